Source: an optimization exercise on an open RTL-to-GDS flow (aim: small area). Production flows keep margins and buffers that such runs may drop. At most, simulation tests tie the RTL to the original design; equivalence was not proved. Runs are listed by start time; runs that overlapped did not see each other's results, and the first one shown may already differ from the original design. Some runs may be left out. An edit can pass the tests and still lose a function that they never use. No functional check of the RTL was part of run 2. The flow treats the clock pin as an ideal source, which a real chip does not have.

## run.sh

```bash
#!/bin/bash
# synth_recipe.tcl (not shown) runs the flow's synth.tcl, then flattens the netlist and writes it again
# the make line also repeats each setting of config.mk as NAME=value (left out here)
make -C /OpenROAD-flow-scripts/flow DESIGN_CONFIG=/design/flow/config.mk WORK_HOME=/design/flow/orfs CLKGATE_MAP_FILE= SYNTH_SCRIPT=/design/flow/synth_recipe.tcl finish
```

## config.mk

```make
export PLATFORM = sky130hd
export DESIGN_NAME = tft_top
export DESIGN_NICKNAME = tft_top
export VERILOG_FILES = /design/flow/design.v
export SDC_FILE = /design/flow/constraint.sdc
export NUM_CORES = 4
export LEC_CHECK = 0
export CAP_MARGIN = 20
export CORE_MARGIN = 2
export CORE_UTILIZATION = 40
export SLEW_MARGIN = 20
```

## constraint.sdc

```tcl
create_clock -name core_clock -period 10.0 [get_ports {clk}]
set_input_delay 2.0000 -clock core_clock [delete_from_list [all_inputs] [get_ports {clk}]]
set_output_delay 2.0000 -clock core_clock [all_outputs]
set_load 0.01 [all_outputs]
```

## design.v

```verilog
package tft_pkg;
	typedef struct packed {
		logic [4:0] red;
		logic [5:0] green;
		logic [4:0] blue;
	} rgb565_t;
	typedef struct packed {
		logic [7:0] red;
		logic [7:0] green;
		logic [7:0] blue;
	} rgb888_t;
	typedef struct packed {
		logic pixel_stb;
		logic hblank;
		logic vblank;
	} tft_sync_t;
	typedef struct packed {
		rgb888_t rgb;
		logic    de;
	} tft_pixel_t;
	typedef struct packed {
		logic        req;
		logic [23:0] addr;
	} mem_req_t;
endpackage
`timescale 1ns/1ps
module ram_dual #(
	parameter int AW = 6
) (
	input  logic             clk,
	input  logic             n_reset,
	input  logic             wren,
	input  logic [AW-1:0]    wraddress,
	input  tft_pkg::rgb565_t data,
	input  logic [AW-1:0]    rdaddress,
	output tft_pkg::rgb565_t q
);
logic [15:0] mem [0:2**AW-1];
always_ff @(posedge clk) begin
	if (wren)
		mem[wraddress] <= data;
end
always_ff @(posedge clk, negedge n_reset) begin
	if (!n_reset)
		q <= '0;
	else
		q <= mem[rdaddress];
end
endmodule
`timescale 1ns/1ps
module fifo_sync #(
	parameter int AW = 6
) (
	input  logic          clk,
	input  logic          n_reset,
	input  logic          flush,
	input  logic          wrreq,
	input  logic          rdack,
	output logic [AW-1:0] head,
	output logic [AW-1:0] tail,
	output logic          empty,
	output logic          full,
	output logic          overrun
);
logic [AW:0] head_q;
logic [AW:0] tail_q;
assign head = head_q[AW-1:0];
assign tail = tail_q[AW-1:0];
assign empty = head_q == tail_q;
assign full  = (head_q[AW] != tail_q[AW]) && (head_q[AW-1:0] == tail_q[AW-1:0]);
always_ff @(posedge clk, negedge n_reset) begin
	if (!n_reset)
		head_q <= '0;
	else if (flush)
		head_q <= '0;
	else if (wrreq)
		head_q <= head_q + 1'b1;
end
always_ff @(posedge clk, negedge n_reset) begin
	if (!n_reset)
		tail_q <= '0;
	else if (flush)
		tail_q <= '0;
	else if (rdack)
		tail_q <= tail_q + 1'b1;
end
always_ff @(posedge clk, negedge n_reset) begin
	if (!n_reset)
		overrun <= 1'b0;
	else if (flush)
		overrun <= 1'b0;
	else if (wrreq && full)
		overrun <= 1'b1;
end
endmodule
`timescale 1ns/1ps
module tft_timing (
	input  logic               clk,
	input  logic               n_reset,
	output tft_pkg::tft_sync_t sync
);
localparam int H_TOTAL = 16 + 4;
localparam int V_TOTAL = 6 + 2;
localparam int DW = $clog2(8);
localparam int HW = $clog2(H_TOTAL);
localparam int VW = $clog2(V_TOTAL);
logic [DW-1:0] div_cnt;
logic          div_end;
logic [HW-1:0] h_cnt;
logic [HW-1:0] h_next;
logic [VW-1:0] v_cnt;
logic [VW-1:0] v_next;
logic          pixel_stb;
logic          hblank;
logic          vblank;
assign div_end = div_cnt == DW'(8 - 1);
always_comb begin
	h_next = h_cnt + 1'b1;
	v_next = v_cnt;
	if (h_cnt == HW'(H_TOTAL - 1)) begin
		h_next = '0;
		if (v_cnt == VW'(V_TOTAL - 1))
			v_next = '0;
		else
			v_next = v_cnt + 1'b1;
	end
end
always_ff @(posedge clk, negedge n_reset) begin
	if (!n_reset) begin
		div_cnt   <= '0;
		pixel_stb <= 1'b0;
	end else begin
		pixel_stb <= div_end;
		if (div_end)
			div_cnt <= '0;
		else
			div_cnt <= div_cnt + 1'b1;
	end
end
always_ff @(posedge clk, negedge n_reset) begin
	if (!n_reset) begin
		h_cnt  <= '0;
		v_cnt  <= VW'(6);
		hblank <= 1'b1;
		vblank <= 1'b1;
	end else if (div_end) begin
		h_cnt  <= h_next;
		v_cnt  <= v_next;
		hblank <= h_next < HW'(4);
		vblank <= v_next >= VW'(6);
	end
end
assign sync = {pixel_stb, hblank, vblank};
endmodule
`timescale 1ns/1ps
module tft_fetch (
	input  logic                clk,
	input  logic                n_reset,
	input  tft_pkg::tft_sync_t  sync,
	output tft_pkg::mem_req_t   mem,
	input  logic                rdy,
	input  logic                ifrdy,
	input  tft_pkg::rgb565_t    data,
	output tft_pkg::tft_pixel_t pixel,
	output logic                underrun
);
localparam int AW = 6;
localparam int LW = AW + 1;
localparam int REQ_LIMIT = 64 - 2 * 8;
localparam logic [23:0] FB_BASE = 24'hf00000;
logic             flush;
logic             req;
logic             accept;
logic             pop;
logic             rdack;
logic             empty;
logic             empty_d;
logic             avail;
logic             full;
logic [AW-1:0]    head;
logic [AW-1:0]    tail;
logic [LW-1:0]    level;
logic [19:0]      addr_ofs;
tft_pkg::rgb565_t fifo_q;
function automatic logic [23:0] expand(input logic [15:0] c);
	expand = {c[15:11], 3'b000, c[10:5], 2'b00, c[4:0], 3'b000};
endfunction
assign accept = req & rdy;
assign pop    = sync.pixel_stb & ~sync.hblank & ~sync.vblank;
assign avail = ~empty & ~empty_d;
assign rdack = pop & avail;
always_ff @(posedge clk, negedge n_reset) begin
	if (!n_reset) begin
		flush   <= 1'b1;
		empty_d <= 1'b1;
	end else begin
		flush   <= sync.vblank;
		empty_d <= empty;
	end
end
always_ff @(posedge clk, negedge n_reset) begin
	if (!n_reset)
		level <= '0;
	else if (flush)
		level <= '0;
	else
		level <= level + (accept ? LW'(8) : LW'(0)) - (rdack ? LW'(1) : LW'(0));
end
always_ff @(posedge clk, negedge n_reset) begin
	if (!n_reset)
		req <= 1'b0;
	else
		req <= ~flush & ~sync.vblank & (level < LW'(REQ_LIMIT));
end
always_ff @(posedge clk, negedge n_reset) begin
	if (!n_reset)
		addr_ofs <= '0;
	else if (flush)
		addr_ofs <= '0;
	else if (accept)
		addr_ofs <= addr_ofs + 20'(8);
end
assign mem = {req, FB_BASE[23:20], FB_BASE[19:0] + addr_ofs};
fifo_sync #(.AW(AW)) fifo_i (
	.clk     (clk),
	.n_reset (n_reset),
	.flush   (flush),
	.wrreq   (ifrdy),
	.rdack   (rdack),
	.head    (head),
	.tail    (tail),
	.empty   (empty),
	.full    (full),
	.overrun ()
);
ram_dual #(.AW(AW)) ram_i (
	.clk       (clk),
	.n_reset   (n_reset),
	.wren      (ifrdy),
	.wraddress (head),
	.data      (data),
	.rdaddress (tail),
	.q         (fifo_q)
);
always_ff @(posedge clk, negedge n_reset) begin
	if (!n_reset) begin
		pixel    <= '0;
		underrun <= 1'b0;
	end else begin
		underrun <= pop & ~avail;
		if (sync.pixel_stb) begin
			pixel.de  <= pop;
			pixel.rgb <= pop ? expand(fifo_q) : '0;
		end
	end
end
endmodule
`timescale 1ns/1ps
module tft_top (
	input  logic                clk,
	input  logic                n_reset,
	output tft_pkg::mem_req_t   mem,
	input  logic                rdy,
	input  logic                ifrdy,
	input  tft_pkg::rgb565_t    data,
	output tft_pkg::tft_pixel_t pixel,
	output tft_pkg::tft_sync_t  sync,
	output logic                underrun
);
tft_timing timing_i (
	.clk     (clk),
	.n_reset (n_reset),
	.sync    (sync)
);
tft_fetch fetch_i (
	.clk      (clk),
	.n_reset  (n_reset),
	.sync     (sync),
	.mem      (mem),
	.rdy      (rdy),
	.ifrdy    (ifrdy),
	.data     (data),
	.pixel    (pixel),
	.underrun (underrun)
);
endmodule
```

==> results of run 1 <==
## cell families (layout without fill, tap and decap cells)
group           after synthesis  after routing
compound gates              240            240
xor+xnor                     31             31
fa+ha+maj                    17             17
buf+inv                     178            396
flops                      1113           1113
mux                         339            339
other cells                   2             19
simple gates                294            294
## layer usage
layer | global-route usage [%] | vias to the layer above | wire [um]
met2 | 28.1 | 791 | 47200
met1 | 25.4 | 11100 | 42700
met5 | 0 | - | 70
met4 | 6.23 | 10 | 2860
met3 | 4.04 | 167 | 8050
li1 | - | 9264 | -
## metrics by stage
stage	util [%]	std cells
2_1_floorplan	-	2227
3_3_place_gp	42.6	3643
3_5_place_dp	42.6	3643
4_1_cts	45.9	3848
5_1_grt	45.9	3848
6_report	45.9	3852
## synth_stat cells, types with 19 or more instances
cell | number | area, um^2
clkbuf_1 | 55 | 206
nor3_1 | 21 | 105
buf_4 | 36 | 270
mux2_2 | 27 | 304
nand2_1 | 56 | 210
mux4_2 | 200 | 4500
nor2_1 | 110 | 413
inv_1 | 36 | 135
edfxtp_1 | 1024 | 30700
mux2i_1 | 109 | 1090
dfrtp_1 | 83 | 2080
o22ai_1 | 68 | 425
a21oi_1 | 30 | 150
nand3_1 | 27 | 135
nor2b_1 | 22 | 138
buf_2 | 35 | 175
o21ai_0 | 33 | 165
xor2_1 | 19 | 166
## area by class of cell
type / instances / area, um^2 / area share [%]
clock inverter: 76 / 686 / 1.39
timing repair buffer: 154 / 1250 / 2.54
sequential: 1113 / 33000 / 66.9
antenna: 4 / 10.0 / 0.0203
clock buffer: 129 / 2870 / 5.81
multi-input combinational: 936 / 9610 / 19.5
tap: 1403 / 1760 / 3.56
inverter: 37 / 139 / 0.282
## registers in the layout (all words and copies together) (netlist names)
signal and flops:
fetch_i.addr_ofs 17, fetch_i.empty_d 1, fetch_i.fifo_i.head_q 7, fetch_i.fifo_i.tail_q 7, fetch_i.flush 1, fetch_i.level 7, fetch_i.pixel 17, fetch_i.ram_i.mem 1024
fetch_i.ram_i.q 16, fetch_i.req 1, fetch_i.underrun 1, timing_i.div_cnt 3, timing_i.h_cnt 5, timing_i.hblank 1, timing_i.pixel_stb 1, timing_i.v_cnt 3
timing_i.vblank 1
## worst paths after layout
| path | slack (ns) | startpoint | depth (start not counted) | end |
|---|---|---|---|---|
| worst max-delay path | 5.87 | fetch_i.fifo_i.tail_q[0] | 6 | fetch_i.ram_i.q[6] |
| worst min-delay path | 0.43 | fetch_i.level[6] | 1 | fetch_i.req |
| worst max register to register | 5.87 | fetch_i.fifo_i.tail_q[0] | 6 | fetch_i.ram_i.q[6] |
| worst min register to register | 0.43 | fetch_i.level[6] | 1 | fetch_i.req |
| max in group asynchronous | 7.81 | n_reset | 2 | fetch_i.fifo_i.tail_q[1] |
| min in group asynchronous | 1.16 | n_reset | 1 | fetch_i.addr_ofs[13] |
==> flow_summary.toml, run 1 <==
[run_status]
status = "complete, no violations"

[die]
rows = 120
floorplan_die_area_um2 = 111000
ios = 74
die_h_um = 334
initial_utilization_pct = 40.5
fp.coreArea_um2 = 107000
die_w_um = 334

[placement]
place_worst_setup_slack_ns = 5.41
port_buffers = 58
place.detailed.hpwl_um = 60600
weighted_congestion_at_the_end_of_routability_driven_global_placement = 0.835
detailed_place.area_um2 = 45700

[grt]
grt-ovfl-total = 0
grt_first_pass_wirelength_um = 147000
antenna_found_initial = 9
maximum_number_of_pins_on_one_net_before_global_route_repair = 125
vias_in_the_first_global_route = 21400
grt_use_total_pct = 18.1

[worst_setup_path]
timing.setup.critical_path_class = "reg -> reg"
worst_path_maximum_fanout = 42
cp_top_family = "simple AND/OR/NAND/NOR gates"
timing.critical_path.buf_inv = 2
arrival_ns = 4.74
timing.critical_path.from_type = "register"
critical_path.slowest_cell = "nor3_1"
critical_path_required_ns = 10.61
critical-path-top-cell-by-count = "buf_4"
timing.critical_path.slowest_cell_delay_ns = 0.89
critical_path_endpoint_category = "register"
crit_path_cell_trace = "buf_4, buf_4, nand2b_1, o22ai_1, nor3_1, or3_1"

[logic_synthesis]
synth-adder-area-share_pct = 0.507
synth_simple_gate_area_share_pct = 3.22
synthFlopType = "edfxtp_1"
synth_edf_count = 1024
synth_area_um2 = 43500
synthArstFlopShare_pct = 8.00
synth_cells = 2214
synthDistinctLibCells = 59
combinational_family_with_the_most_area_after_synthesis = "multiplexers"
ys_ff_latch = 1113
post_synth_mux_area_share_pct = 13.7
seq_area_frac_synth_pct = 75.9
yosysWarningCount = 4
synthesized_area_fraction_occupied_by_ao_oa_aoi_and_oai_cells_pct = 3.86
synth_xor_xnor_area_share_pct = 0.625
synth_area_per_inst_um2 = 19.6

[clocking]
post-cts-setup-buffer-count = 0
root_buffer_cell = "clkbuf_16"
clock_sinks = 1113
cts.hold.buffers_added = 0
cts_max_path_buffers = 3
cts.clk_slew.worst_paths_ns = 0.06
postCtsResizedCells = 0
clock_tree_from_tritoncts = "built"
cts-buffers-inserted = 110
cts.htree.levels = 3
clock_insertion_delay_worst_skew_ns = 0.67

[drt]
first_iteration_detailed_routing_drc_count = 2189
drcViolationCount = 0
drt-wirelength-per-cell_um = 26.2
firstDrtPassIters = 7
num_vias = 21400
detail_route.vias_per_cell = 5.55
routed_wirelength_um = 101000
ant_nets = 0

[timing]
slew_of_the_pin_with_the_lowest_slew_margin_ns = 1.13
max_slew_margin_pct = 24.4
final_setup_slack_of_the_worst_path_ns = 5.87
report.final.setup_viol = 0
final_hold_viol_count = 0
fmaxAchievable_mhz = 242
rsz0062_at_grt = "false"
timing.clock.skew_ns = 0.0207
timing.final.crit_period_ns = 4.13
max_transition_viols_final = 0
final.period_utilization_pct = 41.3
whs_ns = 0.426
tns_ns = 0

[finish]
layout_commonest_cell = "edfxtp_1"
area_growth_syn_to_layout_pct = 13.5
final_net_count = 2389
most-common-layout-cells = "1024 x edfxtp_1, 200 x mux4_2, 112 x clkbuf_16"
layout.filler_cells = 8896
layout.cell_area.non_filler_um2 = 49300
drive_above_1_share_pct = 21.8

[hold_path]
hold_path.class = "reg -> reg"

[flow_run]
cap_viol_max_count = 0
Power of run 1 is not shown: the default activity estimate is doubtful for this run.
==> run 2, diff against run 1 <==
==> design.v (replaced) <==
package tft_pkg;
	typedef struct packed {
		logic [4:0] red;
		logic [5:0] green;
		logic [4:0] blue;
	} rgb565_t;
	typedef struct packed {
		logic [7:0] red;
		logic [7:0] green;
		logic [7:0] blue;
	} rgb888_t;
	typedef struct packed {
		logic pixel_stb;
		logic hblank;
		logic vblank;
	} tft_sync_t;
	typedef struct packed {
		rgb888_t rgb;
		logic    de;
	} tft_pixel_t;
	typedef struct packed {
		logic        req;
		logic [23:0] addr;
	} mem_req_t;
endpackage
`timescale 1ns/1ps
module tft_timing (
	input  logic               clk,
	input  logic               n_reset,
	output tft_pkg::tft_sync_t sync,
	output logic               flush,
	output logic               first,
	output logic               near_stb
);
logic [2:0] div_cnt;
logic       pixel_stb;
logic [4:0] h_cnt;
logic [2:0] v_cnt;
logic       div_end;
assign div_end = &div_cnt;
always_ff @(posedge clk, negedge n_reset) begin
	if (!n_reset) begin
		div_cnt   <= '0;
		pixel_stb <= 1'b0;
		h_cnt     <= 5'd12;
		v_cnt     <= 3'd6;
	end else begin
		div_cnt   <= div_cnt + 1'b1;
		pixel_stb <= div_end;
		if (div_end) begin
			if (&h_cnt) begin
				h_cnt <= 5'd12;
				v_cnt <= v_cnt + 1'b1;
			end else
				h_cnt <= h_cnt + 1'b1;
		end
	end
end
assign sync  = {pixel_stb, ~h_cnt[4], v_cnt[2] & v_cnt[1]};
assign flush = v_cnt == 3'd6;
assign first = div_cnt == 3'd1;
assign near_stb = div_cnt == 3'd0 | div_cnt[2] & (div_cnt[1] | div_cnt[0]);
endmodule
`timescale 1ns/1ps
module tft_fetch (
	input  logic                clk,
	input  logic                n_reset,
	input  tft_pkg::tft_sync_t  sync,
	input  logic                flush,
	input  logic                first,
	input  logic                near_stb,
	output tft_pkg::mem_req_t   mem,
	input  logic                rdy,
	input  logic                ifrdy,
	input  tft_pkg::rgb565_t    data,
	output tft_pkg::tft_pixel_t pixel,
	output logic                underrun
);
logic        req;
logic        accept;
logic        keep;
logic        pop;
logic        avail;
logic        shift;
logic [2:0]  beat;    
logic [2:0]  level;   
logic [2:0]  wp;      
logic [2:0]  rp;      
logic        show;    
logic        de;
logic [6:0]  ofs;     
logic [15:0] store [4];
logic [15:0] shown;
assign accept = req & rdy;
assign keep   = ifrdy & ~beat[2] & ~(beat[1] & beat[0]) & ~flush;
assign pop    = sync.pixel_stb & ~sync.hblank & ~sync.vblank;
assign avail  = (wp != rp) | keep;
assign shift  = pop & avail;
assign req = ~flush & (~level[2] & ~level[1] | level == 3'd2 & show & near_stb);
always_ff @(posedge clk, negedge n_reset) begin
	if (!n_reset)
		beat <= '0;
	else if (ifrdy)
		beat <= beat + 1'b1;
end
always_ff @(posedge clk, negedge n_reset) begin
	if (!n_reset) begin
		de   <= 1'b0;
		show <= 1'b0;
	end else begin
		de <= ~sync.hblank & ~sync.vblank;
		if (sync.pixel_stb)
			show <= shift;
	end
end
always_ff @(posedge clk) begin
	if (flush) begin
		level <= '0;
		wp    <= '0;
		rp    <= '0;
		ofs   <= '0;
	end else begin
		level <= level + (accept ? 3'd3 : 3'd0) - ((sync.pixel_stb & show) ? 3'd1 : 3'd0);
		if (keep)
			wp <= wp + 1'b1;
		if (shift)
			rp <= rp + 1'b1;
		if (accept)
			ofs <= ofs + 7'd3;
	end
end
always_ff @(posedge clk) begin
	if (keep)
		store[wp[1:0]] <= data;
end
always_comb begin
	shown = '0;
	for (int i = 0; i < 4; i++)
		if (show && rp[1:0] == 2'(i + 1))
			shown = shown | store[i];
end
assign mem      = {req, 4'hf, 13'd0, ofs};
assign pixel    = {shown[15:11], 3'b000, shown[10:5], 2'b00, shown[4:0], 3'b000, de};
assign underrun = de & ~show & first;
endmodule
`timescale 1ns/1ps
module tft_top (
	input  logic                clk,
	input  logic                n_reset,
	output tft_pkg::mem_req_t   mem,
	input  logic                rdy,
	input  logic                ifrdy,
	input  tft_pkg::rgb565_t    data,
	output tft_pkg::tft_pixel_t pixel,
	output tft_pkg::tft_sync_t  sync,
	output logic                underrun
);
logic flush;
logic first;
logic near_stb;
tft_timing timing_i (
	.clk      (clk),
	.n_reset  (n_reset),
	.sync     (sync),
	.flush    (flush),
	.first    (first),
	.near_stb (near_stb)
);
tft_fetch fetch_i (
	.clk      (clk),
	.n_reset  (n_reset),
	.sync     (sync),
	.flush    (flush),
	.first    (first),
	.near_stb (near_stb),
	.mem      (mem),
	.rdy      (rdy),
	.ifrdy    (ifrdy),
	.data     (data),
	.pixel    (pixel),
	.underrun (underrun)
);
endmodule
==> flow/run.sh (new file) <==
#!/bin/bash
# Standard ORFS layout with three changes: ports are buffered with buf_1,
# constants come from one tie cell per value, and CTS adds no dummy loads.
set -euo pipefail
export BUFFER_PORTS_ARGS="-buffer_cell sky130_fd_sc_hd__buf_1"
export SKIP_REPAIR_TIE_FANOUT=1
export CTS_ARGS="-sink_clustering_enable -repair_clock_nets -dont_use_dummy_load"
bash standard.sh synth > synth.log 2>&1
bash standard.sh "BUFFER_PORTS_ARGS=$BUFFER_PORTS_ARGS" "SKIP_REPAIR_TIE_FANOUT=$SKIP_REPAIR_TIE_FANOUT" "CTS_ARGS=$CTS_ARGS" finish > layout.log 2>&1
==> standard.sh (new file) <==
#!/bin/bash
# synth_recipe.tcl (not shown) runs the flow's synth.tcl, then flattens the netlist and writes it again
# the make line also repeats each setting of config.mk as NAME=value (left out here)
make -C /OpenROAD-flow-scripts/flow DESIGN_CONFIG=/design/flow/config.mk WORK_HOME=/design/flow/orfs CLKGATE_MAP_FILE= SYNTH_SCRIPT=/design/flow/synth_recipe.tcl "${@:-finish}"
removed: run.sh
==> flow_summary.toml, run 2 <==
[worst_setup_path]
critical_path_required_ns = 8.00
timing.critical_path.from_type = "register"
crit_path_cell_trace = "ha_1, a22oi_1, a21oi_1, buf_1"
worst_path_maximum_fanout = 18
arrival_ns = 2.15
critical_path.slowest_cell = "ha_1"
regToRegStartpoint = "timing_i.v_cnt[0]"
timing.setup.critical_path_class = "reg -> out"
regToRegSetupSlack_ns = 7.11
reg2regPathDepth = 12
timing.critical_path.slowest_cell_delay_ns = 0.73
r2r-end = "fetch_i.level[2]"
critical_path_endpoint_category = "output port"

[clocking]
cts.htree.levels = 3
postCtsResizedCells = 0
clock_insertion_delay_worst_skew_ns = 0.37
root_buffer_cell = "clkbuf_8"
cts-buffers-inserted = 9
post-cts-setup-buffer-count = 0
cts_max_path_buffers = 2
clock_sinks = 97
cts.clk_slew.worst_paths_ns = 0.08
cts.hold.buffers_added = 0
clock_tree_from_tritoncts = "built"

[logic_synthesis]
synth_cells = 329
synthDistinctLibCells = 48
synth_area_per_inst_um2 = 13.0
synth.area.top_cells = "edfxtp_1 45%, dfrtp_1 7.6%, dfxtp_1 7.5%, ha_1 6.1%, a22oi_1 5.6%"
synth_area_leader_cell = "edfxtp_1"
synth_simple_gate_area_share_pct = 6.60
synthFlopType = "edfxtp_1"
synthArstFlopShare_pct = 17.5
post_synth_mux_area_share_pct = 1.90
seq_area_frac_synth_pct = 62.4
yosysWarningCount = 2
top_cell_type_s_share_of_synthesized_area_pct = 44.9
combinational_family_with_the_most_area_after_synthesis = "compound AO/OA/AOI/OAI gates"
synthesized_area_fraction_occupied_by_ao_oa_aoi_and_oai_cells_pct = 12.0
synthMostInstantiatedCell = "edfxtp_1"
synth_area_um2 = 4280
ys_ff_latch = 97
synth_xor_xnor_area_share_pct = 2.45
synth-adder-area-share_pct = 6.60
synth_edf_count = 64
synth_top_cells_by_count = "64 x edfxtp_1, 32 x a22oi_1, 28 x buf_4"

[die]
rows = 37
floorplan_die_area_um2 = 11500
die_h_um = 107
die_w_um = 107
fp.coreArea_um2 = 10400
initial_utilization_pct = 41.3
ios = 74

[grt]
grt_use_total_pct = 14.5
grt-ovfl-total = 0
vias_in_the_first_global_route = 2488
maximum_number_of_pins_on_one_net_before_global_route_repair = 22
grt_first_pass_wirelength_um = 12600
antenna_found_initial = 0

[drt]
drt-wirelength-per-cell_um = 16.4
first_iteration_detailed_routing_drc_count = 94
drcViolationCount = 0
routed_wirelength_um = 7880
num_vias = 2453
ant_nets = 0
detail_route.vias_per_cell = 5.10
firstDrtPassIters = 4

[timing]
tns_ns = 0
max_transition_viols_final = 0
report.final.setup_viol = 0
timing.clock.skew_ns = 0.0287
slew_of_the_pin_with_the_lowest_slew_margin_ns = 0.932
max_slew_margin_pct = 37.9
fmaxAchievable_mhz = 241
rsz0062_at_grt = "false"
timing.final.crit_period_ns = 4.15
final_hold_viol_count = 0
whs_ns = 0.474
final.period_utilization_pct = 41.5

[finish]
multi_input_comb_area_um2 = 1270
area_growth_syn_to_layout_pct = 4.82
diodes = 0
layout_commonest_cell = "edfxtp_1"
final_net_count = 389
largest_register_ffs = 64
drive_above_1_share_pct = 5.22
most-common-layout-cells = "64 x edfxtp_1, 48 x buf_1, 32 x a22oi_1"
layout.filler_cells = 970
layout.area.seq_um2 = 2670

[hold_path]
worst_hold_path.num_cells = 1
hold_path.class = "reg -> reg"
holdCritStartpoint = "fetch_i.beat[0]"
min_delay_worst_endpoint = "fetch_i.beat[0]"

[flow_run]
cap_viol_max_count = 0

[placement]
port_buffers = 48
weighted_congestion_at_the_end_of_routability_driven_global_placement = 0.726
place.detailed.hpwl_um = 4940

[run_status]
status = "complete, no violations"
run 2: changes by cell type in the layout (fill, tap and decap cells not counted), moves of 41 or more:
cell	previous run	this run
mux2i_1	109	7
clkbuf_16	112	0
buf_4	94	0
buf_1	0	48
mux4_2	200	0
edfxtp_1	1024	64
dfrtp_1	80	13
nor2_1	110	8
o22ai_1	68	0
clkdlybuf4s50_1	41	0
run 2: cell type report:
class	instances	share of cell area, %
clock buffer	9	2.76
multi-input combinational	173	28.4
inverter	18	1.51
tap	136	3.79
sequential	97	59.5
timing repair buffer	48	4.01
run 2: worst max-delay path: cells and delay by family (launching register included):
kind | cells | cell delay [ns]
adders and majority gates | 1 | 0.73
DFF | 1 | 0.46
AOI/OAI and AO/OA | 2 | 0.42
buffers and inverters | 1 | 0.17
run 2: per-stage QoR:
stage               cell area [um^2]  setup slack [ns]  instances  util, %
floorplan                       4280              6.52        329        -
global route                    4490              5.67        481     43.3
finish                          4490              5.85        481     43.3
detailed placement              4360              6.17        472     42.1
global placement                4360              6.24        472     42.1
CTS                             4490              5.81        481     43.3
run 2: worst max path at each step:
| stage | from | to | slack [ns] |
|---|---|---|---|
| after global placement | rdy | fetch_i.level[2] | 6.24 |
| after global routing | fetch_i.rp[0] | pixel[22] | 5.67 |
| after floorplan | rdy | fetch_i.level[2] | 6.52 |
| after detailed placement | rdy | fetch_i.level[2] | 6.17 |
| final | fetch_i.rp[0] | pixel[13] | 5.85 |
| after CTS | fetch_i.rp[0] | pixel[13] | 5.81 |
run 2: layer usage:
| layer | wire length [um] | up-vias | share of wire (%) | GRT usage (%) |
|---|---|---|---|---|
| met1 | 3590 | 1192 | 46 | 19.2 |
| met3 | 407 | 12 | 5.2 | 3.03 |
| met2 | 3720 | 58 | 47 | 22.5 |
| met4 | 165 | 0 | 2.1 | 7.78 |
| met5 | 0 | - | 0 | 0 |
| li1 | - | 1191 | - | - |
run 2: cell families after synthesis:
logic type,Yosys count
AOI/OAI and AO/OA,73
xor gates and xnor gates,12
adders and majority gates,22
buffers and inverters,59
DFF,97
muxes,8
other,2
and+or+nand+nor,56
Power of run 2 is not shown: the default activity estimate is doubtful for this run.
==> run 3, diff against run 2 <==
--- a/design.v
+++ b/design.v
@@ -32,34 +32,23 @@
 	output logic               first,
 	output logic               near_stb
 );
-logic [2:0] div_cnt;
-logic       pixel_stb;
-logic [4:0] h_cnt;
-logic [2:0] v_cnt;
-logic       div_end;
-assign div_end = &div_cnt;
+logic [10:0] cnt;
+logic [10:0] cnt_inc;
+logic [2:0]  div;
+logic [2:0]  line;
+assign cnt_inc = cnt + 1'b1;
+assign div     = cnt[2:0];
+assign line    = cnt[10:8];
 always_ff @(posedge clk, negedge n_reset) begin
-	if (!n_reset) begin
-		div_cnt   <= '0;
-		pixel_stb <= 1'b0;
-		h_cnt     <= 5'd12;
-		v_cnt     <= 3'd6;
-	end else begin
-		div_cnt   <= div_cnt + 1'b1;
-		pixel_stb <= div_end;
-		if (div_end) begin
-			if (&h_cnt) begin
-				h_cnt <= 5'd12;
-				v_cnt <= v_cnt + 1'b1;
-			end else
-				h_cnt <= h_cnt + 1'b1;
-		end
-	end
+	if (!n_reset)
+		cnt <= '0;
+	else
+		cnt <= {cnt_inc[10:7], cnt_inc[6:5] | {2{~cnt_inc[7]}}, cnt_inc[4:0]};
 end
-assign sync  = {pixel_stb, ~h_cnt[4], v_cnt[2] & v_cnt[1]};
-assign flush = v_cnt == 3'd6;
-assign first = div_cnt == 3'd1;
-assign near_stb = div_cnt == 3'd0 | div_cnt[2] & (div_cnt[1] | div_cnt[0]);
+assign sync     = {div == 3'd0 & (cnt[7] | cnt[6]), ~cnt[7], ~line[2] & ~line[1]};
+assign flush    = line == 3'd0;
+assign first    = div == 3'd1;
+assign near_stb = div == 3'd0 | div[2] & (div[1] | div[0]);
 endmodule
 `timescale 1ns/1ps
 module tft_fetch (
@@ -96,7 +85,8 @@
 assign pop    = sync.pixel_stb & ~sync.hblank & ~sync.vblank;
 assign avail  = (wp != rp) | keep;
 assign shift  = pop & avail;
-assign req = ~flush & (~level[2] & ~level[1] | level == 3'd2 & show & near_stb);
+assign level = ofs[2:0] - rp + {2'b00, show};
+assign req   = ~flush & (~level[2] & ~level[1] | level == 3'd2 & show & near_stb);
 always_ff @(posedge clk, negedge n_reset) begin
 	if (!n_reset)
 		beat <= '0;
@@ -115,12 +105,10 @@
 end
 always_ff @(posedge clk) begin
 	if (flush) begin
-		level <= '0;
-		wp    <= '0;
-		rp    <= '0;
-		ofs   <= '0;
+		wp  <= '0;
+		rp  <= '0;
+		ofs <= '0;
 	end else begin
-		level <= level + (accept ? 3'd3 : 3'd0) - ((sync.pixel_stb & show) ? 3'd1 : 3'd0);
 		if (keep)
 			wp <= wp + 1'b1;
 		if (shift)
--- a/flow/run.sh
+++ b/flow/run.sh
@@ -4,6 +4,6 @@
 set -euo pipefail
 export BUFFER_PORTS_ARGS="-buffer_cell sky130_fd_sc_hd__buf_1"
 export SKIP_REPAIR_TIE_FANOUT=1
-export CTS_ARGS="-sink_clustering_enable -repair_clock_nets -dont_use_dummy_load"
+export CTS_ARGS="-sink_clustering_enable -repair_clock_nets -dont_use_dummy_load -buf_list {sky130_fd_sc_hd__clkbuf_4 sky130_fd_sc_hd__clkbuf_8} -sink_clustering_size 16"
 bash standard.sh synth > synth.log 2>&1
 bash standard.sh "BUFFER_PORTS_ARGS=$BUFFER_PORTS_ARGS" "SKIP_REPAIR_TIE_FANOUT=$SKIP_REPAIR_TIE_FANOUT" "CTS_ARGS=$CTS_ARGS" finish > layout.log 2>&1
==> flow_summary.toml, run 3 <==
[clocking]
cts_max_path_buffers = 2
clock_insertion_delay_worst_skew_ns = 0.35
post-cts-setup-buffer-count = 0
cts.clk_slew.worst_paths_ns = 0.07
clock_sinks = 93
cts-buffers-inserted = 9
cts.htree.levels = 3
postCtsResizedCells = 0
cts.hold.buffers_added = 0
clock_tree_from_tritoncts = "built"
root_buffer_cell = "clkbuf_8"

[logic_synthesis]
synth_area_per_inst_um2 = 13.9
top_cell_type_s_share_of_synthesized_area_pct = 46.9
synthArstFlopShare_pct = 17.2
synthFlopType = "edfxtp_1"
seq_area_frac_synth_pct = 63.1
yosysWarningCount = 2
synthMostInstantiatedCell = "edfxtp_1"
synth_cells = 295
synth.area.top_cells = "edfxtp_1 47%, dfrtp_1 9.8%, dfxtp_1 6.4%, ha_1 5.2%, buf_4 5.1%"
synth_top_cells_by_count = "64 x edfxtp_1, 28 x buf_4, 17 x ha_1"
synth_edf_count = 64
synth_area_leader_cell = "edfxtp_1"
synth_area_um2 = 4100
ys_ff_latch = 93
synthDistinctLibCells = 43

[grt]
maximum_number_of_pins_on_one_net_before_global_route_repair = 22
antenna_found_initial = 0
vias_in_the_first_global_route = 2273
grt_use_total_pct = 14.1
grt_first_pass_wirelength_um = 12100
grt-ovfl-total = 0

[worst_setup_path]
timing.setup.critical_path_class = "reg -> out"
arrival_ns = 2.76
reg2regPathDepth = 9
timing.critical_path.slowest_cell_delay_ns = 0.47
critical_path_endpoint_category = "output port"
timing.critical_path.from_type = "register"
worst_path_maximum_fanout = 6
critical_path_required_ns = 8.00
critical_path.slowest_cell = "xnor3_4"
crit_path_cell_trace = "inv_1, ha_1, inv_1, ha_1, fa_1, xnor3_4, xnor2_1, a211oi_1, buf_1"

[placement]
weighted_congestion_at_the_end_of_routability_driven_global_placement = 0.712
place.detailed.hpwl_um = 4710
port_buffers = 48

[die]
floorplan_die_area_um2 = 11100
fp.coreArea_um2 = 9860
rows = 36
die_w_um = 105
ios = 74
die_h_um = 105
initial_utilization_pct = 41.5

[finish]
most-common-layout-cells = "64 x edfxtp_1, 48 x buf_1, 17 x ha_1"
drive_above_1_share_pct = 6.94
diodes = 0
layout.area.seq_um2 = 2580
largest_register_ffs = 64
layout_commonest_cell = "edfxtp_1"
multi_input_comb_area_um2 = 1210
area_growth_syn_to_layout_pct = 5.90
final_net_count = 357
layout.filler_cells = 931
core_occupancy_in_the_finished_layout_pct = 44.0

[timing]
slew_of_the_pin_with_the_lowest_slew_margin_ns = 0.909
tns_ns = 0
max_transition_viols_final = 0
fmaxAchievable_mhz = 210
report.final.setup_viol = 0
rsz0062_at_grt = "false"
max_slew_margin_pct = 39.4
timing.clock.skew_ns = 0.0263
final.period_utilization_pct = 47.6
timing.final.crit_period_ns = 4.76
final_hold_viol_count = 0

[drt]
first_iteration_detailed_routing_drc_count = 108
ant_nets = 0
detail_route.vias_per_cell = 5.07
drcViolationCount = 0
firstDrtPassIters = 4
num_vias = 2283
routed_wirelength_um = 7410
drt-wirelength-per-cell_um = 16.5

[run_status]
status = "complete, no violations"

[hold_path]
worst_hold_path.num_cells = 2
hold_path.class = "reg -> reg"

[flow_run]
cap_viol_max_count = 0
run 3: final cells by class:
type	count	share of cell area, %
inverter	16	1.38
multi-input combinational	149	27.9
sequential	93	59.5
tap	133	3.84
timing repair buffer	50	4.50
clock buffer	9	2.86
run 3: worst paths after layout:
kind                                start               end  slack, ns
max in group asynchronous         n_reset   fetch_i.beat[1]       7.69
min reg2reg                fetch_i.ofs[6]    fetch_i.ofs[6]       0.47
min                        fetch_i.ofs[6]    fetch_i.ofs[6]       0.47
max                          fetch_i.show           mem[24]       5.24
max reg2reg                  fetch_i.show    fetch_i.ofs[1]       7.33
min in group asynchronous         n_reset  timing_i.cnt[10]       1.77
run 3: metrics by stage:
| stage | hold slack [ns] | cell area [um^2] | setup slack [ns] | std cells |
|---|---|---|---|---|
| after floorplan | 0.445 | 4100 | 5.76 | 295 |
| after global placement | 0.454 | 4210 | 5.67 | 441 |
| after detailed placement | 0.463 | 4210 | 5.62 | 441 |
| after CTS | 0.475 | 4340 | 5.23 | 450 |
| after global routing | 0.513 | 4340 | 5.10 | 450 |
| final | 0.470 | 4340 | 5.24 | 450 |
run 3: critical path: cells and delay by family (launching register included):
family | cells | cell delay [ns]
adders and majority gates | 3 | 0.84
DFF | 1 | 0.42
buffers and inverters | 3 | 0.31
xor gates and xnor gates | 2 | 0.64
AOI/OAI and AO/OA | 1 | 0.22
run 3: routing by layer:
layer	global-route usage, %	up-vias	wire length, um
li1	-	1108	-
met1	18.0	1118	3450
met2	23.2	53	3540
met3	4.43	4	337
met4	3.52	0	72
met5	0	-	0
run 3: cells by family after synthesis:
logic type      after synthesis  share of synthesized area (%)
buf+inv                      53                           7.42
other cells                   2                          0.183
flops                        93                           63.1
simple gates                 53                           6.84
fa+ha+maj                    18                           5.68
mux                           6                           1.56
xor+xnor                     17                           4.06
compound gates               53                           11.2
Power of run 3 is not shown: the default activity estimate is doubtful for this run.
==> run 4, diff against run 3 <==
==> flow/run.sh (replaced) <==
#!/bin/bash
# Standard ORFS layout with three changes: ports are buffered with buf_1,
# constants come from one tie cell per value, and CTS adds no dummy loads.
set -euo pipefail
export BUFFER_PORTS_ARGS="-buffer_cell sky130_fd_sc_hd__buf_1"
export SKIP_REPAIR_TIE_FANOUT=1
export CTS_ARGS="-sink_clustering_enable -repair_clock_nets -dont_use_dummy_load -buf_list sky130_fd_sc_hd__clkbuf_8 -sink_clustering_size 25 -sink_clustering_max_diameter 200"
bash standard.sh synth > synth.log 2>&1
bash standard.sh "BUFFER_PORTS_ARGS=$BUFFER_PORTS_ARGS" "SKIP_REPAIR_TIE_FANOUT=$SKIP_REPAIR_TIE_FANOUT" "CTS_ARGS=$CTS_ARGS" finish > layout.log 2>&1
==> flow_summary.toml, run 4 <==
[finish]
final_net_count = 357
diodes = 0
most-common-layout-cells = "64 x edfxtp_1, 48 x buf_1, 17 x ha_1"
layout_commonest_cell = "edfxtp_1"
largest_register_ffs = 64
layout.filler_cells = 931
drive_above_1_share_pct = 6.94
layout.area.seq_um2 = 2580
area_growth_syn_to_layout_pct = 5.90
multi_input_comb_area_um2 = 1210
core_occupancy_in_the_finished_layout_pct = 44.0

[clocking]
clock_insertion_delay_worst_skew_ns = 0.35
post-cts-setup-buffer-count = 0
clock_tree_from_tritoncts = "built"
clock_sinks = 93
root_buffer_cell = "clkbuf_8"
cts.clk_slew.worst_paths_ns = 0.07
cts_max_path_buffers = 2
cts.htree.levels = 3
postCtsResizedCells = 0
cts-buffers-inserted = 9
cts.hold.buffers_added = 0

[worst_setup_path]
timing.setup.critical_path_class = "reg -> out"
worst_path_maximum_fanout = 6
regToRegStartpoint = "fetch_i.show"
critical_path_endpoint_category = "output port"
regToRegSetupSlack_ns = 7.33
r2r-end = "fetch_i.ofs[1]"
timing.critical_path.from_type = "register"
arrival_ns = 2.76
reg2regPathDepth = 9
critical_path_required_ns = 8.00

[drt]
drcViolationCount = 0
ant_nets = 0
drt-met1-wl_um = 3450
routed_wirelength_um = 7410
drt-wirelength-per-cell_um = 16.5
firstDrtPassIters = 4
routed.top_layer = "met4"
met2RoutedLength_um = 3540
first_iteration_detailed_routing_drc_count = 108
detail_route.vias_per_cell = 5.07
num_vias = 2283
met3_length_um = 337

[logic_synthesis]
synth_top_cells_by_count = "64 x edfxtp_1, 28 x buf_4, 17 x ha_1"
synth_edf_count = 64
ys_ff_latch = 93
synth_cells = 295
synthArstFlopShare_pct = 17.2
top_cell_type_s_share_of_synthesized_area_pct = 46.9
synth.area.top_cells = "edfxtp_1 47%, dfrtp_1 9.8%, dfxtp_1 6.4%, ha_1 5.2%, buf_4 5.1%"
synth_area_per_inst_um2 = 13.9
synthMostInstantiatedCell = "edfxtp_1"
synthDistinctLibCells = 43
yosysWarningCount = 2
seq_area_frac_synth_pct = 63.1
synth_area_leader_cell = "edfxtp_1"
synthFlopType = "edfxtp_1"
synth_area_um2 = 4100

[timing]
tns_ns = 0
timing.clock.skew_ns = 0.0263
slew_of_the_pin_with_the_lowest_slew_margin_ns = 0.909
final_setup_slack_of_the_worst_path_ns = 5.24
timing.final.crit_period_ns = 4.76
report.final.setup_viol = 0
final.period_utilization_pct = 47.6
max_slew_margin_pct = 39.4
max_transition_viols_final = 0
whs_ns = 0.470
fmaxAchievable_mhz = 210
final_hold_viol_count = 0
rsz0062_at_grt = "false"

[grt]
vias_in_the_first_global_route = 2273
grt_use_total_pct = 14.1
antenna_found_initial = 0
grt_first_pass_wirelength_um = 12100
grt-ovfl-total = 0
maximum_number_of_pins_on_one_net_before_global_route_repair = 22

[die]
die_w_um = 105
floorplan_die_area_um2 = 11100
die_h_um = 105
ios = 74
fp.coreArea_um2 = 9860
initial_utilization_pct = 41.5
rows = 36

[hold_path]
hold_path.class = "reg -> reg"
holdCritStartpoint = "fetch_i.ofs[6]"
worst_hold_path.num_cells = 2
min_delay_worst_endpoint = "fetch_i.ofs[6]"

[placement]
weighted_congestion_at_the_end_of_routability_driven_global_placement = 0.712
port_buffers = 48
place.detailed.hpwl_um = 4710
place_worst_setup_slack_ns = 5.62

[flow_run]
cap_viol_max_count = 0

[run_status]
status = "complete, no violations"
-- run 4: cell counts in the layout (fill, tap and decap cells not counted) --
Identical to the previous run, type by type.
-- run 4: cells by family after synthesis --
group	Yosys count	share of synthesized area (%)
XOR/XNOR	17	4.06
AND/OR/NAND/NOR	53	6.84
AO/OA/AOI/OAI	53	11.2
buffers and inverters	53	7.42
other	2	0.183
multiplexers	6	1.56
adder cells (fa/ha/maj)	18	5.68
flip-flops	93	63.1
-- run 4: critical path: stages (launching register included) --
cell,delay [ns]
dfrtp_1,0.42
inv_1,0.10
ha_1,0.28
inv_1,0.04
ha_1,0.18
fa_1,0.38
xnor3_4,0.47
xnor2_1,0.17
a211oi_1,0.22
buf_1,0.17
-- run 4: metrics by stage --
step,instances,area (um^2)
detailed placement,441,4210
floorplan,295,4100
CTS,450,4340
global route,450,4340
finish,450,4340
global placement,441,4210
-- run 4: worst max path at each step --
stage | from | to | slack [ns] | cells past startpoint
after global placement | fetch_i.show | mem[24] | 5.67 | 9
after CTS | fetch_i.show | mem[24] | 5.23 | 9
after floorplan | fetch_i.show | mem[24] | 5.76 | 9
final | fetch_i.show | mem[24] | 5.24 | 9
after detailed placement | fetch_i.show | mem[24] | 5.62 | 9
after global routing | fetch_i.show | mem[24] | 5.10 | 9
-- run 4: per-layer routing --
layer  vias up  GRT usage, %
li1       1108             -
met1      1118          18.0
met2        53          23.2
met3         4          4.43
met4         0          3.52
met5         -             0
-- run 4: final cells by class --
type,instances,share of cell area (%)
clock buffers,9,2.86
inverters,16,1.38
multi-input cells,149,27.9
flip-flops and latches,93,59.5
well taps,133,3.84
repair buffers,50,4.50
Power of run 4 is not shown: the default activity estimate is doubtful for this run.
==> run 5, diff against run 4 <==
==> flow/run.sh (replaced) <==
#!/bin/bash
# Standard ORFS layout with three changes: ports are buffered with buf_1,
# constants come from one tie cell per value, and CTS adds no dummy loads.
set -euo pipefail
export BUFFER_PORTS_ARGS="-buffer_cell sky130_fd_sc_hd__buf_1"
export SKIP_REPAIR_TIE_FANOUT=1
export CTS_ARGS="-sink_clustering_enable -repair_clock_nets -dont_use_dummy_load -buf_list sky130_fd_sc_hd__clkbuf_16 -sink_clustering_size 50 -sink_clustering_max_diameter 200"
bash standard.sh synth > synth.log 2>&1
bash standard.sh "BUFFER_PORTS_ARGS=$BUFFER_PORTS_ARGS" "SKIP_REPAIR_TIE_FANOUT=$SKIP_REPAIR_TIE_FANOUT" "CTS_ARGS=$CTS_ARGS" finish > layout.log 2>&1
==> flow_summary.toml, run 5 <==
[run_status]
status = "complete, no violations"

[drt]
routed_wirelength_um = 7360
drt-wirelength-per-cell_um = 16.4
detail_route.vias_per_cell = 5.05
firstDrtPassIters = 7
first_iteration_detailed_routing_drc_count = 100
drcViolationCount = 0
num_vias = 2272
ant_nets = 0

[logic_synthesis]
post_synth_mux_area_share_pct = 1.56
synth_simple_gate_area_share_pct = 6.84
synthArstFlopShare_pct = 17.2
synthMostInstantiatedCell = "edfxtp_1"
synth-adder-area-share_pct = 5.68
synth_area_um2 = 4100
synthFlopType = "edfxtp_1"
synthDistinctLibCells = 43
synth_edf_count = 64
top_cell_type_s_share_of_synthesized_area_pct = 46.9
synth_top_cells_by_count = "64 x edfxtp_1, 28 x buf_4, 17 x ha_1"
synth_area_leader_cell = "edfxtp_1"
combinational_family_with_the_most_area_after_synthesis = "compound AO/OA/AOI/OAI gates"
synth_xor_xnor_area_share_pct = 4.06
seq_area_frac_synth_pct = 63.1
synth.area.top_cells = "edfxtp_1 47%, dfrtp_1 9.8%, dfxtp_1 6.4%, ha_1 5.2%, buf_4 5.1%"
synth_cells = 295
synthesized_area_fraction_occupied_by_ao_oa_aoi_and_oai_cells_pct = 11.2
ys_ff_latch = 93
synth_area_per_inst_um2 = 13.9
yosysWarningCount = 2

[hold_path]
min_delay_worst_endpoint = "fetch_i.ofs[6]"
hold_path.class = "reg -> reg"
worst_hold_path.num_cells = 2
holdCritStartpoint = "fetch_i.ofs[6]"

[timing]
final_setup_slack_of_the_worst_path_ns = 5.26
final.period_utilization_pct = 47.4
max_slew_margin_pct = 39.1
max_transition_viols_final = 0
fmaxAchievable_mhz = 211
tns_ns = 0
rsz0062_at_grt = "false"
report.final.setup_viol = 0
final_hold_viol_count = 0
timing.final.crit_period_ns = 4.74
whs_ns = 0.469
timing.clock.skew_ns = 0.0164
slew_of_the_pin_with_the_lowest_slew_margin_ns = 0.913

[finish]
area_growth_syn_to_layout_pct = 8.37
diodes = 0
layout_commonest_cell = "edfxtp_1"
most-common-layout-cells = "64 x edfxtp_1, 48 x buf_1, 17 x ha_1"
drive_above_1_share_pct = 6.94
largest_register_ffs = 64
final_net_count = 357

[grt]
grt-ovfl-total = 0
vias_in_the_first_global_route = 2272
maximum_number_of_pins_on_one_net_before_global_route_repair = 22
grt_use_total_pct = 14.2
grt_first_pass_wirelength_um = 12000
antenna_found_initial = 0

[worst_setup_path]
timing.setup.critical_path_class = "reg -> out"
cp_top_family = "adder cells"
crit_path_cell_trace = "inv_1, ha_1, inv_1, ha_1, fa_1, xnor3_4, xnor2_1, a211oi_1, buf_1"
reg2regPathDepth = 9
critical_path_required_ns = 8.00
arrival_ns = 2.74
critical_path_endpoint_category = "output port"
critical_path.slowest_cell = "xnor3_4"
worst_path_maximum_fanout = 6
timing.critical_path.slowest_cell_delay_ns = 0.47
regToRegSetupSlack_ns = 7.35
timing.critical_path.from_type = "register"
r2r-end = "fetch_i.ofs[1]"
timing.critical_path.buf_inv = 3
regToRegStartpoint = "fetch_i.show"

[placement]
place.detailed.hpwl_um = 4710
weighted_congestion_at_the_end_of_routability_driven_global_placement = 0.712
port_buffers = 48
place_worst_setup_slack_ns = 5.62

[clocking]
clock_sinks = 93
cts.htree.levels = 3
root_buffer_cell = "clkbuf_16"
cts_max_path_buffers = 2
post-cts-setup-buffer-count = 0
postCtsResizedCells = 0
clock_insertion_delay_worst_skew_ns = 0.34
cts.clk_slew.worst_paths_ns = 0.05
clock_tree_from_tritoncts = "built"
cts-buffers-inserted = 9
cts.hold.buffers_added = 0

[die]
floorplan_die_area_um2 = 11100
rows = 36
ios = 74
initial_utilization_pct = 41.5
fp.coreArea_um2 = 9860
die_h_um = 105
die_w_um = 105

[flow_run]
cap_viol_max_count = 0
run 5: cell counts after synthesis:
No cell type changed its count.
run 5: area by class of cell:
| cell class | count | area, um^2 |
|---|---|---|
| fillers | 915 | 5430 |
| flip-flops and latches | 93 | 2580 |
| multi-input cells | 149 | 1210 |
| clock buffers | 9 | 225 |
| repair buffers | 50 | 195 |
| well taps | 133 | 166 |
| inverters | 16 | 60.1 |
run 5: metrics by stage:
step / instance area (um^2) / utilization (%) / std cells
5_1_grt: 4440 / 45.0 / 450
4_1_cts: 4440 / 45.0 / 450
3_5_place_dp: 4210 / 42.7 / 441
3_3_place_gp: 4210 / 42.7 / 441
6_report: 4440 / 45.0 / 450
2_1_floorplan: 4100 / - / 295
run 5: cell families after synthesis:
kind of cell | after synthesis
other | 2
adder cells (fa/ha/maj) | 18
XOR/XNOR | 17
buffers and inverters | 53
AND/OR/NAND/NOR | 53
multiplexers | 6
AO/OA/AOI/OAI | 53
flip-flops | 93
run 5: per-layer routing:
metal | vias to the layer above | part of all wire (%) | wire, um | global-route usage [%]
met5 | - | 0 | 0 | 0
met4 | 0 | 1.1 | 82 | 4.38
met3 | 6 | 4.5 | 332 | 4.62
met2 | 49 | 48 | 3510 | 22.9
met1 | 1106 | 47 | 3440 | 18.1
li1 | 1111 | - | - | -
run 5: worst reg2reg max path, cell delays in order, from the launching register on:
cell	delay, ns
dfrtp_1	0.41
inv_1	0.10
ha_1	0.28
inv_1	0.04
ha_1	0.18
fa_1	0.38
xnor3_4	0.47
xnor2_1	0.18
or4_1	0.48
o31ai_1	0.08
run 5: how the worst max path moves through the flow:
stage                            start  cells after the start       to  slack [ns]
after floorplan           fetch_i.show                      9  mem[24]        5.76
after global placement    fetch_i.show                      9  mem[24]        5.67
after detailed placement  fetch_i.show                      9  mem[24]        5.62
after CTS                 fetch_i.show                      9  mem[24]        5.25
after global routing      fetch_i.show                      9  mem[24]        5.13
final                     fetch_i.show                      9  mem[24]        5.26
Power of run 5 is not shown: the default activity estimate is doubtful for this run.
==> run 6, diff against run 5 <==
==> flow/run.sh (replaced) <==
#!/bin/bash
# Standard ORFS layout with three changes: ports are buffered with buf_1,
# constants come from one tie cell per value, and CTS adds no dummy loads.
set -euo pipefail
export BUFFER_PORTS_ARGS="-buffer_cell sky130_fd_sc_hd__buf_1"
export SKIP_REPAIR_TIE_FANOUT=1
export CTS_ARGS="-sink_clustering_enable -repair_clock_nets -dont_use_dummy_load"
bash standard.sh synth > synth.log 2>&1
bash standard.sh "BUFFER_PORTS_ARGS=$BUFFER_PORTS_ARGS" "SKIP_REPAIR_TIE_FANOUT=$SKIP_REPAIR_TIE_FANOUT" "CTS_ARGS=$CTS_ARGS" finish > layout.log 2>&1
==> flow_summary.toml, run 6 <==
[run_status]
status = "complete, no violations"

[die]
rows = 36
floorplan_die_area_um2 = 11100
ios = 74
initial_utilization_pct = 41.5
die_w_um = 105
die_h_um = 105
fp.coreArea_um2 = 9860

[logic_synthesis]
ys_ff_latch = 93
synthFlopType = "edfxtp_1"
synth_area_um2 = 4100
top_cell_type_s_share_of_synthesized_area_pct = 46.9
synth.area.top_cells = "edfxtp_1 47%, dfrtp_1 9.8%, dfxtp_1 6.4%, ha_1 5.2%, buf_4 5.1%"
synth_area_per_inst_um2 = 13.9
synthArstFlopShare_pct = 17.2
synth_simple_gate_area_share_pct = 6.84
synthMostInstantiatedCell = "edfxtp_1"
post_synth_mux_area_share_pct = 1.56
combinational_family_with_the_most_area_after_synthesis = "compound AO/OA/AOI/OAI gates"
synth-adder-area-share_pct = 5.68
synth_area_leader_cell = "edfxtp_1"
yosysWarningCount = 2
synthesized_area_fraction_occupied_by_ao_oa_aoi_and_oai_cells_pct = 11.2
synth_xor_xnor_area_share_pct = 4.06
synthDistinctLibCells = 43
synth_top_cells_by_count = "64 x edfxtp_1, 28 x buf_4, 17 x ha_1"
synth_cells = 295
synth_edf_count = 64
seq_area_frac_synth_pct = 63.1

[drt]
first_iteration_detailed_routing_drc_count = 108
drt-wirelength-per-cell_um = 16.5
drcViolationCount = 0
routed_wirelength_um = 7410
firstDrtPassIters = 4
detail_route.vias_per_cell = 5.07
ant_nets = 0
num_vias = 2283

[worst_setup_path]
worst_path_maximum_fanout = 6
critical_path_required_ns = 8.00
timing.critical_path.from_type = "register"
regToRegSetupSlack_ns = 7.33
r2r-end = "fetch_i.ofs[1]"
critical_path_endpoint_category = "output port"
timing.setup.critical_path_class = "reg -> out"
arrival_ns = 2.76
reg2regPathDepth = 9
regToRegStartpoint = "fetch_i.show"

[timing]
timing.clock.skew_ns = 0.0263
max_slew_margin_pct = 39.4
final_hold_viol_count = 0
rsz0062_at_grt = "false"
slew_of_the_pin_with_the_lowest_slew_margin_ns = 0.909
fmaxAchievable_mhz = 210
tns_ns = 0
report.final.setup_viol = 0
timing.final.crit_period_ns = 4.76
final.period_utilization_pct = 47.6
max_transition_viols_final = 0

[finish]
layout.filler_cells = 931
layout.area.seq_um2 = 2580
layout_commonest_cell = "edfxtp_1"
most-common-layout-cells = "64 x edfxtp_1, 48 x buf_1, 17 x ha_1"
area_growth_syn_to_layout_pct = 5.90
diodes = 0
multi_input_comb_area_um2 = 1210
largest_register_ffs = 64
final_net_count = 357
drive_above_1_share_pct = 6.94

[grt]
grt-ovfl-total = 0
grt_use_total_pct = 14.1
grt_first_pass_wirelength_um = 12100
maximum_number_of_pins_on_one_net_before_global_route_repair = 22
antenna_found_initial = 0
vias_in_the_first_global_route = 2273

[hold_path]
worst_hold_path.num_cells = 2
holdCritStartpoint = "fetch_i.ofs[6]"
hold_path.class = "reg -> reg"
min_delay_worst_endpoint = "fetch_i.ofs[6]"

[clocking]
clock_insertion_delay_worst_skew_ns = 0.35
post-cts-setup-buffer-count = 0
cts.htree.levels = 3
postCtsResizedCells = 0
cts.clk_slew.worst_paths_ns = 0.07
clock_sinks = 93
cts_max_path_buffers = 2
root_buffer_cell = "clkbuf_8"
cts-buffers-inserted = 9
clock_tree_from_tritoncts = "built"
cts.hold.buffers_added = 0

[placement]
weighted_congestion_at_the_end_of_routability_driven_global_placement = 0.712
port_buffers = 48
place.detailed.hpwl_um = 4710

[flow_run]
cap_viol_max_count = 0
==> run 6: cell type report <==
cell class                      count  share of cell area, %
Sequential cell                    93                   59.5
Multi-Input combinational cell    149                   27.9
Timing Repair Buffer               50                   4.50
Tap cell                          133                   3.84
Clock buffer                        9                   2.86
Inverter                           16                   1.38
==> run 6: cells by family (layout without fill, tap and decap cells) <==
family	count (synthesis)	count (layout)
mux	6	6
buf+inv	53	75
simple gates	53	53
xor+xnor	17	17
flops	93	93
other cells	2	2
compound gates	53	53
fa+ha+maj	18	18
==> run 6: worst max-delay path by stage <==
stage          cells past startpoint  slack [ns]         start       to
2_1_floorplan                      9        5.76  fetch_i.show  mem[24]
3_3_place_gp                       9        5.67  fetch_i.show  mem[24]
3_5_place_dp                       9        5.62  fetch_i.show  mem[24]
4_1_cts                            9        5.23  fetch_i.show  mem[24]
5_1_grt                            9        5.10  fetch_i.show  mem[24]
6_report                           9        5.24  fetch_i.show  mem[24]
==> run 6: layer usage <==
layer | wire (um) | vias up | track usage (%)
li1 | - | 1108 | -
met2 | 3540 | 53 | 23.2
met4 | 72 | 0 | 3.52
met5 | 0 | - | 0
met3 | 337 | 4 | 4.43
met1 | 3450 | 1118 | 18.0
==> run 6: critical path, stage by stage (launching register included) <==
cell	delay [ns]
dfrtp_1	0.42
inv_1	0.10
ha_1	0.28
inv_1	0.04
ha_1	0.18
fa_1	0.38
xnor3_4	0.47
xnor2_1	0.17
a211oi_1	0.22
buf_1	0.17
==> run 6: metrics by stage <==
step           utilization, %  instance area (um^2)  setup WS, ns  hold slack, ns  cells
3_5_place_dp             42.7                  4210          5.62           0.463    441
3_3_place_gp             42.7                  4210          5.67           0.454    441
6_report                 44.0                  4340          5.24           0.470    450
5_1_grt                  44.0                  4340          5.10           0.513    450
4_1_cts                  44.0                  4340          5.23           0.475    450
2_1_floorplan               -                  4100          5.76           0.445    295
Power of run 6 is not shown: the default activity estimate is doubtful for this run.
==> run 7, diff against run 6 <==
--- a/design.v
+++ b/design.v
@@ -33,17 +33,24 @@
 	output logic               near_stb
 );
 logic [10:0] cnt;
-logic [10:0] cnt_inc;
+logic [10:0] nxt;
+logic [11:0] cy;      
 logic [2:0]  div;
 logic [2:0]  line;
-assign cnt_inc = cnt + 1'b1;
-assign div     = cnt[2:0];
-assign line    = cnt[10:8];
+assign div  = cnt[2:0];
+assign line = cnt[10:8];
+always_comb begin
+	cy[0] = 1'b1;
+	for (int i = 0; i < 11; i++) begin
+		nxt[i]    = cnt[i] ^ cy[i];
+		cy[i + 1] = cnt[i] & cy[i];
+	end
+end
 always_ff @(posedge clk, negedge n_reset) begin
 	if (!n_reset)
 		cnt <= '0;
 	else
-		cnt <= {cnt_inc[10:7], cnt_inc[6:5] | {2{~cnt_inc[7]}}, cnt_inc[4:0]};
+		cnt <= {nxt[10:7], nxt[6:5] | {2{~nxt[7]}}, nxt[4:0]};
 end
 assign sync     = {div == 3'd0 & (cnt[7] | cnt[6]), ~cnt[7], ~line[2] & ~line[1]};
 assign flush    = line == 3'd0;
@@ -85,13 +92,29 @@
 assign pop    = sync.pixel_stb & ~sync.hblank & ~sync.vblank;
 assign avail  = (wp != rp) | keep;
 assign shift  = pop & avail;
-assign level = ofs[2:0] - rp + {2'b00, show};
-assign req   = ~flush & (~level[2] & ~level[1] | level == 3'd2 & show & near_stb);
+logic [2:0] rp_inc;
+logic [6:0] ofs_nxt;
+logic [7:0] oc;
+assign rp_inc = rp + 1'b1;
+function automatic logic [2:0] step3(input logic [2:0] v, input logic en);
+	step3 = {v[2] ^ (v[1] & v[0] & en), v[1] ^ (v[0] & en), v[0] ^ en};
+endfunction
+always_comb begin
+	ofs_nxt[0] = ofs[0] ^ accept;
+	oc[1]      = ofs[0] & accept;
+	ofs_nxt[1] = ofs[1] ^ accept ^ oc[1];
+	oc[2]      = accept & (ofs[1] | ofs[0]);
+	for (int i = 2; i < 7; i++) begin
+		ofs_nxt[i] = ofs[i] ^ oc[i];
+		oc[i + 1]  = ofs[i] & oc[i];
+	end
+end
+assign req   = ~flush & (ofs[2:0] == rp | ofs[2:0] == rp_inc & (~show | near_stb));
 always_ff @(posedge clk, negedge n_reset) begin
 	if (!n_reset)
 		beat <= '0;
-	else if (ifrdy)
-		beat <= beat + 1'b1;
+	else
+		beat <= step3(beat, ifrdy);
 end
 always_ff @(posedge clk, negedge n_reset) begin
 	if (!n_reset) begin
@@ -109,12 +132,9 @@
 		rp  <= '0;
 		ofs <= '0;
 	end else begin
-		if (keep)
-			wp <= wp + 1'b1;
-		if (shift)
-			rp <= rp + 1'b1;
-		if (accept)
-			ofs <= ofs + 7'd3;
+		wp <= step3(wp, keep);
+		rp <= step3(rp, shift);
+		ofs <= ofs_nxt;
 	end
 end
 always_ff @(posedge clk) begin
==> flow_summary.toml, run 7 <==
[clocking]
cts.htree.levels = 3
cts_max_path_buffers = 2
cts-buffers-inserted = 9
clock_insertion_delay_worst_skew_ns = 0.34
root_buffer_cell = "clkbuf_8"
clock_tree_from_tritoncts = "built"
postCtsResizedCells = 0
post-cts-setup-buffer-count = 0
clock_sinks = 93
cts.clk_slew.worst_paths_ns = 0.07
cts.hold.buffers_added = 0

[finish]
final_net_count = 344
drive_above_1_share_pct = 5.37
largest_register_ffs = 64
most-common-layout-cells = "64 x edfxtp_1, 48 x buf_1, 32 x a22oi_1"
layout.cell_area.non_filler_um2 = 4180
diodes = 0
layout_commonest_cell = "edfxtp_1"
layout.filler_cells = 910
area_growth_syn_to_layout_pct = 6.36

[hold_path]
hold_path.class = "reg -> reg"
worst_hold_path.num_cells = 1
min_delay_worst_endpoint = "timing_i.cnt[4]"
holdCritStartpoint = "timing_i.cnt[4]"

[worst_setup_path]
r2r-end = "fetch_i.ofs[6]"
timing.setup.critical_path_class = "reg -> out"
worst_path_maximum_fanout = 18
timing.critical_path.from_type = "register"
reg2regPathDepth = 11
regToRegSetupSlack_ns = 6.80
arrival_ns = 2.49
critical_path_required_ns = 8.00
worst_setup_path_startpoint = "fetch_i.rp[1]"
critical_path_endpoint_category = "output port"
regToRegStartpoint = "fetch_i.rp[1]"

[timing]
timing.clock.skew_ns = 0.0272
final_hold_viol_count = 0
final.period_utilization_pct = 44.9
rsz0062_at_grt = "false"
max_slew_margin_pct = 41.4
report.final.setup_viol = 0
timing.final.crit_period_ns = 4.49
max_transition_viols_final = 0
slew_of_the_pin_with_the_lowest_slew_margin_ns = 0.878
final_setup_slack_of_the_worst_path_ns = 5.51
fmaxAchievable_mhz = 223
tns_ns = 0

[grt]
antenna_found_initial = 0
vias_in_the_first_global_route = 2207
grt_first_pass_wirelength_um = 11000
maximum_number_of_pins_on_one_net_before_global_route_repair = 22
grt-ovfl-total = 0
grt_use_total_pct = 14.0

[placement]
port_buffers = 48
weighted_congestion_at_the_end_of_routability_driven_global_placement = 0.747
detailed_place.area_um2 = 4060
place.detailed.hpwl_um = 4500
place_worst_setup_slack_ns = 5.82

[logic_synthesis]
synth.area.top_cells = "edfxtp_1 49%, dfrtp_1 10%, ha_1 7.6%, dfxtp_1 6.6%, a22oi_1 6.1%"
synth_area_um2 = 3930
ys_ff_latch = 93
synthFlopType = "edfxtp_1"
synthArstFlopShare_pct = 17.2
synth_top_cells_by_count = "64 x edfxtp_1, 32 x a22oi_1, 27 x buf_4"
synthMostInstantiatedCell = "edfxtp_1"
top_cell_type_s_share_of_synthesized_area_pct = 48.9
synth_area_per_inst_um2 = 14.2
yosysWarningCount = 2
synth_cells = 277
synth_edf_count = 64
synth_area_leader_cell = "edfxtp_1"
seq_area_frac_synth_pct = 65.6
synthDistinctLibCells = 35

[flow_run]
cap_viol_max_count = 0

[drt]
ant_nets = 0
first_iteration_detailed_routing_drc_count = 138
num_vias = 2127
detail_route.vias_per_cell = 4.94
drcViolationCount = 0
drt-wirelength-per-cell_um = 16.1
firstDrtPassIters = 4
routed_wirelength_um = 6940

[die]
rows = 36
ios = 74
fp.coreArea_um2 = 9640
die_w_um = 103
floorplan_die_area_um2 = 10600
initial_utilization_pct = 40.8
die_h_um = 103

[run_status]
status = "complete, no violations"
-- run 7: cell count changes after synthesis, sizes merged, moves of 3 or more --
cell,previous run,this run
a21oi,3,19
a22o,16,0
mux2,3,0
or4,3,0
nand2,12,6
inv,16,7
and2,3,8
o31ai,4,0
ha,17,24
a221o,16,0
a22oi,0,32
nor2,12,5
xnor2,11,8
and3,7,1
-- run 7: through the flow --
stage                     hold WS [ns]  cells  utilization [%]
after global placement           0.453    422             42.1
final                            0.473    431             43.4
after global routing             0.491    431             43.4
after detailed placement         0.460    422             42.1
after floorplan                  0.443    277                -
after CTS                        0.477    431             43.4
-- run 7: how the worst max path moves through the flow --
stage,endpoint
after floorplan,fetch_i.store[2][0]
after global placement,mem[24]
after detailed placement,mem[24]
after CTS,mem[24]
after global routing,mem[24]
final,mem[24]
-- run 7: layout make-up --
class	count	area (um^2)	area share [%]
Sequential cell	93	2580	61.7
Multi-Input combinational cell	137	1080	25.8
Timing Repair Buffer	51	203	4.84
Tap cell	133	166	3.98
Clock buffer	9	124	2.96
Inverter	8	30.0	0.718
-- run 7: layer usage --
layer  global-route usage (%)  vias up  share of wire [%]
li1                         -     1023                  -
met5                        0        -                  0
met4                     4.76        0               0.95
met1                     17.8     1044                 46
met3                     4.97        6                6.2
met2                     22.4       54                 47
-- run 7: kinds of logic after synthesis --
logic type                 Yosys count  share of synthesized area [%]
AOI/OAI and AO/OA                   56                           9.64
xor gates and xnor gates            16                           3.91
adders and majority gates           24                           7.63
buffers and inverters               47                           7.32
DFF                                 93                           65.6
muxes                                2                          0.509
other                                2                          0.191
and+or+nand+nor                     37                           5.15
-- run 7: worst max-delay path, stage by stage, from the launching register on --
cell and delay (ns):
dfxtp_1 0.46, ha_1 0.77, xnor3_1 0.53, nand4b_1 0.14
a21oi_2 0.09, buf_1 0.16
Power of run 7 is not shown: the default activity estimate is doubtful for this run.
==> run 8, diff against run 7 <==
--- a/config.mk
+++ b/config.mk
@@ -7,5 +7,5 @@
 export LEC_CHECK = 0
 export CAP_MARGIN = 20
 export CORE_MARGIN = 2
-export CORE_UTILIZATION = 40
+export CORE_UTILIZATION = 70
 export SLEW_MARGIN = 20
==> flow_summary.toml, run 8 <==
[run_status]
status = "complete, no violations"

[logic_synthesis]
seq_area_frac_synth_pct = 65.6
synth_area_leader_cell = "edfxtp_1"
synthFlopType = "edfxtp_1"
yosysWarningCount = 2
synthMostInstantiatedCell = "edfxtp_1"
synth.area.top_cells = "edfxtp_1 49%, dfrtp_1 10%, ha_1 7.6%, dfxtp_1 6.6%, a22oi_1 6.1%"
synth_area_per_inst_um2 = 14.2
synth_edf_count = 64
top_cell_type_s_share_of_synthesized_area_pct = 48.9
synth_top_cells_by_count = "64 x edfxtp_1, 32 x a22oi_1, 27 x buf_4"
synth_cells = 277
synthDistinctLibCells = 35
synth_area_um2 = 3930
ys_ff_latch = 93
synthArstFlopShare_pct = 17.2

[die]
floorplan_die_area_um2 = 6240
fp.coreArea_um2 = 5470
initial_utilization_pct = 71.9
die_h_um = 79.0
die_w_um = 79.0
ios = 74
rows = 27

[placement]
port_buffers = 48
weighted_congestion_at_the_end_of_routability_driven_global_placement = 0.691
detailed_place.area_um2 = 3980
place_worst_setup_slack_ns = 5.90
place.detailed.hpwl_um = 3990

[timing]
tns_ns = 0
report.final.setup_viol = 0
final.period_utilization_pct = 44.3
max_transition_viols_final = 0
rsz0062_at_grt = "false"
final_setup_slack_of_the_worst_path_ns = 5.57
max_slew_margin_pct = 43.1
final_hold_viol_count = 0
fmaxAchievable_mhz = 226
slew_of_the_pin_with_the_lowest_slew_margin_ns = 0.854
timing.clock.skew_ns = 0.0174
timing.final.crit_period_ns = 4.43

[drt]
firstDrtPassIters = 4
num_vias = 2140
detail_route.vias_per_cell = 5.78
drt-wirelength-per-cell_um = 16.8
ant_nets = 0
drcViolationCount = 0
routed_wirelength_um = 6210
first_iteration_detailed_routing_drc_count = 139

[clocking]
clock_sinks = 93
cts.clk_slew.worst_paths_ns = 0.08
cts_max_path_buffers = 2
post-cts-setup-buffer-count = 0
clock_tree_from_tritoncts = "built"
cts-buffers-inserted = 9
cts.hold.buffers_added = 0
cts.htree.levels = 3
postCtsResizedCells = 0
clock_insertion_delay_worst_skew_ns = 0.34
root_buffer_cell = "clkbuf_8"

[grt]
antenna_found_initial = 0
maximum_number_of_pins_on_one_net_before_global_route_repair = 22
grt-ovfl-total = 0
vias_in_the_first_global_route = 2064
grt_first_pass_wirelength_um = 9890
grt_use_total_pct = 21.5

[finish]
largest_register_ffs = 64
drive_above_1_share_pct = 5.37
layout.cell_area.non_filler_um2 = 4110
area_growth_syn_to_layout_pct = 4.42
diodes = 0
layout_commonest_cell = "edfxtp_1"
layout.filler_cells = 367
final_net_count = 344
most-common-layout-cells = "64 x edfxtp_1, 48 x buf_1, 32 x a22oi_1"

[worst_setup_path]
critical_path_required_ns = 8.00
crit_path_cell_trace = "ha_1, xnor3_1, nand4b_1, a21oi_2, buf_1"
critical_path_endpoint_category = "output port"
critical_path.slowest_cell = "ha_1"
timing.critical_path.from_type = "register"
worst_path_maximum_fanout = 18
arrival_ns = 2.43
timing.setup.critical_path_class = "reg -> out"
timing.critical_path.slowest_cell_delay_ns = 0.70

[flow_run]
cap_viol_max_count = 0

[hold_path]
hold_path.class = "reg -> reg"
-- run 8: cell counts after synthesis --
No cell type changed its count.
-- run 8: critical path, delay by kind of cell (launching register included) --
kind	cells	cell delay [ns]
xor gates and xnor gates	1	0.53
buffers and inverters	1	0.17
AOI/OAI and AO/OA	1	0.09
DFF	1	0.48
adders and majority gates	1	0.70
and+or+nand+nor	1	0.14
-- run 8: worst paths after layout --
check	startpoint	depth (start not counted)	slack, ns	to
max reg2reg	fetch_i.rp[0]	11	6.87	fetch_i.ofs[6]
max in group asynchronous	n_reset	1	7.72	fetch_i.beat[2]
min in group asynchronous	n_reset	1	1.75	timing_i.cnt[0]
max	fetch_i.rp[0]	5	5.57	mem[24]
min	timing_i.cnt[3]	1	0.47	timing_i.cnt[3]
min reg2reg	timing_i.cnt[3]	1	0.47	timing_i.cnt[3]
-- run 8: cells by family (layout without fill, tap and decap cells) --
| logic type | count (synthesis) | in the layout | synth area share (%) |
|---|---|---|---|
| other | 2 | 2 | 0.191 |
| AOI/OAI and AO/OA | 56 | 56 | 9.64 |
| DFF | 93 | 93 | 65.6 |
| xor gates and xnor gates | 16 | 16 | 3.91 |
| and+or+nand+nor | 37 | 37 | 5.15 |
| adders and majority gates | 24 | 24 | 7.63 |
| muxes | 2 | 2 | 0.509 |
| buffers and inverters | 47 | 68 | 7.32 |
-- run 8: layout make-up --
cell class	instances	area, um^2	share of cell area [%]
sequential	93	2580	62.9
tap	72	90.1	2.19
inverter	8	30.0	0.731
multi-input combinational	137	1080	26.3
timing repair buffer	51	203	4.93
clock buffer	9	124	3.02
-- run 8: through the flow --
step	utilization (%)	cells	hold WS (ns)
2_1_floorplan	-	277	0.443
3_3_place_gp	72.8	361	0.453
3_5_place_dp	72.8	361	0.461
4_1_cts	75.1	370	0.479
5_1_grt	75.1	370	0.495
6_report	75.1	370	0.473
-- run 8: metal layers --
metal	vias to the layer above	part of all wire (%)	track usage [%]
li1	1024	-	-
met1	1037	42	27.9
met2	73	52	36.3
met3	6	5.1	3.86
met4	0	1.2	8.79
met5	-	0	0
Power of run 8 is not shown: the default activity estimate is doubtful for this run.
==> run 9, diff against run 8 <==
--- a/flow/run.sh
+++ b/flow/run.sh
@@ -4,6 +4,6 @@
 set -euo pipefail
 export BUFFER_PORTS_ARGS="-buffer_cell sky130_fd_sc_hd__buf_1"
 export SKIP_REPAIR_TIE_FANOUT=1
-export CTS_ARGS="-sink_clustering_enable -repair_clock_nets -dont_use_dummy_load"
+export CTS_ARGS="-sink_clustering_enable -repair_clock_nets -dont_use_dummy_load -root_buf sky130_fd_sc_hd__clkbuf_8 -buf_list sky130_fd_sc_hd__clkbuf_4 -sink_clustering_size 8 -sink_clustering_max_diameter 30"
 bash standard.sh synth > synth.log 2>&1
 bash standard.sh "BUFFER_PORTS_ARGS=$BUFFER_PORTS_ARGS" "SKIP_REPAIR_TIE_FANOUT=$SKIP_REPAIR_TIE_FANOUT" "CTS_ARGS=$CTS_ARGS" finish > layout.log 2>&1
==> flow_summary.toml, run 9 <==
[timing]
max_slew_margin_pct = 43.1
final.period_utilization_pct = 44.3
timing.final.crit_period_ns = 4.43
timing.clock.skew_ns = 0.0174
tns_ns = 0
final_hold_viol_count = 0
slew_of_the_pin_with_the_lowest_slew_margin_ns = 0.854
max_transition_viols_final = 0
report.final.setup_viol = 0
rsz0062_at_grt = "false"
fmaxAchievable_mhz = 226

[grt]
grt-ovfl-total = 0
vias_in_the_first_global_route = 2064
grt_first_pass_wirelength_um = 9890
grt.met2_usage_pct = 36.3
groute.layer.met1.usage_pct = 27.9
grt.busiest_layer = "met2"
grt_use_total_pct = 21.5
maximum_number_of_pins_on_one_net_before_global_route_repair = 22
gr-usage-met3_pct = 3.86
antenna_found_initial = 0

[flow_run]
cap_viol_max_count = 0

[clocking]
cts.hold.buffers_added = 0
clock_sinks = 93
postCtsResizedCells = 0
clock_tree_from_tritoncts = "built"
cts-buffers-inserted = 9
post-cts-setup-buffer-count = 0
root_buffer_cell = "clkbuf_8"
cts_max_path_buffers = 2
cts.htree.levels = 3
clock_insertion_delay_worst_skew_ns = 0.34
cts.clk_slew.worst_paths_ns = 0.08

[finish]
area_growth_syn_to_layout_pct = 4.42
layout.filler_cells = 367
diodes = 0
most-common-layout-cells = "64 x edfxtp_1, 48 x buf_1, 32 x a22oi_1"
drive_above_1_share_pct = 5.37
largest_register_ffs = 64
final_net_count = 344
layout_commonest_cell = "edfxtp_1"

[run_status]
status = "complete, no violations"

[drt]
detail_route.vias_per_cell = 5.78
num_vias = 2140
ant_nets = 0
firstDrtPassIters = 4
first_iteration_detailed_routing_drc_count = 139
drt-wirelength-per-cell_um = 16.8
drcViolationCount = 0
routed_wirelength_um = 6210

[worst_setup_path]
timing.setup.critical_path_class = "reg -> out"
timing.critical_path.buf_inv = 1
crit_path_cell_trace = "ha_1, xnor3_1, nand4b_1, a21oi_2, buf_1"
arrival_ns = 2.43
r2r-end = "fetch_i.ofs[6]"
critical_path_endpoint_category = "output port"
critical_path_required_ns = 8.00
timing.critical_path.slowest_cell_delay_ns = 0.70
worst_setup_path_startpoint = "fetch_i.rp[0]"
cp_top_family = "adder cells"
regToRegSetupSlack_ns = 6.87
critical_path.slowest_cell = "ha_1"
timing.critical_path.from_type = "register"
worst_path_maximum_fanout = 18
critical_path.endpoint = "mem[24]"
reg2regPathDepth = 11
regToRegStartpoint = "fetch_i.rp[0]"
worst-path-stages = 5

[logic_synthesis]
seq_area_frac_synth_pct = 65.6
top_cell_type_s_share_of_synthesized_area_pct = 48.9
synth.area.top_cells = "edfxtp_1 49%, dfrtp_1 10%, ha_1 7.6%, dfxtp_1 6.6%, a22oi_1 6.1%"
synth_area_um2 = 3930
synth_cells = 277
synth_edf_count = 64
synthDistinctLibCells = 35
synthArstFlopShare_pct = 17.2
synth_area_per_inst_um2 = 14.2
synthMostInstantiatedCell = "edfxtp_1"
yosysWarningCount = 2
synth_top_cells_by_count = "64 x edfxtp_1, 32 x a22oi_1, 27 x buf_4"
synth_area_leader_cell = "edfxtp_1"
ys_ff_latch = 93
synthFlopType = "edfxtp_1"

[die]
ios = 74
die_h_um = 79.0
die_w_um = 79.0
fp.coreArea_um2 = 5470
floorplan_die_area_um2 = 6240
rows = 27
initial_utilization_pct = 71.9

[placement]
port_buffers = 48
weighted_congestion_at_the_end_of_routability_driven_global_placement = 0.691
place.detailed.hpwl_um = 3990

[hold_path]
hold_path.class = "reg -> reg"
-- run 9: cells by family after synthesis --
group                      after synthesis  share of synthesized area [%]
AOI/OAI and AO/OA                       56                           9.64
xor gates and xnor gates                16                           3.91
and+or+nand+nor                         37                           5.15
adders and majority gates               24                           7.63
other                                    2                          0.191
DFF                                     93                           65.6
muxes                                    2                          0.509
buffers and inverters                   47                           7.32
-- run 9: layout make-up --
type / count / area (um^2) / share of cell area [%]
multi-input cells: 137 / 1080 / 26.3
repair buffers: 51 / 203 / 4.93
well taps: 72 / 90.1 / 2.19
clock buffers: 9 / 124 / 3.02
flip-flops and latches: 93 / 2580 / 62.9
inverters: 8 / 30.0 / 0.731
-- run 9: worst min path at each step --
stage,cells after the start,end,slack [ns],from
5_1_grt,1,fetch_i.beat[2],0.50,fetch_i.beat[2]
6_report,1,timing_i.cnt[3],0.47,timing_i.cnt[3]
3_3_place_gp,1,timing_i.cnt[3],0.45,timing_i.cnt[3]
3_5_place_dp,1,timing_i.cnt[3],0.46,timing_i.cnt[3]
4_1_cts,1,timing_i.cnt[3],0.48,timing_i.cnt[3]
2_1_floorplan,1,timing_i.cnt[3],0.44,timing_i.cnt[3]
-- run 9: routing by layer --
| metal | vias up | share of wire [%] |
|---|---|---|
| met1 | 1037 | 42 |
| met4 | 0 | 1.2 |
| li1 | 1024 | - |
| met5 | - | 0 |
| met3 | 6 | 5.1 |
| met2 | 73 | 52 |
-- run 9: stage by stage --
stage | cells | hold slack, ns | worst slack (ns) | utilization, % | instance area [um^2]
2_1_floorplan | 277 | 0.443 | 5.95 | - | 3930
3_3_place_gp | 361 | 0.453 | 5.98 | 72.8 | 3980
3_5_place_dp | 361 | 0.461 | 5.90 | 72.8 | 3980
4_1_cts | 370 | 0.479 | 5.55 | 75.1 | 4110
5_1_grt | 370 | 0.495 | 5.42 | 75.1 | 4110
6_report | 370 | 0.473 | 5.57 | 75.1 | 4110
Power of run 9 is not shown: the default activity estimate is doubtful for this run.
==> run 10, diff against run 9 <==
==> flow/run.sh (replaced) <==
#!/bin/bash
# Standard ORFS layout with three changes: ports are buffered with buf_1,
# constants come from one tie cell per value, and CTS adds no dummy loads.
set -euo pipefail
export BUFFER_PORTS_ARGS="-buffer_cell sky130_fd_sc_hd__buf_1"
export SKIP_REPAIR_TIE_FANOUT=1
export CTS_ARGS="-sink_clustering_enable -repair_clock_nets -dont_use_dummy_load"
bash standard.sh synth > synth.log 2>&1
bash standard.sh "BUFFER_PORTS_ARGS=$BUFFER_PORTS_ARGS" "SKIP_REPAIR_TIE_FANOUT=$SKIP_REPAIR_TIE_FANOUT" "CTS_ARGS=$CTS_ARGS" finish > layout.log 2>&1
==> config.mk (replaced) <==
export PLATFORM = sky130hd
export DESIGN_NAME = tft_top
export DESIGN_NICKNAME = tft_top
export VERILOG_FILES = /design/flow/design.v
export SDC_FILE = /design/flow/constraint.sdc
export NUM_CORES = 4
export LEC_CHECK = 0
export CAP_MARGIN = 10
export CORE_MARGIN = 2
export CORE_UTILIZATION = 40
export SLEW_MARGIN = 10
==> flow_summary.toml, run 10 <==
[finish]
layout_commonest_cell = "edfxtp_1"
drive_above_1_share_pct = 5.37
largest_register_ffs = 64
most-common-layout-cells = "64 x edfxtp_1, 48 x buf_1, 32 x a22oi_1"
multi_input_comb_area_um2 = 1080
final_net_count = 344
area_growth_syn_to_layout_pct = 6.36
diodes = 0
layout.filler_cells = 910
layout.area.seq_um2 = 2580

[grt]
antenna_found_initial = 0
maximum_number_of_pins_on_one_net_before_global_route_repair = 22
grt_use_total_pct = 14.0
grt_first_pass_wirelength_um = 11000
grt-ovfl-total = 0
vias_in_the_first_global_route = 2207

[drt]
drt-wirelength-per-cell_um = 16.1
num_vias = 2127
firstDrtPassIters = 4
ant_nets = 0
detail_route.vias_per_cell = 4.94
routed_wirelength_um = 6940
drcViolationCount = 0
first_iteration_detailed_routing_drc_count = 138

[logic_synthesis]
yosysWarningCount = 2
synth_cells = 277
synthMostInstantiatedCell = "edfxtp_1"
synth.area.top_cells = "edfxtp_1 49%, dfrtp_1 10%, ha_1 7.6%, dfxtp_1 6.6%, a22oi_1 6.1%"
synthArstFlopShare_pct = 17.2
seq_area_frac_synth_pct = 65.6
ys_ff_latch = 93
synth_area_leader_cell = "edfxtp_1"
synth_area_per_inst_um2 = 14.2
synth_area_um2 = 3930
synth_edf_count = 64
synthFlopType = "edfxtp_1"
top_cell_type_s_share_of_synthesized_area_pct = 48.9
synthDistinctLibCells = 35
synth_top_cells_by_count = "64 x edfxtp_1, 32 x a22oi_1, 27 x buf_4"

[run_status]
status = "complete, no violations"

[clocking]
postCtsResizedCells = 0
cts.hold.buffers_added = 0
cts.htree.levels = 3
cts.clk_slew.worst_paths_ns = 0.07
clock_sinks = 93
root_buffer_cell = "clkbuf_8"
cts-buffers-inserted = 9
cts_max_path_buffers = 2
clock_insertion_delay_worst_skew_ns = 0.34
post-cts-setup-buffer-count = 0
clock_tree_from_tritoncts = "built"

[worst_setup_path]
arrival_ns = 2.49
crit_path_cell_trace = "ha_1, xnor3_1, nand4b_1, a21oi_2, buf_1"
regToRegSetupSlack_ns = 6.80
r2r-end = "fetch_i.ofs[6]"
worst-path-stages = 5
critical_path_required_ns = 8.00
cp_top_family = "adder cells"
regToRegStartpoint = "fetch_i.rp[1]"
critical_path.endpoint = "mem[24]"
timing.critical_path.slowest_cell_delay_ns = 0.77
timing.critical_path.buf_inv = 1
reg2regPathDepth = 11
timing.critical_path.from_type = "register"
critical_path.slowest_cell = "ha_1"
timing.setup.critical_path_class = "reg -> out"
worst_path_maximum_fanout = 18
worst_setup_path_startpoint = "fetch_i.rp[1]"
critical_path_endpoint_category = "output port"

[die]
floorplan_die_area_um2 = 10600
fp.coreArea_um2 = 9640
rows = 36
die_w_um = 103
ios = 74
initial_utilization_pct = 40.8
die_h_um = 103

[timing]
final.period_utilization_pct = 44.9
timing.final.crit_period_ns = 4.49
report.final.setup_viol = 0
fmaxAchievable_mhz = 223
rsz0062_at_grt = "false"
timing.clock.skew_ns = 0.0272
final_hold_viol_count = 0
max_transition_viols_final = 0
whs_ns = 0.473
max_slew_margin_pct = 41.4
slew_of_the_pin_with_the_lowest_slew_margin_ns = 0.878
tns_ns = 0

[placement]
place.detailed.hpwl_um = 4500
port_buffers = 48
weighted_congestion_at_the_end_of_routability_driven_global_placement = 0.747

[flow_run]
cap_viol_max_count = 0

[hold_path]
hold_path.class = "reg -> reg"
worst_hold_path.num_cells = 1
==> run 10: cell counts after synthesis <==
No cell type changed its count.
==> run 10: how the worst min path moves through the flow <==
stage / start / to / slack [ns]
4_1_cts: timing_i.cnt[3] / timing_i.cnt[3] / 0.48
3_5_place_dp: timing_i.cnt[3] / timing_i.cnt[3] / 0.46
3_3_place_gp: timing_i.cnt[3] / timing_i.cnt[3] / 0.45
6_report: timing_i.cnt[4] / timing_i.cnt[4] / 0.47
2_1_floorplan: timing_i.cnt[3] / timing_i.cnt[3] / 0.44
5_1_grt: timing_i.cnt[4] / timing_i.cnt[4] / 0.49
==> run 10: kinds of logic (layout without fill, tap and decap cells) <==
kind of cell,Yosys count,after routing,share of synthesized area [%]
adders and majority gates,24,24,7.63
AOI/OAI and AO/OA,56,56,9.64
muxes,2,2,0.509
and+or+nand+nor,37,37,5.15
buffers and inverters,47,68,7.32
DFF,93,93,65.6
xor gates and xnor gates,16,16,3.91
other,2,2,0.191
==> run 10: cell type report <==
cell class / instances / share of cell area, %
clock buffer: 9 / 2.96
sequential: 93 / 61.7
timing repair buffer: 51 / 4.84
tap: 133 / 3.98
multi-input combinational: 137 / 25.8
inverter: 8 / 0.718
==> run 10: stage by stage <==
stage	cells	util, %	area, um^2	setup slack [ns]
floorplan	277	-	3930	5.95
global placement	422	42.1	4060	5.92
detailed placement	422	42.1	4060	5.82
CTS	431	43.4	4180	5.46
global route	431	43.4	4180	5.30
finish	431	43.4	4180	5.51
==> run 10: worst register-to-register path, delay by kind of cell (launching register included) <==
family | cells | cell delay, ns
AOI/OAI and AO/OA | 2 | 0.24
xor gates and xnor gates | 2 | 0.67
DFF | 1 | 0.46
and+or+nand+nor | 2 | 0.19
adders and majority gates | 5 | 1.50
==> run 10: metal layers <==
metal | wire (um) | GRT usage [%] | part of all wire (%) | up-vias
met4 | 66 | 4.76 | 0.95 | 0
met1 | 3170 | 17.8 | 46 | 1044
met2 | 3280 | 22.4 | 47 | 54
met3 | 428 | 4.97 | 6.2 | 6
li1 | - | - | - | 1023
met5 | 0 | 0 | 0 | -
Power of run 10 is not shown: the default activity estimate is doubtful for this run.
==> run 11, diff against run 10 <==
--- a/config.mk
+++ b/config.mk
@@ -5,7 +5,7 @@
 export SDC_FILE = /design/flow/constraint.sdc
 export NUM_CORES = 4
 export LEC_CHECK = 0
-export CAP_MARGIN = 10
+export CAP_MARGIN = 0
 export CORE_MARGIN = 2
 export CORE_UTILIZATION = 40
-export SLEW_MARGIN = 10
+export SLEW_MARGIN = 0
==> flow_summary.toml, run 11 <==
[run_status]
status = "complete, no violations"

[flow_run]
cap_viol_max_count = 0

[finish]
layout.filler_cells = 910
drive_above_1_share_pct = 5.37
diodes = 0
final_net_count = 344
area_growth_syn_to_layout_pct = 6.36
most-common-layout-cells = "64 x edfxtp_1, 48 x buf_1, 32 x a22oi_1"
layout_commonest_cell = "edfxtp_1"
largest_register_ffs = 64

[die]
floorplan_die_area_um2 = 10600
initial_utilization_pct = 40.8
fp.coreArea_um2 = 9640
die_h_um = 103
rows = 36
die_w_um = 103
ios = 74

[logic_synthesis]
synthMostInstantiatedCell = "edfxtp_1"
synthesized_area_fraction_occupied_by_ao_oa_aoi_and_oai_cells_pct = 9.64
synth_top_cells_by_count = "64 x edfxtp_1, 32 x a22oi_1, 27 x buf_4"
synth_xor_xnor_area_share_pct = 3.91
seq_area_frac_synth_pct = 65.6
synth_area_leader_cell = "edfxtp_1"
combinational_family_with_the_most_area_after_synthesis = "compound AO/OA/AOI/OAI gates"
synth_area_um2 = 3930
synthArstFlopShare_pct = 17.2
yosysWarningCount = 2
synth.area.top_cells = "edfxtp_1 49%, dfrtp_1 10%, ha_1 7.6%, dfxtp_1 6.6%, a22oi_1 6.1%"
synth_edf_count = 64
synth_simple_gate_area_share_pct = 5.15
ys_ff_latch = 93
synth_area_per_inst_um2 = 14.2
top_cell_type_s_share_of_synthesized_area_pct = 48.9
synthFlopType = "edfxtp_1"
post_synth_mux_area_share_pct = 0.509
synth-adder-area-share_pct = 7.63
synthDistinctLibCells = 35
synth_cells = 277

[grt]
vias_in_the_first_global_route = 2207
antenna_found_initial = 0
maximum_number_of_pins_on_one_net_before_global_route_repair = 22
grt-ovfl-total = 0
grt_use_total_pct = 14.0
grt_first_pass_wirelength_um = 11000

[clocking]
cts.clk_slew.worst_paths_ns = 0.07
clock_insertion_delay_worst_skew_ns = 0.34
cts_max_path_buffers = 2
clock_sinks = 93
clock_tree_from_tritoncts = "built"
postCtsResizedCells = 0
cts.hold.buffers_added = 0
cts.htree.levels = 3
cts-buffers-inserted = 9
root_buffer_cell = "clkbuf_8"
post-cts-setup-buffer-count = 0

[placement]
place.detailed.hpwl_um = 4500
port_buffers = 48
weighted_congestion_at_the_end_of_routability_driven_global_placement = 0.747

[timing]
max_transition_viols_final = 0
timing.clock.skew_ns = 0.0272
final.period_utilization_pct = 44.9
fmaxAchievable_mhz = 223
rsz0062_at_grt = "false"
whs_ns = 0.473
max_slew_margin_pct = 41.4
final_hold_viol_count = 0
report.final.setup_viol = 0
slew_of_the_pin_with_the_lowest_slew_margin_ns = 0.878
tns_ns = 0
timing.final.crit_period_ns = 4.49

[drt]
drcViolationCount = 0
firstDrtPassIters = 4
routed_wirelength_um = 6940
num_vias = 2127
first_iteration_detailed_routing_drc_count = 138
detail_route.vias_per_cell = 4.94
drt-wirelength-per-cell_um = 16.1
ant_nets = 0

[worst_setup_path]
critical_path_endpoint_category = "output port"
arrival_ns = 2.49
worst_path_maximum_fanout = 18
timing.setup.critical_path_class = "reg -> out"
regToRegSetupSlack_ns = 6.80
timing.critical_path.from_type = "register"
critical_path_required_ns = 8.00

[hold_path]
hold_path.class = "reg -> reg"
[run 11: final timing paths]
check | depth (start not counted) | to | from
setup / recovery | 5 | mem[24] | fetch_i.rp[1]
hold / removal | 1 | timing_i.cnt[4] | timing_i.cnt[4]
setup reg to reg | 11 | fetch_i.ofs[6] | fetch_i.rp[1]
hold reg to reg | 1 | timing_i.cnt[4] | timing_i.cnt[4]
max in group asynchronous | 1 | timing_i.cnt[0] | n_reset
min in group asynchronous | 1 | fetch_i.show | n_reset
[run 11: routing by layer]
| metal | global-route usage, % | routed length (um) | vias to the layer above | part of all wire (%) |
|---|---|---|---|---|
| li1 | - | - | 1023 | - |
| met3 | 4.97 | 428 | 6 | 6.2 |
| met1 | 17.8 | 3170 | 1044 | 46 |
| met5 | 0 | 0 | - | 0 |
| met4 | 4.76 | 66 | 0 | 0.95 |
| met2 | 22.4 | 3280 | 54 | 47 |
[run 11: final cells by class]
cell class | count | area [um^2] | area share [%]
Clock buffer | 9 | 124 | 2.96
Inverter | 8 | 30.0 | 0.718
Timing Repair Buffer | 51 | 203 | 4.84
Multi-Input combinational cell | 137 | 1080 | 25.8
Tap cell | 133 | 166 | 3.98
Sequential cell | 93 | 2580 | 61.7
[run 11: critical path: stages, from the launching register on]
cell	delay, ns
dfxtp_1	0.46
ha_1	0.77
xnor3_1	0.53
nand4b_1	0.14
a21oi_2	0.09
buf_1	0.16
[run 11: kinds of logic after synthesis]
kind of cell,count (synthesis)
AND/OR/NAND/NOR,37
adder cells (fa/ha/maj),24
buffers and inverters,47
other,2
XOR/XNOR,16
multiplexers,2
flip-flops,93
AO/OA/AOI/OAI,56
[run 11: through the flow]
stage	utilization (%)	setup WS [ns]	area, um^2	cells
after floorplan	-	5.95	3930	277
after global routing	43.4	5.30	4180	431
after global placement	42.1	5.92	4060	422
final	43.4	5.51	4180	431
after detailed placement	42.1	5.82	4060	422
after CTS	43.4	5.46	4180	431
Power of run 11 is not shown: the default activity estimate is doubtful for this run.
==> run 12, diff against run 11 <==
--- a/config.mk
+++ b/config.mk
@@ -5,7 +5,9 @@
 export SDC_FILE = /design/flow/constraint.sdc
 export NUM_CORES = 4
 export LEC_CHECK = 0
-export CAP_MARGIN = 0
+export CAP_MARGIN = 20
 export CORE_MARGIN = 2
 export CORE_UTILIZATION = 40
-export SLEW_MARGIN = 0
+export GPL_ROUTABILITY_DRIVEN = 0
+export GPL_TIMING_DRIVEN = 0
+export SLEW_MARGIN = 20
==> flow_summary.toml, run 12 <==
[logic_synthesis]
seq_area_frac_synth_pct = 65.6
synthMostInstantiatedCell = "edfxtp_1"
synth_area_per_inst_um2 = 14.2
synth.area.top_cells = "edfxtp_1 49%, dfrtp_1 10%, ha_1 7.6%, dfxtp_1 6.6%, a22oi_1 6.1%"
yosysWarningCount = 2
synth_area_leader_cell = "edfxtp_1"
synthFlopType = "edfxtp_1"
synth_top_cells_by_count = "64 x edfxtp_1, 32 x a22oi_1, 27 x buf_4"
top_cell_type_s_share_of_synthesized_area_pct = 48.9
synthArstFlopShare_pct = 17.2
synthDistinctLibCells = 35
synth_area_um2 = 3930
synth_cells = 277
ys_ff_latch = 93
synth_edf_count = 64

[worst_setup_path]
reg2regPathDepth = 12
worst_setup_path_startpoint = "fetch_i.rp[0]"
crit_path_cell_trace = "inv_1, ha_1, clkbuf_1, clkbuf_1, a22oi_1, a21oi_1, buf_1"
r2r-end = "fetch_i.ofs[6]"
critical_path.slowest_cell = "clkbuf_1"
timing.critical_path.slowest_cell_delay_ns = 0.55
critical_path_endpoint_category = "output port"
worst_path_maximum_fanout = 10
critical_path.endpoint = "pixel[23]"
timing.setup.critical_path_class = "reg -> out"
timing.critical_path.from_type = "register"
regToRegSetupSlack_ns = 7.33
regToRegStartpoint = "fetch_i.rp[0]"
arrival_ns = 2.43
critical-path-top-cell-by-count = "clkbuf_1"
critical_path_required_ns = 8.00

[clocking]
clock_sinks = 93
post-cts-setup-buffer-count = 0
cts.htree.levels = 3
cts-buffers-inserted = 9
root_buffer_cell = "clkbuf_8"
cts.hold.buffers_added = 0
postCtsResizedCells = 0
cts.clk_slew.worst_paths_ns = 0.07
clock_tree_from_tritoncts = "built"
cts_max_path_buffers = 2
clock_insertion_delay_worst_skew_ns = 0.34

[die]
die_h_um = 103
ios = 74
floorplan_die_area_um2 = 10600
initial_utilization_pct = 40.8
die_w_um = 103
rows = 36
fp.coreArea_um2 = 9640

[timing]
tns_ns = 0
max_slew_margin_pct = 42.7
timing.final.crit_period_ns = 4.43
report.final.setup_viol = 0
max_transition_viols_final = 0
timing.clock.skew_ns = 0.0218
slew_of_the_pin_with_the_lowest_slew_margin_ns = 0.859
fmaxAchievable_mhz = 226
final.period_utilization_pct = 44.3
rsz0062_at_grt = "false"
final_hold_viol_count = 0

[drt]
detail_route.vias_per_cell = 4.81
drt-wirelength-per-cell_um = 15.3
routed_wirelength_um = 7220
drcViolationCount = 0
num_vias = 2273
first_iteration_detailed_routing_drc_count = 105
ant_nets = 0
firstDrtPassIters = 4

[placement]
detailed_place.area_um2 = 4360
place.detailed.hpwl_um = 5050
number_of_cells_in_the_design_after_placement = 464
port_buffers = 48

[grt]
grt-ovfl-total = 0
maximum_number_of_pins_on_one_net_before_global_route_repair = 22
grt_use_total_pct = 14.3
grt_first_pass_wirelength_um = 11300
antenna_found_initial = 0
vias_in_the_first_global_route = 2241

[hold_path]
hold_path.class = "reg -> reg"
worst_hold_path.num_cells = 1

[finish]
layout_commonest_cell = "edfxtp_1"
final_net_count = 386
layout.cell_area.non_filler_um2 = 4480
stdcell_count = 473
drive_above_1_share_pct = 14.4
layout.filler_cells = 903
largest_register_ffs = 64
diodes = 0
area_growth_syn_to_layout_pct = 13.9
most-common-layout-cells = "64 x edfxtp_1, 48 x buf_1, 32 x a22oi_1"

[run_status]
status = "complete, no violations"

[flow_run]
cap_viol_max_count = 0
[run 12: cell count changes in the layout (fill, tap and decap cells not counted)]
cell | before | now
buf_6 | 0 | 5
clkbuf_1 | 0 | 9
buf_4 | 3 | 29
buf_2 | 0 | 2
[run 12: cells by family after synthesis]
family / count (synthesis) / synth area share (%)
AOI/OAI and AO/OA: 56 / 9.64
xor gates and xnor gates: 16 / 3.91
adders and majority gates: 24 / 7.63
buffers and inverters: 47 / 7.32
DFF: 93 / 65.6
muxes: 2 / 0.509
other: 2 / 0.191
and+or+nand+nor: 37 / 5.15
[run 12: worst max-delay path: cells and delay by family (launching register included)]
family                   cells  cell delay (ns)
AO/OA/AOI/OAI                2             0.38
adder cells (fa/ha/maj)      1             0.15
buffers and inverters        4             1.19
flip-flops                   1             0.39
[run 12: how the worst min path moves through the flow]
stage                                from              end  slack (ns)
after floorplan           timing_i.cnt[3]  timing_i.cnt[3]        0.44
after global placement    timing_i.cnt[4]  timing_i.cnt[4]        0.45
after detailed placement  timing_i.cnt[4]  timing_i.cnt[4]        0.46
after CTS                 timing_i.cnt[3]  timing_i.cnt[3]        0.48
after global routing      timing_i.cnt[3]  timing_i.cnt[3]        0.49
final                     timing_i.cnt[4]  timing_i.cnt[4]        0.47
[run 12: per-layer routing]
layer / track usage [%] / share of wire, %
met2: 23.1 / 48
met5: 0 / 0
met4: 2.73 / 0.78
met1: 18.7 / 45
met3: 5.44 / 6.6
[run 12: cell type report]
cell class              count  area, um^2  share of cell area [%]
plain buffers              39         258                    5.75
clock buffers               9         124                    2.77
inverters                   8        30.0                   0.670
multi-input cells         137        1080                    24.1
flip-flops and latches     93        2580                    57.7
well taps                 133         166                    3.72
repair buffers             54         240                    5.36
[run 12: through the flow]
step,hold slack (ns),setup slack [ns],utilization (%)
floorplan,0.443,5.95,-
global placement,0.453,4.85,44.4
detailed placement,0.461,5.92,45.2
CTS,0.478,5.55,46.5
global route,0.490,5.37,46.5
finish,0.472,5.57,46.5
Power of run 12 is not shown: the default activity estimate is doubtful for this run.
==> run 13, diff against run 12 <==
--- a/config.mk
+++ b/config.mk
@@ -8,6 +8,5 @@
 export CAP_MARGIN = 20
 export CORE_MARGIN = 2
 export CORE_UTILIZATION = 40
-export GPL_ROUTABILITY_DRIVEN = 0
 export GPL_TIMING_DRIVEN = 0
 export SLEW_MARGIN = 20
==> flow_summary.toml, run 13 <==
[grt]
grt_use_total_pct = 14.3
maximum_number_of_pins_on_one_net_before_global_route_repair = 22
gr-usage-met3_pct = 5.44
groute.layer.met1.usage_pct = 18.7
grt_first_pass_wirelength_um = 11300
antenna_found_initial = 0
vias_in_the_first_global_route = 2241
grt.met2_usage_pct = 23.1
grt.busiest_layer = "met2"
grt-ovfl-total = 0

[logic_synthesis]
synthArstFlopShare_pct = 17.2
synthFlopType = "edfxtp_1"
synth_area_um2 = 3930
yosysWarningCount = 2
synthMostInstantiatedCell = "edfxtp_1"
seq_area_frac_synth_pct = 65.6
synth_cells = 277
ys_ff_latch = 93
top_cell_type_s_share_of_synthesized_area_pct = 48.9
synth_area_per_inst_um2 = 14.2
synth_area_leader_cell = "edfxtp_1"
synth_top_cells_by_count = "64 x edfxtp_1, 32 x a22oi_1, 27 x buf_4"
synth_edf_count = 64
synthDistinctLibCells = 35
synth.area.top_cells = "edfxtp_1 49%, dfrtp_1 10%, ha_1 7.6%, dfxtp_1 6.6%, a22oi_1 6.1%"

[hold_path]
hold_path.class = "reg -> reg"
worst_hold_path.num_cells = 1
holdCritStartpoint = "timing_i.cnt[4]"

[drt]
ant_nets = 0
firstDrtPassIters = 4
routed_wirelength_um = 7220
detail_route.vias_per_cell = 4.81
drcViolationCount = 0
first_iteration_detailed_routing_drc_count = 105
drt-wirelength-per-cell_um = 15.3
num_vias = 2273

[worst_setup_path]
critical_path_endpoint_category = "output port"
regToRegSetupSlack_ns = 7.33
arrival_ns = 2.43
worst_setup_path_startpoint = "fetch_i.rp[0]"
critical_path_required_ns = 8.00
reg2regPathDepth = 12
regToRegStartpoint = "fetch_i.rp[0]"
timing.critical_path.from_type = "register"
timing.setup.critical_path_class = "reg -> out"
cp_top_family = "buffers and inverters"
r2r-end = "fetch_i.ofs[6]"
critical-path-top-cell-by-count = "clkbuf_1"
critical_path.slowest_cell = "clkbuf_1"
worst_path_maximum_fanout = 10
timing.critical_path.buf_inv = 4
worst-path-stages = 7
critical_path.endpoint = "pixel[23]"
crit_path_cell_trace = "inv_1, ha_1, clkbuf_1, clkbuf_1, a22oi_1, a21oi_1, buf_1"
timing.critical_path.slowest_cell_delay_ns = 0.55

[finish]
area_growth_syn_to_layout_pct = 13.9
largest_register_ffs = 64
final_net_count = 386
layout_commonest_cell = "edfxtp_1"
drive_above_1_share_pct = 14.4
layout.filler_cells = 903
most-common-layout-cells = "64 x edfxtp_1, 48 x buf_1, 32 x a22oi_1"
diodes = 0

[die]
die_w_um = 103
ios = 74
initial_utilization_pct = 40.8
rows = 36
die_h_um = 103
fp.coreArea_um2 = 9640
floorplan_die_area_um2 = 10600

[timing]
final_hold_viol_count = 0
report.final.setup_viol = 0
slew_of_the_pin_with_the_lowest_slew_margin_ns = 0.859
timing.clock.skew_ns = 0.0218
max_transition_viols_final = 0
final.period_utilization_pct = 44.3
rsz0062_at_grt = "false"
tns_ns = 0
fmaxAchievable_mhz = 226
whs_ns = 0.472
max_slew_margin_pct = 42.7
timing.final.crit_period_ns = 4.43
final_setup_slack_of_the_worst_path_ns = 5.57

[placement]
weighted_congestion_at_the_end_of_routability_driven_global_placement = 0.698
port_buffers = 48
place.detailed.hpwl_um = 5050
place_worst_setup_slack_ns = 5.92

[clocking]
clock_insertion_delay_worst_skew_ns = 0.34
cts.hold.buffers_added = 0
clock_sinks = 93
cts.htree.levels = 3
postCtsResizedCells = 0
cts-buffers-inserted = 9
cts.clk_slew.worst_paths_ns = 0.07
clock_tree_from_tritoncts = "built"
post-cts-setup-buffer-count = 0
cts_max_path_buffers = 2
root_buffer_cell = "clkbuf_8"

[flow_run]
cap_viol_max_count = 0

[run_status]
status = "complete, no violations"
run 13: layout make-up:
cell class | count | area (um^2) | share of cell area [%]
inverter | 8 | 30.0 | 0.670
clock buffer | 9 | 124 | 2.77
multi-input combinational | 137 | 1080 | 24.1
timing repair buffer | 54 | 240 | 5.36
buffer | 39 | 258 | 5.75
sequential | 93 | 2580 | 57.7
tap | 133 | 166 | 3.72
run 13: how the worst min path moves through the flow:
| stage | to | slack, ns |
|---|---|---|
| finish | timing_i.cnt[4] | 0.47 |
| CTS | timing_i.cnt[3] | 0.48 |
| global placement | timing_i.cnt[4] | 0.45 |
| global route | timing_i.cnt[3] | 0.49 |
| detailed placement | timing_i.cnt[4] | 0.46 |
| floorplan | timing_i.cnt[3] | 0.44 |
run 13: stage by stage:
stage | cells | instance area, um^2 | util, %
6_report | 473 | 4480 | 46.5
5_1_grt | 473 | 4480 | 46.5
4_1_cts | 473 | 4480 | 46.5
3_5_place_dp | 464 | 4360 | 45.2
3_3_place_gp | 458 | 4280 | 44.4
2_1_floorplan | 277 | 3930 | -
run 13: cells by family after synthesis:
family	count (synthesis)	share of synthesized area, %
AOI/OAI and AO/OA	56	9.64
adders and majority gates	24	7.63
DFF	93	65.6
and+or+nand+nor	37	5.15
buffers and inverters	47	7.32
muxes	2	0.509
other	2	0.191
xor gates and xnor gates	16	3.91
run 13: metal layers:
layer  vias to the layer above  part of all wire, %
met5                         -                    0
met4                         0                 0.78
met3                         6                  6.6
met2                        63                   48
met1                      1097                   45
li1                       1107                    -
Power of run 13 is not shown: the default activity estimate is doubtful for this run.
==> run 14, diff against run 13 <==
--- a/design.v
+++ b/design.v
@@ -78,38 +78,35 @@
 logic        pop;
 logic        avail;
 logic        shift;
-logic [2:0]  beat;    
-logic [2:0]  level;   
-logic [2:0]  wp;      
-logic [2:0]  rp;      
-logic        show;    
+logic        pending;  
+logic [2:0]  beat;     
+logic [6:0]  kept;     
+logic [2:0]  rp;       
+logic [2:0]  rp_inc;
+logic [6:0]  kept_inc;
+logic [7:0]  kc;
+logic        show;     
 logic        de;
-logic [6:0]  ofs;     
 logic [15:0] store [4];
 logic [15:0] shown;
-assign accept = req & rdy;
-assign keep   = ifrdy & ~beat[2] & ~(beat[1] & beat[0]) & ~flush;
-assign pop    = sync.pixel_stb & ~sync.hblank & ~sync.vblank;
-assign avail  = (wp != rp) | keep;
-assign shift  = pop & avail;
-logic [2:0] rp_inc;
-logic [6:0] ofs_nxt;
-logic [7:0] oc;
-assign rp_inc = rp + 1'b1;
 function automatic logic [2:0] step3(input logic [2:0] v, input logic en);
 	step3 = {v[2] ^ (v[1] & v[0] & en), v[1] ^ (v[0] & en), v[0] ^ en};
 endfunction
 always_comb begin
-	ofs_nxt[0] = ofs[0] ^ accept;
-	oc[1]      = ofs[0] & accept;
-	ofs_nxt[1] = ofs[1] ^ accept ^ oc[1];
-	oc[2]      = accept & (ofs[1] | ofs[0]);
-	for (int i = 2; i < 7; i++) begin
-		ofs_nxt[i] = ofs[i] ^ oc[i];
-		oc[i + 1]  = ofs[i] & oc[i];
+	kc[0] = keep;
+	for (int i = 0; i < 7; i++) begin
+		kept_inc[i] = kept[i] ^ kc[i];
+		kc[i + 1]   = kept[i] & kc[i];
 	end
 end
-assign req   = ~flush & (ofs[2:0] == rp | ofs[2:0] == rp_inc & (~show | near_stb));
+assign rp_inc = rp + 1'b1;
+assign accept = req & rdy;
+assign keep   = ifrdy & ~beat[2] & ~(beat[1] & beat[0]) & ~flush;
+assign pop    = sync.pixel_stb & ~sync.hblank & ~sync.vblank;
+assign avail  = (kept[2:0] != rp) | keep;
+assign shift  = pop & avail;
+assign req = ~flush & ~pending &
+	(kept[2:0] == rp | kept[2:0] == rp_inc & (~show | near_stb));
 always_ff @(posedge clk, negedge n_reset) begin
 	if (!n_reset)
 		beat <= '0;
@@ -128,18 +125,21 @@
 end
 always_ff @(posedge clk) begin
 	if (flush) begin
-		wp  <= '0;
-		rp  <= '0;
-		ofs <= '0;
+		pending <= 1'b0;
+		kept    <= '0;
+		rp      <= '0;
 	end else begin
-		wp <= step3(wp, keep);
-		rp <= step3(rp, shift);
-		ofs <= ofs_nxt;
+		if (accept)
+			pending <= 1'b1;
+		else if (keep & beat[1])
+			pending <= 1'b0;
+		kept <= kept_inc;
+		rp   <= step3(rp, shift);
 	end
 end
 always_ff @(posedge clk) begin
 	if (keep)
-		store[wp[1:0]] <= data;
+		store[kept[1:0]] <= data;
 end
 always_comb begin
 	shown = '0;
@@ -147,7 +147,7 @@
 		if (show && rp[1:0] == 2'(i + 1))
 			shown = shown | store[i];
 end
-assign mem      = {req, 4'hf, 13'd0, ofs};
+assign mem      = {req, 4'hf, 13'd0, kept};
 assign pixel    = {shown[15:11], 3'b000, shown[10:5], 2'b00, shown[4:0], 3'b000, de};
 assign underrun = de & ~show & first;
 endmodule
--- a/config.mk
+++ b/config.mk
@@ -8,5 +8,4 @@
 export CAP_MARGIN = 20
 export CORE_MARGIN = 2
 export CORE_UTILIZATION = 40
-export GPL_TIMING_DRIVEN = 0
 export SLEW_MARGIN = 20
==> flow_summary.toml, run 14 <==
[logic_synthesis]
synth_edf_count = 64
synth-adder-area-share_pct = 7.93
synthesized_area_fraction_occupied_by_ao_oa_aoi_and_oai_cells_pct = 10.2
seq_area_frac_synth_pct = 67.2
synthDistinctLibCells = 33
synthFlopType = "edfxtp_1"
synth_cells = 262
synth_area_leader_cell = "edfxtp_1"
synthMostInstantiatedCell = "edfxtp_1"
synth.area.top_cells = "edfxtp_1 51%, dfrtp_1 11%, ha_1 7.9%, a22oi_1 6.3%, dfxtp_1 5.8%"
synth_area_per_inst_um2 = 14.5
ys_ff_latch = 91
synth_simple_gate_area_share_pct = 4.49
synthArstFlopShare_pct = 17.6
synth_area_um2 = 3790
combinational_family_with_the_most_area_after_synthesis = "compound AO/OA/AOI/OAI gates"
synth_top_cells_by_count = "64 x edfxtp_1, 32 x a22oi_1, 27 x buf_4"
top_cell_type_s_share_of_synthesized_area_pct = 50.8
post_synth_mux_area_share_pct = 0.264
synth_xor_xnor_area_share_pct = 2.31
yosysWarningCount = 2

[grt]
grt_first_pass_wirelength_um = 10300
vias_in_the_first_global_route = 1996
maximum_number_of_pins_on_one_net_before_global_route_repair = 22
antenna_found_initial = 0
grt_use_total_pct = 13.5
grt-ovfl-total = 0

[drt]
num_vias = 2015
ant_nets = 0
first_iteration_detailed_routing_drc_count = 108
detail_route.vias_per_cell = 5.09
drt-wirelength-per-cell_um = 16.5
drcViolationCount = 0
firstDrtPassIters = 4
routed_wirelength_um = 6530

[worst_setup_path]
regToRegStartpoint = "timing_i.cnt[9]"
critical_path_endpoint_category = "output port"
timing.critical_path.from_type = "register"
arrival_ns = 2.14
worst_path_maximum_fanout = 18
reg2regPathDepth = 11
r2r-end = "fetch_i.kept[6]"
timing.setup.critical_path_class = "reg -> out"
regToRegSetupSlack_ns = 7.27
critical_path_required_ns = 8.00

[clocking]
post-cts-setup-buffer-count = 0
cts.htree.levels = 3
root_buffer_cell = "clkbuf_8"
clock_insertion_delay_worst_skew_ns = 0.34
cts.hold.buffers_added = 0
cts.clk_slew.worst_paths_ns = 0.07
cts_max_path_buffers = 2
postCtsResizedCells = 0
clock_sinks = 91
cts-buffers-inserted = 9
clock_tree_from_tritoncts = "built"

[finish]
final_net_count = 331
drive_above_1_share_pct = 5.61
core_occupancy_in_the_finished_layout_pct = 43.6
layout_commonest_cell = "edfxtp_1"
diodes = 0
area_growth_syn_to_layout_pct = 5.92
most-common-layout-cells = "64 x edfxtp_1, 48 x buf_1, 32 x a22oi_1"
largest_register_ffs = 64

[timing]
max_transition_viols_final = 0
fmaxAchievable_mhz = 241
rsz0062_at_grt = "false"
max_slew_margin_pct = 41.7
tns_ns = 0
timing.final.crit_period_ns = 4.14
report.final.setup_viol = 0
final.period_utilization_pct = 41.4
final_hold_viol_count = 0
slew_of_the_pin_with_the_lowest_slew_margin_ns = 0.875
timing.clock.skew_ns = 0.0227

[placement]
port_buffers = 48
place.detailed.hpwl_um = 4050
weighted_congestion_at_the_end_of_routability_driven_global_placement = 0.685

[die]
ios = 74
initial_utilization_pct = 41.2
rows = 35
die_h_um = 101
die_w_um = 101
fp.coreArea_um2 = 9200
floorplan_die_area_um2 = 10300

[hold_path]
worst_hold_path.num_cells = 1
hold_path.class = "reg -> reg"
min_delay_worst_endpoint = "timing_i.cnt[3]"
holdCritStartpoint = "timing_i.cnt[3]"

[run_status]
status = "complete, no violations"

[flow_run]
cap_viol_max_count = 0
run 14: cell type report:
cell class                      count  area (um^2)
Tap cell                          111          139
Sequential cell                    91         2540
Inverter                            9         33.8
Timing Repair Buffer               51          203
Clock buffer                        9          124
Fill cell                         838         5190
Multi-Input combinational cell    125          968
run 14: worst max-delay path, stage by stage (launching register included):
cell	delay (ns)
dfxtp_1	0.43
ha_1	0.73
a22oi_1	0.20
a21oi_1	0.26
buf_1	0.19
run 14: routing by layer:
metal	wire (um)	GRT usage, %	vias up
met5	0	0	-
met3	269	2.83	5
met1	3030	18.3	982
met2	3170	21.3	50
li1	-	-	978
met4	68	5.61	0
run 14: how the worst max path moves through the flow:
stage          cells after the start  slack [ns]          start                   to
3_3_place_gp                      11        6.18          ifrdy      fetch_i.kept[6]
4_1_cts                            4        5.83  fetch_i.rp[1]             pixel[6]
2_1_floorplan                      2        6.32          ifrdy  fetch_i.store[0][0]
5_1_grt                            5        5.69  fetch_i.rp[1]              mem[24]
6_report                           4        5.86  fetch_i.rp[1]             pixel[6]
3_5_place_dp                      11        6.13          ifrdy      fetch_i.kept[6]
run 14: per-stage QoR:
step           setup WS [ns]  hold slack [ns]  area (um^2)  cells
6_report                5.86            0.472         4010    396
5_1_grt                 5.69            0.487         4010    396
4_1_cts                 5.83            0.470         4010    396
3_5_place_dp            6.13            0.461         3890    387
3_3_place_gp            6.18            0.453         3890    387
2_1_floorplan           6.32            0.435         3790    262
run 14: cell families after synthesis:
kind of cell    after synthesis
other cells                   2
compound gates               57
simple gates                 31
buf+inv                      46
mux                           1
flops                        91
xor+xnor                     10
fa+ha+maj                    24
Power of run 14 is not shown: the default activity estimate is doubtful for this run.
==> run 15, diff against run 14 <==
--- a/flow/run.sh
+++ b/flow/run.sh
@@ -4,6 +4,6 @@
 set -euo pipefail
 export BUFFER_PORTS_ARGS="-buffer_cell sky130_fd_sc_hd__buf_1"
 export SKIP_REPAIR_TIE_FANOUT=1
-export CTS_ARGS="-sink_clustering_enable -repair_clock_nets -dont_use_dummy_load"
+export CTS_ARGS="-repair_clock_nets -dont_use_dummy_load"
 bash standard.sh synth > synth.log 2>&1
 bash standard.sh "BUFFER_PORTS_ARGS=$BUFFER_PORTS_ARGS" "SKIP_REPAIR_TIE_FANOUT=$SKIP_REPAIR_TIE_FANOUT" "CTS_ARGS=$CTS_ARGS" finish > layout.log 2>&1
==> flow_summary.toml, run 15 <==
[placement]
detailed_place.area_um2 = 3890
place_worst_setup_slack_ns = 6.13
place.detailed.hpwl_um = 4050
port_buffers = 48
weighted_congestion_at_the_end_of_routability_driven_global_placement = 0.685

[logic_synthesis]
synthDistinctLibCells = 33
ys_ff_latch = 91
synthFlopType = "edfxtp_1"
yosysWarningCount = 2
seq_area_frac_synth_pct = 67.2
synth_edf_count = 64
synthMostInstantiatedCell = "edfxtp_1"
synthArstFlopShare_pct = 17.6
synth.area.top_cells = "edfxtp_1 51%, dfrtp_1 11%, ha_1 7.9%, a22oi_1 6.3%, dfxtp_1 5.8%"
synth_area_um2 = 3790
synth_cells = 262
synth_area_leader_cell = "edfxtp_1"
synth_area_per_inst_um2 = 14.5
synth_top_cells_by_count = "64 x edfxtp_1, 32 x a22oi_1, 27 x buf_4"
top_cell_type_s_share_of_synthesized_area_pct = 50.8

[drt]
first_iteration_detailed_routing_drc_count = 108
firstDrtPassIters = 4
routed_wirelength_um = 6530
routed.top_layer = "met4"
met2RoutedLength_um = 3170
detail_route.vias_per_cell = 5.09
num_vias = 2015
drcViolationCount = 0
met3_length_um = 269
drt-wirelength-per-cell_um = 16.5
ant_nets = 0
drt-met1-wl_um = 3030

[grt]
grt-ovfl-total = 0
vias_in_the_first_global_route = 1996
grt_use_total_pct = 13.5
grt_first_pass_wirelength_um = 10300
maximum_number_of_pins_on_one_net_before_global_route_repair = 22
antenna_found_initial = 0

[clocking]
clock_tree_from_tritoncts = "built"
root_buffer_cell = "clkbuf_8"
clock_insertion_delay_worst_skew_ns = 0.34
clock_sinks = 91
cts-buffers-inserted = 9
postCtsResizedCells = 0
cts.clk_slew.worst_paths_ns = 0.07
cts.hold.buffers_added = 0
cts_max_path_buffers = 2
post-cts-setup-buffer-count = 0
cts.htree.levels = 3

[die]
ios = 74
fp.coreArea_um2 = 9200
initial_utilization_pct = 41.2
rows = 35
die_h_um = 101
floorplan_die_area_um2 = 10300
die_w_um = 101

[worst_setup_path]
crit_path_cell_trace = "ha_1, a22oi_1, a21oi_1, buf_1"
timing.setup.critical_path_class = "reg -> out"
timing.critical_path.from_type = "register"
critical_path.slowest_cell = "ha_1"
critical_path_required_ns = 8.00
cp_top_family = "adder cells"
reg2regPathDepth = 11
timing.critical_path.buf_inv = 1
worst_path_maximum_fanout = 18
timing.critical_path.slowest_cell_delay_ns = 0.73
arrival_ns = 2.14
worst-path-stages = 4
critical_path_endpoint_category = "output port"

[finish]
layout.cell_area.non_filler_um2 = 4010
area_growth_syn_to_layout_pct = 5.92
largest_register_ffs = 64
diodes = 0
most-common-layout-cells = "64 x edfxtp_1, 48 x buf_1, 32 x a22oi_1"
core_occupancy_in_the_finished_layout_pct = 43.6
layout_commonest_cell = "edfxtp_1"
drive_above_1_share_pct = 5.61
final_net_count = 331

[timing]
final_hold_viol_count = 0
max_transition_viols_final = 0
timing.clock.skew_ns = 0.0227
timing.final.crit_period_ns = 4.14
fmaxAchievable_mhz = 241
slew_of_the_pin_with_the_lowest_slew_margin_ns = 0.875
rsz0062_at_grt = "false"
tns_ns = 0
max_slew_margin_pct = 41.7
report.final.setup_viol = 0
final_setup_slack_of_the_worst_path_ns = 5.86
final.period_utilization_pct = 41.4

[run_status]
status = "complete, no violations"

[hold_path]
worst_hold_path.num_cells = 1
hold_path.class = "reg -> reg"

[flow_run]
cap_viol_max_count = 0
## run 15: cell counts after synthesis
Identical to the previous run, type by type.
## run 15: kinds of logic (layout without fill, tap and decap cells)
kind of cell,Yosys count,count (layout),share of synthesized area (%)
flip-flops,91,91,67.2
AO/OA/AOI/OAI,57,57,10.2
buffers and inverters,46,69,7.40
AND/OR/NAND/NOR,31,31,4.49
adder cells (fa/ha/maj),24,24,7.93
XOR/XNOR,10,10,2.31
other,2,2,0.198
multiplexers,1,1,0.264
## run 15: through the flow
step | hold slack [ns] | instances
6_report | 0.472 | 396
5_1_grt | 0.487 | 396
4_1_cts | 0.470 | 396
3_5_place_dp | 0.461 | 387
3_3_place_gp | 0.453 | 387
2_1_floorplan | 0.435 | 262
## run 15: worst paths after layout
kind                                 start         endpoint  slack (ns)
setup reg to reg           timing_i.cnt[9]  fetch_i.kept[6]        7.27
min in group asynchronous          n_reset  fetch_i.beat[0]        1.76
hold reg to reg            timing_i.cnt[3]  timing_i.cnt[3]        0.47
hold / removal             timing_i.cnt[3]  timing_i.cnt[3]        0.47
max in group asynchronous          n_reset  timing_i.cnt[0]        7.70
setup / recovery             fetch_i.rp[1]         pixel[6]        5.86
## run 15: final cells by class
| cell class | count | area (um^2) |
|---|---|---|
| clock buffers | 9 | 124 |
| flip-flops and latches | 91 | 2540 |
| inverters | 9 | 33.8 |
| well taps | 111 | 139 |
| fillers | 838 | 5190 |
| multi-input cells | 125 | 968 |
| repair buffers | 51 | 203 |
## run 15: worst register-to-register path, stage by stage (launching register included)
cell      delay [ns]
dfrtp_1         0.42
or3_1           0.55
nand4b_1        0.24
inv_1           0.11
ha_1            0.19
ha_1            0.18
ha_1            0.18
ha_1            0.18
ha_1            0.18
ha_1            0.19
xnor2_1         0.15
nor2_1          0.05
## run 15: routing by layer
metal	global-route usage [%]	up-vias
li1	-	978
met3	2.83	5
met2	21.3	50
met1	18.3	982
met5	0	-
met4	5.61	0
Power of run 15 is not shown: the default activity estimate is doubtful for this run.
==> run 16, diff against run 15 <==
--- a/flow/run.sh
+++ b/flow/run.sh
@@ -4,6 +4,6 @@
 set -euo pipefail
 export BUFFER_PORTS_ARGS="-buffer_cell sky130_fd_sc_hd__buf_1"
 export SKIP_REPAIR_TIE_FANOUT=1
-export CTS_ARGS="-repair_clock_nets -dont_use_dummy_load"
+export CTS_ARGS="-sink_clustering_enable -repair_clock_nets -dont_use_dummy_load -sink_clustering_levels 1 -sink_clustering_size 30 -sink_clustering_max_diameter 100"
 bash standard.sh synth > synth.log 2>&1
 bash standard.sh "BUFFER_PORTS_ARGS=$BUFFER_PORTS_ARGS" "SKIP_REPAIR_TIE_FANOUT=$SKIP_REPAIR_TIE_FANOUT" "CTS_ARGS=$CTS_ARGS" finish > layout.log 2>&1
==> flow_summary.toml, run 16 <==
[timing]
timing.final.crit_period_ns = 4.14
rsz0062_at_grt = "false"
max_slew_margin_pct = 41.7
fmaxAchievable_mhz = 241
final.period_utilization_pct = 41.4
final_hold_viol_count = 0
tns_ns = 0
report.final.setup_viol = 0
slew_of_the_pin_with_the_lowest_slew_margin_ns = 0.875
max_transition_viols_final = 0
timing.clock.skew_ns = 0.0227

[grt]
groute.layer.met1.usage_pct = 18.3
maximum_number_of_pins_on_one_net_before_global_route_repair = 22
grt.met2_usage_pct = 21.3
grt_use_total_pct = 13.5
vias_in_the_first_global_route = 1996
gr-usage-met3_pct = 2.83
grt.busiest_layer = "met2"
grt-ovfl-total = 0
antenna_found_initial = 0
grt_first_pass_wirelength_um = 10300

[finish]
layout.filler_cells = 838
drive_above_1_share_pct = 5.61
largest_register_ffs = 64
area_growth_syn_to_layout_pct = 5.92
most-common-layout-cells = "64 x edfxtp_1, 48 x buf_1, 32 x a22oi_1"
final_net_count = 331
diodes = 0
layout_commonest_cell = "edfxtp_1"

[worst_setup_path]
critical_path_endpoint_category = "output port"
regToRegSetupSlack_ns = 7.27
timing.critical_path.from_type = "register"
critical_path_required_ns = 8.00
arrival_ns = 2.14
regToRegStartpoint = "timing_i.cnt[9]"
worst_path_maximum_fanout = 18
r2r-end = "fetch_i.kept[6]"
timing.setup.critical_path_class = "reg -> out"
reg2regPathDepth = 11

[drt]
num_vias = 2015
drt-wirelength-per-cell_um = 16.5
firstDrtPassIters = 4
drcViolationCount = 0
first_iteration_detailed_routing_drc_count = 108
routed_wirelength_um = 6530
ant_nets = 0
detail_route.vias_per_cell = 5.09

[clocking]
cts.clk_slew.worst_paths_ns = 0.07
cts.htree.levels = 3
clock_tree_from_tritoncts = "built"
root_buffer_cell = "clkbuf_8"
postCtsResizedCells = 0
clock_sinks = 91
post-cts-setup-buffer-count = 0
clock_insertion_delay_worst_skew_ns = 0.34
cts_max_path_buffers = 2
cts.hold.buffers_added = 0
cts-buffers-inserted = 9

[die]
fp.coreArea_um2 = 9200
rows = 35
die_h_um = 101
die_w_um = 101
initial_utilization_pct = 41.2
floorplan_die_area_um2 = 10300
ios = 74

[run_status]
status = "complete, no violations"

[logic_synthesis]
ys_ff_latch = 91
synth_cells = 262
synthArstFlopShare_pct = 17.6
yosysWarningCount = 2
synth_top_cells_by_count = "64 x edfxtp_1, 32 x a22oi_1, 27 x buf_4"
top_cell_type_s_share_of_synthesized_area_pct = 50.8
synth_area_per_inst_um2 = 14.5
synthMostInstantiatedCell = "edfxtp_1"
synthDistinctLibCells = 33
synth_edf_count = 64
synth_area_leader_cell = "edfxtp_1"
synthFlopType = "edfxtp_1"
synth_area_um2 = 3790
seq_area_frac_synth_pct = 67.2
synth.area.top_cells = "edfxtp_1 51%, dfrtp_1 11%, ha_1 7.9%, a22oi_1 6.3%, dfxtp_1 5.8%"

[placement]
weighted_congestion_at_the_end_of_routability_driven_global_placement = 0.685
place.detailed.hpwl_um = 4050
port_buffers = 48

[hold_path]
min_delay_worst_endpoint = "timing_i.cnt[3]"
holdCritStartpoint = "timing_i.cnt[3]"
worst_hold_path.num_cells = 1
hold_path.class = "reg -> reg"

[flow_run]
cap_viol_max_count = 0
## run 16: cell counts after synthesis
No cell type changed its count.
## run 16: worst max-delay path by stage
| stage | start | endpoint | depth (start not counted) |
|---|---|---|---|
| final | fetch_i.rp[1] | pixel[6] | 4 |
| after global routing | fetch_i.rp[1] | mem[24] | 5 |
| after CTS | fetch_i.rp[1] | pixel[6] | 4 |
| after detailed placement | ifrdy | fetch_i.kept[6] | 11 |
| after global placement | ifrdy | fetch_i.kept[6] | 11 |
| after floorplan | ifrdy | fetch_i.store[0][0] | 2 |
## run 16: final cells by class
cell class	count	area [um^2]	area share (%)
Timing Repair Buffer	51	203	5.05
Tap cell	111	139	3.46
Sequential cell	91	2540	63.4
Inverter	9	33.8	0.842
Clock buffer	9	124	3.09
Multi-Input combinational cell	125	968	24.1
## run 16: worst max-delay path, stage by stage, from the launching register on
cell and delay (ns):
dfxtp_1 0.43, ha_1 0.73, a22oi_1 0.20, a21oi_1 0.26, buf_1 0.19
## run 16: logic make-up after synthesis
group                    Yosys count  share of synthesized area (%)
AND/OR/NAND/NOR                   31                           4.49
XOR/XNOR                          10                           2.31
multiplexers                       1                          0.264
flip-flops                        91                           67.2
buffers and inverters             46                           7.40
adder cells (fa/ha/maj)           24                           7.93
AO/OA/AOI/OAI                     57                           10.2
other                              2                          0.198
## run 16: layer usage
| layer | wire length [um] | up-vias |
|---|---|---|
| li1 | - | 978 |
| met1 | 3030 | 982 |
| met2 | 3170 | 50 |
| met3 | 269 | 5 |
| met4 | 68 | 0 |
| met5 | 0 | - |
## run 16: per-stage QoR
stage / hold WS [ns] / instance area (um^2) / instances / utilization [%] / setup WS [ns]
global route: 0.487 / 4010 / 396 / 43.6 / 5.69
detailed placement: 0.461 / 3890 / 387 / 42.3 / 6.13
CTS: 0.470 / 4010 / 396 / 43.6 / 5.83
floorplan: 0.435 / 3790 / 262 / - / 6.32
global placement: 0.453 / 3890 / 387 / 42.3 / 6.18
finish: 0.472 / 4010 / 396 / 43.6 / 5.86
Power of run 16 is not shown: the default activity estimate is doubtful for this run.
==> run 17, diff against run 16 <==
==> flow/run.sh (replaced) <==
#!/bin/bash
# Standard ORFS layout with three changes: ports are buffered with buf_1,
# constants come from one tie cell per value, and CTS adds no dummy loads.
set -euo pipefail
export BUFFER_PORTS_ARGS="-buffer_cell sky130_fd_sc_hd__buf_1"
export SKIP_REPAIR_TIE_FANOUT=1
export CTS_ARGS="-sink_clustering_enable -repair_clock_nets -dont_use_dummy_load"
bash standard.sh synth > synth.log 2>&1
bash standard.sh "BUFFER_PORTS_ARGS=$BUFFER_PORTS_ARGS" "SKIP_REPAIR_TIE_FANOUT=$SKIP_REPAIR_TIE_FANOUT" "CTS_ARGS=$CTS_ARGS" GPL_KEEP_OVERFLOW=0 finish > layout.log 2>&1
==> flow_summary.toml, run 17 <==
[run_status]
status = "complete, no violations"

[timing]
fmaxAchievable_mhz = 242
final_hold_viol_count = 0
timing.clock.skew_ns = 0.0217
final_setup_slack_of_the_worst_path_ns = 5.87
timing.final.crit_period_ns = 4.13
rsz0062_at_grt = "false"
max_slew_margin_pct = 42.8
slew_of_the_pin_with_the_lowest_slew_margin_ns = 0.858
tns_ns = 0
report.final.setup_viol = 0
max_transition_viols_final = 0
whs_ns = 0.463
final.period_utilization_pct = 41.3

[flow_run]
cap_viol_max_count = 0

[placement]
place_worst_setup_slack_ns = 6.13
weighted_congestion_at_the_end_of_routability_driven_global_placement = 0.701
place.detailed.hpwl_um = 4360
port_buffers = 48

[logic_synthesis]
yosysWarningCount = 2
synth_cells = 262
synthDistinctLibCells = 33
synthMostInstantiatedCell = "edfxtp_1"
synth_area_leader_cell = "edfxtp_1"
synth.area.top_cells = "edfxtp_1 51%, dfrtp_1 11%, ha_1 7.9%, a22oi_1 6.3%, dfxtp_1 5.8%"
synthFlopType = "edfxtp_1"
synth_edf_count = 64
synth_area_um2 = 3790
synth_area_per_inst_um2 = 14.5
synthArstFlopShare_pct = 17.6
top_cell_type_s_share_of_synthesized_area_pct = 50.8
seq_area_frac_synth_pct = 67.2
ys_ff_latch = 91
synth_top_cells_by_count = "64 x edfxtp_1, 32 x a22oi_1, 27 x buf_4"

[worst_setup_path]
timing.critical_path.from_type = "register"
critical_path.slowest_cell = "ha_1"
worst_path_maximum_fanout = 18
critical_path_endpoint_category = "output port"
timing.critical_path.buf_inv = 1
crit_path_cell_trace = "ha_1, xnor2_1, a31oi_1, nor3_1, buf_1"
cp_top_family = "adder cells"
arrival_ns = 2.13
timing.setup.critical_path_class = "reg -> out"
timing.critical_path.slowest_cell_delay_ns = 0.71
critical_path_required_ns = 8.00

[drt]
firstDrtPassIters = 4
first_iteration_detailed_routing_drc_count = 103
drcViolationCount = 0
ant_nets = 0
routed_wirelength_um = 6620
drt-wirelength-per-cell_um = 16.7
num_vias = 2006
detail_route.vias_per_cell = 5.05

[clocking]
cts-buffers-inserted = 9
clock_insertion_delay_worst_skew_ns = 0.36
cts.hold.buffers_added = 0
clock_sinks = 91
clock_tree_from_tritoncts = "built"
cts_max_path_buffers = 2
cts.clk_slew.worst_paths_ns = 0.07
root_buffer_cell = "clkbuf_8"
post-cts-setup-buffer-count = 0
postCtsResizedCells = 0
cts.htree.levels = 3

[grt]
maximum_number_of_pins_on_one_net_before_global_route_repair = 22
gr-usage-met3_pct = 4.07
grt.busiest_layer = "met2"
grt_use_total_pct = 13.7
grt_first_pass_wirelength_um = 10300
grt.met2_usage_pct = 22.8
groute.layer.met1.usage_pct = 16.9
vias_in_the_first_global_route = 1980
antenna_found_initial = 0
grt-ovfl-total = 0

[die]
ios = 74
die_w_um = 101
rows = 35
floorplan_die_area_um2 = 10300
die_h_um = 101
initial_utilization_pct = 41.2
fp.coreArea_um2 = 9200

[finish]
final_net_count = 332
area_growth_syn_to_layout_pct = 6.84
drive_above_1_share_pct = 6.64
diodes = 0
layout_commonest_cell = "edfxtp_1"
most-common-layout-cells = "64 x edfxtp_1, 48 x buf_1, 32 x a22oi_1"
largest_register_ffs = 64

[hold_path]
hold_path.class = "reg -> reg"
run 17: layout make-up:
cell class,instances,area [um^2]
repair buffers,52,233
well taps,111,139
inverters,9,33.8
fillers,853,5150
clock buffers,9,124
flip-flops and latches,91,2540
multi-input cells,125,973
run 17: final timing paths:
kind                                       from               to  slack (ns)  depth (start not counted)
min in group asynchronous               n_reset  timing_i.cnt[9]        1.74                          1
worst max-delay path              fetch_i.rp[0]          mem[24]        5.87                          5
worst min register to register  fetch_i.pending  fetch_i.pending        0.46                          1
worst min-delay path            fetch_i.pending  fetch_i.pending        0.46                          1
max in group asynchronous               n_reset  timing_i.cnt[0]        7.72                          1
worst max register to register  timing_i.cnt[9]  fetch_i.kept[6]        7.25                         11
run 17: cells by family after synthesis:
| logic type | count (synthesis) | synth area share, % |
|---|---|---|
| flip-flops | 91 | 67.2 |
| multiplexers | 1 | 0.264 |
| buffers and inverters | 46 | 7.40 |
| AO/OA/AOI/OAI | 57 | 10.2 |
| AND/OR/NAND/NOR | 31 | 4.49 |
| adder cells (fa/ha/maj) | 24 | 7.93 |
| other | 2 | 0.198 |
| XOR/XNOR | 10 | 2.31 |
run 17: routing by layer:
layer / up-vias / part of all wire (%) / wire length, um
met4: 0 / 1.0 / 69
met2: 43 / 50 / 3320
met5: - / 0 / 0
met3: 4 / 3.7 / 243
met1: 974 / 45 / 2990
li1: 985 / - / -
run 17: per-stage QoR:
stage	instance area [um^2]	utilization, %	std cells
2_1_floorplan	3790	-	262
3_3_place_gp	3860	42.0	384
3_5_place_dp	3920	42.6	388
4_1_cts	4050	44.0	397
5_1_grt	4050	44.0	397
6_report	4050	44.0	397
Power of run 17 is not shown: the default activity estimate is doubtful for this run.
==> run 18, diff against run 17 <==
--- a/flow/run.sh
+++ b/flow/run.sh
@@ -6,4 +6,4 @@
 export SKIP_REPAIR_TIE_FANOUT=1
 export CTS_ARGS="-sink_clustering_enable -repair_clock_nets -dont_use_dummy_load"
 bash standard.sh synth > synth.log 2>&1
-bash standard.sh "BUFFER_PORTS_ARGS=$BUFFER_PORTS_ARGS" "SKIP_REPAIR_TIE_FANOUT=$SKIP_REPAIR_TIE_FANOUT" "CTS_ARGS=$CTS_ARGS" GPL_KEEP_OVERFLOW=0 finish > layout.log 2>&1
+bash standard.sh "POST_CTS_TCL=$PWD/flow/post_cts.tcl" "BUFFER_PORTS_ARGS=$BUFFER_PORTS_ARGS" "SKIP_REPAIR_TIE_FANOUT=$SKIP_REPAIR_TIE_FANOUT" "CTS_ARGS=$CTS_ARGS" finish > layout.log 2>&1
==> flow/post_cts.tcl (new file) <==
# Clock leaf buffers that drive few flip-flops get the next smaller clock buffer.
set small_leaf_max 10
set block [ord::get_db_block]
foreach inst [$block getInsts] {
  if {[[$inst getMaster] getName] ne "sky130_fd_sc_hd__clkbuf_8"} { continue }
  set net [[$inst findITerm X] getNet]
  if {$net eq "NULL"} { continue }
  set loads 0
  set leaf 1
  foreach it [$net getITerms] {
    if {[$it isOutputSignal]} { continue }
    incr loads
    if {[string match "*clkbuf*" [[[$it getInst] getMaster] getName]]} { set leaf 0 }
  }
  if {$leaf && $loads <= $small_leaf_max} {
    puts "post_cts: [$inst getName] drives $loads sinks, now clkbuf_4"
    replace_cell [$inst getName] sky130_fd_sc_hd__clkbuf_4
  }
}
estimate_parasitics -placement
report_check_types -max_slew -violators
==> flow_summary.toml, run 18 <==
[logic_synthesis]
synth_area_um2 = 3790
synth_area_leader_cell = "edfxtp_1"
synthDistinctLibCells = 33
synth_cells = 262
seq_area_frac_synth_pct = 67.2
synth_edf_count = 64
yosysWarningCount = 2
synth_top_cells_by_count = "64 x edfxtp_1, 32 x a22oi_1, 27 x buf_4"
synth_area_per_inst_um2 = 14.5
synthMostInstantiatedCell = "edfxtp_1"
top_cell_type_s_share_of_synthesized_area_pct = 50.8
synthArstFlopShare_pct = 17.6
ys_ff_latch = 91
synthFlopType = "edfxtp_1"
synth.area.top_cells = "edfxtp_1 51%, dfrtp_1 11%, ha_1 7.9%, a22oi_1 6.3%, dfxtp_1 5.8%"

[timing]
timing.clock.skew_ns = 0.0357
timing.final.crit_period_ns = 4.17
final.period_utilization_pct = 41.7
tns_ns = 0
max_slew_margin_pct = 41.7
rsz0062_at_grt = "false"
fmaxAchievable_mhz = 240
final_hold_viol_count = 0
report.final.setup_viol = 0
slew_of_the_pin_with_the_lowest_slew_margin_ns = 0.874
max_transition_viols_final = 0

[drt]
drt-wirelength-per-cell_um = 16.4
firstDrtPassIters = 4
ant_nets = 0
first_iteration_detailed_routing_drc_count = 110
routed_wirelength_um = 6490
detail_route.vias_per_cell = 5.08
drcViolationCount = 0
num_vias = 2011

[die]
rows = 35
initial_utilization_pct = 41.2
fp.coreArea_um2 = 9200
die_w_um = 101
die_h_um = 101
ios = 74
floorplan_die_area_um2 = 10300

[clocking]
clock_sinks = 91
cts.clk_slew.worst_paths_ns = 0.11
clock_insertion_delay_worst_skew_ns = 0.35
clock_tree_from_tritoncts = "built"

[finish]
area_growth_syn_to_layout_pct = 5.25
largest_register_ffs = 64
layout.area.seq_um2 = 2540
core_occupancy_in_the_finished_layout_pct = 43.3
diodes = 0
final_net_count = 331
drive_above_1_share_pct = 5.61
most-common-layout-cells = "64 x edfxtp_1, 48 x buf_1, 32 x a22oi_1"
multi_input_comb_area_um2 = 968
layout.filler_cells = 840
layout_commonest_cell = "edfxtp_1"

[placement]
place.detailed.hpwl_um = 4050
weighted_congestion_at_the_end_of_routability_driven_global_placement = 0.685
port_buffers = 48

[grt]
grt.busiest_layer = "met2"
grt.met2_usage_pct = 21.3
grt-ovfl-total = 0
gr-usage-met3_pct = 3.04
antenna_found_initial = 0
maximum_number_of_pins_on_one_net_before_global_route_repair = 22
grt_use_total_pct = 13.6
grt_first_pass_wirelength_um = 10300
groute.layer.met1.usage_pct = 18.3
vias_in_the_first_global_route = 1998

[worst_setup_path]
timing.setup.critical_path_class = "reg -> out"
arrival_ns = 2.17
reg2regPathDepth = 11
critical_path_endpoint_category = "output port"
worst_path_maximum_fanout = 18
critical_path_required_ns = 8.00
timing.critical_path.from_type = "register"

[flow_run]
cap_viol_max_count = 0

[run_status]
status = "complete, no violations"

[hold_path]
worst_hold_path.num_cells = 1
hold_path.class = "reg -> reg"
==> run 18: cell counts after synthesis <==
No cell type changed its count.
==> run 18: layout make-up <==
cell class / instances / share of cell area (%)
Multi-Input combinational cell: 125 / 24.3
Timing Repair Buffer: 51 / 5.09
Inverter: 9 / 0.848
Clock buffer: 9 / 2.48
Tap cell: 111 / 3.49
Sequential cell: 91 / 63.8
==> run 18: cell families (layout without fill, tap and decap cells) <==
kind of cell	count (synthesis)	in the layout	synth area share (%)
compound gates	57	57	10.2
xor+xnor	10	10	2.31
fa+ha+maj	24	24	7.93
buf+inv	46	69	7.40
flops	91	91	67.2
mux	1	1	0.264
other cells	2	2	0.198
simple gates	31	31	4.49
==> run 18: stage by stage <==
step                cells  instance area (um^2)  worst slack [ns]  hold WS, ns
global placement      387                  3890              6.18        0.453
floorplan             262                  3790              6.32        0.435
global route          396                  3990              5.66        0.497
finish                396                  3990              5.83        0.479
detailed placement    387                  3890              6.13        0.461
==> run 18: layer usage <==
metal	vias up	wire length, um
met5	-	0
met1	975	3000
li1	978	-
met3	9	279
met4	0	111
met2	49	3090
==> run 18: worst max-delay path, stage by stage (launching register included) <==
cell and delay (ns):
dfxtp_1 0.44, ha_1 0.74, a22oi_1 0.20, a21oi_1 0.26, buf_1 0.19
==> run 18: path summary, 6_finish.rpt <==
path	slack, ns	endpoint	startpoint
setup / recovery	5.83	pixel[6]	fetch_i.rp[1]
setup reg to reg	7.28	fetch_i.kept[6]	timing_i.cnt[9]
max in group asynchronous	7.72	timing_i.cnt[1]	n_reset
hold reg to reg	0.48	fetch_i.pending	fetch_i.pending
min in group asynchronous	1.73	fetch_i.beat[0]	n_reset
hold / removal	0.48	fetch_i.pending	fetch_i.pending
Power of run 18 is not shown: the default activity estimate is doubtful for this run.
==> run 19, diff against run 18 <==
--- a/flow/post_cts.tcl
+++ b/flow/post_cts.tcl
@@ -1,5 +1,5 @@
 # Clock leaf buffers that drive few flip-flops get the next smaller clock buffer.
-set small_leaf_max 10
+set small_leaf_max 12
 set block [ord::get_db_block]
 foreach inst [$block getInsts] {
   if {[[$inst getMaster] getName] ne "sky130_fd_sc_hd__clkbuf_8"} { continue }
==> flow_summary.toml, run 19 <==
[clocking]
clock_insertion_delay_worst_skew_ns = 0.34
cts.clk_slew.worst_paths_ns = 0.11
clock_sinks = 91
clock_tree_from_tritoncts = "built"

[finish]
largest_register_ffs = 64
diodes = 0
layout_commonest_cell = "edfxtp_1"
final_net_count = 331
area_growth_syn_to_layout_pct = 4.92
layout.filler_cells = 844
drive_above_1_share_pct = 5.61
most-common-layout-cells = "64 x edfxtp_1, 48 x buf_1, 32 x a22oi_1"

[drt]
num_vias = 2016
detail_route.vias_per_cell = 5.09
drt-wirelength-per-cell_um = 16.5
firstDrtPassIters = 4
ant_nets = 0
routed_wirelength_um = 6520
drcViolationCount = 0
first_iteration_detailed_routing_drc_count = 106

[placement]
weighted_congestion_at_the_end_of_routability_driven_global_placement = 0.685
place.detailed.hpwl_um = 4050
port_buffers = 48

[worst_setup_path]
arrival_ns = 2.17
critical_path_required_ns = 8.00
timing.critical_path.from_type = "register"
timing.setup.critical_path_class = "reg -> out"
worst_path_maximum_fanout = 18
critical_path_endpoint_category = "output port"

[logic_synthesis]
synth_xor_xnor_area_share_pct = 2.31
synthesized_area_fraction_occupied_by_ao_oa_aoi_and_oai_cells_pct = 10.2
synth_edf_count = 64
synth_area_per_inst_um2 = 14.5
synthFlopType = "edfxtp_1"
synthDistinctLibCells = 33
synthArstFlopShare_pct = 17.6
post_synth_mux_area_share_pct = 0.264
yosysWarningCount = 2
top_cell_type_s_share_of_synthesized_area_pct = 50.8
synth.area.top_cells = "edfxtp_1 51%, dfrtp_1 11%, ha_1 7.9%, a22oi_1 6.3%, dfxtp_1 5.8%"
synth_cells = 262
combinational_family_with_the_most_area_after_synthesis = "compound AO/OA/AOI/OAI gates"
synth_area_um2 = 3790
ys_ff_latch = 91
synth_top_cells_by_count = "64 x edfxtp_1, 32 x a22oi_1, 27 x buf_4"
synthMostInstantiatedCell = "edfxtp_1"
synth-adder-area-share_pct = 7.93
synth_simple_gate_area_share_pct = 4.49
seq_area_frac_synth_pct = 67.2
synth_area_leader_cell = "edfxtp_1"

[timing]
report.final.setup_viol = 0
final_hold_viol_count = 0
timing.final.crit_period_ns = 4.17
final.period_utilization_pct = 41.7
max_transition_viols_final = 0
fmaxAchievable_mhz = 240
rsz0062_at_grt = "false"
slew_of_the_pin_with_the_lowest_slew_margin_ns = 0.874
max_slew_margin_pct = 41.7
tns_ns = 0
timing.clock.skew_ns = 0.0217

[flow_run]
cap_viol_max_count = 0

[grt]
maximum_number_of_pins_on_one_net_before_global_route_repair = 22
vias_in_the_first_global_route = 2000
grt_first_pass_wirelength_um = 10300
grt-ovfl-total = 0
grt_use_total_pct = 13.6
antenna_found_initial = 0

[die]
rows = 35
die_w_um = 101
fp.coreArea_um2 = 9200
floorplan_die_area_um2 = 10300
initial_utilization_pct = 41.2
ios = 74
die_h_um = 101

[run_status]
status = "complete, no violations"

[hold_path]
hold_path.class = "reg -> reg"
==> run 19: cell counts after synthesis <==
Identical to the previous run, type by type.
==> run 19: worst max-delay path, cell delays in order, from the launching register on <==
cell and delay (ns):
dfxtp_1 0.44, ha_1 0.75, a22oi_1 0.20, a21oi_1 0.26, buf_1 0.19
==> run 19: metrics by stage <==
stage / hold WS, ns / setup WS (ns) / instance area, um^2 / utilization (%) / instances
finish: 0.479 / 5.83 / 3970 / 43.2 / 396
global route: 0.497 / 5.66 / 3970 / 43.2 / 396
detailed placement: 0.461 / 6.13 / 3890 / 42.3 / 387
global placement: 0.453 / 6.18 / 3890 / 42.3 / 387
floorplan: 0.435 / 6.32 / 3790 / - / 262
==> run 19: layout make-up <==
class / count / area [um^2] / share of cell area [%]
tap: 111 / 139 / 3.50
clock buffer: 9 / 86.3 / 2.17
inverter: 9 / 33.8 / 0.850
timing repair buffer: 51 / 203 / 5.10
sequential: 91 / 2540 / 64.0
multi-input combinational: 125 / 968 / 24.4
==> run 19: cells by family (layout without fill, tap and decap cells) <==
kind of cell             Yosys count  after routing
AO/OA/AOI/OAI                     57             57
multiplexers                       1              1
flip-flops                        91             91
XOR/XNOR                          10             10
buffers and inverters             46             69
adder cells (fa/ha/maj)           24             24
AND/OR/NAND/NOR                   31             31
other                              2              2
==> run 19: worst paths after layout <==
path                                 start  slack [ns]               to  cells past startpoint
max                          fetch_i.rp[1]        5.83         pixel[6]                      4
min                        fetch_i.pending        0.48  fetch_i.pending                      1
max reg2reg                timing_i.cnt[9]        7.28  fetch_i.kept[6]                     11
min reg2reg                fetch_i.pending        0.48  fetch_i.pending                      1
max in group asynchronous          n_reset        7.72  timing_i.cnt[1]                      1
min in group asynchronous          n_reset        1.74  fetch_i.beat[0]                      1
==> run 19: per-layer routing <==
metal  wire, um  track usage (%)
met1       3020             18.3
met2       3110             21.3
met3        278             3.04
met4        111             5.61
met5          0                0
Power of run 19 is not shown: the default activity estimate is doubtful for this run.
==> run 20, diff against run 19 <==
--- a/flow/post_cts.tcl
+++ b/flow/post_cts.tcl
@@ -1,5 +1,5 @@
 # Clock leaf buffers that drive few flip-flops get the next smaller clock buffer.
-set small_leaf_max 12
+set small_leaf_max 10
 set block [ord::get_db_block]
 foreach inst [$block getInsts] {
   if {[[$inst getMaster] getName] ne "sky130_fd_sc_hd__clkbuf_8"} { continue }
@@ -12,7 +12,10 @@
     incr loads
     if {[string match "*clkbuf*" [[[$it getInst] getMaster] getName]]} { set leaf 0 }
   }
-  if {$leaf && $loads <= $small_leaf_max} {
+  if {!$leaf} {
+    puts "post_cts: [$inst getName] drives $loads buffers, now clkbuf_4"
+    replace_cell [$inst getName] sky130_fd_sc_hd__clkbuf_4
+  } elseif {$loads <= $small_leaf_max} {
     puts "post_cts: [$inst getName] drives $loads sinks, now clkbuf_4"
     replace_cell [$inst getName] sky130_fd_sc_hd__clkbuf_4
   }
==> flow_summary.toml, run 20 <==
[worst_setup_path]
arrival_ns = 2.24
worst_path_maximum_fanout = 18
timing.critical_path.from_type = "register"
timing.setup.critical_path_class = "reg -> out"
reg2regPathDepth = 11
critical_path_required_ns = 8.00
critical_path_endpoint_category = "output port"

[timing]
final_hold_viol_count = 0
report.final.setup_viol = 0
rsz0062_at_grt = "false"
fmaxAchievable_mhz = 236
timing.clock.skew_ns = 0.0367
final.period_utilization_pct = 42.4
max_transition_viols_final = 0
timing.final.crit_period_ns = 4.24
slew_of_the_pin_with_the_lowest_slew_margin_ns = 0.872
max_slew_margin_pct = 41.8
tns_ns = 0
whs_ns = 0.479

[drt]
drt-met1-wl_um = 2980
met3_length_um = 329
met2RoutedLength_um = 3100
routed.top_layer = "met4"
detail_route.vias_per_cell = 5.13
routed_wirelength_um = 6500
first_iteration_detailed_routing_drc_count = 113
drt-wirelength-per-cell_um = 16.4
drcViolationCount = 0
num_vias = 2031
firstDrtPassIters = 4
ant_nets = 0

[finish]
area_growth_syn_to_layout_pct = 5.09
layout_commonest_cell = "edfxtp_1"
drive_above_1_share_pct = 5.61
layout.filler_cells = 841
largest_register_ffs = 64
diodes = 0
final_net_count = 331
most-common-layout-cells = "64 x edfxtp_1, 48 x buf_1, 32 x a22oi_1"
layout.area.seq_um2 = 2540
multi_input_comb_area_um2 = 968

[logic_synthesis]
synthFlopType = "edfxtp_1"
ys_ff_latch = 91
synth_edf_count = 64
synth_area_per_inst_um2 = 14.5
top_cell_type_s_share_of_synthesized_area_pct = 50.8
synthArstFlopShare_pct = 17.6
synthDistinctLibCells = 33
synth-adder-area-share_pct = 7.93
yosysWarningCount = 2
synth_simple_gate_area_share_pct = 4.49
synth.area.top_cells = "edfxtp_1 51%, dfrtp_1 11%, ha_1 7.9%, a22oi_1 6.3%, dfxtp_1 5.8%"
synthMostInstantiatedCell = "edfxtp_1"
synth_area_leader_cell = "edfxtp_1"
seq_area_frac_synth_pct = 67.2
combinational_family_with_the_most_area_after_synthesis = "compound AO/OA/AOI/OAI gates"
synth_area_um2 = 3790
synth_xor_xnor_area_share_pct = 2.31
synth_top_cells_by_count = "64 x edfxtp_1, 32 x a22oi_1, 27 x buf_4"
post_synth_mux_area_share_pct = 0.264
synthesized_area_fraction_occupied_by_ao_oa_aoi_and_oai_cells_pct = 10.2
synth_cells = 262

[flow_run]
cap_viol_max_count = 0

[die]
die_w_um = 101
die_h_um = 101
floorplan_die_area_um2 = 10300
ios = 74
initial_utilization_pct = 41.2
fp.coreArea_um2 = 9200
rows = 35

[grt]
grt-ovfl-total = 0
vias_in_the_first_global_route = 2001
grt_first_pass_wirelength_um = 10300
grt_use_total_pct = 13.6
maximum_number_of_pins_on_one_net_before_global_route_repair = 22
antenna_found_initial = 0

[placement]
place.detailed.hpwl_um = 4050
weighted_congestion_at_the_end_of_routability_driven_global_placement = 0.685
port_buffers = 48

[hold_path]
hold_path.class = "reg -> reg"
worst_hold_path.num_cells = 1

[clocking]
cts.clk_slew.worst_paths_ns = 0.11
clock_insertion_delay_worst_skew_ns = 0.41
clock_sinks = 91
clock_tree_from_tritoncts = "built"

[run_status]
status = "complete, no violations"
==> run 20: cell counts after synthesis <==
No cell type changed its count.
==> run 20: logic make-up after synthesis <==
logic type / count (synthesis)
other: 2
multiplexers: 1
AO/OA/AOI/OAI: 57
XOR/XNOR: 10
adder cells (fa/ha/maj): 24
buffers and inverters: 46
flip-flops: 91
AND/OR/NAND/NOR: 31
==> run 20: cell type report <==
type / count / share of cell area [%]
Sequential cell: 91 / 63.9
Multi-Input combinational cell: 125 / 24.3
Timing Repair Buffer: 51 / 5.09
Tap cell: 111 / 3.49
Clock buffer: 9 / 2.33
Inverter: 9 / 0.849
==> run 20: critical path: stages, from the launching register on <==
cell     delay (ns)
dfxtp_1        0.44
ha_1           0.74
a22oi_1        0.20
a21oi_1        0.26
buf_1          0.19
==> run 20: final timing paths <==
kind                                 start         endpoint  slack, ns
setup / recovery             fetch_i.rp[1]         pixel[6]       5.76
hold / removal             fetch_i.pending  fetch_i.pending       0.48
setup reg to reg           timing_i.cnt[9]  fetch_i.kept[6]       7.28
hold reg to reg            fetch_i.pending  fetch_i.pending       0.48
max in group asynchronous          n_reset  timing_i.cnt[1]       7.79
min in group asynchronous          n_reset  fetch_i.beat[0]       1.66
==> run 20: routing by layer <==
metal,vias up,global-route usage (%)
li1,979,-
met1,987,18.3
met2,59,21.3
met3,6,3.04
met4,0,5.61
met5,-,0
==> run 20: through the flow <==
stage	area (um^2)	worst slack (ns)	cells	util [%]
finish	3980	5.76	396	43.3
global route	3980	5.58	396	43.3
detailed placement	3890	6.13	387	42.3
global placement	3890	6.18	387	42.3
floorplan	3790	6.32	262	-
Power of run 20 is not shown: the default activity estimate is doubtful for this run.
==> run 21, diff against run 20 <==
==> flow/post_cts.tcl (replaced) <==
# Downsize clock buffers where the flip-flop clock pins keep a slew below
# slew_limit (in the library's time unit, ns) by the placement estimate.
set slew_limit 0.125
set sizes {sky130_fd_sc_hd__clkbuf_2 sky130_fd_sc_hd__clkbuf_4}
set block [ord::get_db_block]

proc clock_sink_slew {} {
  set worst 0.0
  foreach pin [get_pins -hierarchical */CLK] {
    set s [get_property $pin slew_max]
    if {$s > $worst} { set worst $s }
  }
  return $worst
}

estimate_parasitics -placement
set bufs {}
foreach inst [$block getInsts] {
  if {[[$inst getMaster] getName] eq "sky130_fd_sc_hd__clkbuf_8"} {
    set net [[$inst findITerm X] getNet]
    if {$net ne "NULL" && [$net getSigType] eq "CLOCK"} { lappend bufs [$inst getName] }
  }
}
puts "post_cts: clock buffers $bufs, worst sink slew [clock_sink_slew]"
foreach name $bufs {
  set kept sky130_fd_sc_hd__clkbuf_8
  foreach size $sizes {
    replace_cell $name $size
    estimate_parasitics -placement
    set w [clock_sink_slew]
    if {$w <= $slew_limit} {
      set kept $size
      break
    }
  }
  if {$kept eq "sky130_fd_sc_hd__clkbuf_8"} { replace_cell $name $kept; estimate_parasitics -placement }
  puts "post_cts: $name -> $kept (worst sink slew [clock_sink_slew])"
}
==> flow_summary.toml, run 21 <==
[run_status]
status = "complete, no violations"

[timing]
timing.final.crit_period_ns = 4.30
tns_ns = 0
timing.clock.skew_ns = 0.0236
fmaxAchievable_mhz = 232
final_hold_viol_count = 0
rsz0062_at_grt = "false"
max_transition_viols_final = 0
final.period_utilization_pct = 43.0
report.final.setup_viol = 0
slew_of_the_pin_with_the_lowest_slew_margin_ns = 0.872
max_slew_margin_pct = 41.8

[finish]
layout_commonest_cell = "edfxtp_1"
area_growth_syn_to_layout_pct = 4.69
drive_above_1_share_pct = 5.61
stdcell_count = 396
most-common-layout-cells = "64 x edfxtp_1, 48 x buf_1, 32 x a22oi_1"
final_net_count = 331
diodes = 0
largest_register_ffs = 64

[drt]
firstDrtPassIters = 4
detail_route.vias_per_cell = 5.14
first_iteration_detailed_routing_drc_count = 118
ant_nets = 0
routed_wirelength_um = 6530
num_vias = 2037
drt-wirelength-per-cell_um = 16.5
drcViolationCount = 0

[die]
fp.coreArea_um2 = 9200
floorplan_die_area_um2 = 10300
rows = 35
die_h_um = 101
ios = 74
die_w_um = 101
initial_utilization_pct = 41.2

[logic_synthesis]
synthFlopType = "edfxtp_1"
synth.area.top_cells = "edfxtp_1 51%, dfrtp_1 11%, ha_1 7.9%, a22oi_1 6.3%, dfxtp_1 5.8%"
synth_edf_count = 64
synth_cells = 262
synth_area_per_inst_um2 = 14.5
synthMostInstantiatedCell = "edfxtp_1"
top_cell_type_s_share_of_synthesized_area_pct = 50.8
seq_area_frac_synth_pct = 67.2
yosysWarningCount = 2
synth_top_cells_by_count = "64 x edfxtp_1, 32 x a22oi_1, 27 x buf_4"
synthArstFlopShare_pct = 17.6
synth_area_um2 = 3790
synthDistinctLibCells = 33
synth_area_leader_cell = "edfxtp_1"
ys_ff_latch = 91

[grt]
grt_first_pass_wirelength_um = 10300
vias_in_the_first_global_route = 2003
grt_use_total_pct = 13.6
maximum_number_of_pins_on_one_net_before_global_route_repair = 22
antenna_found_initial = 0
grt-ovfl-total = 0

[worst_setup_path]
critical_path_required_ns = 8.00
timing.setup.critical_path_class = "reg -> out"
critical_path_endpoint_category = "output port"
regToRegSetupSlack_ns = 7.28
timing.critical_path.slowest_cell_delay_ns = 0.74
critical_path.slowest_cell = "ha_1"
worst_path_maximum_fanout = 18
arrival_ns = 2.30
timing.critical_path.from_type = "register"
cp_top_family = "adder cells"
timing.critical_path.buf_inv = 1
crit_path_cell_trace = "ha_1, a22oi_1, a21oi_1, buf_1"

[clocking]
cts.clk_slew.worst_paths_ns = 0.11
clock_insertion_delay_worst_skew_ns = 0.47
clock_tree_from_tritoncts = "built"
clock_sinks = 91

[placement]
place.detailed.hpwl_um = 4050
port_buffers = 48
weighted_congestion_at_the_end_of_routability_driven_global_placement = 0.685
number_of_cells_in_the_design_after_placement = 387

[flow_run]
cap_viol_max_count = 0

[hold_path]
hold_path.class = "reg -> reg"
-- run 21: cell count changes in the layout (fill, tap and decap cells not counted) --
cell,delta
clkbuf_8,-2
clkbuf_2,+1
clkbuf_4,+1
-- run 21: per-stage QoR --
stage	setup slack [ns]	area (um^2)	util [%]	hold WS (ns)
final	5.70	3960	43.1	0.479
after global routing	5.51	3960	43.1	0.497
after detailed placement	6.13	3890	42.3	0.461
after global placement	6.18	3890	42.3	0.453
after floorplan	6.32	3790	-	0.435
-- run 21: worst paths after layout --
kind	startpoint	to	depth (start not counted)
max in group asynchronous	n_reset	timing_i.cnt[1]	1
min	fetch_i.pending	fetch_i.pending	1
min in group asynchronous	n_reset	fetch_i.beat[0]	1
max reg2reg	timing_i.cnt[9]	fetch_i.kept[6]	11
max	fetch_i.rp[1]	pixel[6]	4
min reg2reg	fetch_i.pending	fetch_i.pending	1
-- run 21: layer usage --
metal | vias up | GRT usage [%] | part of all wire (%)
met5 | - | 0 | 0
met4 | 0 | 5.61 | 1.5
met3 | 6 | 3.04 | 4.6
met2 | 53 | 21.3 | 48
met1 | 997 | 18.3 | 46
li1 | 981 | - | -
-- run 21: layout make-up --
| class | instances | area, um^2 |
|---|---|---|
| fill | 844 | 5230 |
| sequential | 91 | 2540 |
| multi-input combinational | 125 | 968 |
| timing repair buffer | 51 | 203 |
| tap | 111 | 139 |
| clock buffer | 9 | 77.6 |
| inverter | 9 | 33.8 |
-- run 21: kinds of logic (layout without fill, tap and decap cells) --
kind of cell	after synthesis	count (layout)	share of synthesized area, %
AOI/OAI and AO/OA	57	57	10.2
xor gates and xnor gates	10	10	2.31
buffers and inverters	46	69	7.40
DFF	91	91	67.2
other	2	2	0.198
muxes	1	1	0.264
adders and majority gates	24	24	7.93
and+or+nand+nor	31	31	4.49
-- run 21: worst register-to-register path, stage by stage, from the launching register on --
cell      delay [ns]
dfrtp_1         0.43
or3_1           0.54
nand4b_1        0.24
inv_1           0.11
ha_1            0.19
ha_1            0.18
ha_1            0.18
ha_1            0.18
ha_1            0.18
ha_1            0.19
xnor2_1         0.15
nor2_1          0.05
Power of run 21 is not shown: the default activity estimate is doubtful for this run.
==> run 22, diff against run 21 <==
==> flow/run.sh (replaced) <==
#!/bin/bash
# Standard ORFS layout with three changes: ports are buffered with buf_1,
# constants come from one tie cell per value, and CTS adds no dummy loads.
set -euo pipefail
export BUFFER_PORTS_ARGS="-buffer_cell sky130_fd_sc_hd__buf_1"
export SKIP_REPAIR_TIE_FANOUT=1
export CTS_ARGS="-sink_clustering_enable -repair_clock_nets -dont_use_dummy_load"
bash standard.sh synth > synth.log 2>&1
bash standard.sh "POST_CTS_TCL=$PWD/flow/post_cts.tcl" "BUFFER_PORTS_ARGS=$BUFFER_PORTS_ARGS" "SKIP_REPAIR_TIE_FANOUT=$SKIP_REPAIR_TIE_FANOUT" "CTS_ARGS=$CTS_ARGS" RECOVER_POWER=100 finish > layout.log 2>&1
==> flow_summary.toml, run 22 <==
[placement]
weighted_congestion_at_the_end_of_routability_driven_global_placement = 0.685
port_buffers = 48
place.detailed.hpwl_um = 4050
number_of_cells_in_the_design_after_placement = 387

[logic_synthesis]
synth_cells = 262
synthArstFlopShare_pct = 17.6
seq_area_frac_synth_pct = 67.2
synth.area.top_cells = "edfxtp_1 51%, dfrtp_1 11%, ha_1 7.9%, a22oi_1 6.3%, dfxtp_1 5.8%"
synthFlopType = "edfxtp_1"
synth_area_leader_cell = "edfxtp_1"
synthDistinctLibCells = 33
synth_area_per_inst_um2 = 14.5
synth_top_cells_by_count = "64 x edfxtp_1, 32 x a22oi_1, 27 x buf_4"
synth_edf_count = 64
synthMostInstantiatedCell = "edfxtp_1"
yosysWarningCount = 2
ys_ff_latch = 91
synth_area_um2 = 3790
top_cell_type_s_share_of_synthesized_area_pct = 50.8

[timing]
timing.clock.skew_ns = 0.0242
report.final.setup_viol = 0
timing.final.crit_period_ns = 4.28
max_transition_viols_final = 0
final_hold_viol_count = 0
fmaxAchievable_mhz = 234
tns_ns = 0
rsz0062_at_grt = "false"
max_slew_margin_pct = 31.1
final.period_utilization_pct = 42.8
slew_of_the_pin_with_the_lowest_slew_margin_ns = 1.03

[die]
initial_utilization_pct = 41.2
die_w_um = 101
die_h_um = 101
ios = 74
floorplan_die_area_um2 = 10300
rows = 35
fp.coreArea_um2 = 9200

[run_status]
status = "complete, no violations"

[finish]
drive_above_1_share_pct = 3.51
stdcell_count = 396
area_growth_syn_to_layout_pct = 4.10
layout_commonest_cell = "edfxtp_1"
diodes = 0
largest_register_ffs = 64
multi_input_comb_area_um2 = 957
layout.area.seq_um2 = 2540
layout.filler_cells = 849
final_net_count = 331
most-common-layout-cells = "64 x edfxtp_1, 47 x buf_1, 32 x a22oi_1"

[clocking]
clock_insertion_delay_worst_skew_ns = 0.47
clock_tree_from_tritoncts = "built"
clock_sinks = 91
cts.clk_slew.worst_paths_ns = 0.11

[drt]
firstDrtPassIters = 4
ant_nets = 0
num_vias = 2009
first_iteration_detailed_routing_drc_count = 112
drcViolationCount = 0
detail_route.vias_per_cell = 5.07
routed_wirelength_um = 6460
drt-wirelength-per-cell_um = 16.3

[grt]
grt-ovfl-total = 0
maximum_number_of_pins_on_one_net_before_global_route_repair = 22
vias_in_the_first_global_route = 2003
antenna_found_initial = 0
grt_first_pass_wirelength_um = 10300
grt_use_total_pct = 13.6

[worst_setup_path]
timing.critical_path.from_type = "register"
critical_path_endpoint_category = "output port"
arrival_ns = 2.28
timing.setup.critical_path_class = "reg -> out"
critical_path_required_ns = 8.00
worst_path_maximum_fanout = 18

[flow_run]
cap_viol_max_count = 0

[hold_path]
hold_path.class = "reg -> reg"
[run 22: area by class of cell]
class,count,area share [%]
clock buffer,9,1.97
multi-input combinational,125,24.3
sequential,91,64.5
inverter,9,0.857
timing repair buffer,51,4.86
tap,111,3.52
[run 22: per-layer routing]
| layer | up-vias | track usage, % | part of all wire (%) |
|---|---|---|---|
| met5 | - | 0 | 0 |
| met4 | 0 | 5.61 | 1.5 |
| met3 | 6 | 3.04 | 4.5 |
| met2 | 50 | 21.3 | 48 |
| met1 | 973 | 18.3 | 46 |
| li1 | 980 | - | - |
[run 22: stage by stage]
stage	setup slack (ns)	hold slack [ns]	area, um^2	util [%]
after floorplan	6.32	0.435	3790	-
after detailed placement	6.13	0.461	3890	42.3
final	5.72	0.479	3940	42.9
after global routing	5.51	0.497	3940	42.9
after global placement	6.18	0.453	3890	42.3
[run 22: kinds of logic (layout without fill, tap and decap cells)]
kind of cell               count (synthesis)  in the layout  share of synthesized area [%]
DFF                                       91             91                           67.2
AOI/OAI and AO/OA                         57             57                           10.2
buffers and inverters                     46             69                           7.40
and+or+nand+nor                           31             31                           4.49
adders and majority gates                 24             24                           7.93
xor gates and xnor gates                  10             10                           2.31
other                                      2              2                          0.198
muxes                                      1              1                          0.264
[run 22: worst paths after layout]
check / slack, ns / startpoint / endpoint / cells past startpoint
worst min register to register: 0.48 / fetch_i.pending / fetch_i.pending / 1
worst max-delay path: 5.72 / fetch_i.rp[1] / pixel[6] / 4
min in group asynchronous: 1.60 / n_reset / fetch_i.beat[1] / 1
worst min-delay path: 0.48 / fetch_i.pending / fetch_i.pending / 1
max in group asynchronous: 7.87 / n_reset / timing_i.cnt[1] / 1
worst max register to register: 7.28 / timing_i.cnt[9] / fetch_i.kept[6] / 11
[run 22: worst max-delay path, cell delays in order (launching register included)]
cell	delay [ns]
dfxtp_1	0.44
ha_1	0.73
a22oi_1	0.20
a21oi_1	0.26
buf_1	0.19
Power of run 22 is not shown: the default activity estimate is doubtful for this run.
==> run 23, diff against run 22 <==
==> flow/run.sh (replaced) <==
#!/bin/bash
# Standard ORFS layout with these changes: ports are buffered with buf_1,
# constants come from one tie cell per value, CTS adds no dummy loads and a
# post-CTS step (post_cts.tcl) downsizes clock buffers while the flip-flop
# clock slew stays low, and power recovery downsizes non-critical gates.
set -euo pipefail
export BUFFER_PORTS_ARGS="-buffer_cell sky130_fd_sc_hd__buf_1"
export SKIP_REPAIR_TIE_FANOUT=1
export CTS_ARGS="-sink_clustering_enable -repair_clock_nets -dont_use_dummy_load"
export POST_CTS_TCL="$PWD/flow/post_cts.tcl"
bash standard.sh synth > synth.log 2>&1
bash standard.sh "BUFFER_PORTS_ARGS=$BUFFER_PORTS_ARGS" \
	"SKIP_REPAIR_TIE_FANOUT=$SKIP_REPAIR_TIE_FANOUT" \
	"CTS_ARGS=$CTS_ARGS" \
	"POST_CTS_TCL=$POST_CTS_TCL" \
	RECOVER_POWER=100 \
	finish > layout.log 2>&1
--- a/flow/post_cts.tcl
+++ b/flow/post_cts.tcl
@@ -1,6 +1,6 @@
 # Downsize clock buffers where the flip-flop clock pins keep a slew below
 # slew_limit (in the library's time unit, ns) by the placement estimate.
-set slew_limit 0.125
+set slew_limit 0.120
 set sizes {sky130_fd_sc_hd__clkbuf_2 sky130_fd_sc_hd__clkbuf_4}
 set block [ord::get_db_block]
 
==> flow_summary.toml, run 23 <==
[finish]
largest_register_ffs = 64
drive_above_1_share_pct = 3.51
final_net_count = 331
most-common-layout-cells = "64 x edfxtp_1, 47 x buf_1, 32 x a22oi_1"
diodes = 0
area_growth_syn_to_layout_pct = 4.26
layout_commonest_cell = "edfxtp_1"
layout.filler_cells = 847

[clocking]
clock_sinks = 91
clock_tree_from_tritoncts = "built"
cts.clk_slew.worst_paths_ns = 0.09
clock_insertion_delay_worst_skew_ns = 0.50

[drt]
ant_nets = 0
drt-wirelength-per-cell_um = 16.5
routed_wirelength_um = 6520
drcViolationCount = 0
firstDrtPassIters = 4
detail_route.vias_per_cell = 5.10
num_vias = 2021
first_iteration_detailed_routing_drc_count = 107

[grt]
vias_in_the_first_global_route = 1995
grt_first_pass_wirelength_um = 10300
antenna_found_initial = 0
grt_use_total_pct = 13.6
grt-ovfl-total = 0
maximum_number_of_pins_on_one_net_before_global_route_repair = 22

[worst_setup_path]
critical_path_required_ns = 8.00
critical_path_endpoint_category = "output port"
timing.critical_path.from_type = "register"
critical_path.slowest_cell = "ha_1"
timing.critical_path.slowest_cell_delay_ns = 0.73
crit_path_cell_trace = "ha_1, a22oi_1, a21oi_1, buf_1"
regToRegSetupSlack_ns = 7.24
worst_path_maximum_fanout = 18
timing.setup.critical_path_class = "reg -> out"
arrival_ns = 2.34
r2r-end = "fetch_i.kept[6]"
regToRegStartpoint = "timing_i.cnt[9]"
reg2regPathDepth = 11

[timing]
report.final.setup_viol = 0
final_hold_viol_count = 0
max_slew_margin_pct = 30.7
tns_ns = 0
slew_of_the_pin_with_the_lowest_slew_margin_ns = 1.04
final.period_utilization_pct = 43.4
max_transition_viols_final = 0
timing.clock.skew_ns = 0.0433
timing.final.crit_period_ns = 4.34
rsz0062_at_grt = "false"
fmaxAchievable_mhz = 230

[logic_synthesis]
ys_ff_latch = 91
seq_area_frac_synth_pct = 67.2
synthArstFlopShare_pct = 17.6
synth_edf_count = 64
top_cell_type_s_share_of_synthesized_area_pct = 50.8
synth_area_leader_cell = "edfxtp_1"
synth.area.top_cells = "edfxtp_1 51%, dfrtp_1 11%, ha_1 7.9%, a22oi_1 6.3%, dfxtp_1 5.8%"
synthMostInstantiatedCell = "edfxtp_1"
synth_top_cells_by_count = "64 x edfxtp_1, 32 x a22oi_1, 27 x buf_4"
synthDistinctLibCells = 33
synth_cells = 262
yosysWarningCount = 2
synth_area_per_inst_um2 = 14.5
synthFlopType = "edfxtp_1"
synth_area_um2 = 3790

[die]
die_w_um = 101
ios = 74
rows = 35
die_h_um = 101
floorplan_die_area_um2 = 10300
fp.coreArea_um2 = 9200
initial_utilization_pct = 41.2

[placement]
port_buffers = 48
place.detailed.hpwl_um = 4050
weighted_congestion_at_the_end_of_routability_driven_global_placement = 0.685

[hold_path]
hold_path.class = "reg -> reg"
worst_hold_path.num_cells = 1
min_delay_worst_endpoint = "fetch_i.pending"
holdCritStartpoint = "fetch_i.pending"

[run_status]
status = "complete, no violations"

[flow_run]
cap_viol_max_count = 0
==> run 23: cell counts after synthesis <==
Identical to the previous run, type by type.
==> run 23: through the flow <==
| stage | hold slack, ns | util [%] | worst slack, ns | cell area (um^2) | cells |
|---|---|---|---|---|---|
| final | 0.474 | 42.9 | 5.66 | 3950 | 396 |
| after global routing | 0.497 | 42.9 | 5.50 | 3950 | 396 |
| after detailed placement | 0.461 | 42.3 | 6.13 | 3890 | 387 |
| after global placement | 0.453 | 42.3 | 6.18 | 3890 | 387 |
| after floorplan | 0.435 | - | 6.32 | 3790 | 262 |
==> run 23: final cells by class <==
cell class	instances	area (um^2)	area share, %
sequential	91	2540	64.4
multi-input combinational	125	957	24.2
timing repair buffer	51	191	4.85
tap	111	139	3.52
clock buffer	9	83.8	2.12
inverter	9	33.8	0.856
==> run 23: routing by layer <==
layer	global-route usage, %	part of all wire [%]
met5	0	0
met1	18.3	46
met4	5.61	2.0
met3	3.04	4.4
met2	21.3	47
==> run 23: logic make-up after synthesis <==
logic type | synth area share (%)
and+or+nand+nor | 4.49
other | 0.198
buffers and inverters | 7.40
DFF | 67.2
AOI/OAI and AO/OA | 10.2
adders and majority gates | 7.93
muxes | 0.264
xor gates and xnor gates | 2.31
==> run 23: how the worst max path moves through the flow <==
stage	to	start	cells after the start	slack [ns]
after global routing	mem[24]	fetch_i.rp[1]	5	5.50
final	pixel[6]	fetch_i.rp[1]	4	5.66
after floorplan	fetch_i.store[0][0]	ifrdy	2	6.32
after global placement	fetch_i.kept[6]	ifrdy	11	6.18
after detailed placement	fetch_i.kept[6]	ifrdy	11	6.13
==> run 23: worst max-delay path: cells and delay by family (launching register included) <==
kind                       cells  cell delay, ns
buffers and inverters          1            0.19
adders and majority gates      1            0.73
AOI/OAI and AO/OA              2            0.49
DFF                            1            0.44
Power of run 23 is not shown: the default activity estimate is doubtful for this run.
==> run 24, diff against run 23 <==
--- a/config.mk
+++ b/config.mk
@@ -7,5 +7,5 @@
 export LEC_CHECK = 0
 export CAP_MARGIN = 20
 export CORE_MARGIN = 2
-export CORE_UTILIZATION = 40
+export CORE_UTILIZATION = 55
 export SLEW_MARGIN = 20
==> flow_summary.toml, run 24 <==
[logic_synthesis]
synthMostInstantiatedCell = "edfxtp_1"
synthDistinctLibCells = 33
synth_edf_count = 64
synth_area_leader_cell = "edfxtp_1"
synth_area_per_inst_um2 = 14.5
top_cell_type_s_share_of_synthesized_area_pct = 50.8
synthesized_area_fraction_occupied_by_ao_oa_aoi_and_oai_cells_pct = 10.2
synth_top_cells_by_count = "64 x edfxtp_1, 32 x a22oi_1, 27 x buf_4"
synth_simple_gate_area_share_pct = 4.49
synthArstFlopShare_pct = 17.6
post_synth_mux_area_share_pct = 0.264
synth_xor_xnor_area_share_pct = 2.31
synth.area.top_cells = "edfxtp_1 51%, dfrtp_1 11%, ha_1 7.9%, a22oi_1 6.3%, dfxtp_1 5.8%"
synth_cells = 262
ys_ff_latch = 91
yosysWarningCount = 2
synth-adder-area-share_pct = 7.93
synth_area_um2 = 3790
synthFlopType = "edfxtp_1"
seq_area_frac_synth_pct = 67.2
combinational_family_with_the_most_area_after_synthesis = "compound AO/OA/AOI/OAI gates"

[clocking]
cts.clk_slew.worst_paths_ns = 0.10
clock_tree_from_tritoncts = "built"
clock_sinks = 91
clock_insertion_delay_worst_skew_ns = 0.51

[drt]
firstDrtPassIters = 4
ant_nets = 0
drt-wirelength-per-cell_um = 17.5
routed_wirelength_um = 6370
drcViolationCount = 0
first_iteration_detailed_routing_drc_count = 131
num_vias = 2008
detail_route.vias_per_cell = 5.50

[flow_run]
cap_viol_max_count = 0

[worst_setup_path]
timing.critical_path.slowest_cell_delay_ns = 0.67
critical_path_required_ns = 8.00
r2r-end = "fetch_i.kept[6]"
critical_path.slowest_cell = "ha_1"
worst_setup_path_startpoint = "fetch_i.rp[0]"
reg2regPathDepth = 11
regToRegSetupSlack_ns = 7.23
critical_path_endpoint_category = "output port"
timing.setup.critical_path_class = "reg -> out"
critical_path.endpoint = "pixel[7]"
regToRegStartpoint = "timing_i.cnt[9]"
worst_path_maximum_fanout = 18
crit_path_cell_trace = "ha_1, a22oi_1, a21oi_1, buf_1"
timing.critical_path.from_type = "register"
arrival_ns = 2.26

[timing]
timing.clock.skew_ns = 0.0310
report.final.setup_viol = 0
fmaxAchievable_mhz = 235
slew_of_the_pin_with_the_lowest_slew_margin_ns = 1.06
rsz0062_at_grt = "false"
max_transition_viols_final = 0
timing.final.crit_period_ns = 4.26
max_slew_margin_pct = 29.2
final_hold_viol_count = 0
final.period_utilization_pct = 42.6
tns_ns = 0

[die]
rows = 30
fp.coreArea_um2 = 6720
floorplan_die_area_um2 = 7560
die_h_um = 87.0
die_w_um = 87.0
initial_utilization_pct = 56.4
ios = 74

[run_status]
status = "complete, no violations"

[finish]
largest_register_ffs = 64
most-common-layout-cells = "64 x edfxtp_1, 47 x buf_1, 32 x a22oi_1"
drive_above_1_share_pct = 3.86
diodes = 0
final_net_count = 331
layout_commonest_cell = "edfxtp_1"
area_growth_syn_to_layout_pct = 3.54

[grt]
grt_use_total_pct = 18.0
grt-ovfl-total = 0
vias_in_the_first_global_route = 1953
grt_first_pass_wirelength_um = 10000
maximum_number_of_pins_on_one_net_before_global_route_repair = 22
antenna_found_initial = 0

[placement]
place.detailed.hpwl_um = 4060
weighted_congestion_at_the_end_of_routability_driven_global_placement = 0.702
port_buffers = 48

[hold_path]
hold_path.class = "reg -> reg"
==> run 24: cell types whose count changed in the layout (fill, tap and decap cells not counted) <==
cell / before / now
nor3_1: 3 / 2
and2_0: 1 / 4
clkbuf_4: 5 / 4
nor3_2: 1 / 2
clkbuf_8: 3 / 4
and2_1: 6 / 3
==> run 24: logic make-up after synthesis <==
family                     after synthesis
AOI/OAI and AO/OA                       57
DFF                                     91
muxes                                    1
xor gates and xnor gates                10
adders and majority gates               24
other                                    2
and+or+nand+nor                         31
buffers and inverters                   46
==> run 24: worst min-delay path by stage <==
| stage | to | startpoint | depth (start not counted) | slack [ns] |
|---|---|---|---|---|
| after floorplan | fetch_i.pending | fetch_i.pending | 1 | 0.44 |
| after global placement | timing_i.cnt[4] | timing_i.cnt[4] | 1 | 0.45 |
| after detailed placement | timing_i.cnt[3] | timing_i.cnt[3] | 1 | 0.46 |
| after global routing | timing_i.cnt[4] | timing_i.cnt[4] | 1 | 0.49 |
| final | timing_i.cnt[4] | timing_i.cnt[4] | 1 | 0.47 |
==> run 24: layout make-up <==
type | count | area, um^2
well taps | 80 | 100
clock buffers | 9 | 90.1
flip-flops and latches | 91 | 2540
inverters | 9 | 33.8
multi-input cells | 125 | 962
repair buffers | 51 | 191
fillers | 569 | 2800
==> run 24: layer usage <==
layer	routed length, um	vias to the layer above	track usage [%]	share of wire [%]
met1	2980	974	24.6	47
met4	105	0	6.82	1.6
li1	-	985	-	-
met2	3050	41	28.5	48
met5	0	-	0	0
met3	232	8	3.79	3.6
==> run 24: per-stage QoR <==
step | std cells | worst slack, ns | instance area (um^2) | util [%] | hold slack [ns]
floorplan | 262 | 6.32 | 3790 | - | 0.435
global placement | 356 | 6.19 | 3850 | 57.3 | 0.453
detailed placement | 356 | 6.15 | 3850 | 57.3 | 0.460
global route | 365 | 5.53 | 3920 | 58.3 | 0.490
finish | 365 | 5.74 | 3920 | 58.3 | 0.472
==> run 24: critical path: cells and delay by family (launching register included) <==
kind / cells / cell delay [ns]
flip-flops: 1 / 0.43
buffers and inverters: 1 / 0.19
AO/OA/AOI/OAI: 2 / 0.46
adder cells (fa/ha/maj): 1 / 0.67
Power of run 24 is not shown: the default activity estimate is doubtful for this run.
==> run 25, diff against run 24 <==
--- a/config.mk
+++ b/config.mk
@@ -7,5 +7,5 @@
 export LEC_CHECK = 0
 export CAP_MARGIN = 20
 export CORE_MARGIN = 2
-export CORE_UTILIZATION = 55
+export CORE_UTILIZATION = 70
 export SLEW_MARGIN = 20
==> flow_summary.toml, run 25 <==
[run_status]
status = "complete, no violations"

[timing]
fmaxAchievable_mhz = 235
whs_ns = 0.468
timing.final.crit_period_ns = 4.25
timing.clock.skew_ns = 0.0334
max_slew_margin_pct = 30.4
report.final.setup_viol = 0
rsz0062_at_grt = "false"
tns_ns = 0
max_transition_viols_final = 0
final.period_utilization_pct = 42.5
final_hold_viol_count = 0
final_setup_slack_of_the_worst_path_ns = 5.75
slew_of_the_pin_with_the_lowest_slew_margin_ns = 1.04

[die]
die_w_um = 77.5
floorplan_die_area_um2 = 6010
initial_utilization_pct = 73.2
rows = 26
die_h_um = 77.5
fp.coreArea_um2 = 5170
ios = 74

[finish]
most-common-layout-cells = "64 x edfxtp_1, 47 x buf_1, 32 x a22oi_1"
stdcell_count = 355
final_net_count = 331
drive_above_1_share_pct = 3.86
diodes = 0
layout.filler_cells = 342
largest_register_ffs = 64
area_growth_syn_to_layout_pct = 2.88
layout_commonest_cell = "edfxtp_1"

[grt]
maximum_number_of_pins_on_one_net_before_global_route_repair = 22
grt_use_total_pct = 21.5
grt-ovfl-total = 0
grt_first_pass_wirelength_um = 9700
vias_in_the_first_global_route = 1976
antenna_found_initial = 0

[logic_synthesis]
synth_edf_count = 64
synth_area_um2 = 3790
seq_area_frac_synth_pct = 67.2
synthMostInstantiatedCell = "edfxtp_1"
synth_top_cells_by_count = "64 x edfxtp_1, 32 x a22oi_1, 27 x buf_4"
synth_area_leader_cell = "edfxtp_1"
yosysWarningCount = 2
synthFlopType = "edfxtp_1"
synth.area.top_cells = "edfxtp_1 51%, dfrtp_1 11%, ha_1 7.9%, a22oi_1 6.3%, dfxtp_1 5.8%"
synth_area_per_inst_um2 = 14.5
ys_ff_latch = 91
top_cell_type_s_share_of_synthesized_area_pct = 50.8
synth_cells = 262
synthDistinctLibCells = 33
synthArstFlopShare_pct = 17.6

[worst_setup_path]
timing.critical_path.slowest_cell_delay_ns = 0.69
critical_path_endpoint_category = "output port"
worst_path_maximum_fanout = 18
critical_path_required_ns = 8.00
worst_setup_path_startpoint = "fetch_i.rp[1]"
timing.critical_path.from_type = "register"
crit_path_cell_trace = "ha_1, xnor2_1, a31oi_1, nor3_1, buf_1"
critical_path.slowest_cell = "ha_1"
timing.setup.critical_path_class = "reg -> out"
regToRegStartpoint = "timing_i.cnt[9]"
arrival_ns = 2.25
reg2regPathDepth = 11

[clocking]
clock_tree_from_tritoncts = "built"
clock_sinks = 91
cts.clk_slew.worst_paths_ns = 0.10
clock_insertion_delay_worst_skew_ns = 0.49

[placement]
number_of_cells_in_the_design_after_placement = 346
place_worst_setup_slack_ns = 6.13
place.detailed.hpwl_um = 3970
port_buffers = 48
weighted_congestion_at_the_end_of_routability_driven_global_placement = 0.742

[drt]
first_iteration_detailed_routing_drc_count = 153
ant_nets = 0
num_vias = 2049
firstDrtPassIters = 4
drcViolationCount = 0
routed_wirelength_um = 6220
drt-wirelength-per-cell_um = 17.5
detail_route.vias_per_cell = 5.77

[flow_run]
cap_viol_max_count = 0

[hold_path]
holdCritStartpoint = "fetch_i.pending"
hold_path.class = "reg -> reg"
worst_hold_path.num_cells = 1
[run 25: cell counts after synthesis]
Identical to the previous run, type by type.
[run 25: kinds of logic (layout without fill, tap and decap cells)]
logic type / Yosys count / after routing / share of synthesized area (%)
DFF: 91 / 91 / 67.2
AOI/OAI and AO/OA: 57 / 57 / 10.2
buffers and inverters: 46 / 69 / 7.40
and+or+nand+nor: 31 / 31 / 4.49
adders and majority gates: 24 / 24 / 7.93
xor gates and xnor gates: 10 / 10 / 2.31
other: 2 / 2 / 0.198
muxes: 1 / 1 / 0.264
[run 25: through the flow]
step | util [%] | area, um^2
floorplan | - | 3790
global placement | 74.1 | 3830
detailed placement | 74.1 | 3830
global route | 75.3 | 3890
finish | 75.3 | 3890
[run 25: path summary, 6_finish.rpt]
check | end | slack (ns)
worst max-delay path | mem[24] | 5.75
worst min-delay path | fetch_i.pending | 0.47
worst max register to register | fetch_i.kept[6] | 7.25
worst min register to register | fetch_i.pending | 0.47
max in group asynchronous | fetch_i.beat[2] | 7.88
min in group asynchronous | timing_i.cnt[8] | 1.58
[run 25: metal layers]
metal	up-vias	track usage (%)	part of all wire (%)
li1	983	-	-
met1	996	29.9	45
met2	63	34.5	49
met3	7	3.72	4.8
met4	0	8.39	0.92
met5	-	0	0
[run 25: final cells by class]
| cell class | instances | area, um^2 | share of cell area (%) |
|---|---|---|---|
| Clock buffer | 9 | 77.6 | 1.99 |
| Inverter | 9 | 33.8 | 0.867 |
| Multi-Input combinational cell | 125 | 962 | 24.7 |
| Sequential cell | 91 | 2540 | 65.3 |
| Tap cell | 70 | 87.6 | 2.25 |
| Timing Repair Buffer | 51 | 191 | 4.91 |
[run 25: worst max-delay path: cells and delay by family, from the launching register on]
kind	cells	cell delay, ns
compound gates	1	0.12
buf+inv	1	0.17
fa+ha+maj	1	0.69
xor+xnor	1	0.19
simple gates	1	0.15
flops	1	0.44
Power of run 25 is not shown: the default activity estimate is doubtful for this run.
==> run 26, diff against run 25 <==
--- a/design.v
+++ b/design.v
@@ -101,7 +101,7 @@
 end
 assign rp_inc = rp + 1'b1;
 assign accept = req & rdy;
-assign keep   = ifrdy & ~beat[2] & ~(beat[1] & beat[0]) & ~flush;
+assign keep   = ifrdy & ~beat[2] & ~(beat[1] & beat[0]);
 assign pop    = sync.pixel_stb & ~sync.hblank & ~sync.vblank;
 assign avail  = (kept[2:0] != rp) | keep;
 assign shift  = pop & avail;
--- a/config.mk
+++ b/config.mk
@@ -7,5 +7,5 @@
 export LEC_CHECK = 0
 export CAP_MARGIN = 20
 export CORE_MARGIN = 2
-export CORE_UTILIZATION = 70
+export CORE_UTILIZATION = 40
 export SLEW_MARGIN = 20
==> flow_summary.toml, run 26 <==
[die]
floorplan_die_area_um2 = 10200
die_h_um = 101
ios = 74
rows = 35
initial_utilization_pct = 41.1
die_w_um = 101
fp.coreArea_um2 = 9200

[timing]
tns_ns = 0
final.period_utilization_pct = 45.0
report.final.setup_viol = 0
max_transition_viols_final = 0
fmaxAchievable_mhz = 222
max_slew_margin_pct = 29.6
timing.clock.skew_ns = 0.0342
rsz0062_at_grt = "false"
whs_ns = 0.474
timing.final.crit_period_ns = 4.50
slew_of_the_pin_with_the_lowest_slew_margin_ns = 1.06
final_hold_viol_count = 0

[logic_synthesis]
synthesized_area_fraction_occupied_by_ao_oa_aoi_and_oai_cells_pct = 10.2
synthFlopType = "edfxtp_1"
synth_area_um2 = 3780
synth_top_cells_by_count = "64 x edfxtp_1, 32 x a22oi_1, 27 x buf_4"
synth_edf_count = 64
yosysWarningCount = 2
top_cell_type_s_share_of_synthesized_area_pct = 50.8
synthDistinctLibCells = 32
synth-adder-area-share_pct = 7.94
synth_cells = 261
seq_area_frac_synth_pct = 67.2
synthArstFlopShare_pct = 17.6
ys_ff_latch = 91
combinational_family_with_the_most_area_after_synthesis = "compound AO/OA/AOI/OAI gates"
synth_xor_xnor_area_share_pct = 2.32
post_synth_mux_area_share_pct = 0.265
synth_area_per_inst_um2 = 14.5
synth_simple_gate_area_share_pct = 4.30
synth_area_leader_cell = "edfxtp_1"
synthMostInstantiatedCell = "edfxtp_1"
synth.area.top_cells = "edfxtp_1 51%, dfrtp_1 11%, ha_1 7.9%, a22oi_1 6.4%, dfxtp_1 5.8%"

[finish]
largest_register_ffs = 64
most-common-layout-cells = "64 x edfxtp_1, 47 x buf_1, 32 x a22oi_1"
layout_commonest_cell = "edfxtp_1"
diodes = 0
area_growth_syn_to_layout_pct = 4.33
multi_input_comb_area_um2 = 947
drive_above_1_share_pct = 3.86
stdcell_count = 396
core_occupancy_in_the_finished_layout_pct = 42.9
layout.filler_cells = 873
final_net_count = 331
layout.area.seq_um2 = 2540

[grt]
vias_in_the_first_global_route = 2034
grt_first_pass_wirelength_um = 10200
grt_use_total_pct = 13.3
grt-ovfl-total = 0
antenna_found_initial = 0
maximum_number_of_pins_on_one_net_before_global_route_repair = 22

[clocking]
clock_sinks = 91
cts.clk_slew.worst_paths_ns = 0.12
clock_insertion_delay_worst_skew_ns = 0.49
clock_tree_from_tritoncts = "built"

[worst_setup_path]
reg2regPathDepth = 10
r2r-end = "timing_i.cnt[10]"
timing.setup.critical_path_class = "reg -> out"
arrival_ns = 2.50
critical_path.endpoint = "mem[24]"
critical_path_endpoint_category = "output port"
worst_setup_path_startpoint = "fetch_i.rp[1]"
worst_path_maximum_fanout = 17
critical_path_required_ns = 8.00
regToRegStartpoint = "timing_i.cnt[0]"
regToRegSetupSlack_ns = 7.59
timing.critical_path.from_type = "register"

[drt]
firstDrtPassIters = 4
first_iteration_detailed_routing_drc_count = 102
drcViolationCount = 0
drt-wirelength-per-cell_um = 16.4
num_vias = 2030
ant_nets = 0
routed_wirelength_um = 6490
detail_route.vias_per_cell = 5.13

[placement]
place.detailed.hpwl_um = 4090
port_buffers = 48
number_of_cells_in_the_design_after_placement = 387
weighted_congestion_at_the_end_of_routability_driven_global_placement = 0.717

[flow_run]
cap_viol_max_count = 0

[run_status]
status = "complete, no violations"

[hold_path]
hold_path.class = "reg -> reg"
==> run 26: area by class of cell <==
cell class / instances / area share, %
flip-flops and latches: 91 / 64.4
multi-input cells: 124 / 24.0
repair buffers: 52 / 5.04
well taps: 111 / 3.52
clock buffers: 9 / 2.12
inverters: 9 / 0.856
==> run 26: metrics by stage <==
step           cell area [um^2]  setup slack [ns]
6_report                   3950              5.50
3_3_place_gp               3890              6.03
2_1_floorplan              3780              6.14
5_1_grt                    3950              5.23
3_5_place_dp               3890              5.98
==> run 26: how the worst min path moves through the flow <==
| stage | start | cells past startpoint | slack [ns] | endpoint |
|---|---|---|---|---|
| global placement | timing_i.cnt[3] | 1 | 0.45 | timing_i.cnt[3] |
| detailed placement | timing_i.cnt[4] | 1 | 0.46 | timing_i.cnt[4] |
| floorplan | timing_i.cnt[3] | 1 | 0.44 | timing_i.cnt[3] |
| finish | timing_i.cnt[4] | 1 | 0.47 | timing_i.cnt[4] |
| global route | timing_i.cnt[3] | 1 | 0.49 | timing_i.cnt[3] |
==> run 26: critical path, stage by stage, from the launching register on <==
cell and delay (ns):
dfxtp_1 0.46, ha_1 0.68, inv_1 0.18, xnor2_1 0.19
a31oi_1 0.13, nor3_1 0.18, buf_1 0.17
==> run 26: kinds of logic (layout without fill, tap and decap cells) <==
kind of cell	Yosys count	after routing
XOR/XNOR	10	10
AO/OA/AOI/OAI	57	57
other	2	2
flip-flops	91	91
multiplexers	1	1
adder cells (fa/ha/maj)	24	24
AND/OR/NAND/NOR	30	30
buffers and inverters	46	70
==> run 26: per-layer routing <==
metal / global-route usage [%] / part of all wire [%]
met5: 0 / 0
met4: 4.37 / 1.1
met3: 4.14 / 4.9
met2: 20.7 / 47
met1: 17.8 / 47
Power of run 26 is not shown: the default activity estimate is doubtful for this run.
==> run 27, diff against run 26 <==
--- a/flow/post_cts.tcl
+++ b/flow/post_cts.tcl
@@ -1,6 +1,6 @@
 # Downsize clock buffers where the flip-flop clock pins keep a slew below
 # slew_limit (in the library's time unit, ns) by the placement estimate.
-set slew_limit 0.120
+set slew_limit 0.125
 set sizes {sky130_fd_sc_hd__clkbuf_2 sky130_fd_sc_hd__clkbuf_4}
 set block [ord::get_db_block]
 
==> flow_summary.toml, run 27 <==
[finish]
core_occupancy_in_the_finished_layout_pct = 42.9
layout_commonest_cell = "edfxtp_1"
final_net_count = 331
area_growth_syn_to_layout_pct = 4.33
drive_above_1_share_pct = 3.86
largest_register_ffs = 64
diodes = 0
most-common-layout-cells = "64 x edfxtp_1, 47 x buf_1, 32 x a22oi_1"

[timing]
final_setup_slack_of_the_worst_path_ns = 5.50
final_hold_viol_count = 0
slew_of_the_pin_with_the_lowest_slew_margin_ns = 1.06
timing.final.crit_period_ns = 4.50
fmaxAchievable_mhz = 222
timing.clock.skew_ns = 0.0342
max_slew_margin_pct = 29.6
rsz0062_at_grt = "false"
report.final.setup_viol = 0
final.period_utilization_pct = 45.0
tns_ns = 0
max_transition_viols_final = 0

[drt]
firstDrtPassIters = 4
first_iteration_detailed_routing_drc_count = 102
ant_nets = 0
drt-wirelength-per-cell_um = 16.4
num_vias = 2030
detail_route.vias_per_cell = 5.13
routed_wirelength_um = 6490
drcViolationCount = 0

[logic_synthesis]
synth_cells = 261
synth_area_leader_cell = "edfxtp_1"
synthDistinctLibCells = 32
synth.area.top_cells = "edfxtp_1 51%, dfrtp_1 11%, ha_1 7.9%, a22oi_1 6.4%, dfxtp_1 5.8%"
top_cell_type_s_share_of_synthesized_area_pct = 50.8
synth_edf_count = 64
yosysWarningCount = 2
seq_area_frac_synth_pct = 67.2
synth_area_per_inst_um2 = 14.5
ys_ff_latch = 91
synth_top_cells_by_count = "64 x edfxtp_1, 32 x a22oi_1, 27 x buf_4"
synthFlopType = "edfxtp_1"
synthArstFlopShare_pct = 17.6
synth_area_um2 = 3780
synthMostInstantiatedCell = "edfxtp_1"

[worst_setup_path]
regToRegStartpoint = "timing_i.cnt[0]"
timing.critical_path.from_type = "register"
r2r-end = "timing_i.cnt[10]"
cp_top_family = "adder cells"
critical_path_required_ns = 8.00
timing.setup.critical_path_class = "reg -> out"
crit_path_cell_trace = "ha_1, inv_1, xnor2_1, a31oi_1, nor3_1, buf_1"
worst_path_maximum_fanout = 17
timing.critical_path.buf_inv = 2
arrival_ns = 2.50
critical_path_endpoint_category = "output port"
regToRegSetupSlack_ns = 7.59
reg2regPathDepth = 10
critical_path.slowest_cell = "ha_1"
timing.critical_path.slowest_cell_delay_ns = 0.68

[placement]
place.detailed.hpwl_um = 4090
port_buffers = 48
place_worst_setup_slack_ns = 5.98
weighted_congestion_at_the_end_of_routability_driven_global_placement = 0.717

[clocking]
clock_tree_from_tritoncts = "built"
clock_insertion_delay_worst_skew_ns = 0.49
clock_sinks = 91
cts.clk_slew.worst_paths_ns = 0.12

[grt]
vias_in_the_first_global_route = 2034
maximum_number_of_pins_on_one_net_before_global_route_repair = 22
antenna_found_initial = 0
grt_first_pass_wirelength_um = 10200
grt-ovfl-total = 0
grt_use_total_pct = 13.3

[die]
die_h_um = 101
ios = 74
die_w_um = 101
initial_utilization_pct = 41.1
rows = 35
floorplan_die_area_um2 = 10200
fp.coreArea_um2 = 9200

[run_status]
status = "complete, no violations"

[hold_path]
min_delay_worst_endpoint = "timing_i.cnt[4]"
holdCritStartpoint = "timing_i.cnt[4]"
worst_hold_path.num_cells = 1
hold_path.class = "reg -> reg"

[flow_run]
cap_viol_max_count = 0
[run 27: cell counts in the layout (fill, tap and decap cells not counted)]
No cell type changed its count.
[run 27: how the worst max path moves through the flow]
stage	start	to	slack, ns	cells past startpoint
after global routing	fetch_i.rp[1]	mem[24]	5.23	6
final	fetch_i.rp[1]	mem[24]	5.50	6
after detailed placement	fetch_i.rp[1]	mem[24]	5.98	6
after floorplan	ifrdy	fetch_i.store[2][0]	6.14	2
after global placement	fetch_i.rp[1]	mem[24]	6.03	6
[run 27: final cells by class]
type	count	area (um^2)
Sequential cell	91	2540
Timing Repair Buffer	52	199
Inverter	9	33.8
Fill cell	873	5250
Multi-Input combinational cell	124	947
Tap cell	111	139
Clock buffer	9	83.8
[run 27: metrics by stage]
| stage | hold WS, ns | cell area [um^2] | cells |
|---|---|---|---|
| 5_1_grt | 0.488 | 3950 | 396 |
| 3_5_place_dp | 0.460 | 3890 | 387 |
| 3_3_place_gp | 0.454 | 3890 | 387 |
| 6_report | 0.474 | 3950 | 396 |
| 2_1_floorplan | 0.443 | 3780 | 261 |
[run 27: logic make-up after synthesis]
logic type,share of synthesized area (%)
mux,0.265
simple gates,4.30
xor+xnor,2.32
other cells,0.199
flops,67.2
fa+ha+maj,7.94
compound gates,10.2
buf+inv,7.54
[run 27: routing by layer]
metal | track usage [%] | wire length, um
met5 | 0 | 0
met4 | 4.37 | 73
met3 | 4.14 | 315
met2 | 20.7 | 3020
met1 | 17.8 | 3070
Power of run 27 is not shown: the default activity estimate is doubtful for this run.
==> run 28, diff against run 27 <==
==> flow/run.sh (replaced) <==
#!/bin/bash
# Standard ORFS layout with these changes: the standard synthesis's
# combinational logic is remapped for area (resynth.tcl, flip-flops untouched),
# ports are buffered with buf_1, constants come from one tie cell per value,
# CTS adds no dummy loads, a post-CTS step (post_cts.tcl) downsizes clock
# buffers while the flip-flop clock slew stays low, and power recovery
# downsizes non-critical gates.
set -euo pipefail
export BUFFER_PORTS_ARGS="-buffer_cell sky130_fd_sc_hd__buf_1"
export SKIP_REPAIR_TIE_FANOUT=1
export CTS_ARGS="-sink_clustering_enable -repair_clock_nets -dont_use_dummy_load"
export POST_CTS_TCL="$PWD/flow/post_cts.tcl"
RES=$PWD/orfs/results/$FLOW_PLATFORM/tft_top/base

bash standard.sh synth > synth.log 2>&1

cp $RES/1_2_yosys.v $RES/1_2_yosys_standard.v
export RESYN_LIB=$FLOW_HOME/platforms/sky130hd/lib/sky130_fd_sc_hd__tt_025C_1v80.lib
export RESYN_DONT_USE="$(make -s -C $FLOW_HOME DESIGN_CONFIG=$PWD/config.mk WORK_HOME=$PWD/orfs print-DONT_USE_CELLS | sed -n 's/^DONT_USE_CELLS: //p')"
export RESYN_IN=$RES/1_2_yosys_standard.v
export RESYN_OUT=$RES/1_2_yosys.v
export RESYN_TOP=$FLOW_TOP
export RESYN_ABC=$PWD/flow/resynth.abc
YOSYS=$(command -v yosys || echo $FLOW_HOME/../tools/install/yosys/bin/yosys)
$YOSYS -c flow/resynth.tcl > resynth.log 2>&1
rm -f $RES/1_synth.odb $RES/1_synth.sdc

bash standard.sh "BUFFER_PORTS_ARGS=$BUFFER_PORTS_ARGS" \
	"SKIP_REPAIR_TIE_FANOUT=$SKIP_REPAIR_TIE_FANOUT" \
	"CTS_ARGS=$CTS_ARGS" \
	"POST_CTS_TCL=$POST_CTS_TCL" \
	RECOVER_POWER=100 \
	finish > layout.log 2>&1
--- a/flow/post_cts.tcl
+++ b/flow/post_cts.tcl
@@ -1,6 +1,6 @@
 # Downsize clock buffers where the flip-flop clock pins keep a slew below
 # slew_limit (in the library's time unit, ns) by the placement estimate.
-set slew_limit 0.125
+set slew_limit 0.120
 set sizes {sky130_fd_sc_hd__clkbuf_2 sky130_fd_sc_hd__clkbuf_4}
 set block [ord::get_db_block]
 
==> flow/resynth.abc (new file) <==
&get -n
&st
&dch
&nf -R 1000
&put
&get -n
&st
&dch
&nf -R 1000
&put
==> flow/resynth.tcl (new file) <==
# Remap the standard synthesis's combinational logic for area. The flip-flops
# and tie cells stay exactly as the standard synthesis made them (same cells,
# same instance names); every other cell is read as its liberty function and
# mapped again by ABC with an area-oriented script.
yosys -import
set lib $::env(RESYN_LIB)
set dont_use {}
foreach c $::env(RESYN_DONT_USE) { lappend dont_use -dont_use $c }
read_liberty -ignore_miss_func -ignore_miss_dir $lib
read_verilog $::env(RESYN_IN)
hierarchy -top $::env(RESYN_TOP)
set keep {}
foreach m [split [string trim [exec grep -o {sky130_fd_sc_hd__[a-z0-9_]*} $::env(RESYN_IN)]] "\n"] {
  if {[regexp {__(df|edf|sdf|dl|conb)} $m]} { lappend keep $m }
}
blackbox {*}[lsort -unique $keep]
flatten
opt -purge
abc -liberty $lib {*}$dont_use -script $::env(RESYN_ABC)
opt_clean -purge
hilomap -singleton -hicell sky130_fd_sc_hd__conb_1 HI -locell sky130_fd_sc_hd__conb_1 LO
splitnets
opt_clean -purge
insbuf -buf sky130_fd_sc_hd__buf_4 A X
stat -liberty $lib
write_verilog -noattr -noexpr -nohex -nodec $::env(RESYN_OUT)
==> flow_summary.toml, run 28 <==
[finish]
layout_commonest_cell = "edfxtp_1"
layout.area.seq_um2 = 2540
largest_register_ffs = 64
multi_input_comb_area_um2 = 833
diodes = 0
final_net_count = 320
most-common-layout-cells = "64 x edfxtp_1, 47 x buf_1, 32 x a22oi_1"
drive_above_1_share_pct = 4.03
area_growth_syn_to_layout_pct = 5.26
layout.filler_cells = 834

[drt]
num_vias = 2103
detail_route.vias_per_cell = 5.18
ant_nets = 0
routed_wirelength_um = 6410
drcViolationCount = 0
drt-wirelength-per-cell_um = 15.8
firstDrtPassIters = 6
first_iteration_detailed_routing_drc_count = 116

[logic_synthesis]
synth_area_um2 = 3640
synth_cells = 268
synth_area_per_inst_um2 = 13.6
yosysWarningCount = 2

[worst_setup_path]
arrival_ns = 2.71
regToRegSetupSlack_ns = 7.38
timing.critical_path.from_type = "register"
critical_path_required_ns = 8.00
critical-path-top-cell-by-count = "a31oi_1"
crit_path_cell_trace = "and2_0, xor2_1, a31oi_1, a31oi_1, nor3_1, buf_1"
critical_path_endpoint_category = "output port"
critical_path.slowest_cell = "and2_0"
worst_path_maximum_fanout = 18
timing.setup.critical_path_class = "reg -> out"
timing.critical_path.slowest_cell_delay_ns = 0.90

[clocking]
clock_sinks = 91
clock_insertion_delay_worst_skew_ns = 0.50
cts.clk_slew.worst_paths_ns = 0.09
clock_tree_from_tritoncts = "built"

[timing]
slew_of_the_pin_with_the_lowest_slew_margin_ns = 1.10
timing.final.crit_period_ns = 4.71
tns_ns = 0
max_slew_margin_pct = 26.6
rsz0062_at_grt = "false"
final_hold_viol_count = 0
final.period_utilization_pct = 47.1
report.final.setup_viol = 0
fmaxAchievable_mhz = 212
max_transition_viols_final = 0
timing.clock.skew_ns = 0.0177
final_setup_slack_of_the_worst_path_ns = 5.29

[placement]
place.detailed.hpwl_um = 4090
weighted_congestion_at_the_end_of_routability_driven_global_placement = 0.717
place_worst_setup_slack_ns = 5.59
port_buffers = 48

[grt]
antenna_found_initial = 0
maximum_number_of_pins_on_one_net_before_global_route_repair = 22
grt_use_total_pct = 13.7
grt-ovfl-total = 0
grt_first_pass_wirelength_um = 10400
vias_in_the_first_global_route = 2041

[run_status]
status = "complete, no violations"

[die]
fp.coreArea_um2 = 8760
die_w_um = 99.4
die_h_um = 99.4
ios = 74
floorplan_die_area_um2 = 9880
rows = 34
initial_utilization_pct = 41.5

[hold_path]
hold_path.class = "reg -> reg"

[flow_run]
cap_viol_max_count = 0
## run 28: final cells by class
cell class / count / share of cell area, %
sequential: 91 / 66.4
multi-input combinational: 140 / 21.8
timing repair buffer: 54 / 5.59
tap: 108 / 3.53
clock buffer: 9 / 2.35
inverter: 4 / 0.392
## run 28: layer usage
layer	wire length, um	global-route usage, %	up-vias	share of wire [%]
li1	-	-	1031	-
met1	3100	18.7	1023	48
met2	2930	21.2	44	46
met3	324	4.99	5	5.1
met4	49	3.16	0	0.76
met5	0	0	-	0
## run 28: path summary, 6_finish.rpt
| path | startpoint | cells after the start | endpoint |
|---|---|---|---|
| min in group asynchronous | n_reset | 1 | timing_i.cnt[3] |
| setup / recovery | fetch_i.rp[0] | 6 | mem[24] |
| hold reg to reg | fetch_i.beat[2] | 2 | fetch_i.beat[2] |
| setup reg to reg | fetch_i.beat[2] | 7 | fetch_i.kept[6] |
| max in group asynchronous | n_reset | 1 | timing_i.cnt[6] |
| hold / removal | fetch_i.beat[2] | 2 | fetch_i.beat[2] |
## run 28: per-stage QoR
stage               hold slack, ns  utilization (%)  instances  cell area, um^2
finish                       0.492             43.7        406             3830
global route                 0.514             43.7        406             3830
detailed placement           0.474             42.9        397             3760
global placement             0.468             42.9        397             3760
floorplan                    0.440                -        268             3640
## run 28: critical path: cells and delay by family, from the launching register on
| kind | cells | cell delay [ns] |
|---|---|---|
| buffers and inverters | 1 | 0.18 |
| XOR/XNOR | 1 | 0.15 |
| AND/OR/NAND/NOR | 2 | 1.12 |
| AO/OA/AOI/OAI | 2 | 0.32 |
| flip-flops | 1 | 0.46 |
Power of run 28 is not shown: the default activity estimate is doubtful for this run.
==> run 29, diff against run 28 <==
--- a/design.v
+++ b/design.v
@@ -101,18 +101,12 @@
 end
 assign rp_inc = rp + 1'b1;
 assign accept = req & rdy;
-assign keep   = ifrdy & ~beat[2] & ~(beat[1] & beat[0]);
+assign keep   = ifrdy & ~beat[2] & ~(beat[1] & beat[0]) & ~flush;
 assign pop    = sync.pixel_stb & ~sync.hblank & ~sync.vblank;
 assign avail  = (kept[2:0] != rp) | keep;
 assign shift  = pop & avail;
 assign req = ~flush & ~pending &
 	(kept[2:0] == rp | kept[2:0] == rp_inc & (~show | near_stb));
-always_ff @(posedge clk, negedge n_reset) begin
-	if (!n_reset)
-		beat <= '0;
-	else
-		beat <= step3(beat, ifrdy);
-end
 always_ff @(posedge clk, negedge n_reset) begin
 	if (!n_reset) begin
 		de   <= 1'b0;
@@ -126,6 +120,7 @@
 always_ff @(posedge clk) begin
 	if (flush) begin
 		pending <= 1'b0;
+		beat    <= '0;
 		kept    <= '0;
 		rp      <= '0;
 	end else begin
@@ -133,6 +128,7 @@
 			pending <= 1'b1;
 		else if (keep & beat[1])
 			pending <= 1'b0;
+		beat <= step3(beat, ifrdy);
 		kept <= kept_inc;
 		rp   <= step3(rp, shift);
 	end
==> flow/resynth.abc (replaced) <==
&get -n
&st
&dch
&nf -R 1000
&put
&get -n
&st
&dch
&nf -R 1000
&put
&get -n
&st
&dch
&nf -R 1000
&put
==> flow_summary.toml, run 29 <==
[worst_setup_path]
cp_top_family = "simple AND/OR/NAND/NOR gates"
worst-path-stages = 5
timing.critical_path.from_type = "register"
critical_path.slowest_cell = "and2_0"
crit_path_cell_trace = "and2_0, xor2_1, o21ba_1, nor3_1, buf_1"
critical_path_required_ns = 8.00
timing.critical_path.buf_inv = 1
timing.setup.critical_path_class = "reg -> out"
arrival_ns = 2.68
critical_path_endpoint_category = "output port"
worst_path_maximum_fanout = 18
timing.critical_path.slowest_cell_delay_ns = 0.97
reg2regPathDepth = 3

[drt]
routed_wirelength_um = 6720
drt-wirelength-per-cell_um = 16.6
firstDrtPassIters = 6
ant_nets = 0
first_iteration_detailed_routing_drc_count = 76
num_vias = 2128
drcViolationCount = 0
detail_route.vias_per_cell = 5.24

[logic_synthesis]
yosysWarningCount = 2
synth_area_per_inst_um2 = 13.5
synth_cells = 268
synth_area_um2 = 3630

[finish]
layout.filler_cells = 833
multi_input_comb_area_um2 = 837
layout.area.seq_um2 = 2530
drive_above_1_share_pct = 4.03
largest_register_ffs = 64
most-common-layout-cells = "64 x edfxtp_1, 47 x buf_1, 32 x a22oi_1"
core_occupancy_in_the_finished_layout_pct = 43.5
diodes = 0
final_net_count = 320
area_growth_syn_to_layout_pct = 5.11
layout_commonest_cell = "edfxtp_1"

[timing]
final_hold_viol_count = 0
max_transition_viols_final = 17
max_slew_margin_pct = -66.3
report.final.setup_viol = 0
timing.final.crit_period_ns = 4.68
final.period_utilization_pct = 46.8
fmaxAchievable_mhz = 214
rsz0062_at_grt = "false"
timing.clock.skew_ns = 0.0313
slew_of_the_pin_with_the_lowest_slew_margin_ns = 2.48
tns_ns = 0

[clocking]
cts.clk_slew.worst_paths_ns = 0.09
clock_insertion_delay_worst_skew_ns = 0.52
clock_tree_from_tritoncts = "built"
clock_sinks = 91

[hold_path]
hold_path.class = "reg -> reg"
worst_hold_path.num_cells = 1

[run_status]
violatedChecks = "max-capacitance violations, max-slew violations"
status = "complete, but fails checks"

[grt]
grt-ovfl-total = 0
maximum_number_of_pins_on_one_net_before_global_route_repair = 22
antenna_found_initial = 0
grt_use_total_pct = 14.2
grt_first_pass_wirelength_um = 10600
vias_in_the_first_global_route = 2102

[die]
initial_utilization_pct = 41.4
rows = 34
fp.coreArea_um2 = 8760
die_h_um = 99.2
ios = 74
floorplan_die_area_um2 = 9850
die_w_um = 99.2

[placement]
place.detailed.hpwl_um = 4190
port_buffers = 48
weighted_congestion_at_the_end_of_routability_driven_global_placement = 0.715

[flow_run]
cap_viol_max_count = 1
run 29: cell count changes in the layout (fill, tap and decap cells not counted), moves of 2 or more:
| cell | delta |
|---|---|
| dfxtp_1 | +3 |
| o21a_1 | +2 |
| dfrtp_1 | -3 |
| a31oi_1 | -2 |
| nor3_1 | +2 |
| xor2_1 | -3 |
| a21oi_1 | +3 |
| nand2_1 | -2 |
| nand2b_1 | -2 |
run 29: path summary, 6_finish.rpt:
kind / to / from / slack, ns
min reg2reg: fetch_i.rp[2] / fetch_i.rp[2] / 0.49
max in group asynchronous: timing_i.cnt[2] / n_reset / 8.05
min: fetch_i.rp[2] / fetch_i.rp[2] / 0.49
min in group asynchronous: timing_i.cnt[0] / n_reset / 1.49
max: mem[24] / fetch_i.rp[0] / 5.32
max reg2reg: fetch_i.store[0][10] / timing_i.cnt[9] / 6.76
run 29: routing by layer:
| metal | vias up | wire length, um | global-route usage (%) |
|---|---|---|---|
| met5 | - | 0 | 0 |
| met4 | 0 | 77 | 3.79 |
| met3 | 9 | 363 | 5.62 |
| met2 | 47 | 3180 | 22.6 |
| met1 | 1036 | 3100 | 18.4 |
| li1 | 1036 | - | - |
run 29: layout make-up:
type,count,share of cell area [%]
clock buffer,9,2.20
inverter,4,0.394
multi-input combinational,140,22.0
sequential,91,66.3
tap,108,3.54
timing repair buffer,54,5.61
run 29: through the flow:
| stage | area, um^2 | hold slack [ns] | cells | setup WS, ns |
|---|---|---|---|---|
| after floorplan | 3630 | 0.452 | 268 | 6.02 |
| after global placement | 3750 | 0.472 | 396 | 5.75 |
| after detailed placement | 3750 | 0.477 | 396 | 5.61 |
| after global routing | 3810 | 0.509 | 406 | 5.03 |
| final | 3810 | 0.487 | 406 | 5.32 |
Power of run 29 is not shown: the default activity estimate is doubtful for this run.
==> run 30, diff against run 29 <==
--- a/flow/run.sh
+++ b/flow/run.sh
@@ -3,8 +3,8 @@
 # combinational logic is remapped for area (resynth.tcl, flip-flops untouched),
 # ports are buffered with buf_1, constants come from one tie cell per value,
 # CTS adds no dummy loads, a post-CTS step (post_cts.tcl) downsizes clock
-# buffers while the flip-flop clock slew stays low, and power recovery
-# downsizes non-critical gates.
+# buffers while the flip-flop clock slew stays low and then downsizes
+# non-critical gates (power recovery) and repairs slew and capacitance.
 set -euo pipefail
 export BUFFER_PORTS_ARGS="-buffer_cell sky130_fd_sc_hd__buf_1"
 export SKIP_REPAIR_TIE_FANOUT=1
@@ -29,5 +29,4 @@
 	"SKIP_REPAIR_TIE_FANOUT=$SKIP_REPAIR_TIE_FANOUT" \
 	"CTS_ARGS=$CTS_ARGS" \
 	"POST_CTS_TCL=$POST_CTS_TCL" \
-	RECOVER_POWER=100 \
 	finish > layout.log 2>&1
--- a/flow/post_cts.tcl
+++ b/flow/post_cts.tcl
@@ -36,3 +36,11 @@
   if {$kept eq "sky130_fd_sc_hd__clkbuf_8"} { replace_cell $name $kept; estimate_parasitics -placement }
   puts "post_cts: $name -> $kept (worst sink slew [clock_sink_slew])"
 }
+
+# Downsize gates off the critical paths, then repair any slew or capacitance
+# violation this leaves and legalize the placement again.
+repair_timing -verbose -recover_power 100
+estimate_parasitics -placement
+repair_design -verbose -cap_margin 20 -slew_margin 20
+detailed_placement
+check_placement -verbose
==> flow_summary.toml, run 30 <==
[run_status]
status = "complete, no violations"

[finish]
drive_above_1_share_pct = 6.64
layout_commonest_cell = "edfxtp_1"
stdcell_count = 409
area_growth_syn_to_layout_pct = 6.62
layout.filler_cells = 826
largest_register_ffs = 64
layout.area.seq_um2 = 2530
multi_input_comb_area_um2 = 850
diodes = 0
most-common-layout-cells = "64 x edfxtp_1, 47 x buf_1, 32 x a22oi_1"
final_net_count = 323

[drt]
routed_wirelength_um = 6640
detail_route.vias_per_cell = 5.21
firstDrtPassIters = 4
ant_nets = 0
num_vias = 2131
drcViolationCount = 0
drt-wirelength-per-cell_um = 16.2
first_iteration_detailed_routing_drc_count = 65

[die]
fp.coreArea_um2 = 8760
initial_utilization_pct = 41.4
floorplan_die_area_um2 = 9850
die_w_um = 99.2
ios = 74
die_h_um = 99.2
rows = 34

[worst_setup_path]
worst_setup_path_startpoint = "timing_i.cnt[1]"
crit_path_cell_trace = "nor3_1, o221ai_1, o21ba_1, nor3_1, buf_1"
regToRegStartpoint = "timing_i.cnt[8]"
regToRegSetupSlack_ns = 7.38
critical_path.slowest_cell = "dfrtp_1"
critical_path_required_ns = 8.00
timing.critical_path.from_type = "register"
critical-path-top-cell-by-count = "nor3_1"
critical_path_endpoint_category = "output port"
timing.setup.critical_path_class = "reg -> out"
timing.critical_path.slowest_cell_delay_ns = 0.46
worst_path_maximum_fanout = 6
reg2regPathDepth = 9
arrival_ns = 2.21

[placement]
port_buffers = 48
place.detailed.hpwl_um = 4190
number_of_cells_in_the_design_after_placement = 396
weighted_congestion_at_the_end_of_routability_driven_global_placement = 0.715

[grt]
maximum_number_of_pins_on_one_net_before_global_route_repair = 22
vias_in_the_first_global_route = 2115
grt_use_total_pct = 14.3
antenna_found_initial = 0
grt_first_pass_wirelength_um = 10700
grt-ovfl-total = 0

[clocking]
cts.clk_slew.worst_paths_ns = 0.11
clock_sinks = 91
clock_tree_from_tritoncts = "built"
clock_insertion_delay_worst_skew_ns = 0.52

[logic_synthesis]
synth_area_um2 = 3630
yosysWarningCount = 2
synth_cells = 268
synth_area_per_inst_um2 = 13.5

[hold_path]
holdCritStartpoint = "fetch_i.rp[2]"
hold_path.class = "reg -> reg"
worst_hold_path.num_cells = 1

[timing]
max_slew_margin_pct = 31.6
final_hold_viol_count = 0
timing.final.crit_period_ns = 4.21
final.period_utilization_pct = 42.1
rsz0062_at_grt = "false"
tns_ns = 0
fmaxAchievable_mhz = 238
slew_of_the_pin_with_the_lowest_slew_margin_ns = 1.03
timing.clock.skew_ns = 0.0295
max_transition_viols_final = 0
report.final.setup_viol = 0

[flow_run]
cap_viol_max_count = 0
-- run 30: final timing paths --
kind	end
setup reg to reg	fetch_i.kept[6]
hold reg to reg	fetch_i.rp[2]
min in group asynchronous	timing_i.cnt[0]
max in group asynchronous	timing_i.cnt[2]
setup / recovery	mem[24]
hold / removal	fetch_i.rp[2]
-- run 30: metal layers --
metal	track usage, %	vias to the layer above	part of all wire (%)
met5	0	-	0
met1	18.5	1028	46
met2	22.6	50	47
met3	5.55	9	5.5
met4	4.00	0	1.2
li1	-	1044	-
-- run 30: area by class of cell --
cell class                 instances  area share (%)
tap                              108            3.49
clock buffer                       9            2.17
timing repair buffer              57            6.63
multi-input combinational        140            22.0
inverter                           4           0.388
sequential                        91            65.4
-- run 30: stage by stage --
stage               instance area (um^2)  hold WS, ns  worst slack, ns  utilization [%]
finish                              3870        0.487             5.79             44.1
global route                        3870        0.509             5.50             44.1
detailed placement                  3750        0.477             5.61             42.8
global placement                    3750        0.472             5.75             42.8
floorplan                           3630        0.452             6.02                -
-- run 30: worst max-delay path: cells and delay by family (launching register included) --
| kind | cells | cell delay (ns) |
|---|---|---|
| AND/OR/NAND/NOR | 2 | 0.64 |
| AO/OA/AOI/OAI | 2 | 0.41 |
| flip-flops | 1 | 0.46 |
| buffers and inverters | 1 | 0.18 |
Power of run 30 is not shown: the default activity estimate is doubtful for this run.
==> run 31, diff against run 30 <==
--- a/flow/post_cts.tcl
+++ b/flow/post_cts.tcl
@@ -37,10 +37,3 @@
   puts "post_cts: $name -> $kept (worst sink slew [clock_sink_slew])"
 }
 
-# Downsize gates off the critical paths, then repair any slew or capacitance
-# violation this leaves and legalize the placement again.
-repair_timing -verbose -recover_power 100
-estimate_parasitics -placement
-repair_design -verbose -cap_margin 20 -slew_margin 20
-detailed_placement
-check_placement -verbose
==> flow_summary.toml, run 31 <==
[grt]
grt.busiest_layer = "met2"
grt_first_pass_wirelength_um = 10600
grt.met2_usage_pct = 22.6
maximum_number_of_pins_on_one_net_before_global_route_repair = 22
grt_use_total_pct = 14.2
vias_in_the_first_global_route = 2102
groute.layer.met1.usage_pct = 18.4
grt-ovfl-total = 0
antenna_found_initial = 0
gr-usage-met3_pct = 5.62

[finish]
multi_input_comb_area_um2 = 856
largest_register_ffs = 64
layout.area.seq_um2 = 2530
diodes = 0
drive_above_1_share_pct = 6.04
area_growth_syn_to_layout_pct = 6.04
layout.filler_cells = 826
most-common-layout-cells = "64 x edfxtp_1, 48 x buf_1, 32 x a22oi_1"
stdcell_count = 406
final_net_count = 320
layout_commonest_cell = "edfxtp_1"

[timing]
timing.final.crit_period_ns = 4.39
report.final.setup_viol = 0
slew_of_the_pin_with_the_lowest_slew_margin_ns = 0.894
max_transition_viols_final = 0
rsz0062_at_grt = "false"
timing.clock.skew_ns = 0.0312
final_hold_viol_count = 0
tns_ns = 0
max_slew_margin_pct = 40.2
final.period_utilization_pct = 43.9
fmaxAchievable_mhz = 228

[worst_setup_path]
arrival_ns = 2.39
critical_path_endpoint_category = "output port"
timing.critical_path.slowest_cell_delay_ns = 0.70
critical_path_required_ns = 8.00
worst_path_maximum_fanout = 18
critical_path.slowest_cell = "and2_1"
timing.setup.critical_path_class = "reg -> out"
crit_path_cell_trace = "and2_1, xor2_1, o21ba_1, nor3_1, buf_1"
timing.critical_path.from_type = "register"

[drt]
num_vias = 2142
routed_wirelength_um = 6670
first_iteration_detailed_routing_drc_count = 94
detail_route.vias_per_cell = 5.28
drt-wirelength-per-cell_um = 16.4
firstDrtPassIters = 4
ant_nets = 0
drcViolationCount = 0

[logic_synthesis]
synth_area_um2 = 3630
synth_cells = 268
yosysWarningCount = 2
synth_area_per_inst_um2 = 13.5

[placement]
port_buffers = 48
number_of_cells_in_the_design_after_placement = 396
weighted_congestion_at_the_end_of_routability_driven_global_placement = 0.715
place.detailed.hpwl_um = 4190

[die]
die_h_um = 99.2
rows = 34
ios = 74
fp.coreArea_um2 = 8760
initial_utilization_pct = 41.4
floorplan_die_area_um2 = 9850
die_w_um = 99.2

[hold_path]
hold_path.class = "reg -> reg"

[flow_run]
cap_viol_max_count = 0

[clocking]
clock_tree_from_tritoncts = "built"
cts.clk_slew.worst_paths_ns = 0.09
clock_sinks = 91
clock_insertion_delay_worst_skew_ns = 0.52

[run_status]
status = "complete, no violations"
## run 31: final timing paths
check / from / slack [ns] / cells after the start / to
worst max-delay path: fetch_i.rp[1] / 5.61 / 5 / mem[24]
worst min-delay path: fetch_i.rp[2] / 0.49 / 1 / fetch_i.rp[2]
worst max register to register: timing_i.cnt[8] / 7.39 / 9 / fetch_i.kept[6]
worst min register to register: fetch_i.rp[2] / 0.49 / 1 / fetch_i.rp[2]
max in group asynchronous: n_reset / 8.04 / 1 / timing_i.cnt[2]
min in group asynchronous: n_reset / 1.49 / 1 / timing_i.cnt[0]
## run 31: final cells by class
cell class / instances / area share [%]
clock buffers: 9 / 2.18
inverters: 4 / 0.390
multi-input cells: 140 / 22.3
flip-flops and latches: 91 / 65.7
well taps: 108 / 3.51
repair buffers: 54 / 5.95
## run 31: metal layers
layer	vias to the layer above	part of all wire, %
met3	9	6.5
met4	0	1.2
met2	63	47
li1	1036	-
met1	1034	46
met5	-	0
## run 31: worst max-delay path, delay by kind of cell (launching register included)
family | cells | cell delay, ns
AOI/OAI and AO/OA | 1 | 0.21
xor gates and xnor gates | 1 | 0.15
buffers and inverters | 1 | 0.18
DFF | 1 | 0.43
and+or+nand+nor | 2 | 0.91
## run 31: stage by stage
| stage | worst slack [ns] | hold WS [ns] | util, % | area, um^2 |
|---|---|---|---|---|
| after floorplan | 6.02 | 0.452 | - | 3630 |
| after global placement | 5.75 | 0.472 | 42.8 | 3750 |
| after detailed placement | 5.61 | 0.477 | 42.8 | 3750 |
| after global routing | 5.34 | 0.509 | 43.9 | 3850 |
| final | 5.61 | 0.487 | 43.9 | 3850 |
Power of run 31 is not shown: the default activity estimate is doubtful for this run.
==> run 32, diff against run 31 <==
--- a/flow/run.sh
+++ b/flow/run.sh
@@ -29,4 +29,5 @@
 	"SKIP_REPAIR_TIE_FANOUT=$SKIP_REPAIR_TIE_FANOUT" \
 	"CTS_ARGS=$CTS_ARGS" \
 	"POST_CTS_TCL=$POST_CTS_TCL" \
+	"PRE_GLOBAL_PLACE_TCL=$PWD/flow/pre_gpl.tcl" \
 	finish > layout.log 2>&1
==> flow/pre_gpl.tcl (new file) <==
remove_buffers
--- a/config.mk
+++ b/config.mk
@@ -8,4 +8,5 @@
 export CAP_MARGIN = 20
 export CORE_MARGIN = 2
 export CORE_UTILIZATION = 40
+export GPL_TIMING_DRIVEN = 0
 export SLEW_MARGIN = 20
==> flow_summary.toml, run 32 <==
[timing]
timing.final.crit_period_ns = 4.46
report.final.setup_viol = 0
rsz0062_at_grt = "false"
final_setup_slack_of_the_worst_path_ns = 5.54
final_hold_viol_count = 0
max_transition_viols_final = 0
max_slew_margin_pct = 42.7
final.period_utilization_pct = 44.6
tns_ns = 0
slew_of_the_pin_with_the_lowest_slew_margin_ns = 0.853
timing.clock.skew_ns = 0.0349
fmaxAchievable_mhz = 224

[finish]
most-common-layout-cells = "64 x edfxtp_1, 48 x buf_1, 32 x a22oi_1"
drive_above_1_share_pct = 6.76
final_net_count = 318
largest_register_ffs = 64
area_growth_syn_to_layout_pct = 5.76
layout.filler_cells = 851
diodes = 0
core_occupancy_in_the_finished_layout_pct = 43.8
layout_commonest_cell = "edfxtp_1"

[hold_path]
hold_path.class = "reg -> reg"

[worst_setup_path]
timing.setup.critical_path_class = "reg -> out"
timing.critical_path.buf_inv = 1
critical_path_endpoint_category = "output port"
cp_top_family = "simple AND/OR/NAND/NOR gates"
timing.critical_path.from_type = "register"
critical_path_required_ns = 8.00
critical_path.slowest_cell = "and2_1"
arrival_ns = 2.46
timing.critical_path.slowest_cell_delay_ns = 0.72
crit_path_cell_trace = "and2_1, xor2_1, o21ba_1, nor3_1, buf_1"
worst_path_maximum_fanout = 18

[logic_synthesis]
synth_area_um2 = 3630
synth_area_per_inst_um2 = 13.5
synth_cells = 268
yosysWarningCount = 2

[placement]
weighted_congestion_at_the_end_of_routability_driven_global_placement = 0.810
place_worst_setup_slack_ns = 5.95
port_buffers = 48
place.detailed.hpwl_um = 4360

[die]
die_h_um = 99.2
floorplan_die_area_um2 = 9850
ios = 74
die_w_um = 99.2
fp.coreArea_um2 = 8760
initial_utilization_pct = 41.4
rows = 34

[drt]
drcViolationCount = 0
first_iteration_detailed_routing_drc_count = 94
num_vias = 2124
ant_nets = 0
drt-wirelength-per-cell_um = 16.5
routed_wirelength_um = 6660
detail_route.vias_per_cell = 5.26
firstDrtPassIters = 4

[flow_run]
cap_viol_max_count = 0

[grt]
maximum_number_of_pins_on_one_net_before_global_route_repair = 22
grt_first_pass_wirelength_um = 10600
grt_use_total_pct = 14.3
vias_in_the_first_global_route = 2043
grt-ovfl-total = 0
antenna_found_initial = 0

[run_status]
status = "complete, no violations"

[clocking]
clock_insertion_delay_worst_skew_ns = 0.50
cts.clk_slew.worst_paths_ns = 0.11
clock_tree_from_tritoncts = "built"
clock_sinks = 91
-- run 32: worst paths after layout --
check / from / to / slack (ns) / cells after the start
hold / removal: fetch_i.rp[2] / fetch_i.rp[2] / 0.49 / 1
min in group asynchronous: n_reset / timing_i.cnt[7] / 1.49 / 1
max in group asynchronous: n_reset / fetch_i.show / 8.08 / 1
setup reg to reg: timing_i.cnt[8] / fetch_i.kept[6] / 7.49 / 8
setup / recovery: fetch_i.rp[0] / mem[24] / 5.54 / 5
hold reg to reg: fetch_i.rp[2] / fetch_i.rp[2] / 0.49 / 1
-- run 32: area by class of cell --
class	count	area [um^2]	share of cell area [%]
Tap cell	108	135	3.52
Inverter	4	15.0	0.391
Sequential cell	91	2530	65.9
Multi-Input combinational cell	140	860	22.4
Timing Repair Buffer	52	221	5.77
Clock buffer	9	77.6	2.02
-- run 32: per-stage QoR --
| step | cells | hold WS (ns) | instance area (um^2) |
|---|---|---|---|
| finish | 404 | 0.492 | 3840 |
| global route | 404 | 0.509 | 3840 |
| detailed placement | 395 | 0.477 | 3760 |
| global placement | 391 | 0.468 | 3690 |
| floorplan | 268 | 0.452 | 3630 |
-- run 32: metal layers --
layer | part of all wire (%) | track usage (%) | up-vias
met5 | 0 | 0 | -
met4 | 1.3 | 4.43 | 0
met3 | 6.6 | 4.99 | 7
met2 | 47 | 22.4 | 65
met1 | 45 | 18.7 | 1014
li1 | - | - | 1038
Power of run 32 is not shown: the default activity estimate is doubtful for this run.
==> run 33, diff against run 32 <==
--- a/flow/post_cts.tcl
+++ b/flow/post_cts.tcl
@@ -37,3 +37,10 @@
   puts "post_cts: $name -> $kept (worst sink slew [clock_sink_slew])"
 }
 
+# Downsize gates off the critical paths, then repair any slew or capacitance
+# violation this leaves and legalize the placement again.
+repair_timing -verbose -recover_power 100
+estimate_parasitics -placement
+repair_design -verbose -cap_margin 20 -slew_margin 20
+detailed_placement
+check_placement -verbose
==> flow_summary.toml, run 33 <==
[drt]
drt-wirelength-per-cell_um = 16.5
firstDrtPassIters = 4
first_iteration_detailed_routing_drc_count = 93
detail_route.vias_per_cell = 5.25
routed_wirelength_um = 6680
ant_nets = 0
drcViolationCount = 0
num_vias = 2119

[worst_setup_path]
timing.critical_path.from_type = "register"
worst_path_maximum_fanout = 18
timing.setup.critical_path_class = "reg -> out"
critical_path_required_ns = 8.00
arrival_ns = 2.42
critical_path_endpoint_category = "output port"

[finish]
layout.area.seq_um2 = 2530
diodes = 0
drive_above_1_share_pct = 4.73
largest_register_ffs = 64
final_net_count = 318
area_growth_syn_to_layout_pct = 4.90
layout.filler_cells = 859
multi_input_comb_area_um2 = 855
layout_commonest_cell = "edfxtp_1"
most-common-layout-cells = "64 x edfxtp_1, 47 x buf_1, 32 x a22oi_1"

[logic_synthesis]
synth_area_um2 = 3630
synth_cells = 268
yosysWarningCount = 2
synth_area_per_inst_um2 = 13.5

[die]
die_h_um = 99.2
initial_utilization_pct = 41.4
fp.coreArea_um2 = 8760
floorplan_die_area_um2 = 9850
ios = 74
rows = 34
die_w_um = 99.2

[grt]
grt_use_total_pct = 14.4
vias_in_the_first_global_route = 2051
groute.layer.met1.usage_pct = 19.1
antenna_found_initial = 0
grt.met2_usage_pct = 22.3
gr-usage-met3_pct = 4.99
grt-ovfl-total = 0
grt_first_pass_wirelength_um = 10700
grt.busiest_layer = "met2"
maximum_number_of_pins_on_one_net_before_global_route_repair = 22

[timing]
tns_ns = 0
final_hold_viol_count = 0
max_transition_viols_final = 0
fmaxAchievable_mhz = 226
timing.final.crit_period_ns = 4.42
max_slew_margin_pct = 40.1
timing.clock.skew_ns = 0.0335
report.final.setup_viol = 0
slew_of_the_pin_with_the_lowest_slew_margin_ns = 0.895
rsz0062_at_grt = "false"
final.period_utilization_pct = 44.2

[clocking]
clock_sinks = 91
cts.clk_slew.worst_paths_ns = 0.11
clock_tree_from_tritoncts = "built"
clock_insertion_delay_worst_skew_ns = 0.48

[placement]
weighted_congestion_at_the_end_of_routability_driven_global_placement = 0.810
place.detailed.hpwl_um = 4360
port_buffers = 48

[flow_run]
cap_viol_max_count = 0

[hold_path]
hold_path.class = "reg -> reg"

[run_status]
status = "complete, no violations"
run 33: metal layers:
layer,wire length [um],part of all wire [%]
met5,0,0
met4,68,1.0
met3,423,6.3
met2,3170,47
met1,3020,45
run 33: final timing paths:
check | start | endpoint | slack, ns | cells past startpoint
setup / recovery | fetch_i.rp[0] | mem[24] | 5.58 | 5
hold / removal | fetch_i.rp[2] | fetch_i.rp[2] | 0.49 | 1
setup reg to reg | fetch_i.beat[0] | fetch_i.store[3][10] | 7.32 | 6
hold reg to reg | fetch_i.rp[2] | fetch_i.rp[2] | 0.49 | 1
max in group asynchronous | n_reset | fetch_i.show | 8.06 | 1
min in group asynchronous | n_reset | timing_i.cnt[7] | 1.51 | 1
run 33: area by class of cell:
class | instances | share of cell area (%)
sequential | 91 | 66.4
multi-input combinational | 140 | 22.5
timing repair buffer | 52 | 5.13
tap | 108 | 3.55
clock buffer | 9 | 2.04
inverter | 4 | 0.395
run 33: critical path: stages, from the launching register on:
cell	delay (ns)
dfxtp_1	0.48
and2_1	0.71
xor2_1	0.14
o21ba_1	0.23
nor3_1	0.20
buf_1	0.18
run 33: through the flow:
stage                     setup WS (ns)  std cells  hold slack (ns)  cell area, um^2  util, %
final                              5.58        404            0.492             3800     43.4
after global routing               5.30        404            0.509             3800     43.4
after detailed placement           5.95        395            0.477             3760     42.9
after global placement             5.01        391            0.468             3690     42.2
after floorplan                    6.02        268            0.452             3630        -
Power of run 33 is not shown: the default activity estimate is doubtful for this run.
==> run 34, diff against run 33 <==
--- a/flow/run.sh
+++ b/flow/run.sh
@@ -2,7 +2,8 @@
 # Standard ORFS layout with these changes: the standard synthesis's
 # combinational logic is remapped for area (resynth.tcl, flip-flops untouched),
 # ports are buffered with buf_1, constants come from one tie cell per value,
-# CTS adds no dummy loads, a post-CTS step (post_cts.tcl) downsizes clock
+# global placement is not timing-driven (pre_gpl.tcl removes the synthesis
+# buffers first), CTS adds no dummy loads, a post-CTS step (post_cts.tcl) downsizes clock
 # buffers while the flip-flop clock slew stays low and then downsizes
 # non-critical gates (power recovery) and repairs slew and capacitance.
 set -euo pipefail
==> flow_summary.toml, run 34 <==
[run_status]
status = "complete, no violations"

[drt]
first_iteration_detailed_routing_drc_count = 93
num_vias = 2119
drt-wirelength-per-cell_um = 16.5
detail_route.vias_per_cell = 5.25
firstDrtPassIters = 4
routed_wirelength_um = 6680
drcViolationCount = 0
ant_nets = 0

[finish]
stdcell_count = 404
diodes = 0
drive_above_1_share_pct = 4.73
final_net_count = 318
most-common-layout-cells = "64 x edfxtp_1, 47 x buf_1, 32 x a22oi_1"
area_growth_syn_to_layout_pct = 4.90
layout_commonest_cell = "edfxtp_1"
largest_register_ffs = 64
layout.filler_cells = 859

[logic_synthesis]
yosysWarningCount = 2
synth_area_um2 = 3630
synth_area_per_inst_um2 = 13.5
synth_cells = 268

[timing]
max_slew_margin_pct = 40.1
timing.final.crit_period_ns = 4.42
final.period_utilization_pct = 44.2
timing.clock.skew_ns = 0.0335
report.final.setup_viol = 0
max_transition_viols_final = 0
fmaxAchievable_mhz = 226
tns_ns = 0
final_hold_viol_count = 0
rsz0062_at_grt = "false"
slew_of_the_pin_with_the_lowest_slew_margin_ns = 0.895

[clocking]
clock_insertion_delay_worst_skew_ns = 0.48
clock_sinks = 91
cts.clk_slew.worst_paths_ns = 0.11
clock_tree_from_tritoncts = "built"

[worst_setup_path]
crit_path_cell_trace = "and2_1, xor2_1, o21ba_1, nor3_1, buf_1"
critical_path_required_ns = 8.00
timing.setup.critical_path_class = "reg -> out"
timing.critical_path.from_type = "register"
timing.critical_path.slowest_cell_delay_ns = 0.71
reg2regPathDepth = 6
critical_path.slowest_cell = "and2_1"
worst_path_maximum_fanout = 18
arrival_ns = 2.42
critical_path_endpoint_category = "output port"

[grt]
grt_use_total_pct = 14.4
grt_first_pass_wirelength_um = 10700
maximum_number_of_pins_on_one_net_before_global_route_repair = 22
vias_in_the_first_global_route = 2051
antenna_found_initial = 0
grt-ovfl-total = 0

[die]
initial_utilization_pct = 41.4
rows = 34
die_w_um = 99.2
ios = 74
floorplan_die_area_um2 = 9850
fp.coreArea_um2 = 8760
die_h_um = 99.2

[hold_path]
hold_path.class = "reg -> reg"
worst_hold_path.num_cells = 1

[flow_run]
cap_viol_max_count = 0

[placement]
place.detailed.hpwl_um = 4360
weighted_congestion_at_the_end_of_routability_driven_global_placement = 0.810
number_of_cells_in_the_design_after_placement = 395
port_buffers = 48
## run 34: cell counts in the layout (fill, tap and decap cells not counted)
No cell type changed its count.
## run 34: metal layers
layer  share of wire (%)  wire length, um  vias to the layer above  GRT usage (%)
met5                   0                0                        -              0
met4                 1.0               68                        0           4.43
li1                    -                -                     1037              -
met1                  45             3020                     1015           19.1
met3                 6.3              423                        6           4.99
met2                  47             3170                       61           22.3
## run 34: stage by stage
stage                     util [%]  setup WS, ns  instance area [um^2]  hold WS, ns
after floorplan                  -          6.02                  3630        0.452
after global placement        42.2          5.01                  3690        0.468
after global routing          43.4          5.30                  3800        0.509
final                         43.4          5.58                  3800        0.492
after detailed placement      42.9          5.95                  3760        0.477
## run 34: layout make-up
class | count | area, um^2 | area share, %
inverter | 4 | 15.0 | 0.395
clock buffer | 9 | 77.6 | 2.04
tap | 108 | 135 | 3.55
sequential | 91 | 2530 | 66.4
multi-input combinational | 140 | 855 | 22.5
timing repair buffer | 52 | 195 | 5.13
## run 34: final timing paths
kind | from | end | slack (ns)
max | fetch_i.rp[0] | mem[24] | 5.58
min reg2reg | fetch_i.rp[2] | fetch_i.rp[2] | 0.49
max in group asynchronous | n_reset | fetch_i.show | 8.06
min in group asynchronous | n_reset | timing_i.cnt[7] | 1.51
max reg2reg | fetch_i.beat[0] | fetch_i.store[3][10] | 7.32
min | fetch_i.rp[2] | fetch_i.rp[2] | 0.49
## run 34: critical path: cells and delay by family (launching register included)
kind,cells,cell delay (ns)
AO/OA/AOI/OAI,1,0.23
XOR/XNOR,1,0.14
AND/OR/NAND/NOR,2,0.91
buffers and inverters,1,0.18
flip-flops,1,0.48
Power of run 34 is not shown: the default activity estimate is doubtful for this run.
==> run 35, diff against run 34 <==
--- a/flow/post_cts.tcl
+++ b/flow/post_cts.tcl
@@ -1,6 +1,6 @@
 # Downsize clock buffers where the flip-flop clock pins keep a slew below
 # slew_limit (in the library's time unit, ns) by the placement estimate.
-set slew_limit 0.120
+set slew_limit 0.125
 set sizes {sky130_fd_sc_hd__clkbuf_2 sky130_fd_sc_hd__clkbuf_4}
 set block [ord::get_db_block]
 
==> flow_summary.toml, run 35 <==
[timing]
max_slew_margin_pct = 40.1
timing.clock.skew_ns = 0.0335
final_hold_viol_count = 0
final.period_utilization_pct = 44.2
max_transition_viols_final = 0
slew_of_the_pin_with_the_lowest_slew_margin_ns = 0.895
timing.final.crit_period_ns = 4.42
rsz0062_at_grt = "false"
tns_ns = 0
final_setup_slack_of_the_worst_path_ns = 5.58
report.final.setup_viol = 0
fmaxAchievable_mhz = 226

[placement]
port_buffers = 48
detailed_place.area_um2 = 3760
place.detailed.hpwl_um = 4360
weighted_congestion_at_the_end_of_routability_driven_global_placement = 0.810
place_worst_setup_slack_ns = 5.95

[drt]
first_iteration_detailed_routing_drc_count = 93
detail_route.vias_per_cell = 5.25
routed_wirelength_um = 6680
ant_nets = 0
drt-wirelength-per-cell_um = 16.5
drcViolationCount = 0
num_vias = 2119
firstDrtPassIters = 4

[hold_path]
min_delay_worst_endpoint = "fetch_i.rp[2]"
holdCritStartpoint = "fetch_i.rp[2]"
hold_path.class = "reg -> reg"
worst_hold_path.num_cells = 1

[grt]
vias_in_the_first_global_route = 2051
groute.layer.met1.usage_pct = 19.1
grt_first_pass_wirelength_um = 10700
grt.busiest_layer = "met2"
maximum_number_of_pins_on_one_net_before_global_route_repair = 22
grt-ovfl-total = 0
grt_use_total_pct = 14.4
grt.met2_usage_pct = 22.3
antenna_found_initial = 0
gr-usage-met3_pct = 4.99

[worst_setup_path]
worst_path_maximum_fanout = 18
critical_path_endpoint_category = "output port"
regToRegSetupSlack_ns = 7.32
timing.critical_path.from_type = "register"
cp_top_family = "simple AND/OR/NAND/NOR gates"
timing.critical_path.buf_inv = 1
timing.setup.critical_path_class = "reg -> out"
worst-path-stages = 5
arrival_ns = 2.42
crit_path_cell_trace = "and2_1, xor2_1, o21ba_1, nor3_1, buf_1"
critical_path.slowest_cell = "and2_1"
critical_path_required_ns = 8.00
regToRegStartpoint = "fetch_i.beat[0]"
timing.critical_path.slowest_cell_delay_ns = 0.71
reg2regPathDepth = 6
r2r-end = "fetch_i.store[3][10]"

[clocking]
clock_sinks = 91
clock_tree_from_tritoncts = "built"
clock_insertion_delay_worst_skew_ns = 0.48
cts.clk_slew.worst_paths_ns = 0.11

[die]
die_w_um = 99.2
fp.coreArea_um2 = 8760
die_h_um = 99.2
floorplan_die_area_um2 = 9850
rows = 34
initial_utilization_pct = 41.4
ios = 74

[logic_synthesis]
synth_area_um2 = 3630
synth_cells = 268
yosysWarningCount = 2
synth_area_per_inst_um2 = 13.5

[finish]
core_occupancy_in_the_finished_layout_pct = 43.4
layout.area.seq_um2 = 2530
most-common-layout-cells = "64 x edfxtp_1, 47 x buf_1, 32 x a22oi_1"
diodes = 0
layout.cell_area.non_filler_um2 = 3800
area_growth_syn_to_layout_pct = 4.90
largest_register_ffs = 64
multi_input_comb_area_um2 = 855
layout.filler_cells = 859
final_net_count = 318
drive_above_1_share_pct = 4.73
layout_commonest_cell = "edfxtp_1"

[run_status]
status = "complete, no violations"

[flow_run]
cap_viol_max_count = 0
[run 35: final cells by class]
type	instances	share of cell area, %
tap	108	3.55
sequential	91	66.4
timing repair buffer	52	5.13
inverter	4	0.395
multi-input combinational	140	22.5
clock buffer	9	2.04
[run 35: stage by stage]
step / std cells / hold WS, ns
final: 404 / 0.492
after global routing: 404 / 0.509
after detailed placement: 395 / 0.477
after global placement: 391 / 0.468
after floorplan: 268 / 0.452
[run 35: routing by layer]
metal  part of all wire, %  vias to the layer above
li1                      -                     1037
met1                    45                     1015
met2                    47                       61
met3                   6.3                        6
met4                   1.0                        0
met5                     0                        -
[run 35: how the worst max path moves through the flow]
stage | startpoint | to
2_1_floorplan | ifrdy | fetch_i.kept[6]
3_3_place_gp | ifrdy | fetch_i.kept[6]
3_5_place_dp | ifrdy | fetch_i.kept[6]
5_1_grt | fetch_i.rp[0] | mem[24]
6_report | fetch_i.rp[0] | mem[24]
[run 35: worst reg2reg max path: cells and delay by family (launching register included)]
| family | cells | cell delay (ns) |
|---|---|---|
| DFF | 1 | 0.37 |
| and+or+nand+nor | 4 | 1.13 |
| AOI/OAI and AO/OA | 1 | 0.20 |
| buffers and inverters | 1 | 0.59 |
Power of run 35 is not shown: the default activity estimate is doubtful for this run.
==> run 36, diff against run 35 <==
--- a/flow/post_cts.tcl
+++ b/flow/post_cts.tcl
@@ -1,6 +1,6 @@
 # Downsize clock buffers where the flip-flop clock pins keep a slew below
 # slew_limit (in the library's time unit, ns) by the placement estimate.
-set slew_limit 0.125
+set slew_limit 0.120
 set sizes {sky130_fd_sc_hd__clkbuf_2 sky130_fd_sc_hd__clkbuf_4}
 set block [ord::get_db_block]
 
--- a/config.mk
+++ b/config.mk
@@ -7,6 +7,6 @@
 export LEC_CHECK = 0
 export CAP_MARGIN = 20
 export CORE_MARGIN = 2
-export CORE_UTILIZATION = 40
+export CORE_UTILIZATION = 55
 export GPL_TIMING_DRIVEN = 0
 export SLEW_MARGIN = 20
==> flow_summary.toml, run 36 <==
[run_status]
status = "complete, no violations"

[timing]
rsz0062_at_grt = "false"
slew_of_the_pin_with_the_lowest_slew_margin_ns = 1.06
timing.final.crit_period_ns = 4.45
timing.clock.skew_ns = 0.0364
final.period_utilization_pct = 44.5
fmaxAchievable_mhz = 225
tns_ns = 0
max_slew_margin_pct = 28.7
final_hold_viol_count = 0
report.final.setup_viol = 0
max_transition_viols_final = 0

[grt]
grt_first_pass_wirelength_um = 10500
vias_in_the_first_global_route = 2157
grt_use_total_pct = 19.0
maximum_number_of_pins_on_one_net_before_global_route_repair = 22
grt-ovfl-total = 0
antenna_found_initial = 0

[worst_setup_path]
timing.critical_path.from_type = "register"
timing.critical_path.slowest_cell_delay_ns = 0.73
regToRegStartpoint = "timing_i.cnt[9]"
critical_path.slowest_cell = "and2_1"
arrival_ns = 2.45
worst_setup_path_startpoint = "fetch_i.rp[1]"
regToRegSetupSlack_ns = 7.25
critical_path_endpoint_category = "output port"
crit_path_cell_trace = "and2_1, xor2_1, o21ba_1, nor3_1, buf_1"
cp_top_family = "simple AND/OR/NAND/NOR gates"
timing.critical_path.buf_inv = 1
critical_path_required_ns = 8.00
worst_path_maximum_fanout = 18
timing.setup.critical_path_class = "reg -> out"

[drt]
detail_route.vias_per_cell = 5.58
drt-wirelength-per-cell_um = 16.9
routed_wirelength_um = 6340
drcViolationCount = 0
first_iteration_detailed_routing_drc_count = 130
ant_nets = 0
num_vias = 2093
firstDrtPassIters = 4

[logic_synthesis]
synth_area_um2 = 3630
synth_area_per_inst_um2 = 13.5
yosysWarningCount = 2
synth_cells = 268

[die]
rows = 29
die_w_um = 85.2
ios = 74
floorplan_die_area_um2 = 7260
die_h_um = 85.2
initial_utilization_pct = 57.1
fp.coreArea_um2 = 6350

[placement]
place.detailed.hpwl_um = 4070
port_buffers = 48
weighted_congestion_at_the_end_of_routability_driven_global_placement = 0.713

[finish]
largest_register_ffs = 64
drive_above_1_share_pct = 4.36
most-common-layout-cells = "64 x edfxtp_1, 47 x buf_1, 32 x a22oi_1"
final_net_count = 320
area_growth_syn_to_layout_pct = 4.07
diodes = 0
layout_commonest_cell = "edfxtp_1"

[hold_path]
holdCritStartpoint = "fetch_i.kept[6]"
hold_path.class = "reg -> reg"

[clocking]
clock_sinks = 91
cts.clk_slew.worst_paths_ns = 0.11
clock_tree_from_tritoncts = "built"
clock_insertion_delay_worst_skew_ns = 0.49

[flow_run]
cap_viol_max_count = 0
[run 36: final cells by class]
class | count | area, um^2
inverter | 4 | 15.0
fill | 529 | 2570
timing repair buffer | 54 | 203
sequential | 91 | 2530
multi-input combinational | 140 | 850
tap | 77 | 96.3
clock buffer | 9 | 83.8
[run 36: per-layer routing]
| layer | vias to the layer above | wire length [um] | track usage (%) |
|---|---|---|---|
| met5 | - | 0 | 0 |
| met4 | 0 | 110 | 8.51 |
| met3 | 10 | 344 | 3.50 |
| met2 | 54 | 3120 | 30.9 |
| met1 | 989 | 2760 | 25.2 |
| li1 | 1040 | - | - |
[run 36: stage by stage]
stage | worst slack (ns) | hold slack [ns] | util [%] | area (um^2) | cells
global placement | 5.01 | 0.470 | 57.6 | 3660 | 360
detailed placement | 6.09 | 0.479 | 58.9 | 3740 | 366
finish | 5.55 | 0.494 | 59.4 | 3770 | 375
global route | 5.37 | 0.518 | 59.4 | 3770 | 375
floorplan | 6.02 | 0.452 | - | 3630 | 268
[run 36: path summary, 6_finish.rpt]
| kind | end | depth (start not counted) |
|---|---|---|
| setup / recovery | mem[24] | 5 |
| hold / removal | fetch_i.kept[6] | 1 |
| setup reg to reg | fetch_i.store[3][4] | 6 |
| hold reg to reg | fetch_i.kept[6] | 1 |
| max in group asynchronous | timing_i.cnt[5] | 1 |
| min in group asynchronous | timing_i.cnt[9] | 1 |
Power of run 36 is not shown: the default activity estimate is doubtful for this run.
==> run 37, diff against run 36 <==
--- a/flow/run.sh
+++ b/flow/run.sh
@@ -31,4 +31,5 @@
 	"CTS_ARGS=$CTS_ARGS" \
 	"POST_CTS_TCL=$POST_CTS_TCL" \
 	"PRE_GLOBAL_PLACE_TCL=$PWD/flow/pre_gpl.tcl" \
+	"POST_FLOORPLAN_TCL=$PWD/flow/post_fp.tcl" \
 	finish > layout.log 2>&1
==> flow/post_fp.tcl (new file) <==
# The tie cells: synthesis leaves one for the constant 1 and one for the
# constant 0. One conb cell drives both, so the second one goes.
set block [ord::get_db_block]
set hi_cells {}
set lo_cells {}
foreach inst [$block getInsts] {
  if {[[$inst getMaster] getName] ne "sky130_fd_sc_hd__conb_1"} { continue }
  set hi [[$inst findITerm HI] getNet]
  set lo [[$inst findITerm LO] getNet]
  if {$hi ne "NULL"} { lappend hi_cells $inst }
  if {$lo ne "NULL"} { lappend lo_cells $inst }
}
if {[llength $hi_cells] == 1 && [llength $lo_cells] == 1 && [lindex $hi_cells 0] ne [lindex $lo_cells 0]} {
  set keep [lindex $lo_cells 0]
  set drop [lindex $hi_cells 0]
  set net [[$drop findITerm HI] getNet]
  [$drop findITerm HI] disconnect
  [$keep findITerm HI] connect $net
  puts "post_floorplan: [$keep getName] now also drives [$net getName]; [$drop getName] removed"
  odb::dbInst_destroy $drop
}
--- a/config.mk
+++ b/config.mk
@@ -7,6 +7,6 @@
 export LEC_CHECK = 0
 export CAP_MARGIN = 20
 export CORE_MARGIN = 2
-export CORE_UTILIZATION = 55
+export CORE_UTILIZATION = 40
 export GPL_TIMING_DRIVEN = 0
 export SLEW_MARGIN = 20
==> flow_summary.toml, run 37 <==
[die]
die_h_um = 99.2
initial_utilization_pct = 41.4
floorplan_die_area_um2 = 9850
rows = 34
fp.coreArea_um2 = 8760
ios = 74
die_w_um = 99.2

[hold_path]
hold_path.class = "reg -> reg"
worst_hold_path.num_cells = 1
holdCritStartpoint = "fetch_i.rp[2]"

[worst_setup_path]
critical_path_endpoint_category = "output port"
worst_path_maximum_fanout = 18
timing.setup.critical_path_class = "reg -> out"
critical_path_required_ns = 8.00
arrival_ns = 2.40
regToRegStartpoint = "timing_i.cnt[8]"
worst_setup_path_startpoint = "fetch_i.rp[1]"
reg2regPathDepth = 5
timing.critical_path.from_type = "register"

[finish]
largest_register_ffs = 64
drive_above_1_share_pct = 4.38
layout_commonest_cell = "edfxtp_1"
final_net_count = 320
diodes = 0
most-common-layout-cells = "64 x edfxtp_1, 47 x buf_1, 32 x a22oi_1"
area_growth_syn_to_layout_pct = 4.86

[drt]
drt-met1-wl_um = 2850
met2RoutedLength_um = 3210
routed.top_layer = "met4"
met3_length_um = 447
drt-wirelength-per-cell_um = 16.3
first_iteration_detailed_routing_drc_count = 193
num_vias = 2119
detail_route.vias_per_cell = 5.23
firstDrtPassIters = 7
ant_nets = 0
drcViolationCount = 0
routed_wirelength_um = 6580

[logic_synthesis]
synth_area_per_inst_um2 = 13.5
synth_cells = 268
yosysWarningCount = 2
synth_area_um2 = 3630

[grt]
grt_use_total_pct = 14.4
antenna_found_initial = 0
vias_in_the_first_global_route = 2113
grt-ovfl-total = 0
maximum_number_of_pins_on_one_net_before_global_route_repair = 22
grt_first_pass_wirelength_um = 10600

[timing]
max_slew_margin_pct = 39.1
fmaxAchievable_mhz = 227
max_transition_viols_final = 0
timing.clock.skew_ns = 0.0183
slew_of_the_pin_with_the_lowest_slew_margin_ns = 0.906
final.period_utilization_pct = 44.0
timing.final.crit_period_ns = 4.40
tns_ns = 0
final_hold_viol_count = 0
report.final.setup_viol = 0
rsz0062_at_grt = "false"

[clocking]
clock_sinks = 91
cts.clk_slew.worst_paths_ns = 0.09
clock_insertion_delay_worst_skew_ns = 0.49
clock_tree_from_tritoncts = "built"

[run_status]
status = "complete, no violations"

[placement]
place.detailed.hpwl_um = 4300
weighted_congestion_at_the_end_of_routability_driven_global_placement = 0.774
port_buffers = 48

[flow_run]
cap_viol_max_count = 0
run 37: cell count changes in the layout (fill, tap and decap cells not counted), sizes merged:
cell and delta:
conb -1
run 37: path summary, 6_finish.rpt:
path | to | slack, ns
max | mem[24] | 5.60
min | fetch_i.rp[2] | 0.48
max reg2reg | fetch_i.store[3][4] | 7.44
min reg2reg | fetch_i.rp[2] | 0.48
max in group asynchronous | timing_i.cnt[5] | 8.06
min in group asynchronous | timing_i.cnt[2] | 1.50
run 37: cell type report:
type                            count  area, um^2
Multi-Input combinational cell    139         846
Clock buffer                        9        77.6
Fill cell                         827        4960
Timing Repair Buffer               54         203
Sequential cell                    91        2530
Tap cell                          108         135
Inverter                            4        15.0
run 37: metrics by stage:
| stage | cell area, um^2 | cells | setup WS [ns] | utilization, % | hold WS, ns |
|---|---|---|---|---|---|
| after floorplan | 3630 | 268 | 6.02 | - | 0.452 |
| after global placement | 3690 | 390 | 5.07 | 42.1 | 0.472 |
| after detailed placement | 3770 | 396 | 6.02 | 43.1 | 0.473 |
| after global routing | 3800 | 405 | 5.35 | 43.4 | 0.512 |
| final | 3800 | 405 | 5.60 | 43.4 | 0.482 |
run 37: metal layers:
metal	GRT usage [%]	vias up
met5	0	-
met4	5.37	0
met3	4.71	7
met2	23.6	72
met1	17.8	1005
li1	-	1035
run 37: worst max-delay path: stages (launching register included):
cell     delay, ns
dfxtp_1       0.45
and2_1        0.71
xor2_1        0.15
o21ba_1       0.22
nor3_1        0.20
buf_1         0.18
Power of run 37 is not shown: the default activity estimate is doubtful for this run.
==> run 38, diff against run 37 <==
--- a/flow/run.sh
+++ b/flow/run.sh
@@ -31,5 +31,4 @@
 	"CTS_ARGS=$CTS_ARGS" \
 	"POST_CTS_TCL=$POST_CTS_TCL" \
 	"PRE_GLOBAL_PLACE_TCL=$PWD/flow/pre_gpl.tcl" \
-	"POST_FLOORPLAN_TCL=$PWD/flow/post_fp.tcl" \
 	finish > layout.log 2>&1
==> flow/resynth.abc (replaced) <==
&get -n
&st
&dch
&nf -R 1000
&put
&get -n
&st
&deepsyn -J 1000 -S 1
&dch
&nf -R 1000
&put
removed: flow/post_fp.tcl
==> flow_summary.toml, run 38 <==
[timing]
final.period_utilization_pct = 44.0
max_transition_viols_final = 0
rsz0062_at_grt = "false"
tns_ns = 0
timing.clock.skew_ns = 0.0189
report.final.setup_viol = 0
final_hold_viol_count = 0
fmaxAchievable_mhz = 227
max_slew_margin_pct = 46.0
timing.final.crit_period_ns = 4.40
slew_of_the_pin_with_the_lowest_slew_margin_ns = 0.804

[finish]
largest_register_ffs = 64
drive_above_1_share_pct = 3.03
area_growth_syn_to_layout_pct = 4.66
final_net_count = 319
layout.filler_cells = 826
most-common-layout-cells = "64 x edfxtp_1, 47 x buf_1, 32 x nor2_1"
diodes = 0
layout_commonest_cell = "edfxtp_1"

[drt]
first_iteration_detailed_routing_drc_count = 100
num_vias = 2110
firstDrtPassIters = 4
drt-wirelength-per-cell_um = 16.6
routed_wirelength_um = 6710
ant_nets = 0
detail_route.vias_per_cell = 5.21
drcViolationCount = 0

[clocking]
clock_tree_from_tritoncts = "built"
clock_sinks = 91
cts.clk_slew.worst_paths_ns = 0.10
clock_insertion_delay_worst_skew_ns = 0.49

[worst_setup_path]
timing.setup.critical_path_class = "reg -> out"
regToRegStartpoint = "fetch_i.beat[0]"
critical_path_endpoint_category = "output port"
arrival_ns = 2.40
crit_path_cell_trace = "or3_1, and3_1, a2111oi_0, buf_1"
worst_path_maximum_fanout = 5
r2r-end = "fetch_i.store[0][6]"
timing.critical_path.from_type = "register"
timing.critical_path.slowest_cell_delay_ns = 0.64
regToRegSetupSlack_ns = 7.22
reg2regPathDepth = 7
timing.critical_path.buf_inv = 1
cp_top_family = "compound AO/OA/AOI/OAI gates"
worst_setup_path_startpoint = "timing_i.cnt[1]"
critical_path_required_ns = 8.00
critical_path.slowest_cell = "a2111oi_0"

[grt]
grt_use_total_pct = 14.3
maximum_number_of_pins_on_one_net_before_global_route_repair = 22
vias_in_the_first_global_route = 2099
antenna_found_initial = 0
grt-ovfl-total = 0
grt_first_pass_wirelength_um = 10700

[placement]
port_buffers = 48
weighted_congestion_at_the_end_of_routability_driven_global_placement = 0.685
place.detailed.hpwl_um = 4400

[die]
rows = 34
die_w_um = 98.8
die_h_um = 98.8
floorplan_die_area_um2 = 9760
fp.coreArea_um2 = 8720
ios = 74
initial_utilization_pct = 41.2

[hold_path]
worst_hold_path.num_cells = 1
holdCritStartpoint = "fetch_i.beat[2]"
hold_path.class = "reg -> reg"
min_delay_worst_endpoint = "fetch_i.beat[2]"

[logic_synthesis]
synth_cells = 267
yosysWarningCount = 2
synth_area_per_inst_um2 = 13.5
synth_area_um2 = 3590

[run_status]
status = "complete, no violations"

[flow_run]
cap_viol_max_count = 0
==> run 38: final cells by class <==
class                   instances  area [um^2]  share of cell area, %
well taps                     108          135                   3.59
inverters                       4         15.0                  0.399
clock buffers                   9         77.6                   2.06
multi-input cells             139          805                   21.4
repair buffers                 54          203                   5.39
flip-flops and latches         91         2530                   67.2
==> run 38: how the worst max path moves through the flow <==
stage | endpoint | slack [ns] | cells past startpoint
2_1_floorplan | fetch_i.store[0][0] | 5.61 | 4
3_3_place_gp | fetch_i.store[0][13] | 4.32 | 5
3_5_place_dp | fetch_i.kept[6] | 5.65 | 11
5_1_grt | mem[24] | 5.39 | 4
6_report | mem[24] | 5.60 | 4
==> run 38: metrics by stage <==
| stage | instance area [um^2] | utilization (%) | setup WS (ns) | hold WS (ns) | instances |
|---|---|---|---|---|---|
| after floorplan | 3590 | - | 5.61 | 0.424 | 267 |
| after global routing | 3760 | 43.1 | 5.39 | 0.496 | 405 |
| after global placement | 3660 | 42.0 | 4.32 | 0.438 | 390 |
| final | 3760 | 43.1 | 5.60 | 0.458 | 405 |
| after detailed placement | 3740 | 42.9 | 5.65 | 0.440 | 396 |
==> run 38: metal layers <==
| metal | part of all wire, % | track usage, % | up-vias |
|---|---|---|---|
| met5 | 0 | 0 | - |
| met4 | 0.88 | 2.85 | 0 |
| met2 | 48 | 23.3 | 56 |
| li1 | - | - | 1033 |
| met1 | 46 | 18.8 | 1013 |
| met3 | 5.1 | 5.04 | 8 |
Power of run 38 is not shown: the default activity estimate is doubtful for this run.
==> run 39, diff against run 38 <==
--- a/flow/post_cts.tcl
+++ b/flow/post_cts.tcl
@@ -41,6 +41,6 @@
 # violation this leaves and legalize the placement again.
 repair_timing -verbose -recover_power 100
 estimate_parasitics -placement
-repair_design -verbose -cap_margin 20 -slew_margin 20
+repair_design -verbose -cap_margin 8 -slew_margin 8
 detailed_placement
 check_placement -verbose
--- a/config.mk
+++ b/config.mk
@@ -5,8 +5,8 @@
 export SDC_FILE = /design/flow/constraint.sdc
 export NUM_CORES = 4
 export LEC_CHECK = 0
-export CAP_MARGIN = 20
+export CAP_MARGIN = 8
 export CORE_MARGIN = 2
 export CORE_UTILIZATION = 40
 export GPL_TIMING_DRIVEN = 0
-export SLEW_MARGIN = 20
+export SLEW_MARGIN = 8
==> flow_summary.toml, run 39 <==
[finish]
largest_register_ffs = 64
final_net_count = 319
stdcell_count = 405
diodes = 0
multi_input_comb_area_um2 = 805
layout_commonest_cell = "edfxtp_1"
drive_above_1_share_pct = 3.03
layout.filler_cells = 830
area_growth_syn_to_layout_pct = 4.66
most-common-layout-cells = "64 x edfxtp_1, 47 x buf_1, 32 x nor2_1"
layout.area.seq_um2 = 2530

[timing]
final_hold_viol_count = 0
slew_of_the_pin_with_the_lowest_slew_margin_ns = 1.19
timing.final.crit_period_ns = 4.53
fmaxAchievable_mhz = 221
max_slew_margin_pct = 20.5
report.final.setup_viol = 0
max_transition_viols_final = 0
rsz0062_at_grt = "false"
final.period_utilization_pct = 45.3
timing.clock.skew_ns = 0.0175
tns_ns = 0

[grt]
grt-ovfl-total = 0
groute.layer.met1.usage_pct = 18.5
maximum_number_of_pins_on_one_net_before_global_route_repair = 22
vias_in_the_first_global_route = 2092
antenna_found_initial = 0
grt.met2_usage_pct = 23.4
gr-usage-met3_pct = 5.25
grt_use_total_pct = 14.5
grt.busiest_layer = "met2"
grt_first_pass_wirelength_um = 10800

[worst_setup_path]
critical_path_endpoint_category = "output port"
cp_top_family = "simple AND/OR/NAND/NOR gates"
critical_path.slowest_cell = "or2_0"
timing.setup.critical_path_class = "reg -> out"
worst_path_maximum_fanout = 16
timing.critical_path.slowest_cell_delay_ns = 0.94
critical_path_required_ns = 8.00
crit_path_cell_trace = "or2_0, o221ai_1, nor2_1, buf_1"
arrival_ns = 2.53
timing.critical_path.buf_inv = 1
timing.critical_path.from_type = "register"

[drt]
drt-wirelength-per-cell_um = 16.6
routed_wirelength_um = 6740
ant_nets = 0
first_iteration_detailed_routing_drc_count = 103
firstDrtPassIters = 5
drcViolationCount = 0
num_vias = 2117
detail_route.vias_per_cell = 5.23

[clocking]
clock_sinks = 91
cts.clk_slew.worst_paths_ns = 0.11
clock_tree_from_tritoncts = "built"
clock_insertion_delay_worst_skew_ns = 0.49

[flow_run]
cap_viol_max_count = 0

[logic_synthesis]
synth_area_um2 = 3590
synth_area_per_inst_um2 = 13.5
yosysWarningCount = 2
synth_cells = 267

[hold_path]
hold_path.class = "reg -> reg"

[placement]
number_of_cells_in_the_design_after_placement = 396
weighted_congestion_at_the_end_of_routability_driven_global_placement = 0.685
place.detailed.hpwl_um = 4400
port_buffers = 48

[run_status]
status = "complete, no violations"

[die]
die_w_um = 98.8
rows = 34
floorplan_die_area_um2 = 9760
initial_utilization_pct = 41.2
fp.coreArea_um2 = 8720
die_h_um = 98.8
ios = 74
==> run 39: path summary, 6_finish.rpt <==
check	startpoint	end	slack, ns	cells after the start
worst min-delay path	fetch_i.beat[2]	fetch_i.beat[2]	0.46	1
worst min register to register	fetch_i.beat[2]	fetch_i.beat[2]	0.46	1
worst max-delay path	fetch_i.rp[0]	pixel[5]	5.47	4
min in group asynchronous	n_reset	timing_i.cnt[1]	1.49	1
worst max register to register	fetch_i.beat[0]	fetch_i.store[0][6]	7.21	7
max in group asynchronous	n_reset	fetch_i.de	8.06	1
==> run 39: final cells by class <==
| cell class | count | share of cell area [%] |
|---|---|---|
| sequential | 91 | 67.2 |
| multi-input combinational | 139 | 21.4 |
| timing repair buffer | 54 | 5.39 |
| tap | 108 | 3.59 |
| clock buffer | 9 | 2.06 |
| inverter | 4 | 0.399 |
==> run 39: layer usage <==
| metal | routed length [um] | part of all wire (%) |
|---|---|---|
| met3 | 373 | 5.5 |
| met1 | 2990 | 44 |
| met4 | 52 | 0.77 |
| met5 | 0 | 0 |
| met2 | 3330 | 49 |
==> run 39: stage by stage <==
stage	util [%]	hold slack, ns	cell area (um^2)	setup slack, ns
after floorplan	-	0.424	3590	5.61
after global placement	42.0	0.438	3660	4.32
after detailed placement	42.9	0.442	3740	5.64
after global routing	43.1	0.495	3760	5.19
final	43.1	0.460	3760	5.47
Power of run 39 is not shown: the default activity estimate is doubtful for this run.
==> run 40, diff against run 39 <==
--- a/flow/post_cts.tcl
+++ b/flow/post_cts.tcl
@@ -41,6 +41,6 @@
 # violation this leaves and legalize the placement again.
 repair_timing -verbose -recover_power 100
 estimate_parasitics -placement
-repair_design -verbose -cap_margin 8 -slew_margin 8
+repair_design -verbose -cap_margin 0 -slew_margin 0
 detailed_placement
 check_placement -verbose
--- a/config.mk
+++ b/config.mk
@@ -5,8 +5,8 @@
 export SDC_FILE = /design/flow/constraint.sdc
 export NUM_CORES = 4
 export LEC_CHECK = 0
-export CAP_MARGIN = 8
+export CAP_MARGIN = 0
 export CORE_MARGIN = 2
 export CORE_UTILIZATION = 40
 export GPL_TIMING_DRIVEN = 0
-export SLEW_MARGIN = 8
+export SLEW_MARGIN = 0
==> flow_summary.toml, run 40 <==
[grt]
grt-ovfl-total = 0
vias_in_the_first_global_route = 2092
antenna_found_initial = 0
grt_use_total_pct = 14.5
maximum_number_of_pins_on_one_net_before_global_route_repair = 22
grt_first_pass_wirelength_um = 10800

[die]
ios = 74
rows = 34
floorplan_die_area_um2 = 9760
die_w_um = 98.8
initial_utilization_pct = 41.2
die_h_um = 98.8
fp.coreArea_um2 = 8720

[logic_synthesis]
yosysWarningCount = 2
synth_area_um2 = 3590
synth_area_per_inst_um2 = 13.5
synth_cells = 267

[worst_setup_path]
timing.critical_path.from_type = "register"
r2r-end = "fetch_i.store[0][6]"
timing.setup.critical_path_class = "reg -> out"
arrival_ns = 2.53
regToRegStartpoint = "fetch_i.beat[0]"
regToRegSetupSlack_ns = 7.21
critical_path_required_ns = 8.00
reg2regPathDepth = 7
critical_path_endpoint_category = "output port"
worst_path_maximum_fanout = 16

[drt]
drcViolationCount = 0
ant_nets = 0
detail_route.vias_per_cell = 5.23
routed.top_layer = "met4"
first_iteration_detailed_routing_drc_count = 103
drt-wirelength-per-cell_um = 16.6
routed_wirelength_um = 6740
num_vias = 2117
met3_length_um = 373
firstDrtPassIters = 5
met2RoutedLength_um = 3330
drt-met1-wl_um = 2990

[placement]
place_worst_setup_slack_ns = 5.64
place.detailed.hpwl_um = 4400
weighted_congestion_at_the_end_of_routability_driven_global_placement = 0.685
number_of_cells_in_the_design_after_placement = 396
port_buffers = 48

[finish]
stdcell_count = 405
drive_above_1_share_pct = 3.03
area_growth_syn_to_layout_pct = 4.66
final_net_count = 319
largest_register_ffs = 64
layout_commonest_cell = "edfxtp_1"
core_occupancy_in_the_finished_layout_pct = 43.1
most-common-layout-cells = "64 x edfxtp_1, 47 x buf_1, 32 x nor2_1"
diodes = 0

[timing]
tns_ns = 0
timing.final.crit_period_ns = 4.53
final_setup_slack_of_the_worst_path_ns = 5.47
max_slew_margin_pct = 20.5
report.final.setup_viol = 0
rsz0062_at_grt = "false"
final_hold_viol_count = 0
final.period_utilization_pct = 45.3
slew_of_the_pin_with_the_lowest_slew_margin_ns = 1.19
timing.clock.skew_ns = 0.0175
fmaxAchievable_mhz = 221
max_transition_viols_final = 0

[clocking]
clock_insertion_delay_worst_skew_ns = 0.49
cts.clk_slew.worst_paths_ns = 0.11
clock_sinks = 91
clock_tree_from_tritoncts = "built"

[hold_path]
worst_hold_path.num_cells = 1
min_delay_worst_endpoint = "fetch_i.beat[2]"
holdCritStartpoint = "fetch_i.beat[2]"
hold_path.class = "reg -> reg"

[flow_run]
cap_viol_max_count = 0

[run_status]
status = "complete, no violations"
## run 40: cell counts in the layout (fill, tap and decap cells not counted)
Identical to the previous run, type by type.
## run 40: how the worst max path moves through the flow
stage | slack (ns) | cells past startpoint | start | endpoint
floorplan | 5.61 | 4 | ifrdy | fetch_i.store[0][0]
global placement | 4.32 | 5 | ifrdy | fetch_i.store[0][13]
detailed placement | 5.64 | 11 | ifrdy | fetch_i.kept[6]
global route | 5.19 | 4 | fetch_i.rp[0] | pixel[5]
finish | 5.47 | 4 | fetch_i.rp[0] | pixel[5]
## run 40: per-stage QoR
stage	hold slack [ns]	instance area [um^2]
6_report	0.460	3760
5_1_grt	0.495	3760
3_5_place_dp	0.442	3740
3_3_place_gp	0.438	3660
2_1_floorplan	0.424	3590
## run 40: per-layer routing
metal,track usage [%],vias up
li1,-,1035
met1,18.5,1025
met2,23.4,50
met3,5.25,7
met4,4.11,0
met5,0,-
## run 40: cell type report
| class | count | area [um^2] |
|---|---|---|
| fill | 830 | 4960 |
| inverter | 4 | 15.0 |
| tap | 108 | 135 |
| sequential | 91 | 2530 |
| timing repair buffer | 54 | 203 |
| clock buffer | 9 | 77.6 |
| multi-input combinational | 139 | 805 |
## run 40: worst max-delay path: stages (launching register included)
cell and delay [ns]:
dfxtp_1 0.51, or2_0 0.94, o221ai_1 0.26, nor2_1 0.14
buf_1 0.16
Power of run 40 is not shown: the default activity estimate is doubtful for this run.

## port drivers added, routing unchanged
In the flow no input, the clock included, has a driving cell. The finished layouts below were timed again as built, in two steps. Step 1 (the two cells are an assumption about what drives the block):
set clk [get_ports {clk}]
set_driving_cell -lib_cell sky130_fd_sc_hd__clkbuf_16 $clk
set_driving_cell -lib_cell sky130_fd_sc_hd__buf_2 [delete_from_list [all_inputs] $clk]
Step 2 also shifts input and output timing later by t, the mid clock arrival at the registers, as if the neighbouring blocks saw the same clock. Three values: ideal ports, drivers, drivers and shift; two values: the first two.
run	shift t [ns]	slack for setup (ns)	slew at the worst register clock pin (ns)
run 1	0.732	5.872 / 5.872 / 5.188	0.07 / 0.07
run 2	0.391	5.853 / 5.818 / 6.181	0.10 / 0.10
run 3	0.372	5.243 / 5.210 / 5.583	0.10 / 0.10
run 4	0.372	5.243 / 5.210 / 5.583	0.10 / 0.10
run 5	0.365	5.264 / 5.225 / 5.590	0.07 / 0.07
run 6	0.372	5.243 / 5.210 / 5.583	0.10 / 0.10
run 7	0.361	5.510 / 5.479 / 5.841	0.09 / 0.09
run 8	0.359	5.567 / 5.536 / 5.895	0.08 / 0.08
run 9	0.359	5.567 / 5.536 / 5.895	0.08 / 0.08
run 10	0.361	5.510 / 5.479 / 5.841	0.09 / 0.09
run 11	0.361	5.510 / 5.479 / 5.841	0.09 / 0.09
run 12	0.366	5.573 / 5.544 / 5.911	0.09 / 0.09
run 13	0.366	5.573 / 5.544 / 5.911	0.09 / 0.09
run 14	0.360	5.856 / 5.824 / 6.149	0.09 / 0.09
run 15	0.360	5.856 / 5.824 / 6.149	0.09 / 0.09
run 16	0.360	5.856 / 5.824 / 6.149	0.09 / 0.09
run 17	0.377	5.870 / 5.838 / 6.137	0.09 / 0.09
run 18	0.359	5.825 / 5.797 / 6.156	0.11 / 0.11
run 19	0.362	5.829 / 5.801 / 6.163	0.11 / 0.11
run 20	0.424	5.760 / 5.730 / 6.154	0.11 / 0.11
run 21	0.492	5.696 / 5.666 / 6.158	0.12 / 0.12
run 22	0.489	5.721 / 5.692 / 6.132	0.12 / 0.12
run 23	0.505	5.661 / 5.632 / 6.130	0.12 / 0.12
run 24	0.517	5.744 / 5.717 / 6.085	0.11 / 0.11
run 25	0.500	5.748 / 5.725 / 6.114	0.11 / 0.11
run 26	0.504	5.502 / 5.474 / 5.978	0.12 / 0.12
run 27	0.504	5.502 / 5.474 / 5.978	0.12 / 0.12
run 28	0.512	5.288 / 5.263 / 5.643	0.10 / 0.10
run 29	0.532	5.318 / 5.293 / 5.264	0.11 / 0.11
run 30	0.530	5.790 / 5.764 / 5.867	0.11 / 0.11
run 31	0.532	5.614 / 5.588 / 5.857	0.11 / 0.11
run 32	0.512	5.544 / 5.516 / 5.944	0.11 / 0.11
run 33	0.496	5.577 / 5.548 / 5.656	0.11 / 0.11
run 34	0.496	5.577 / 5.548 / 5.656	0.11 / 0.11
run 35	0.496	5.577 / 5.548 / 5.656	0.11 / 0.11
run 36	0.500	5.551 / 5.524 / 5.593	0.11 / 0.11
run 37	0.506	5.604 / 5.581 / 5.733	0.11 / 0.11
run 38	0.504	5.601 / 5.575 / 5.426	0.11 / 0.11
run 39	0.516	5.474 / 5.446 / 5.405	0.11 / 0.11
run 40	0.516	5.474 / 5.446 / 5.405	0.11 / 0.11
For run 1, which loses most, drivers alone change the setup slack by 0.000 ns; drivers and shift together by -0.684 ns.
